What follows belongs to an exercise in optimizing a design on an open flow for small area and a short achievable clock period; a production flow would make more cautious choices. RTL that was checked went through simulation tests only; none was proved equivalent to the original. The runs stand in the order in which they began. Some may have run side by side, so a run need not build on the results above it, and the first need not be the original design. Not every run is shown, and edits may drop behaviour that the tests do not exercise. The RTL of run 3 was laid out without a check of its function.

[flow/design.v]
package spi_pkg;
    localparam logic [7:0] CMD_DRAW   = 8'h01;
    localparam logic [7:0] CMD_UPLOAD = 8'h02;
    localparam logic [7:0] CMD_CLEAR  = 8'h03;
    localparam logic [7:0] CMD_STATUS = 8'h04;
    localparam int STAT_OVF_BIT   = 7;
    localparam int STAT_FULL_BIT  = 6;
    localparam int STAT_EMPTY_BIT = 5;
    localparam int STAT_LVL_W     = 5;
    typedef struct packed {
        logic [7:0]  id;
        logic [15:0] x;
        logic [15:0] y;
        logic [7:0]  scale;
    } draw_entry_t;
    typedef enum logic [2:0] {
        ST_IDLE,
        ST_CMD,
        ST_DRAW,
        ST_UP_SEL,
        ST_UP_ADDR_H,
        ST_UP_ADDR_L,
        ST_UP_DATA,
        ST_DISCARD
    } state_t;
    function automatic logic [7:0] status_byte(input logic ovf, input logic full,
                                               input logic empty, input logic [31:0] level);
        logic [7:0] s;
        s = '0;
        s[STAT_OVF_BIT]          = ovf;
        s[STAT_FULL_BIT]         = full;
        s[STAT_EMPTY_BIT]        = empty;
        s[STAT_LVL_W-1:0]        = (level > 31) ? 5'd31 : level[STAT_LVL_W-1:0];
        status_byte = s;
    endfunction
endpackage
module draw_fifo
#(
    parameter int  DEPTH = 32
) (
    input  logic                     i_core_clk,
    input  logic                     i_arst_n,
    input  logic                     i_push,
    input  spi_pkg::draw_entry_t     i_push_dat,
    input  logic                     i_pop,
    input  logic                     i_clr,
    output spi_pkg::draw_entry_t     o_head_dat,
    output logic                     o_empty,
    output logic                     o_full,
    output logic [$clog2(DEPTH):0]   o_level,
    output logic                     o_overflow
);
    localparam int AW = $clog2(DEPTH);
    logic [47:0]    r_mem [DEPTH];
    logic [AW-1:0]  r_wr_ptr;
    logic [AW-1:0]  r_rd_ptr;
    logic [AW:0]    r_level;
    logic           r_ovf;
    logic w_full;
    logic w_empty;
    logic w_do_pop;
    logic w_do_push;
    assign w_full    = (r_level == (AW+1)'(DEPTH));
    assign w_empty   = (r_level == '0);
    assign w_do_pop  = i_pop & ~w_empty;
    assign w_do_push = i_push & (~w_full | w_do_pop);
    always_ff @(posedge i_core_clk or negedge i_arst_n) begin
        if (!i_arst_n) begin
            r_wr_ptr <= '0;
            r_rd_ptr <= '0;
            r_level  <= '0;
            r_ovf    <= 1'b0;
        end else if (i_clr) begin
            r_wr_ptr <= '0;
            r_rd_ptr <= '0;
            r_level  <= '0;
            r_ovf    <= 1'b0;
        end else begin
            if (w_do_push) r_wr_ptr <= r_wr_ptr + AW'(1);
            if (w_do_pop)  r_rd_ptr <= r_rd_ptr + AW'(1);
            r_level <= r_level + (AW+1)'(w_do_push) - (AW+1)'(w_do_pop);
            if (i_push && !w_do_push) r_ovf <= 1'b1;
        end
    end
    always_ff @(posedge i_core_clk) begin
        if (w_do_push && !i_clr) r_mem[r_wr_ptr] <= i_push_dat;
    end
    assign o_head_dat = w_empty ? '0 : r_mem[r_rd_ptr];
    assign o_empty    = w_empty;
    assign o_full     = w_full;
    assign o_level    = r_level;
    assign o_overflow = r_ovf;
endmodule
module spi_frame_receiver
#(
    parameter int SPRITE_NUM    = 16,
    parameter int SPRITE_ADDR_W = 12,
    parameter int QUEUE_DEPTH   = 32,
    parameter int SYNC_STAGES   = 2
) (
    input  logic                            clock,
    input  logic                            reset_n,
    input  logic                            spi_sck,
    input  logic                            spi_mosi,
    input  logic                            spi_cs_n,
    output logic                            spi_miso,
    output logic [$clog2(SPRITE_NUM)-1:0]   sprite_w_select,
    output logic                            sprite_w_en,
    output logic [SPRITE_ADDR_W-1:0]        sprite_w_addr,
    output logic [7:0]                      sprite_w_data,
    input  logic                            dequeue,
    output logic                            is_empty,
    output logic [7:0]                      sprite_id,
    output logic [15:0]                     sprite_x,
    output logic [15:0]                     sprite_y,
    output logic [7:0]                      sprite_scale,
    output logic [$clog2(QUEUE_DEPTH):0]    queue_level,
    output logic                            overflow
);
    localparam int SEL_W = $clog2(SPRITE_NUM);
    localparam int LVL_W = $clog2(QUEUE_DEPTH) + 1;
    logic [SYNC_STAGES-1:0] r_sck_sync;
    logic [SYNC_STAGES-1:0] r_mosi_sync;
    logic [SYNC_STAGES-1:0] r_cs_sync;
    logic                   r_sck_prev;
    logic                   r_cs_prev;
    logic [7:0]  r_shift;
    logic [2:0]  r_bit_cnt;
    logic        r_byte_vld;
    logic [7:0]  r_miso_sr;
    logic        r_miso_act;
    spi_pkg::state_t                 r_state;
    logic [2:0]             r_grp;
    spi_pkg::draw_entry_t            r_entry;
    logic [SEL_W-1:0]       r_sel;
    logic [7:0]             r_addr_hi;
    logic [SPRITE_ADDR_W-1:0] r_ptr;
    logic [SPRITE_ADDR_W-1:0] r_waddr;
    logic [7:0]             r_wdata;
    logic                   r_wen;
    logic                   r_push;
    logic                   r_clr;
    spi_pkg::state_t                 w_state_nxt;
    logic [2:0]             w_grp_nxt;
    spi_pkg::draw_entry_t            w_entry_nxt;
    logic [SEL_W-1:0]       w_sel_nxt;
    logic [7:0]             w_addr_hi_nxt;
    logic [SPRITE_ADDR_W-1:0] w_ptr_nxt;
    logic [SPRITE_ADDR_W-1:0] w_waddr_nxt;
    logic [7:0]             w_wdata_nxt;
    logic                   w_wen_nxt;
    logic                   w_push_nxt;
    logic                   w_clr_nxt;
    logic        w_sck;
    logic        w_mosi;
    logic        w_cs;
    logic        w_sck_rise;
    logic        w_sck_fall;
    logic        w_frame_start;
    logic        w_byte_done;
    spi_pkg::draw_entry_t w_head;
    logic        w_empty;
    logic        w_full;
    logic        w_overflow;
    logic [LVL_W-1:0] w_level;
    always_ff @(posedge clock or negedge reset_n) begin
        if (!reset_n) begin
            r_sck_sync  <= '0;
            r_mosi_sync <= '0;
            r_cs_sync   <= '1;
            r_sck_prev  <= 1'b0;
            r_cs_prev   <= 1'b1;
        end else begin
            r_sck_sync  <= SYNC_STAGES'({r_sck_sync, spi_sck});
            r_mosi_sync <= SYNC_STAGES'({r_mosi_sync, spi_mosi});
            r_cs_sync   <= SYNC_STAGES'({r_cs_sync, spi_cs_n});
            r_sck_prev  <= w_sck;
            r_cs_prev   <= w_cs;
        end
    end
    assign w_sck         = r_sck_sync[SYNC_STAGES-1];
    assign w_mosi        = r_mosi_sync[SYNC_STAGES-1];
    assign w_cs          = r_cs_sync[SYNC_STAGES-1];
    assign w_sck_rise    = w_sck & ~r_sck_prev & ~w_cs;
    assign w_sck_fall    = ~w_sck & r_sck_prev;
    assign w_frame_start = r_cs_prev & ~w_cs;
    assign w_byte_done   = w_sck_rise & (r_bit_cnt == 3'd7);
    always_ff @(posedge clock or negedge reset_n) begin
        if (!reset_n) begin
            r_shift    <= '0;
            r_bit_cnt  <= '0;
            r_byte_vld <= 1'b0;
        end else if (w_cs) begin
            r_bit_cnt  <= '0;
            r_byte_vld <= 1'b0;
        end else begin
            r_byte_vld <= w_byte_done;
            if (w_sck_rise) begin
                r_shift   <= {r_shift[6:0], w_mosi};
                r_bit_cnt <= r_bit_cnt + 3'd1;
            end
        end
    end
    always_ff @(posedge clock or negedge reset_n) begin
        if (!reset_n) begin
            r_miso_sr  <= '0;
            r_miso_act <= 1'b0;
        end else if (w_cs) begin
            r_miso_sr  <= '0;
            r_miso_act <= 1'b0;
        end else if (w_frame_start) begin
            r_miso_sr  <= spi_pkg::status_byte(w_overflow, w_full, w_empty, 32'(w_level));
            r_miso_act <= 1'b1;
        end else begin
            if (w_byte_done) r_miso_act <= 1'b0;
            if (w_sck_fall)  r_miso_sr  <= {r_miso_sr[6:0], 1'b0};
        end
    end
    assign spi_miso = r_miso_act & r_miso_sr[7];
    always_ff @(posedge clock or negedge reset_n) begin
        if (!reset_n) begin
            r_state   <= spi_pkg::ST_IDLE;
            r_grp     <= '0;
            r_entry   <= '0;
            r_sel     <= '0;
            r_addr_hi <= '0;
            r_ptr     <= '0;
            r_waddr   <= '0;
            r_wdata   <= '0;
            r_wen     <= 1'b0;
            r_push    <= 1'b0;
            r_clr     <= 1'b0;
        end else begin
            r_state   <= w_state_nxt;
            r_grp     <= w_grp_nxt;
            r_entry   <= w_entry_nxt;
            r_sel     <= w_sel_nxt;
            r_addr_hi <= w_addr_hi_nxt;
            r_ptr     <= w_ptr_nxt;
            r_waddr   <= w_waddr_nxt;
            r_wdata   <= w_wdata_nxt;
            r_wen     <= w_wen_nxt;
            r_push    <= w_push_nxt;
            r_clr     <= w_clr_nxt;
        end
    end
    always_comb begin
        w_state_nxt   = r_state;
        w_grp_nxt     = r_grp;
        w_entry_nxt   = r_entry;
        w_sel_nxt     = r_sel;
        w_addr_hi_nxt = r_addr_hi;
        w_ptr_nxt     = r_ptr;
        w_waddr_nxt   = r_waddr;
        w_wdata_nxt   = r_wdata;
        w_wen_nxt     = 1'b0;
        w_push_nxt    = 1'b0;
        w_clr_nxt     = 1'b0;
        if (w_cs) begin
            w_state_nxt = spi_pkg::ST_IDLE;
            w_grp_nxt   = '0;
        end else if (r_state == spi_pkg::ST_IDLE) begin
            w_state_nxt = spi_pkg::ST_CMD;
        end else if (r_byte_vld) begin
            case (r_state)
                spi_pkg::ST_CMD: begin
                    case (r_shift)
                        spi_pkg::CMD_DRAW: begin
                            w_state_nxt = spi_pkg::ST_DRAW;
                            w_grp_nxt   = '0;
                        end
                        spi_pkg::CMD_UPLOAD: w_state_nxt = spi_pkg::ST_UP_SEL;
                        spi_pkg::CMD_CLEAR: begin
                            w_clr_nxt   = 1'b1;
                            w_state_nxt = spi_pkg::ST_DISCARD;
                        end
                        spi_pkg::CMD_STATUS: w_state_nxt = spi_pkg::ST_DISCARD;
                        default:    w_state_nxt = spi_pkg::ST_DISCARD;
                    endcase
                end
                spi_pkg::ST_DRAW: begin
                    case (r_grp)
                        3'd0:    w_entry_nxt.id       = r_shift;
                        3'd1:    w_entry_nxt.x[15:8]  = r_shift;
                        3'd2:    w_entry_nxt.x[7:0]   = r_shift;
                        3'd3:    w_entry_nxt.y[15:8]  = r_shift;
                        3'd4:    w_entry_nxt.y[7:0]   = r_shift;
                        default: begin
                            w_entry_nxt.scale = r_shift;
                            w_push_nxt        = 1'b1;
                        end
                    endcase
                    w_grp_nxt = (r_grp == 3'd5) ? 3'd0 : r_grp + 3'd1;
                end
                spi_pkg::ST_UP_SEL: begin
                    w_sel_nxt   = r_shift[SEL_W-1:0];
                    w_state_nxt = spi_pkg::ST_UP_ADDR_H;
                end
                spi_pkg::ST_UP_ADDR_H: begin
                    w_addr_hi_nxt = r_shift;
                    w_state_nxt   = spi_pkg::ST_UP_ADDR_L;
                end
                spi_pkg::ST_UP_ADDR_L: begin
                    w_ptr_nxt   = SPRITE_ADDR_W'({r_addr_hi, r_shift});
                    w_state_nxt = spi_pkg::ST_UP_DATA;
                end
                spi_pkg::ST_UP_DATA: begin
                    w_wen_nxt   = 1'b1;
                    w_waddr_nxt = r_ptr;
                    w_wdata_nxt = r_shift;
                    w_ptr_nxt   = r_ptr + SPRITE_ADDR_W'(1);
                end
                default: ;
            endcase
        end
    end
    draw_fifo #(
        .DEPTH (QUEUE_DEPTH)
    ) u_draw_fifo (
        .i_core_clk (clock),
        .i_arst_n   (reset_n),
        .i_push     (r_push),
        .i_push_dat (r_entry),
        .i_pop      (dequeue),
        .i_clr      (r_clr),
        .o_head_dat (w_head),
        .o_empty    (w_empty),
        .o_full     (w_full),
        .o_level    (w_level),
        .o_overflow (w_overflow)
    );
    assign sprite_w_select = r_sel;
    assign sprite_w_en     = r_wen;
    assign sprite_w_addr   = r_waddr;
    assign sprite_w_data   = r_wdata;
    assign is_empty        = w_empty;
    assign sprite_id       = w_head.id;
    assign sprite_x        = w_head.x;
    assign sprite_y        = w_head.y;
    assign sprite_scale    = w_head.scale;
    assign queue_level     = w_level;
    assign overflow        = w_overflow;
endmodule
[flow/config.mk]
export PLATFORM = sky130hd
export DESIGN_NAME = spi_frame_receiver
export DESIGN_NICKNAME = spi_frame_receiver
export VERILOG_FILES = /design/flow/design.v
export SDC_FILE = /design/flow/constraint.sdc
export NUM_CORES = 4
export LEC_CHECK = 0
export CAP_MARGIN = 20
export CORE_MARGIN = 2
export CORE_UTILIZATION = 40
export SLEW_MARGIN = 20
[flow/run.sh]
#!/bin/bash
# synth_recipe.tcl (not shown) runs the flow's synth.tcl, then flattens the netlist and writes it again
# the make line also repeats each setting of config.mk as NAME=value (left out here)
make -C /OpenROAD-flow-scripts/flow DESIGN_CONFIG=/design/flow/config.mk WORK_HOME=/design/flow/orfs CLKGATE_MAP_FILE= SYNTH_SCRIPT=/design/flow/synth_recipe.tcl finish
[flow/constraint.sdc]
create_clock -name core_clock -period 5.5 [get_ports {clock}]
set_input_delay 1.1000 -clock core_clock [delete_from_list [all_inputs] [get_ports {clock}]]
set_output_delay 1.1000 -clock core_clock [all_outputs]
set_load 0.01 [all_outputs]
==> results_dict.tcl, run 1 <==
set metrics [dict create \
    grt_pass1_vias 32500 \
    reg2reg_setup_slack_ns 2.22 \
    hold_ws_ns 0.343 \
    worst_slew_pin_slew_ns 1.10 \
    firstDrtPassIters 5 \
    grt_pass1_wl_um 232000 \
    yosysWarnings 2 \
    synth_flop_cell "edfxtp_1" \
    cp-end-kind "output port" \
    synth_nets 3103 \
    cts_tree "done" \
    final_cell_mix "1536 x edfxtp_1, 289 x mux4_2, 198 x mux2i_1, 172 x clkbuf_16, 135 x dfrtp_1" \
    clock_latency_ns 0.80 \
    holdBufCountCts 0 \
    synth.area.top_cells "edfxtp_1 72%, mux4_2 10%, dfrtp_1 5.4%, mux2i_1 3.1%, mux2_1 1.1%" \
    worstReg2RegEnd "u_draw_fifo.r_mem[9][0]$_DFFE_PP_" \
    crit_type "flop to output port" \
    multi_input_area_um2 14000 \
    area_growth_pct 15.8 \
    rsz0062_at_grt "no" \
    synth_area_um2 64400 \
    grt_usage_pct 19.6 \
    cts_root_buf "clkbuf_16" \
    maxCapViolCount 0 \
    clock.fmax_mhz 188 \
    drive_above_1_share_pct 22.0 \
    wl_um 161000 \
    hold_viol 0 \
    grt.overflow.total 0 \
    period_share_pct 96.5 \
    finalCriticalPeriod_ns 5.31 \
    dieArea_um2 164000 \
    dp_hpwl_um 83400 \
    setup_violations 0 \
    path_clk_slew_ns 0.06 \
    antenna_found_initial 8 \
    synth-async-reset-ratio_pct 8.52 \
    synth_edf_count 1536 \
    cts_made_buffers 171 \
    seq_area_frac_synth_pct 77.2 \
    gp_congestion 0.757 \
    synth-seq-cells 1679 \
    die_y_um 405 \
    cp-start-kind "flop" \
    fp.dieW_um 405 \
    ant_nets 0 \
    ys_types 63 \
    yosysTopAreaCellShare_pct 71.6 \
    layout_commonest_cell "edfxtp_1" \
    r2r_start "u_draw_fifo.r_level[5]$_DFF_PN0_" \
    placed_cell_area_um2 69000 \
    endpoint "sprite_x[3]" \
    pin_count 88 \
    postSynthAreaPerCell_um2 20.9 \
    routed_via_density 5.71 \
    start_util_pct 40.2 \
    arrival_ns 4.21 \
    clk_path_buf_depth 3 \
    grt_start_max_net_pins 87 \
    maxSlewHeadroom_pct 26.5 \
    stdcell_area_um2 74600 \
    row_count 147 \
    wl_per_cell_um 28.7 \
    cts.sinks 1679 \
    num-nets-final 3313 \
    cts_setup_buffers 0 \
    vias 31900 \
    tns_ns 0 \
    fill_cells 13300 \
    reg2reg_depth 7 \
    hold_class "input port to async pin" \
    skew_ns 0.0339 \
    io_buffers 87 \
    required_ns 4.40 \
    post-route-util_pct 46.5 \
    crit_fanout 17 \
    status "no timing/DRC/antenna violations" \
    register_area_um2 49700 \
    coreArea_um2 160000 \
    crit_path_start "u_draw_fifo.r_level[2]$_DFF_PN0_" \
    drv_slew 0 \
    cts_htree_levels 4 \
    drc_errors 0 \
    synth_top_area_cell "edfxtp_1" \
    netlist_instances 3076 \
    drt_iter0_markers 3429 \
]
-- registers in the layout, indices dropped and copies added, names as in the netlist, 2 cells and up --
signal and flops:
u_draw_fifo.r_mem 1536, r_entry 48, r_ptr 12, r_waddr 12
r_miso_sr 8, r_shift 8, r_wdata 8, u_draw_fifo.r_level 6
u_draw_fifo.r_rd_ptr 5, u_draw_fifo.r_wr_ptr 5, r_addr_hi 4, r_sel 4
r_bit_cnt 3, r_grp 3, r_state 3, r_cs_sync 2
r_mosi_sync 2, r_sck_sync 2
-- stage by stage --
stage	setup slack (ns)	cells
final	0.193	5591
after global routing	0.00852	5589
after CTS	0.0516	5588
after detailed placement	0.726	5271
after global placement	0.744	5271
after floorplan	1.27	3076
-- synthesized netlist by cell type (all sizes together), types with 20 or more instances --
master   count
a22o        49
mux2        85
edfxtp    1536
a2111oi     50
mux4       289
a211oi      48
buf         72
a22oi       48
o22ai       52
mux2i      198
a21oi       65
ha          20
inv         23
nand2       30
dfrtp      140
o221ai      47
clkbuf     119
nor2        66
-- logic make-up (layout without fill, tap and decap cells) --
kind of cell               count (synthesis)  count (layout)  share of synthesized area (%)
AOI/OAI and AO/OA                        409             409                           4.68
xor gates and xnor gates                  13              13                          0.177
adders and majority gates                 21              21                          0.420
buffers and inverters                    214             566                           1.59
DFF                                     1679            1679                           77.2
muxes                                    572             572                           14.7
other                                      0               2                              0
and+or+nand+nor                          168             169                           1.31
-- critical path: stages, from the launching register on --
cell	delay (ns)
dfrtp_1	0.43
inv_1	0.11
ha_1	0.22
nand4bb_1	0.31
clkinv_2	0.59
buf_4	0.48
nor3_1	0.61
clkdlybuf4s50_1	0.66
-- how the worst min path moves through the flow --
stage,slack [ns],depth (start not counted),start,end
CTS,0.32,1,reset_n,r_wdata[2]$_DFFE_PN0P_
floorplan,0.33,0,r_mosi_sync[0]$_DFF_PN0_,r_mosi_sync[1]$_DFF_PN0_
global placement,0.33,0,r_mosi_sync[0]$_DFF_PN0_,r_mosi_sync[1]$_DFF_PN0_
global route,0.35,1,reset_n,r_ptr[1]$_DFFE_PN0P_
finish,0.34,1,reset_n,r_wdata[2]$_DFFE_PN0P_
detailed placement,0.34,0,r_mosi_sync[0]$_DFF_PN0_,r_mosi_sync[1]$_DFF_PN0_
-- routing by layer --
layer | track usage (%) | up-vias | part of all wire (%)
met5 | 0 | - | 0.0044
li1 | - | 13300 | -
met1 | 28.2 | 17200 | 43
met2 | 31.1 | 1231 | 48
met4 | 4.77 | 2 | 1.8
met3 | 3.68 | 196 | 7.1
-- repair_timing --
item,CTS,global route
resized for setup,4,1
pin swaps,1,0
cloned,1,0
endpoints found under the setup margin,4,2
-- layout make-up --
cell class                      count  area share (%)
Antenna cell                        2         0.00671
Clock buffer                      231            6.28
Clock inverter                     85            1.12
Inverter                           23           0.117
Multi-Input combinational cell   1184            18.8
Sequential cell                  1679            66.7
Tap cell                         2160            3.62
Timing Repair Buffer              227            3.39
Power of run 1 is not shown: the default activity estimate is doubtful for this run.
==> run 2, diff against run 1 <==
==> flow/design.v (replaced) <==
package spi_pkg;
    localparam logic [7:0] CMD_DRAW   = 8'h01;
    localparam logic [7:0] CMD_UPLOAD = 8'h02;
    localparam logic [7:0] CMD_CLEAR  = 8'h03;
    localparam logic [7:0] CMD_STATUS = 8'h04;
    localparam int STAT_OVF_BIT   = 7;
    localparam int STAT_FULL_BIT  = 6;
    localparam int STAT_EMPTY_BIT = 5;
    localparam int STAT_LVL_W     = 5;
    typedef struct packed {
        logic [7:0]  id;
        logic [15:0] x;
        logic [15:0] y;
        logic [7:0]  scale;
    } draw_entry_t;
    typedef enum logic [2:0] {
        ST_IDLE,
        ST_CMD,
        ST_DRAW,
        ST_UP_SEL,
        ST_UP_ADDR_H,
        ST_UP_ADDR_L,
        ST_UP_DATA,
        ST_DISCARD
    } state_t;
    function automatic logic [7:0] status_byte(input logic ovf, input logic full,
                                               input logic empty, input logic [31:0] level);
        logic [7:0] s;
        s = '0;
        s[STAT_OVF_BIT]          = ovf;
        s[STAT_FULL_BIT]         = full;
        s[STAT_EMPTY_BIT]        = empty;
        s[STAT_LVL_W-1:0]        = (level > 31) ? 5'd31 : level[STAT_LVL_W-1:0];
        status_byte = s;
    endfunction
endpackage
module draw_fifo
#(
    parameter int  DEPTH = 32
) (
    input  logic                     i_core_clk,
    input  logic                     i_arst_n,
    input  logic                     i_push,
    input  spi_pkg::draw_entry_t     i_push_dat,
    input  logic                     i_pop,
    input  logic                     i_clr,
    output spi_pkg::draw_entry_t     o_head_dat,
    output logic                     o_empty,
    output logic                     o_full,
    output logic [$clog2(DEPTH):0]   o_level,
    output logic                     o_overflow
);
    localparam int RN = 31;      
    logic [RN-1:0][47:0] r_ring;
    logic [47:0]   r_head;
    logic [4:0]    r_rd_pos;     
    logic [4:0]    r_wr_pos;     
    logic          r_pend;       
    logic [5:0]    r_level;
    logic          r_empty;
    logic          r_full;
    logic          r_ovf;
    logic [47:0]   w_dat;
    logic [47:0]   w_ring_rd;
    logic [47:0]   w_pop_val;
    logic [47:0]   w_keep_val;
    logic          w_inject;
    logic          w_do_pop;
    logic          w_lvl0, w_lvl1, w_lvl2;
    function automatic logic [4:0] inc31(input logic [4:0] v);
        inc31 = (v == 5'd30) ? 5'd0 : v + 5'd1;
    endfunction
    function automatic logic [4:0] inc31x2(input logic [4:0] v);
        inc31x2 = (v == 5'd29) ? 5'd0 : (v == 5'd30) ? 5'd1 : v + 5'd2;
    endfunction
    assign w_dat    = i_push_dat;
    assign w_lvl0   = r_empty;
    assign w_lvl1   = (r_level == 6'd1);
    assign w_lvl2   = (r_level == 6'd2);
    assign w_do_pop = i_pop & ~r_empty;
    assign w_inject = r_pend & (r_wr_pos == 5'd0);
    always_ff @(posedge i_core_clk) begin
        r_ring <= {r_ring[RN-2:0], w_inject ? w_dat : r_ring[RN-1]};
    end
    always_comb begin
        w_ring_rd = '0;
        for (int i = 0; i < RN; i++)
            if (r_rd_pos == 5'(i)) w_ring_rd = r_ring[i];
    end
    assign w_pop_val  = i_clr ? '0 :
                        ~(w_lvl0 | w_lvl1) ? ((r_pend & w_lvl2) ? w_dat : w_ring_rd) :
                        i_push ? w_dat : '0;
    assign w_keep_val = i_clr ? '0 : (w_lvl0 & i_push) ? w_dat : r_head;
    logic w_ring_push, w_ring_pop;
    assign w_ring_pop  = w_do_pop & ~(w_lvl0 | w_lvl1);
    assign w_ring_push = i_push & ~i_clr & ~w_lvl0 & ~(w_lvl1 & w_do_pop) & (~r_full | w_do_pop);
    logic w_do_push;
    logic [5:0] w_level_nxt;
    assign w_do_push   = i_push & (~r_full | w_do_pop);
    assign w_level_nxt = r_level + 6'(w_do_push) - 6'(w_do_pop);
    always_ff @(posedge i_core_clk or negedge i_arst_n) begin
        if (!i_arst_n) begin
            r_head   <= '0;
            r_rd_pos <= '0;
            r_wr_pos <= '0;
            r_pend   <= 1'b0;
            r_level  <= '0;
            r_empty  <= 1'b1;
            r_full   <= 1'b0;
            r_ovf    <= 1'b0;
        end else begin
            r_head <= w_do_pop ? w_pop_val : w_keep_val;
            if (i_clr) begin
                r_rd_pos <= inc31(r_wr_pos);
                r_wr_pos <= inc31(r_wr_pos);
                r_level  <= '0;
                r_empty  <= 1'b1;
                r_full   <= 1'b0;
                r_ovf    <= 1'b0;
            end else begin
                r_rd_pos <= w_ring_pop  ? inc31x2(r_rd_pos) : inc31(r_rd_pos);
                r_wr_pos <= w_ring_push ? inc31x2(r_wr_pos) : inc31(r_wr_pos);
                r_level  <= w_level_nxt;
                r_empty  <= (w_level_nxt == 6'd0);
                r_full   <= (w_level_nxt == 6'd32);
                if (i_push && !w_do_push) r_ovf <= 1'b1;
            end
            if (w_ring_push)   r_pend <= 1'b1;
            else if (w_inject) r_pend <= 1'b0;
        end
    end
    assign o_head_dat = r_head;
    assign o_empty    = r_empty;
    assign o_full     = r_full;
    assign o_level    = r_level;
    assign o_overflow = r_ovf;
endmodule
module spi_frame_receiver
#(
    parameter int SPRITE_NUM    = 16,
    parameter int SPRITE_ADDR_W = 12,
    parameter int QUEUE_DEPTH   = 32,
    parameter int SYNC_STAGES   = 2
) (
    input  logic                            clock,
    input  logic                            reset_n,
    input  logic                            spi_sck,
    input  logic                            spi_mosi,
    input  logic                            spi_cs_n,
    output logic                            spi_miso,
    output logic [$clog2(SPRITE_NUM)-1:0]   sprite_w_select,
    output logic                            sprite_w_en,
    output logic [SPRITE_ADDR_W-1:0]        sprite_w_addr,
    output logic [7:0]                      sprite_w_data,
    input  logic                            dequeue,
    output logic                            is_empty,
    output logic [7:0]                      sprite_id,
    output logic [15:0]                     sprite_x,
    output logic [15:0]                     sprite_y,
    output logic [7:0]                      sprite_scale,
    output logic [$clog2(QUEUE_DEPTH):0]    queue_level,
    output logic                            overflow
);
    localparam int SEL_W = $clog2(SPRITE_NUM);
    localparam int LVL_W = $clog2(QUEUE_DEPTH) + 1;
    logic [SYNC_STAGES-1:0] r_sck_sync;
    logic [SYNC_STAGES-1:0] r_mosi_sync;
    logic [SYNC_STAGES-1:0] r_cs_sync;
    logic                   r_sck_prev;
    logic                   r_cs_prev;
    logic [7:0]  r_shift;
    logic [2:0]  r_bit_cnt;
    logic        r_byte_vld;
    logic [6:0]  r_miso_sr;      
    logic        r_miso;         
    spi_pkg::state_t        r_state;
    logic [2:0]             r_grp;
    spi_pkg::draw_entry_t   r_entry;
    logic [SEL_W-1:0]       r_sel;
    logic [SPRITE_ADDR_W-1:0] r_ptr;
    logic [SPRITE_ADDR_W-1:0] r_waddr;
    logic [7:0]             r_wdata;
    logic                   r_wen;
    logic                   r_push;
    logic                   r_clr;
    logic        w_sck;
    logic        w_mosi;
    logic        w_cs;
    logic        w_sck_rise;
    logic        w_sck_fall;
    logic        w_frame_start;
    logic        w_byte_done;
    spi_pkg::draw_entry_t w_head;
    logic        w_empty;
    logic        w_full;
    logic        w_overflow;
    logic [LVL_W-1:0] w_level;
    logic [7:0]  w_status;
    always_ff @(posedge clock or negedge reset_n) begin
        if (!reset_n) begin
            r_sck_sync  <= '0;
            r_cs_sync   <= '1;
            r_sck_prev  <= 1'b0;
            r_cs_prev   <= 1'b1;
        end else begin
            r_sck_sync  <= SYNC_STAGES'({r_sck_sync, spi_sck});
            r_cs_sync   <= SYNC_STAGES'({r_cs_sync, spi_cs_n});
            r_sck_prev  <= w_sck;
            r_cs_prev   <= w_cs;
        end
    end
    always_ff @(posedge clock) begin
        r_mosi_sync <= SYNC_STAGES'({r_mosi_sync, spi_mosi});
    end
    assign w_sck         = r_sck_sync[SYNC_STAGES-1];
    assign w_mosi        = r_mosi_sync[SYNC_STAGES-1];
    assign w_cs          = r_cs_sync[SYNC_STAGES-1];
    assign w_sck_rise    = w_sck & ~r_sck_prev & ~w_cs;
    assign w_sck_fall    = ~w_sck & r_sck_prev;
    assign w_frame_start = r_cs_prev & ~w_cs;
    assign w_byte_done   = w_sck_rise & (r_bit_cnt == 3'd7);
    always_ff @(posedge clock or negedge reset_n) begin
        if (!reset_n) begin
            r_bit_cnt  <= '0;
            r_byte_vld <= 1'b0;
        end else if (w_cs) begin
            r_bit_cnt  <= '0;
            r_byte_vld <= 1'b0;
        end else begin
            r_byte_vld <= w_byte_done;
            if (w_sck_rise) r_bit_cnt <= r_bit_cnt + 3'd1;
        end
    end
    always_ff @(posedge clock) begin
        if (w_sck_rise) r_shift <= {r_shift[6:0], w_mosi};
    end
    assign w_status = spi_pkg::status_byte(w_overflow, w_full, w_empty, 32'(w_level));
    always_ff @(posedge clock or negedge reset_n) begin
        if (!reset_n) begin
            r_miso_sr <= '0;
            r_miso    <= 1'b0;
        end else if (w_cs) begin
            r_miso_sr <= '0;
            r_miso    <= 1'b0;
        end else if (w_frame_start) begin
            r_miso_sr <= w_status[6:0];
            r_miso    <= w_status[7];
        end else if (w_byte_done) begin
            r_miso_sr <= '0;
            r_miso    <= 1'b0;
        end else if (w_sck_fall) begin
            r_miso_sr <= {r_miso_sr[5:0], 1'b0};
            r_miso    <= r_miso_sr[6];
        end
    end
    assign spi_miso = r_miso;
    always_ff @(posedge clock or negedge reset_n) begin
        if (!reset_n) begin
            r_state <= spi_pkg::ST_IDLE;
            r_grp   <= '0;
            r_sel   <= '0;
            r_waddr <= '0;
            r_wdata <= '0;
            r_wen   <= 1'b0;
            r_push  <= 1'b0;
            r_clr   <= 1'b0;
        end else begin
            r_wen  <= 1'b0;
            r_push <= 1'b0;
            r_clr  <= 1'b0;
            if (w_cs) begin
                r_state <= spi_pkg::ST_IDLE;
                r_grp   <= '0;
            end else if (r_state == spi_pkg::ST_IDLE) begin
                r_state <= spi_pkg::ST_CMD;
            end else if (r_byte_vld) begin
                case (r_state)
                    spi_pkg::ST_CMD: begin
                        case (r_shift)
                            spi_pkg::CMD_DRAW: begin
                                r_state <= spi_pkg::ST_DRAW;
                                r_grp   <= '0;
                            end
                            spi_pkg::CMD_UPLOAD: r_state <= spi_pkg::ST_UP_SEL;
                            spi_pkg::CMD_CLEAR: begin
                                r_clr   <= 1'b1;
                                r_state <= spi_pkg::ST_DISCARD;
                            end
                            default: r_state <= spi_pkg::ST_DISCARD;
                        endcase
                    end
                    spi_pkg::ST_DRAW: begin
                        if (r_grp == 3'd5) r_push <= 1'b1;
                        r_grp <= (r_grp == 3'd5) ? 3'd0 : r_grp + 3'd1;
                    end
                    spi_pkg::ST_UP_SEL: begin
                        r_sel   <= r_shift[SEL_W-1:0];
                        r_state <= spi_pkg::ST_UP_ADDR_H;
                    end
                    spi_pkg::ST_UP_ADDR_H: r_state <= spi_pkg::ST_UP_ADDR_L;
                    spi_pkg::ST_UP_ADDR_L: r_state <= spi_pkg::ST_UP_DATA;
                    spi_pkg::ST_UP_DATA: begin
                        r_wen   <= 1'b1;
                        r_waddr <= r_ptr;
                        r_wdata <= r_shift;
                    end
                    default: ;
                endcase
            end
        end
    end
    always_ff @(posedge clock) begin
        if (!w_cs && r_byte_vld) begin
            if (r_state == spi_pkg::ST_DRAW) begin
                case (r_grp)
                    3'd0:    r_entry.id       <= r_shift;
                    3'd1:    r_entry.x[15:8]  <= r_shift;
                    3'd2:    r_entry.x[7:0]   <= r_shift;
                    3'd3:    r_entry.y[15:8]  <= r_shift;
                    3'd4:    r_entry.y[7:0]   <= r_shift;
                    default: r_entry.scale    <= r_shift;
                endcase
            end
            if (r_state == spi_pkg::ST_UP_ADDR_H) r_ptr[SPRITE_ADDR_W-1:8] <= r_shift[SPRITE_ADDR_W-9:0];
            if (r_state == spi_pkg::ST_UP_ADDR_L) r_ptr[7:0] <= r_shift;
            if (r_state == spi_pkg::ST_UP_DATA)   r_ptr <= r_ptr + SPRITE_ADDR_W'(1);
        end
    end
    draw_fifo #(
        .DEPTH (QUEUE_DEPTH)
    ) u_draw_fifo (
        .i_core_clk (clock),
        .i_arst_n   (reset_n),
        .i_push     (r_push),
        .i_push_dat (r_entry),
        .i_pop      (dequeue),
        .i_clr      (r_clr),
        .o_head_dat (w_head),
        .o_empty    (w_empty),
        .o_full     (w_full),
        .o_level    (w_level),
        .o_overflow (w_overflow)
    );
    assign sprite_w_select = r_sel;
    assign sprite_w_en     = r_wen;
    assign sprite_w_addr   = r_waddr;
    assign sprite_w_data   = r_wdata;
    assign is_empty        = w_empty;
    assign sprite_id       = w_head.id;
    assign sprite_x        = w_head.x;
    assign sprite_y        = w_head.y;
    assign sprite_scale    = w_head.scale;
    assign queue_level     = w_level;
    assign overflow        = w_overflow;
endmodule
==> run 2 against run 1 <==
Effect of this change: die area decreased by 16%; synthesized cell count increased by 50%; routed wire length increased by 12%; hold slack got worse by 0.0076 ns; flip-flop and latch count decreased by 2; critical path depth increased by 3; count of clock-buffer cells in the layout increased by 2; via count increased by 24%; global-route usage increased by 5.8 points; core utilization decreased by 0.44 points; sequential share of layout area decreased by 10 points; clock skew decreased by 0.0094 ns.
==> results_dict.tcl, run 2 <==
set metrics [dict create \
    status "no timing/DRC/antenna violations" \
    grt_start_max_net_pins 89 \
    largest_register_ffs 1488 \
    grt_pass1_wl_um 259000 \
    vias 39400 \
    area_growth_pct 14.5 \
    holdBufCountCts 0 \
    clk_path_buf_depth 3 \
    netlist_instances 4624 \
    clock_latency_ns 0.80 \
    post-place-ws_ns 1.40 \
    grt_usage_pct 25.4 \
    postSynthAreaPerCell_um2 11.6 \
    reg2reg_setup_slack_ns 1.26 \
    rsz0062_at_grt "no" \
    arrival_ns 4.94 \
    top_regs "u_draw_fifo.r_ring x1488, r_entry x48, u_draw_fifo.r_head x48" \
    dp_hpwl_um 123000 \
    worstReg2RegEnd "u_draw_fifo.r_head[6]$_DFFE_PN0P_" \
    drc_errors 0 \
    register_area_um2 34900 \
    antenna_found_initial 10 \
    layout_setup_ws_ns 1.26 \
    wl_per_cell_um 27.3 \
    tns_ns 0 \
    stdcell_area_um2 61500 \
    synth_nets 4657 \
    dieArea_um2 137000 \
    hold_viol 0 \
    firstDrtPassIters 6 \
    cp-start-kind "flop" \
    maxSlewHeadroom_pct 25.9 \
    synth-async-reset-ratio_pct 7.10 \
    reg2reg_depth 10 \
    worst_slew_pin_slew_ns 1.10 \
    cts.sinks 1677 \
    path_clk_slew_ns 0.06 \
    final_cell_mix "1490 x dfxtp_1, 299 x nand2_1, 273 x nor2_1, 226 x a21oi_1, 213 x o21ai_0" \
    layout_commonest_cell "dfxtp_1" \
    required_ns 6.19 \
    yosysTopAreaCellShare_pct 55.6 \
    min_to "r_mosi_sync[1]$_DFF_P_" \
    cts_root_buf "clkbuf_16" \
    fp.dieW_um 370 \
    cts_setup_buffers 0 \
    period_share_pct 77.1 \
    num-nets-final 4694 \
    grt.overflow.total 0 \
    cp-end-kind "flop" \
    crit_fanout 38 \
    ctsResizeCount 0 \
    finalCriticalPeriod_ns 4.24 \
    io_buffers 87 \
    placed_cell_area_um2 56200 \
    synth-seq-cells 1677 \
    coreArea_um2 133000 \
    drv_slew 0 \
    hold_ws_ns 0.335 \
    routed_via_density 6.01 \
    hold_depth 0 \
    worstHoldStart "r_mosi_sync[0]$_DFF_P_" \
    cts_made_buffers 154 \
    row_count 134 \
    netlist_top_cells_count "1490 x dfxtp_1, 299 x nand2_1, 278 x nor2_1" \
    die_y_um 370 \
    hold_class "flop to flop" \
    gp_congestion 0.958 \
    crit_type "flop to flop" \
    multi_input_area_um2 17200 \
    seq_area_frac_synth_pct 64.9 \
    start_util_pct 40.3 \
    pin_count 88 \
    synthMostInstantiatedCell "dfxtp_1" \
    top_register "u_draw_fifo.r_ring" \
    wl_um 179000 \
    setup_violations 0 \
    synth_edf_count 68 \
    cts_tree "done" \
    fill_cells 12100 \
    synth_area_um2 53700 \
    synth_flop_cell "dfxtp_1" \
    cts_htree_levels 4 \
    yosysWarnings 2 \
    maxCapViolCount 0 \
    drt_iter0_markers 4878 \
    skew_ns 0.0245 \
    synth_top_area_cell "dfxtp_1" \
    ys_types 109 \
    drive_above_1_share_pct 12.2 \
    clock.fmax_mhz 236 \
    grt_pass1_vias 38100 \
    synth.area.top_cells "dfxtp_1 56%, dfrtp_1 5.4%, edfxtp_1 3.8%, a221oi_1 2.3%, a21oi_1 2.1%" \
    ant_nets 0 \
    r2r_start "u_draw_fifo.r_rd_pos[0]$_DFFE_PN0P_" \
]
[run 2: cell count changes in the layout (fill, tap and decap cells not counted), sizes merged, moves of 91 or more]
cell,before,now
dfxtp,0,1490
edfxtp,1536,68
mux4,289,0
nand2,30,303
nor2,67,292
o21ai,13,233
mux2i,198,6
a21oi,65,228
a221oi,0,147
o22ai,52,143
[run 2: per-layer routing]
| layer | vias to the layer above | global-route usage (%) | wire length (um) |
|---|---|---|---|
| met2 | 1902 | 38.5 | 79800 |
| li1 | 17400 | - | - |
| met3 | 399 | 4.20 | 14200 |
| met4 | 2 | 14.1 | 10100 |
| met1 | 19700 | 34.6 | 75200 |
| met5 | - | 0 | 12 |
[run 2: cells by family (layout without fill, tap and decap cells)]
group / count (synthesis) / in the layout / share of synthesized area (%)
AOI/OAI and AO/OA: 1447 / 1447 / 19.3
xor gates and xnor gates: 20 / 20 / 0.326
adders and majority gates: 27 / 27 / 0.643
buffers and inverters: 364 / 528 / 3.35
DFF: 1677 / 1677 / 64.9
muxes: 81 / 81 / 1.68
other: 0 / 2 / 0
and+or+nand+nor: 1008 / 1008 / 9.75
[run 2: layout make-up]
class / count / area share, %
Sequential cell: 1677 / 56.7
Multi-Input combinational cell: 2583 / 28.0
Clock buffer: 233 / 7.67
Tap cell: 1768 / 3.60
Timing Repair Buffer: 209 / 2.95
Clock inverter: 50 / 0.843
Inverter: 36 / 0.220
Antenna cell: 2 / 0.00814
[run 2: worst max-delay path by stage]
| stage | cells past startpoint | end | start |
|---|---|---|---|
| 6_report | 10 | u_draw_fifo.r_head[6]$_DFFE_PN0P_ | u_draw_fifo.r_rd_pos[0]$_DFFE_PN0P_ |
| 5_1_grt | 10 | u_draw_fifo.r_head[5]$_DFFE_PN0P_ | u_draw_fifo.r_rd_pos[0]$_DFFE_PN0P_ |
| 4_1_cts | 10 | u_draw_fifo.r_head[6]$_DFFE_PN0P_ | u_draw_fifo.r_rd_pos[0]$_DFFE_PN0P_ |
| 3_5_place_dp | 10 | u_draw_fifo.r_head[6]$_DFFE_PN0P_ | u_draw_fifo.r_rd_pos[0]$_DFFE_PN0P_ |
| 3_3_place_gp | 10 | u_draw_fifo.r_head[6]$_DFFE_PN0P_ | u_draw_fifo.r_rd_pos[0]$_DFFE_PN0P_ |
| 2_1_floorplan | 12 | u_draw_fifo.r_full$_DFF_PN0_ | dequeue |
[run 2: per-stage QoR]
stage	instances	util, %
after floorplan	4624	-
after global placement	6273	42.2
after detailed placement	6273	42.2
after CTS	6556	46.1
after global routing	6556	46.1
final	6558	46.1
[run 2: critical path, stage by stage (launching register included)]
cell	delay [ns]
dfrtp_1	0.45
inv_1	0.20
ha_4	0.59
nand4bb_1	0.75
nor2_2	0.72
buf_4	0.40
a21oi_1	0.15
a21oi_1	0.20
a211o_1	0.16
o2111ai_1	0.24
a31oi_1	0.25
Power of run 2 is not shown: the default activity estimate is doubtful for this run.
==> run 3, diff against run 2 <==
--- a/flow/design.v
+++ b/flow/design.v
@@ -53,7 +53,7 @@
     localparam int RN = 31;      
     logic [RN-1:0][47:0] r_ring;
     logic [47:0]   r_head;
-    logic [4:0]    r_rd_pos;     
+    logic [RN-1:0] r_rd_oh;      
     logic [4:0]    r_wr_pos;     
     logic          r_pend;       
     logic [5:0]    r_level;
@@ -61,12 +61,9 @@
     logic          r_full;
     logic          r_ovf;
     logic [47:0]   w_dat;
-    logic [47:0]   w_ring_rd;
-    logic [47:0]   w_pop_val;
-    logic [47:0]   w_keep_val;
     logic          w_inject;
     logic          w_do_pop;
-    logic          w_lvl0, w_lvl1, w_lvl2;
+    logic          w_lvl1, w_lvl2, w_ge2;
     function automatic logic [4:0] inc31(input logic [4:0] v);
         inc31 = (v == 5'd30) ? 5'd0 : v + 5'd1;
     endfunction
@@ -74,26 +71,33 @@
         inc31x2 = (v == 5'd29) ? 5'd0 : (v == 5'd30) ? 5'd1 : v + 5'd2;
     endfunction
     assign w_dat    = i_push_dat;
-    assign w_lvl0   = r_empty;
     assign w_lvl1   = (r_level == 6'd1);
     assign w_lvl2   = (r_level == 6'd2);
+    assign w_ge2    = ~r_empty & ~w_lvl1;
     assign w_do_pop = i_pop & ~r_empty;
     assign w_inject = r_pend & (r_wr_pos == 5'd0);
     always_ff @(posedge i_core_clk) begin
         r_ring <= {r_ring[RN-2:0], w_inject ? w_dat : r_ring[RN-1]};
     end
+    logic          w_sel_ring;
+    logic          w_sel_dat_pop;
+    logic          w_sel_dat_keep;
+    logic          w_sel_head;
+    logic [47:0]   w_pop_val;
+    logic [47:0]   w_keep_val;
+    assign w_sel_ring     = ~i_clr & w_ge2 & ~(r_pend & w_lvl2);
+    assign w_sel_dat_pop  = ~i_clr & ((w_ge2 & r_pend & w_lvl2) | (w_lvl1 & i_push));
+    assign w_sel_dat_keep = ~i_clr & r_empty & i_push;
+    assign w_sel_head     = ~i_clr & ~(r_empty & i_push);
     always_comb begin
-        w_ring_rd = '0;
+        w_pop_val = {48{w_sel_dat_pop}} & w_dat;
         for (int i = 0; i < RN; i++)
-            if (r_rd_pos == 5'(i)) w_ring_rd = r_ring[i];
+            w_pop_val = w_pop_val | ({48{w_sel_ring & r_rd_oh[i]}} & r_ring[i]);
     end
-    assign w_pop_val  = i_clr ? '0 :
-                        ~(w_lvl0 | w_lvl1) ? ((r_pend & w_lvl2) ? w_dat : w_ring_rd) :
-                        i_push ? w_dat : '0;
-    assign w_keep_val = i_clr ? '0 : (w_lvl0 & i_push) ? w_dat : r_head;
+    assign w_keep_val = ({48{w_sel_dat_keep}} & w_dat) | ({48{w_sel_head}} & r_head);
     logic w_ring_push, w_ring_pop;
-    assign w_ring_pop  = w_do_pop & ~(w_lvl0 | w_lvl1);
-    assign w_ring_push = i_push & ~i_clr & ~w_lvl0 & ~(w_lvl1 & w_do_pop) & (~r_full | w_do_pop);
+    assign w_ring_pop  = w_do_pop & w_ge2;
+    assign w_ring_push = i_push & ~i_clr & ~r_empty & ~(w_lvl1 & w_do_pop) & (~r_full | w_do_pop);
     logic w_do_push;
     logic [5:0] w_level_nxt;
     assign w_do_push   = i_push & (~r_full | w_do_pop);
@@ -101,7 +105,7 @@
     always_ff @(posedge i_core_clk or negedge i_arst_n) begin
         if (!i_arst_n) begin
             r_head   <= '0;
-            r_rd_pos <= '0;
+            r_rd_oh  <= RN'(1);
             r_wr_pos <= '0;
             r_pend   <= 1'b0;
             r_level  <= '0;
@@ -111,14 +115,15 @@
         end else begin
             r_head <= w_do_pop ? w_pop_val : w_keep_val;
             if (i_clr) begin
-                r_rd_pos <= inc31(r_wr_pos);
-                r_wr_pos <= inc31(r_wr_pos);
+                r_rd_oh  <= RN'(1);
+                r_wr_pos <= '0;
                 r_level  <= '0;
                 r_empty  <= 1'b1;
                 r_full   <= 1'b0;
                 r_ovf    <= 1'b0;
             end else begin
-                r_rd_pos <= w_ring_pop  ? inc31x2(r_rd_pos) : inc31(r_rd_pos);
+                r_rd_oh  <= w_ring_pop  ? {r_rd_oh[RN-3:0], r_rd_oh[RN-1:RN-2]}
+                                        : {r_rd_oh[RN-2:0], r_rd_oh[RN-1]};
                 r_wr_pos <= w_ring_push ? inc31x2(r_wr_pos) : inc31(r_wr_pos);
                 r_level  <= w_level_nxt;
                 r_empty  <= (w_level_nxt == 6'd0);
--- a/flow/config.mk
+++ b/flow/config.mk
@@ -8,4 +8,5 @@
 export CAP_MARGIN = 20
 export CORE_MARGIN = 2
 export CORE_UTILIZATION = 40
+export SETUP_SLACK_MARGIN = 3.0
 export SLEW_MARGIN = 20
==> run 3 against run 2 <==
Effect of this change: final area decreased by 9.3%; hold slack got worse by 0.0072 ns; non-clock buffer count did not move; routed wire length down 15%; via count decreased by 23%; cell count decreased by 21%.
==> results_dict.tcl, run 3 <==
set metrics [dict create \
    cts_tree "done" \
    postSynthAreaPerCell_um2 14.0 \
    grt_usage_pct 24.2 \
    layout_setup_ws_ns 2.90 \
    gp_congestion 0.799 \
    synth-seq-cells 1703 \
    synth_edf_count 68 \
    maxSlewHeadroom_pct 29.8 \
    firstDrtPassIters 8 \
    antenna_found_initial 7 \
    cp-start-kind "flop" \
    top_register "u_draw_fifo.r_ring" \
    top_regs "u_draw_fifo.r_ring x1488, r_entry x48, u_draw_fifo.r_head x48" \
    pin_count 88 \
    wl_um 152000 \
    setup_violations 0 \
    layout_commonest_cell "dfxtp_1" \
    ant_nets 0 \
    synth_area_um2 47200 \
    clock_latency_ns 0.77 \
    ys_types 62 \
    tns_ns 0 \
    path_clk_slew_ns 0.06 \
    drt_iter0_markers 3697 \
    dp_hpwl_um 78100 \
    final_cell_mix "1490 x dfxtp_1, 447 x a22oi_1, 165 x clkbuf_16, 141 x nand4_1, 139 x a221oi_1" \
    grt_start_max_net_pins 90 \
    worst_slew_pin_slew_ns 1.05 \
    synth_flop_cell "dfxtp_1" \
    grt.overflow.total 0 \
    hold_ws_ns 0.328 \
    synth_top_area_cell "dfxtp_1" \
    largest_register_ffs 1488 \
    crit_fanout 3 \
    multi_input_area_um2 10900 \
    skew_ns 0.0263 \
    vias 30400 \
    synth_nets 3408 \
    drv_slew 0 \
    cts_made_buffers 160 \
    rsz0062_at_grt "yes" \
    cp-end-kind "flop" \
    yosysTopAreaCellShare_pct 63.2 \
    arrival_ns 3.25 \
    area_growth_pct 18.1 \
    grt_pass1_wl_um 213000 \
    maxCapViolCount 0 \
    clk_path_buf_depth 3 \
    fp.dieW_um 348 \
    holdBufCountCts 0 \
    crit_type "flop to flop" \
    seq_area_frac_synth_pct 75.2 \
    grt_pass1_vias 30600 \
    fill_cells 10200 \
    routed_via_density 5.86 \
    wl_per_cell_um 29.2 \
    drc_errors 0 \
    dieArea_um2 121000 \
    hold_class "flop to flop" \
    synth-async-reset-ratio_pct 8.51 \
    post-route-util_pct 47.4 \
    register_area_um2 35700 \
    hold_viol 0 \
    die_y_um 348 \
    clock.fmax_mhz 384 \
    status "no timing/DRC/antenna violations" \
    finalCriticalPeriod_ns 2.60 \
    cts_htree_levels 4 \
    cts.sinks 1703 \
    coreArea_um2 118000 \
    synth.area.top_cells "dfxtp_1 63%, dfrtp_1 7.4%, a22oi_1 7.1%, edfxtp_1 4.3%, a221oi_1 2.6%" \
    post-place-ws_ns 1.54 \
    num-nets-final 3554 \
    period_share_pct 47.4 \
    start_util_pct 40.1 \
    cts_root_buf "clkbuf_16" \
    drive_above_1_share_pct 17.1 \
    netlist_top_cells_count "1490 x dfxtp_1, 447 x a22oi_1, 162 x clkbuf_1" \
    required_ns 6.15 \
    netlist_instances 3381 \
    io_buffers 87 \
    yosysWarnings 2 \
    row_count 126 \
    synthMostInstantiatedCell "dfxtp_1" \
]
[run 3: cell types whose count changed after synthesis, moves of 124 or more]
cell     before  now
a21oi_1     226   74
nor2_1      278   39
nand2_1     299  107
nand4_1      17  141
o21ai_0     213   19
o22ai_1     142    0
a22oi_1      55  447
[run 3: worst paths after layout]
check / cells after the start / slack [ns] / to / start
min in group asynchronous: 1 / 0.45 / r_sel[0]$_DFFE_PN0P_ / reset_n
hold reg to reg: 0 / 0.33 / r_mosi_sync[1]$_DFF_P_ / r_mosi_sync[0]$_DFF_P_
setup reg to reg: 12 / 2.90 / u_draw_fifo.r_empty$_DFF_PN1_ / u_draw_fifo.r_empty$_DFF_PN1_
hold / removal: 0 / 0.33 / r_mosi_sync[1]$_DFF_P_ / r_mosi_sync[0]$_DFF_P_
max in group asynchronous: 2 / 3.89 / u_draw_fifo.r_head[15]$_DFF_PN0_ / reset_n
setup / recovery: 12 / 2.90 / u_draw_fifo.r_empty$_DFF_PN1_ / u_draw_fifo.r_empty$_DFF_PN1_
[run 3: logic make-up (layout without fill, tap and decap cells)]
group,Yosys count,after routing,synth area share [%]
buffers and inverters,245,524,2.12
and+or+nand+nor,381,381,4.35
adders and majority gates,21,21,0.572
xor gates and xnor gates,16,16,0.297
DFF,1703,1703,75.2
other,0,2,0
AOI/OAI and AO/OA,941,941,15.7
muxes,74,74,1.76
[run 3: metrics by stage]
stage	instance area (um^2)	cells
final	55800	5198
after global routing	55800	5196
after CTS	55300	5174
after detailed placement	49700	4830
after global placement	49700	4829
after floorplan	47300	3381
[run 3: repair_timing]
item / CTS / global route
pin swaps: 5 / 9
resized for setup: 396 / 36
setup endpoints to repair: 230 / 113
gates cloned: 1 / 0
setup buffers: 48 / 22
[run 3: per-layer routing]
layer	vias up	routed length [um]	global-route usage, %
met3	354	13300	4.34
met2	1616	69000	38.1
met4	4	5750	9.74
met5	-	29	0
li1	13100	-	-
met1	15400	63500	32.9
[run 3: critical path, stage by stage (launching register included)]
cell      delay, ns
dfstp_2        0.54
buf_6          0.11
nand2b_4       0.20
inv_12         0.04
ha_4           0.25
inv_2          0.04
ha_4           0.15
fa_2           0.38
a21oi_2        0.15
nor2_1         0.07
nor2_2         0.15
xnor2_2        0.11
o41ai_2        0.32
[run 3: area by class of cell]
class,instances,share of cell area [%]
clock buffer,238,8.49
clock inverter,57,1.06
inverter,19,0.150
antenna,2,0.00898
timing repair inverter,1,0.0157
sequential,1703,63.9
tap,1536,3.45
multi-input combinational,1433,19.5
timing repair buffer,209,3.34
Power of run 3 is not shown: the default activity estimate is doubtful for this run.
==> run 4, diff against run 3 <==
--- a/flow/design.v
+++ b/flow/design.v
@@ -54,7 +54,8 @@
     logic [RN-1:0][47:0] r_ring;
     logic [47:0]   r_head;
     logic [RN-1:0] r_rd_oh;      
-    logic [4:0]    r_wr_pos;     
+    logic [4:0]    r_phase;
+    logic [4:0]    r_wr_neg;
     logic          r_pend;       
     logic [5:0]    r_level;
     logic          r_empty;
@@ -62,20 +63,21 @@
     logic          r_ovf;
     logic [47:0]   w_dat;
     logic          w_inject;
-    logic          w_do_pop;
-    logic          w_lvl1, w_lvl2, w_ge2;
+    logic          w_pop;
+    logic          w_lvl1, w_lvl2, w_lvl31, w_ge2;
     function automatic logic [4:0] inc31(input logic [4:0] v);
         inc31 = (v == 5'd30) ? 5'd0 : v + 5'd1;
     endfunction
-    function automatic logic [4:0] inc31x2(input logic [4:0] v);
-        inc31x2 = (v == 5'd29) ? 5'd0 : (v == 5'd30) ? 5'd1 : v + 5'd2;
+    function automatic logic [4:0] dec31(input logic [4:0] v);
+        dec31 = (v == 5'd0) ? 5'd30 : v - 5'd1;
     endfunction
     assign w_dat    = i_push_dat;
     assign w_lvl1   = (r_level == 6'd1);
     assign w_lvl2   = (r_level == 6'd2);
+    assign w_lvl31  = (r_level == 6'd31);
     assign w_ge2    = ~r_empty & ~w_lvl1;
-    assign w_do_pop = i_pop & ~r_empty;
-    assign w_inject = r_pend & (r_wr_pos == 5'd0);
+    assign w_pop    = i_pop & ~r_empty;
+    assign w_inject = r_pend & (r_phase == r_wr_neg);
     always_ff @(posedge i_core_clk) begin
         r_ring <= {r_ring[RN-2:0], w_inject ? w_dat : r_ring[RN-1]};
     end
@@ -86,7 +88,7 @@
     logic [47:0]   w_pop_val;
     logic [47:0]   w_keep_val;
     assign w_sel_ring     = ~i_clr & w_ge2 & ~(r_pend & w_lvl2);
-    assign w_sel_dat_pop  = ~i_clr & ((w_ge2 & r_pend & w_lvl2) | (w_lvl1 & i_push));
+    assign w_sel_dat_pop  = ~i_clr & ((r_pend & w_lvl2) | (w_lvl1 & i_push));
     assign w_sel_dat_keep = ~i_clr & r_empty & i_push;
     assign w_sel_head     = ~i_clr & ~(r_empty & i_push);
     always_comb begin
@@ -95,43 +97,48 @@
             w_pop_val = w_pop_val | ({48{w_sel_ring & r_rd_oh[i]}} & r_ring[i]);
     end
     assign w_keep_val = ({48{w_sel_dat_keep}} & w_dat) | ({48{w_sel_head}} & r_head);
-    logic w_ring_push, w_ring_pop;
-    assign w_ring_pop  = w_do_pop & w_ge2;
-    assign w_ring_push = i_push & ~i_clr & ~r_empty & ~(w_lvl1 & w_do_pop) & (~r_full | w_do_pop);
-    logic w_do_push;
-    logic [5:0] w_level_nxt;
-    assign w_do_push   = i_push & (~r_full | w_do_pop);
-    assign w_level_nxt = r_level + 6'(w_do_push) - 6'(w_do_pop);
+    logic w_ring_push;
+    assign w_ring_push = i_push & ~i_clr & ~r_empty & (w_pop ? ~w_lvl1 : ~r_full);
+    logic [5:0] w_lvl_inc, w_lvl_dec;
+    assign w_lvl_inc = r_level + 6'd1;
+    assign w_lvl_dec = r_level - 6'd1;
     always_ff @(posedge i_core_clk or negedge i_arst_n) begin
         if (!i_arst_n) begin
             r_head   <= '0;
             r_rd_oh  <= RN'(1);
-            r_wr_pos <= '0;
+            r_phase  <= '0;
+            r_wr_neg <= '0;
             r_pend   <= 1'b0;
             r_level  <= '0;
             r_empty  <= 1'b1;
             r_full   <= 1'b0;
             r_ovf    <= 1'b0;
         end else begin
-            r_head <= w_do_pop ? w_pop_val : w_keep_val;
+            r_head  <= w_pop ? w_pop_val : w_keep_val;
+            r_phase <= inc31(r_phase);
+            r_pend  <= w_ring_push | (r_pend & ~w_inject);
             if (i_clr) begin
                 r_rd_oh  <= RN'(1);
-                r_wr_pos <= '0;
+                r_wr_neg <= inc31(r_phase);
                 r_level  <= '0;
                 r_empty  <= 1'b1;
                 r_full   <= 1'b0;
                 r_ovf    <= 1'b0;
             end else begin
-                r_rd_oh  <= w_ring_pop  ? {r_rd_oh[RN-3:0], r_rd_oh[RN-1:RN-2]}
-                                        : {r_rd_oh[RN-2:0], r_rd_oh[RN-1]};
-                r_wr_pos <= w_ring_push ? inc31x2(r_wr_pos) : inc31(r_wr_pos);
-                r_level  <= w_level_nxt;
-                r_empty  <= (w_level_nxt == 6'd0);
-                r_full   <= (w_level_nxt == 6'd32);
-                if (i_push && !w_do_push) r_ovf <= 1'b1;
+                r_rd_oh  <= (w_pop & w_ge2) ? {r_rd_oh[RN-3:0], r_rd_oh[RN-1:RN-2]}
+                                            : {r_rd_oh[RN-2:0], r_rd_oh[RN-1]};
+                if (w_ring_push) r_wr_neg <= dec31(r_wr_neg);
+                if (w_pop) begin
+                    r_level <= i_push ? r_level : w_lvl_dec;
+                    r_empty <= ~i_push & w_lvl1;
+                    r_full  <= i_push & r_full;
+                end else begin
+                    r_level <= (i_push & ~r_full) ? w_lvl_inc : r_level;
+                    r_empty <= r_empty & ~i_push;
+                    r_full  <= r_full | (i_push & w_lvl31);
+                    if (i_push && r_full) r_ovf <= 1'b1;
+                end
             end
-            if (w_ring_push)   r_pend <= 1'b1;
-            else if (w_inject) r_pend <= 1'b0;
         end
     end
     assign o_head_dat = r_head;
--- a/flow/config.mk
+++ b/flow/config.mk
@@ -7,6 +7,7 @@
 export LEC_CHECK = 0
 export CAP_MARGIN = 20
 export CORE_MARGIN = 2
-export CORE_UTILIZATION = 40
-export SETUP_SLACK_MARGIN = 3.0
+export CORE_UTILIZATION = 60
+export PLACE_DENSITY = 0.7
+export SETUP_SLACK_MARGIN = 3.5
 export SLEW_MARGIN = 20
==> run 4 against run 3 <==
Effect of this change: die area fell by 32%; final area is 5.0% higher; critical path depth down 11; hold slack better by 0.00099 ns; synthesized cell count grew 1.8%; critical path type is now flop to output port; first-iteration DRC count grew 45%; cell count fell by 5.9%; core utilization grew 27 points; non-clock buffer count grew 123; clock skew grew 0.0070 ns.
==> results_dict.tcl, run 4 <==
set metrics [dict create \
    status "no timing/DRC/antenna violations" \
    post-place-ws_ns 1.87 \
    antenna_found_initial 7 \
    worst_slew_pin_slew_ns 1.16 \
    dp_hpwl_um 78800 \
    synth_xor_area_share_pct 0.496 \
    wl_per_cell_um 34.3 \
    hold_viol 0 \
    path_cells "buf_6" \
    drive_above_1_share_pct 23.4 \
    finalCriticalPeriod_ns 2.60 \
    ant_nets 0 \
    pin_count 88 \
    seq_area_frac_synth_pct 74.7 \
    slowest_delay_ns 0.63 \
    synth_area_um2 47700 \
    grt_pass1_wl_um 231000 \
    synth_nets 3459 \
    period_share_pct 47.2 \
    path_buf_inv 1 \
    rsz0062_at_grt "yes" \
    synth_edf_count 68 \
    fill_cells 4767 \
    final_cell_mix "1490 x dfxtp_1, 242 x a221oi_1, 236 x a22o_1, 206 x a22oi_1, 174 x clkbuf_16" \
    drc_errors 0 \
    maxSlewHeadroom_pct 22.5 \
    clk_path_buf_depth 3 \
    top_regs "u_draw_fifo.r_ring x1488, r_entry x48, u_draw_fifo.r_head x48" \
    synthMostInstantiatedCell "dfxtp_1" \
    clock_latency_ns 0.76 \
    synth-async-reset-ratio_pct 8.78 \
    coreArea_um2 78900 \
    crit_type "flop to output port" \
    layout_commonest_cell "dfxtp_1" \
    layout_setup_ws_ns 2.90 \
    synth_compound_area_share_pct 16.1 \
    cts_tree "done" \
    setup_violations 0 \
    cp-end-kind "output port" \
    gp_congestion 0.888 \
    cts_made_buffers 157 \
    top_register "u_draw_fifo.r_ring" \
    cp_top_family "flip-flops" \
    grt.overflow.total 0 \
    hold_class "flop to flop" \
    holdBufCountCts 0 \
    drv_slew 0 \
    grt_pass1_vias 34200 \
    cts_root_buf "clkbuf_16" \
    synthSimpleGateAreaFrac_pct 4.66 \
    vias 34500 \
    drt_iter0_markers 5376 \
    register_area_um2 35800 \
    synth_flop_cell "dfxtp_1" \
    arrival_ns 1.50 \
    path_clk_slew_ns 0.07 \
    dieArea_um2 81700 \
    firstDrtPassIters 7 \
    required_ns 4.40 \
    maxCapViolCount 0 \
    postSynthAreaPerCell_um2 13.9 \
    die_y_um 286 \
    routed_via_density 7.06 \
    synthAdderAreaFrac_pct 0.289 \
    yosysTopAreaCellShare_pct 62.6 \
    grt_usage_pct 38.9 \
    netlist_instances 3442 \
    yosysWarnings 2 \
    tns_ns 0 \
    cp_slowest_cell "dfstp_4" \
    synth_comb_area_leader "compound AO/OA/AOI/OAI gates" \
    fp.dieW_um 286 \
    multi_input_area_um2 12400 \
    grt_start_max_net_pins 82 \
    synth-seq-cells 1708 \
    cts_htree_levels 4 \
    cp-start-kind "flop" \
    num-nets-final 3731 \
    synth.area.top_cells "dfxtp_1 63%, dfrtp_1 7.6%, a221oi_1 4.5%, a22o_1 4.3%, edfxtp_1 4.3%" \
    skew_ns 0.0333 \
    largest_register_ffs 1488 \
    clock.fmax_mhz 385 \
    ys_types 55 \
    netlist_top_cells_count "1490 x dfxtp_1, 246 x a221oi_1, 236 x a22o_1" \
    row_count 103 \
    cts.sinks 1708 \
    crit_fanout 2 \
    area_growth_pct 22.8 \
    io_buffers 87 \
    synth_top_area_cell "dfxtp_1" \
    wl_um 168000 \
    start_util_pct 60.5 \
    synth.mux.area_fraction_pct 1.79 \
]
-- run 4: cell count changes after synthesis, sizes merged, moves of 23 or more --
cell / change
nand3: +42
a221oi: +108
nor3: +23
a22oi: -224
o311a: -34
nand2: +31
a22o: +111
-- run 4: layer usage --
| layer | GRT usage (%) | vias up | routed length, um |
|---|---|---|---|
| met3 | 12.9 | 822 | 23500 |
| met1 | 50.6 | 17200 | 61600 |
| met4 | 24.3 | 9 | 11200 |
| met2 | 56.4 | 2914 | 71300 |
| met5 | 0.698 | - | 117 |
| li1 | - | 13600 | - |
-- run 4: logic make-up after synthesis --
logic type      count (synthesis)
flops                        1708
mux                            76
fa+ha+maj                      11
simple gates                  439
compound gates                943
xor+xnor                       27
buf+inv                       238
-- run 4: layout make-up --
cell class | count | area share [%]
Clock inverter | 36 | 0.637
Inverter | 13 | 0.0940
Clock buffer | 248 | 8.38
Tap cell | 1050 | 2.24
Multi-Input combinational cell | 1502 | 21.1
Antenna cell | 4 | 0.0171
Sequential cell | 1708 | 61.1
Timing Repair Buffer | 332 | 6.40
-- run 4: worst paths after layout --
path                                                     from                          endpoint  slack (ns)  depth (start not counted)
max                             u_draw_fifo.r_empty$_DFF_PN1_                          is_empty        2.90                          1
min                                    r_mosi_sync[0]$_DFF_P_            r_mosi_sync[1]$_DFF_P_        0.33                          0
max reg2reg                u_draw_fifo.r_level[0]$_DFFE_PN0P_  u_draw_fifo.r_head[37]$_DFF_PN0_        2.91                         12
min reg2reg                            r_mosi_sync[0]$_DFF_P_            r_mosi_sync[1]$_DFF_P_        0.33                          0
max in group asynchronous                             reset_n  u_draw_fifo.r_head[40]$_DFF_PN0_        4.02                          2
min in group asynchronous                             reset_n           r_sck_sync[0]$_DFF_PN0_        0.44                          1
-- run 4: per-stage QoR --
step	cells	utilization [%]	instance area, um^2	hold WS [ns]
2_1_floorplan	3442	-	47800	0.310
3_3_place_gp	4404	62.8	49500	0.319
3_5_place_dp	4404	62.8	49500	0.314
4_1_cts	4848	72.7	57400	0.328
5_1_grt	4890	74.2	58500	0.339
6_report	4893	74.2	58500	0.329
-- run 4: timing repair --
action,4_1_cts,5_1_grt
cloned,12,6
resized for setup,616,183
setup endpoints to repair,295,256
pin swaps,45,79
setup buffers,148,35
Power of run 4 is not shown: the default activity estimate is doubtful for this run.
==> run 5, diff against run 4 <==
--- a/flow/config.mk
+++ b/flow/config.mk
@@ -9,5 +9,5 @@
 export CORE_MARGIN = 2
 export CORE_UTILIZATION = 60
 export PLACE_DENSITY = 0.7
-export SETUP_SLACK_MARGIN = 3.5
+export SETUP_SLACK_MARGIN = 3.0
 export SLEW_MARGIN = 20
==> run 5 against run 4 <==
Effect of this change: non-clock buffer count decreased by 117; sequential share of layout area increased by 3.3 points; cell count decreased by 2.3%; die area unchanged; synthesized cell count unchanged; core utilization decreased by 3.9 points; first-iteration DRC count decreased by 11%; routed wire length decreased by 11%; area after synthesis unchanged; register-to-register slack improved by 0.06 ns; flip-flop and latch count unchanged; critical path type unchanged; highest routed layer unchanged.
==> results_dict.tcl, run 5 <==
set metrics [dict create \
    coreArea_um2 78900 \
    pin_count 88 \
    hold_viol 0 \
    yosysWarnings 2 \
    io_buffers 87 \
    crit_type "flop to output port" \
    register_area_um2 35700 \
    finalCriticalPeriod_ns 2.56 \
    largest_register_ffs 1488 \
    yosysTopAreaCellShare_pct 62.6 \
    row_count 103 \
    synthSimpleGateAreaFrac_pct 4.66 \
    synth_comb_area_leader "compound AO/OA/AOI/OAI gates" \
    fill_cells 5281 \
    synth_top_area_cell "dfxtp_1" \
    worst_slew_pin_slew_ns 1.17 \
    firstDrtPassIters 9 \
    cts_made_buffers 158 \
    area_growth_pct 16.3 \
    seq_area_frac_synth_pct 74.7 \
    start_util_pct 60.5 \
    antenna_found_initial 4 \
    cts_root_buf "clkbuf_16" \
    fp.dieW_um 286 \
    die_y_um 286 \
    gp_congestion 0.859 \
    rsz0062_at_grt "yes" \
    drc_errors 0 \
    grt_pass1_wl_um 216000 \
    cts.sinks 1708 \
    synth_flop_cell "dfxtp_1" \
    synthAdderAreaFrac_pct 0.289 \
    required_ns 4.40 \
    num-nets-final 3611 \
    hold_class "flop to flop" \
    wl_um 149000 \
    synthMostInstantiatedCell "dfxtp_1" \
    dp_hpwl_um 79500 \
    slowest_delay_ns 0.59 \
    routed_via_density 6.76 \
    synth.mux.area_fraction_pct 1.79 \
    crit_fanout 2 \
    period_share_pct 46.6 \
    synth-seq-cells 1708 \
    synth_area_um2 47700 \
    drive_above_1_share_pct 16.4 \
    cp_top_family "flip-flops" \
    synth_xor_area_share_pct 0.496 \
    synth-async-reset-ratio_pct 8.78 \
    top_regs "u_draw_fifo.r_ring x1488, r_entry x48, u_draw_fifo.r_head x48" \
    drv_slew 0 \
    path_cells "buf_6" \
    clock_latency_ns 0.75 \
    postSynthAreaPerCell_um2 13.9 \
    dieArea_um2 81700 \
    ys_types 55 \
    path_clk_slew_ns 0.06 \
    status "no timing/DRC/antenna violations" \
    drt_iter0_markers 4759 \
    setup_violations 0 \
    final_cell_mix "1490 x dfxtp_1, 246 x a221oi_1, 236 x a22o_1, 223 x a22oi_1, 162 x clkbuf_16" \
    cts_tree "done" \
    grt_usage_pct 35.8 \
    multi_input_area_um2 11300 \
    wl_per_cell_um 31.1 \
    maxCapViolCount 0 \
    grt.overflow.total 0 \
    synth.area.top_cells "dfxtp_1 63%, dfrtp_1 7.6%, a221oi_1 4.5%, a22o_1 4.3%, edfxtp_1 4.3%" \
    netlist_top_cells_count "1490 x dfxtp_1, 246 x a221oi_1, 236 x a22o_1" \
    placed_cell_area_um2 49500 \
    ant_nets 0 \
    maxSlewHeadroom_pct 21.9 \
    skew_ns 0.0192 \
    cp-end-kind "output port" \
    clock.fmax_mhz 391 \
    synth_compound_area_share_pct 16.1 \
    tns_ns 0 \
    path_buf_inv 1 \
    grt_pass1_vias 32700 \
    cp-start-kind "flop" \
    grt_start_max_net_pins 89 \
    netlist_instances 3442 \
    cts_htree_levels 4 \
    stdcell_area_um2 55500 \
    top_register "u_draw_fifo.r_ring" \
    synth_nets 3459 \
    layout_commonest_cell "dfxtp_1" \
    holdBufCountCts 0 \
    cp_slowest_cell "dfstp_2" \
    clk_path_buf_depth 3 \
    synth_edf_count 68 \
    arrival_ns 1.46 \
    vias 32300 \
]
==> run 5: area by class of cell <==
class	count	area share, %
sequential	1708	64.4
clock inverter	58	1.37
antenna	1	0.00451
inverter	13	0.0880
multi-input combinational	1498	20.3
clock buffer	237	8.52
tap	1050	2.37
timing repair buffer	215	2.89
==> run 5: path summary, 6_finish.rpt <==
path	from	end	slack (ns)	cells after the start
worst max-delay path	u_draw_fifo.r_empty$_DFF_PN1_	is_empty	2.94	1
worst min-delay path	r_mosi_sync[0]$_DFF_P_	r_mosi_sync[1]$_DFF_P_	0.33	0
worst max register to register	u_draw_fifo.r_rd_oh[9]$_DFF_PN0_	u_draw_fifo.r_head[33]$_DFF_PN0_	2.97	6
worst min register to register	r_mosi_sync[0]$_DFF_P_	r_mosi_sync[1]$_DFF_P_	0.33	0
max in group asynchronous	reset_n	u_draw_fifo.r_head[14]$_DFF_PN0_	3.90	2
min in group asynchronous	reset_n	r_waddr[9]$_DFFE_PN0P_	0.41	1
==> run 5: timing repair <==
action,in CTS,in global routing
gates cloned,2,0
setup endpoints to repair,169,97
pin swaps,3,3
resized for setup,335,34
setup buffers,56,15
==> run 5: per-stage QoR <==
step	setup slack, ns	hold slack, ns	instances	util [%]
after floorplan	3.05	0.310	3442	-
after global placement	2.11	0.312	4411	62.8
after detailed placement	2.06	0.317	4411	62.8
after CTS	2.83	0.328	4764	70.1
after global routing	2.91	0.336	4779	70.3
final	2.94	0.328	4780	70.3
==> run 5: logic make-up after synthesis <==
logic type | count (synthesis)
AO/OA/AOI/OAI | 943
XOR/XNOR | 27
adder cells (fa/ha/maj) | 11
buffers and inverters | 238
flip-flops | 1708
multiplexers | 76
AND/OR/NAND/NOR | 439
==> run 5: layer usage <==
metal	GRT usage [%]	vias up	wire length (um)
met1	47.5	16100	57700
li1	-	13400	-
met2	54.8	2351	67100
met3	9.11	479	16700
met4	18.4	2	7050
met5	0	-	11
Power of run 5 is not shown: the default activity estimate is doubtful for this run.
==> run 6, diff against run 5 <==
--- a/flow/config.mk
+++ b/flow/config.mk
@@ -8,6 +8,8 @@
 export CAP_MARGIN = 20
 export CORE_MARGIN = 2
 export CORE_UTILIZATION = 60
+export CTS_CLUSTER_DIAMETER = 45
+export CTS_CLUSTER_SIZE = 24
 export PLACE_DENSITY = 0.7
 export SETUP_SLACK_MARGIN = 3.0
 export SLEW_MARGIN = 20
==> run 6 against run 5 <==
Effect of this change: still clean on timing, DRC and antenna; hold slack lost 0.0044 ns; register-to-register slack about the same; maximum frequency barely moved; clock skew is 0.0043 ns higher; sequential share of layout area rose by 0.83 points; die area unchanged; synthesized cell count unchanged; final area fell by 1.3%; count of clock-buffer cells in the layout is 72 lower; critical path type unchanged; critical endpoint unchanged; largest cell class unchanged.
==> results_dict.tcl, run 6 <==
set metrics [dict create \
    dp_hpwl_um 79500 \
    path_cells "buf_6" \
    tns_ns 0 \
    wl_um 147000 \
    clock_latency_ns 0.75 \
    worst_slew_pin_slew_ns 1.22 \
    drt_iter0_markers 4720 \
    cts_tree "done" \
    slowest_delay_ns 0.59 \
    grt_usage_pct 35.6 \
    dieArea_um2 81700 \
    wl_per_cell_um 31.2 \
    grt_pass1_vias 32300 \
    pin_count 88 \
    holdBufCountCts 0 \
    cts_made_buffers 139 \
    finalCriticalPeriod_ns 2.56 \
    fill_cells 5391 \
    area_growth_pct 14.9 \
    grt.overflow.total 0 \
    grt_pass1_wl_um 214000 \
    cts_root_buf "clkbuf_16" \
    synthMostInstantiatedCell "dfxtp_1" \
    synth_edf_count 68 \
    netlist_top_cells_count "1490 x dfxtp_1, 246 x a221oi_1, 236 x a22o_1" \
    path_depth 1 \
    yosysWarnings 2 \
    synth_area_um2 47700 \
    crit_fanout 2 \
    synth-async-reset-ratio_pct 8.78 \
    synth.area.top_cells "dfxtp_1 63%, dfrtp_1 7.6%, a221oi_1 4.5%, a22o_1 4.3%, edfxtp_1 4.3%" \
    path_buf_inv 1 \
    grt.met2_usage_pct 55.0 \
    place_inst 4411 \
    firstDrtPassIters 6 \
    start_util_pct 60.5 \
    grtUsageMet1_pct 47.6 \
    io_buffers 87 \
    final_cells 4732 \
    reg2reg_setup_slack_ns 2.96 \
    coreArea_um2 78900 \
    clk_path_buf_depth 3 \
    rsz0062_at_grt "yes" \
    cp_slowest_cell "dfstp_2" \
    seq_area_frac_synth_pct 74.7 \
    crit_type "flop to output port" \
    endpoint "is_empty" \
    setup_violations 0 \
    cts_htree_levels 4 \
    largest_register_ffs 1488 \
    drive_above_1_share_pct 15.7 \
    arrival_ns 1.46 \
    die_y_um 286 \
    path_clk_slew_ns 0.06 \
    use_met3_pct 8.77 \
    hold_class "flop to flop" \
    top_register "u_draw_fifo.r_ring" \
    hold_ws_ns 0.324 \
    fp.dieW_um 286 \
    cp_top_family "flip-flops" \
    drc_errors 0 \
    layout_commonest_cell "dfxtp_1" \
    top_regs "u_draw_fifo.r_ring x1488, r_entry x48, u_draw_fifo.r_head x48" \
    ys_types 55 \
    synth_flop_cell "dfxtp_1" \
    grt_start_max_net_pins 89 \
    crit_path_start "u_draw_fifo.r_empty$_DFF_PN1_" \
    synth-seq-cells 1708 \
    grt.busiest_layer "met2" \
    num-nets-final 3583 \
    r2r_start "u_draw_fifo.r_rd_oh[30]$_DFF_PN0_" \
    antenna_cells 0 \
    final_cell_mix "1490 x dfxtp_1, 246 x a221oi_1, 236 x a22o_1, 223 x a22oi_1, 148 x clkbuf_16" \
    row_count 103 \
    period_share_pct 46.5 \
    netlist_instances 3442 \
    vias 32200 \
    maxCapViolCount 0 \
    synth_nets 3459 \
    gp_congestion 0.859 \
    hold_viol 0 \
    cp-end-kind "output port" \
    worstReg2RegEnd "u_draw_fifo.r_head[1]$_DFF_PN0_" \
    cp-start-kind "flop" \
    cts.sinks 1708 \
    synth_top_area_cell "dfxtp_1" \
    ant_nets 0 \
    reg2reg_depth 6 \
    status "no timing/DRC/antenna violations" \
    drv_slew 0 \
    yosysTopAreaCellShare_pct 62.6 \
    routed_via_density 6.80 \
    postSynthAreaPerCell_um2 13.9 \
    required_ns 4.40 \
    clock.fmax_mhz 391 \
    maxSlewHeadroom_pct 18.8 \
    skew_ns 0.0235 \
    antenna_found_initial 3 \
]
[run 6: changes by cell type in the layout (fill, tap and decap cells not counted), moves of 6 or more]
cell	change
clkbuf_1	-24
clkbuf_16	-14
clkinv_4	+10
buf_2	-8
clkinv_16	-6
clkinv_2	-18
inv_6	+24
clkdlybuf4s15_1	+14
inv_8	+10
clkbuf_8	-34
clkinvlp_4	+7
[run 6: per-layer routing]
| layer | vias up | wire [um] |
|---|---|---|
| li1 | 13300 | - |
| met1 | 16100 | 57200 |
| met2 | 2289 | 66800 |
| met3 | 458 | 16800 |
| met4 | 2 | 6580 |
| met5 | - | 11 |
[run 6: through the flow]
step | cell area (um^2) | util (%) | worst slack, ns
after global placement | 49500 | 62.8 | 2.11
after detailed placement | 49500 | 62.8 | 2.06
after CTS | 54600 | 69.2 | 2.81
final | 54800 | 69.4 | 2.94
after floorplan | 47700 | - | 3.05
after global routing | 54800 | 69.4 | 2.92
[run 6: kinds of logic (layout without fill, tap and decap cells)]
group / Yosys count / in the layout / share of synthesized area [%]
buffers and inverters: 238 / 476 / 1.98
multiplexers: 76 / 76 / 1.79
flip-flops: 1708 / 1708 / 74.7
AND/OR/NAND/NOR: 439 / 439 / 4.66
adder cells (fa/ha/maj): 11 / 11 / 0.289
XOR/XNOR: 27 / 27 / 0.496
AO/OA/AOI/OAI: 943 / 945 / 16.1
[run 6: worst min path at each step]
stage / start / end / slack, ns / depth (start not counted)
2_1_floorplan: r_mosi_sync[0]$_DFF_P_ / r_mosi_sync[1]$_DFF_P_ / 0.31 / 0
3_3_place_gp: r_mosi_sync[0]$_DFF_P_ / r_mosi_sync[1]$_DFF_P_ / 0.31 / 0
3_5_place_dp: r_mosi_sync[0]$_DFF_P_ / r_mosi_sync[1]$_DFF_P_ / 0.32 / 0
4_1_cts: r_mosi_sync[0]$_DFF_P_ / r_mosi_sync[1]$_DFF_P_ / 0.33 / 0
5_1_grt: u_draw_fifo.r_ring[418]$_DFF_P_ / u_draw_fifo.r_ring[466]$_DFF_P_ / 0.33 / 0
6_report: r_mosi_sync[0]$_DFF_P_ / r_mosi_sync[1]$_DFF_P_ / 0.32 / 0
[run 6: area by class of cell]
cell class | instances | area [um^2] | share of cell area [%]
inverter | 13 | 48.8 | 0.0891
clock buffer | 165 | 3820 | 6.97
sequential | 1708 | 35700 | 65.3
timing repair buffer | 206 | 1570 | 2.86
tap | 1050 | 1310 | 2.40
clock inverter | 92 | 993 | 1.81
multi-input combinational | 1498 | 11300 | 20.6
[run 6: what timing repair did]
action,4_1_cts,5_1_grt
setup endpoints to repair,168,90
cloned,2,0
pin swaps,5,2
setup buffers,54,7
resized for setup,314,32
Power of run 6 is not shown: the default activity estimate is doubtful for this run.
==> run 7, diff against run 6 <==
--- a/flow/design.v
+++ b/flow/design.v
@@ -58,7 +58,8 @@
     logic [4:0]    r_wr_neg;
     logic          r_pend;       
     logic [5:0]    r_level;
-    logic          r_empty;
+    logic          r_nempty;     
+    logic          w_empty;
     logic          r_full;
     logic          r_ovf;
     logic [47:0]   w_dat;
@@ -71,34 +72,32 @@
     function automatic logic [4:0] dec31(input logic [4:0] v);
         dec31 = (v == 5'd0) ? 5'd30 : v - 5'd1;
     endfunction
+    assign w_empty  = ~r_nempty;
     assign w_dat    = i_push_dat;
     assign w_lvl1   = (r_level == 6'd1);
     assign w_lvl2   = (r_level == 6'd2);
     assign w_lvl31  = (r_level == 6'd31);
-    assign w_ge2    = ~r_empty & ~w_lvl1;
-    assign w_pop    = i_pop & ~r_empty;
+    assign w_ge2    = ~w_empty & ~w_lvl1;
+    assign w_pop    = i_pop & ~w_empty;
     assign w_inject = r_pend & (r_phase == r_wr_neg);
     always_ff @(posedge i_core_clk) begin
         r_ring <= {r_ring[RN-2:0], w_inject ? w_dat : r_ring[RN-1]};
     end
-    logic          w_sel_ring;
-    logic          w_sel_dat_pop;
-    logic          w_sel_dat_keep;
-    logic          w_sel_head;
-    logic [47:0]   w_pop_val;
-    logic [47:0]   w_keep_val;
-    assign w_sel_ring     = ~i_clr & w_ge2 & ~(r_pend & w_lvl2);
-    assign w_sel_dat_pop  = ~i_clr & ((r_pend & w_lvl2) | (w_lvl1 & i_push));
-    assign w_sel_dat_keep = ~i_clr & r_empty & i_push;
-    assign w_sel_head     = ~i_clr & ~(r_empty & i_push);
+    logic          w_take_ring;
+    logic          w_take_dat;
+    logic          w_take_head;
+    logic [47:0]   w_ring_rd;
+    assign w_take_ring = ~i_clr & w_pop & w_ge2 & ~(r_pend & w_lvl2);
+    assign w_take_dat  = ~i_clr & (w_pop ? ((r_pend & w_lvl2) | (w_lvl1 & i_push))
+                                         : (w_empty & i_push));
+    assign w_take_head = ~i_clr & ~w_pop & ~(w_empty & i_push);
     always_comb begin
-        w_pop_val = {48{w_sel_dat_pop}} & w_dat;
+        w_ring_rd = '0;
         for (int i = 0; i < RN; i++)
-            w_pop_val = w_pop_val | ({48{w_sel_ring & r_rd_oh[i]}} & r_ring[i]);
+            w_ring_rd = w_ring_rd | ({48{r_rd_oh[i]}} & r_ring[i]);
     end
-    assign w_keep_val = ({48{w_sel_dat_keep}} & w_dat) | ({48{w_sel_head}} & r_head);
     logic w_ring_push;
-    assign w_ring_push = i_push & ~i_clr & ~r_empty & (w_pop ? ~w_lvl1 : ~r_full);
+    assign w_ring_push = i_push & ~i_clr & ~w_empty & (w_pop ? ~w_lvl1 : ~r_full);
     logic [5:0] w_lvl_inc, w_lvl_dec;
     assign w_lvl_inc = r_level + 6'd1;
     assign w_lvl_dec = r_level - 6'd1;
@@ -110,18 +109,19 @@
             r_wr_neg <= '0;
             r_pend   <= 1'b0;
             r_level  <= '0;
-            r_empty  <= 1'b1;
+            r_nempty <= 1'b0;
             r_full   <= 1'b0;
             r_ovf    <= 1'b0;
         end else begin
-            r_head  <= w_pop ? w_pop_val : w_keep_val;
+            r_head  <= ({48{w_take_ring}} & w_ring_rd) | ({48{w_take_dat}} & w_dat)
+                     | ({48{w_take_head}} & r_head);
             r_phase <= inc31(r_phase);
             r_pend  <= w_ring_push | (r_pend & ~w_inject);
             if (i_clr) begin
                 r_rd_oh  <= RN'(1);
                 r_wr_neg <= inc31(r_phase);
                 r_level  <= '0;
-                r_empty  <= 1'b1;
+                r_nempty <= 1'b0;
                 r_full   <= 1'b0;
                 r_ovf    <= 1'b0;
             end else begin
@@ -130,11 +130,11 @@
                 if (w_ring_push) r_wr_neg <= dec31(r_wr_neg);
                 if (w_pop) begin
                     r_level <= i_push ? r_level : w_lvl_dec;
-                    r_empty <= ~i_push & w_lvl1;
+                    r_nempty <= i_push | ~w_lvl1;
                     r_full  <= i_push & r_full;
                 end else begin
                     r_level <= (i_push & ~r_full) ? w_lvl_inc : r_level;
-                    r_empty <= r_empty & ~i_push;
+                    r_nempty <= r_nempty | i_push;
                     r_full  <= r_full | (i_push & w_lvl31);
                     if (i_push && r_full) r_ovf <= 1'b1;
                 end
@@ -142,7 +142,7 @@
         end
     end
     assign o_head_dat = r_head;
-    assign o_empty    = r_empty;
+    assign o_empty    = w_empty;
     assign o_full     = r_full;
     assign o_level    = r_level;
     assign o_overflow = r_ovf;
==> run 7 against run 6 <==
Effect of this change: still clean; register-to-register slack better by 0.04 ns; non-clock buffer count is 13 lower; global-route usage is 1.7 points lower; count of clock-buffer cells in the layout is 12 lower; synthesized cell count is 2.6% lower; final area is 1.5% lower; area after synthesis is 1.4% lower; core utilization is 0.23 points higher; first-iteration DRC count is 16% lower; hold slack worse by 0.0038 ns; highest routed layer is now met4.
==> results_dict.tcl, run 7 <==
set metrics [dict create \
    status "no timing/DRC/antenna violations" \
    largest_register_ffs 1488 \
    drv_slew 0 \
    register_area_um2 35700 \
    min_to "u_draw_fifo.r_ring[1216]$_DFF_P_" \
    worstReg2RegEnd "u_draw_fifo.r_head[45]$_DFF_PN0_" \
    layout_commonest_cell "dfxtp_1" \
    slowest_delay_ns 0.66 \
    vias 30700 \
    grt_usage_pct 33.9 \
    row_count 102 \
    multi_input_area_um2 10600 \
    io_buffers 87 \
    hold_class "flop to flop" \
    hold_viol 0 \
    coreArea_um2 77500 \
    wl_um 139000 \
    netlist_top_cells_count "1490 x dfxtp_1, 442 x a22oi_1, 146 x dfrtp_1" \
    num-nets-final 3498 \
    drc_errors 0 \
    worstHoldStart "u_draw_fifo.r_ring[1168]$_DFF_P_" \
    ant_nets 0 \
    path_cells "buf_4 -> a22o_1 -> a221oi_1 -> nand4_1 -> nor3_1 -> o21ai_2" \
    crit_fanout 35 \
    rsz0062_at_grt "yes" \
    antenna_found_initial 3 \
    grt.overflow.total 0 \
    dp_hpwl_um 76900 \
    reg2reg_setup_slack_ns 3.00 \
    grt_start_max_net_pins 88 \
    synth-seq-cells 1708 \
    period_share_pct 45.4 \
    arrival_ns 3.10 \
    synth-async-reset-ratio_pct 8.78 \
    grt_pass1_wl_um 203000 \
    area_growth_pct 14.7 \
    seq_area_frac_synth_pct 75.8 \
    routed_via_density 6.63 \
    clk_path_buf_depth 3 \
    worst_slew_pin_slew_ns 1.12 \
    pin_count 88 \
    crit_type "flop to flop" \
    drt_iter0_markers 3960 \
    cts_tree "done" \
    cp-start-kind "flop" \
    fp.dieW_um 284 \
    r2r_start "u_draw_fifo.r_rd_oh[23]$_DFF_PN0_" \
    synth_nets 3369 \
    reg2reg_depth 6 \
    ys_types 65 \
    yosysWarnings 2 \
    cts_made_buffers 137 \
    required_ns 6.10 \
    path_clk_slew_ns 0.08 \
    firstDrtPassIters 6 \
    drive_above_1_share_pct 15.8 \
    postSynthAreaPerCell_um2 14.0 \
    cp-end-kind "flop" \
    top_register "u_draw_fifo.r_ring" \
    maxCapViolCount 0 \
    grt_pass1_vias 31100 \
    yosysTopAreaCellShare_pct 63.4 \
    start_util_pct 60.7 \
    synth.area.top_cells "dfxtp_1 63%, dfrtp_1 7.8%, a22oi_1 7.1%, edfxtp_1 4.3%, a221oi_1 2.6%" \
    setup_violations 0 \
    clock.fmax_mhz 400 \
    synth_top_area_cell "dfxtp_1" \
    cp_slowest_cell "dfrtp_2" \
    cts_htree_levels 4 \
    synth_area_um2 47000 \
    cts_root_buf "clkbuf_16" \
    skew_ns 0.0329 \
    gp_congestion 0.872 \
    netlist_instances 3352 \
    hold_depth 0 \
    maxSlewHeadroom_pct 25.2 \
    clock_latency_ns 0.75 \
    synthMostInstantiatedCell "dfxtp_1" \
    dieArea_um2 80600 \
    finalCriticalPeriod_ns 2.50 \
    top_regs "u_draw_fifo.r_ring x1488, r_entry x48, u_draw_fifo.r_head x48" \
    tns_ns 0 \
    fill_cells 5194 \
    wl_per_cell_um 30.1 \
    cts.sinks 1708 \
    synth_flop_cell "dfxtp_1" \
    final_cell_mix "1490 x dfxtp_1, 442 x a22oi_1, 142 x clkbuf_16, 139 x a22o_1, 139 x a221oi_1" \
    die_y_um 284 \
    synth_edf_count 68 \
]
run 7: cell types whose count changed after synthesis, sizes merged, moves of 32 or more:
cell    delta
a22oi    +219
a221oi   -108
a22o      -97
nand2     -41
a221o     -39
nand3     -35
clkbuf    -32
run 7: what timing repair did:
action | CTS | global route
setup buffers | 41 | 9
gates resized for setup | 283 | 25
pin swaps | 1 | 0
hold buffers | 0 | 0
endpoints found under the setup margin | 141 | 107
run 7: how the worst max path moves through the flow:
| stage | cells past startpoint | to | from |
|---|---|---|---|
| 2_1_floorplan | 4 | r_entry[32]$_DFFE_PP_ | r_state[2]$_DFFE_PN0P_ |
| 6_report | 6 | u_draw_fifo.r_head[45]$_DFF_PN0_ | u_draw_fifo.r_rd_oh[23]$_DFF_PN0_ |
| 3_5_place_dp | 6 | u_draw_fifo.r_head[47]$_DFF_PN0_ | dequeue |
| 5_1_grt | 5 | u_draw_fifo.r_rd_oh[7]$_DFF_PN0_ | dequeue |
| 4_1_cts | 2 | is_empty | u_draw_fifo.r_nempty$_DFF_PN0_ |
| 3_3_place_gp | 6 | u_draw_fifo.r_head[47]$_DFF_PN0_ | dequeue |
run 7: area by class of cell:
class                   instances  share of cell area [%]
clock inverters                99                    2.29
well taps                    1040                    2.41
flip-flops and latches       1708                    66.1
diodes                          1                 0.00464
inverters                      13                  0.0904
multi-input cells            1428                    19.6
clock buffers                 153                    6.75
repair buffers                193                    2.69
run 7: kinds of logic (layout without fill, tap and decap cells):
logic type | Yosys count | after routing | synth area share (%)
other cells | 0 | 1 | 0
fa+ha+maj | 11 | 11 | 0.293
simple gates | 398 | 398 | 4.53
xor+xnor | 27 | 27 | 0.503
compound gates | 918 | 918 | 15.2
flops | 1708 | 1708 | 75.8
mux | 74 | 74 | 1.77
buf+inv | 216 | 458 | 1.92
run 7: worst max-delay path, delay by kind of cell (launching register included):
family	cells	cell delay (ns)
AOI/OAI and AO/OA	3	0.58
buffers and inverters	1	0.49
DFF	1	0.66
and+or+nand+nor	2	0.61
run 7: layer usage:
metal	GRT usage, %	vias to the layer above	share of wire (%)
met5	0	-	0
met2	53.5	2023	46
met3	6.61	376	10
met4	14.7	0	3.8
met1	46.0	15400	40
li1	-	12900	-
run 7: through the flow:
stage | std cells | util (%) | hold WS (ns) | setup WS, ns | area, um^2
final | 4635 | 69.7 | 0.320 | 3.00 | 54000
after global routing | 4634 | 69.7 | 0.334 | 2.95 | 54000
after CTS | 4625 | 69.6 | 0.328 | 2.92 | 53900
after detailed placement | 4332 | 63.2 | 0.326 | 1.85 | 48900
after global placement | 4332 | 63.1 | 0.315 | 1.98 | 48900
after floorplan | 3352 | - | 0.310 | 3.16 | 47000
Power of run 7 is not shown: the default activity estimate is doubtful for this run.
==> run 8, diff against run 7 <==
--- a/flow/config.mk
+++ b/flow/config.mk
@@ -7,9 +7,9 @@
 export LEC_CHECK = 0
 export CAP_MARGIN = 20
 export CORE_MARGIN = 2
-export CORE_UTILIZATION = 60
-export CTS_CLUSTER_DIAMETER = 45
-export CTS_CLUSTER_SIZE = 24
-export PLACE_DENSITY = 0.7
+export CORE_UTILIZATION = 70
+export CTS_CLUSTER_DIAMETER = 50
+export CTS_CLUSTER_SIZE = 30
+export PLACE_DENSITY = 0.8
 export SETUP_SLACK_MARGIN = 3.0
 export SLEW_MARGIN = 20
==> run 8 against run 7 <==
Effect of this change: area after synthesis did not move; maximum frequency fell by 1.5%; critical path depth stayed put; first-iteration DRC count rose by 18%; core utilization rose by 9.9 points; routed wire length fell by 1.2%; via count is 1.9% higher; critical path type unchanged.
==> results_dict.tcl, run 8 <==
set metrics [dict create \
    ys_types 65 \
    hold_class "flop to flop" \
    required_ns 6.08 \
    postSynthAreaPerCell_um2 14.0 \
    cts_root_buf "clkbuf_16" \
    layout_setup_ws_ns 2.96 \
    grt_pass1_wl_um 202000 \
    antenna_found_initial 5 \
    drt_iter0_markers 4686 \
    firstDrtPassIters 6 \
    drive_above_1_share_pct 13.4 \
    hold_ws_ns 0.314 \
    synth_top_area_cell "dfxtp_1" \
    stdcell_area_um2 53100 \
    gp_congestion 0.882 \
    finalCriticalPeriod_ns 2.54 \
    wl_um 138000 \
    cp-end-kind "flop" \
    hold_viol 0 \
    yosysTopAreaCellShare_pct 63.4 \
    drv_slew 0 \
    netlist_instances 3352 \
    cp_slowest_cell "dfrtp_2" \
    seq_area_frac_synth_pct 75.8 \
    netlist_top_cells_count "1490 x dfxtp_1, 442 x a22oi_1, 146 x dfrtp_1" \
    crit_fanout 33 \
    grt_usage_pct 39.1 \
    drc_errors 0 \
    coreArea_um2 66800 \
    crit_path_start "u_draw_fifo.r_rd_oh[28]$_DFF_PN0_" \
    status "no timing/DRC/antenna violations" \
    dp_hpwl_um 72500 \
    routed_via_density 7.10 \
    vias 31300 \
    die_y_um 263 \
    grt_pass1_vias 32100 \
    cts_tree "done" \
    num-nets-final 3448 \
    period_share_pct 46.1 \
    rsz0062_at_grt "no" \
    clock_latency_ns 0.72 \
    fp.dieW_um 263 \
    dieArea_um2 69300 \
    cp-start-kind "flop" \
    synth-seq-cells 1708 \
    slowest_delay_ns 0.67 \
    maxCapViolCount 0 \
    skew_ns 0.0423 \
    start_util_pct 70.4 \
    area_growth_pct 13.0 \
    clk_path_buf_depth 3 \
    wl_per_cell_um 31.3 \
    synth.area.top_cells "dfxtp_1 63%, dfrtp_1 7.8%, a22oi_1 7.1%, edfxtp_1 4.3%, a221oi_1 2.6%" \
    worstHoldStart "u_draw_fifo.r_ring[949]$_DFF_P_" \
    synthMostInstantiatedCell "dfxtp_1" \
    synth-async-reset-ratio_pct 8.78 \
    synth_area_um2 47000 \
    largest_register_ffs 1488 \
    synth_flop_cell "dfxtp_1" \
    grt_start_max_net_pins 90 \
    placed_cell_area_um2 48600 \
    holdBufCountCts 0 \
    maxSlewHeadroom_pct 25.7 \
    setup_violations 0 \
    worst_slew_pin_slew_ns 1.11 \
    path_clk_slew_ns 0.10 \
    row_count 95 \
    pin_count 88 \
    r2r_start "u_draw_fifo.r_rd_oh[28]$_DFF_PN0_" \
    ant_nets 0 \
    cts.sinks 1708 \
    synth_nets 3369 \
    top_register "u_draw_fifo.r_ring" \
    arrival_ns 3.12 \
    layout_commonest_cell "dfxtp_1" \
    yosysWarnings 2 \
    crit_type "flop to flop" \
    synth_edf_count 68 \
    io_buffers 87 \
    clock.fmax_mhz 394 \
    cts_made_buffers 113 \
    path_buf_inv 1 \
    grt.overflow.total 0 \
    cp_top_family "compound AO/OA/AOI/OAI gates" \
    final_cell_mix "1490 x dfxtp_1, 442 x a22oi_1, 139 x a22o_1, 139 x a221oi_1, 138 x nand4_1" \
    post-place-ws_ns 1.79 \
    path_cells "buf_4 -> a22o_1 -> a221oi_1 -> nand4_1 -> nor3_1 -> o21ai_2" \
    cts_htree_levels 3 \
    tns_ns 0 \
    top_regs "u_draw_fifo.r_ring x1488, r_entry x48, u_draw_fifo.r_head x48" \
]
-- run 8: cell type report --
| class | instances | area, um^2 |
|---|---|---|
| Antenna cell | 1 | 2.50 |
| Clock buffer | 120 | 2930 |
| Clock inverter | 94 | 1410 |
| Fill cell | 3701 | 13700 |
| Inverter | 13 | 48.8 |
| Multi-Input combinational cell | 1429 | 10600 |
| Sequential cell | 1708 | 35700 |
| Tap cell | 873 | 1090 |
| Timing Repair Buffer | 166 | 1350 |
-- run 8: stage by stage --
step / util (%) / std cells
final: 79.5 / 4404
after global placement: 72.7 / 4149
after floorplan: - / 3352
after detailed placement: 72.7 / 4149
after CTS: 79.5 / 4400
after global routing: 79.5 / 4404
-- run 8: worst paths after layout --
check | to | slack, ns | cells past startpoint
min | u_draw_fifo.r_ring[997]$_DFF_P_ | 0.31 | 0
max in group asynchronous | u_draw_fifo.r_rd_oh[22]$_DFF_PN0_ | 4.01 | 2
max reg2reg | u_draw_fifo.r_head[30]$_DFF_PN0_ | 2.96 | 6
min reg2reg | u_draw_fifo.r_ring[997]$_DFF_P_ | 0.31 | 0
max | u_draw_fifo.r_head[30]$_DFF_PN0_ | 2.96 | 6
min in group asynchronous | u_draw_fifo.r_head[37]$_DFF_PN0_ | 0.52 | 1
-- run 8: timing repair --
item | 4_1_cts | 5_1_grt
cloned | 1 | 0
endpoints found under the setup margin | 169 | 99
resized for setup | 189 | 33
pin swaps | 1 | 1
setup buffers | 36 | 3
-- run 8: logic make-up after synthesis --
kind of cell | count (synthesis) | synth area share, %
DFF | 1708 | 75.8
AOI/OAI and AO/OA | 918 | 15.2
and+or+nand+nor | 398 | 4.53
buffers and inverters | 216 | 1.92
muxes | 74 | 1.77
xor gates and xnor gates | 27 | 0.503
adders and majority gates | 11 | 0.293
-- run 8: metal layers --
| metal | GRT usage [%] | share of wire (%) |
|---|---|---|
| met5 | 0 | 0.028 |
| met4 | 20.8 | 5.3 |
| met3 | 9.69 | 12 |
| met2 | 60.7 | 45 |
| met1 | 51.2 | 37 |
-- run 8: worst reg2reg max path, cell delays in order, from the launching register on --
cell and delay [ns]:
dfrtp_2 0.67, buf_4 0.49, a22o_1 0.34, a221oi_1 0.39
nand4_1 0.18, nor3_1 0.25, o21ai_2 0.07
Power of run 8 is not shown: the default activity estimate is doubtful for this run.
==> run 9, diff against run 8 <==
--- a/flow/config.mk
+++ b/flow/config.mk
@@ -11,5 +11,5 @@
 export CTS_CLUSTER_DIAMETER = 50
 export CTS_CLUSTER_SIZE = 30
 export PLACE_DENSITY = 0.8
-export SETUP_SLACK_MARGIN = 3.0
+export SETUP_SLACK_MARGIN = 3.3
 export SLEW_MARGIN = 20
==> run 9 against run 8 <==
Effect of this change: critical path type is now flop to output port; core utilization up 1.6 points; still clean on timing, DRC and antenna; global-route usage increased by 1.3 points; first-iteration DRC count grew 13%.
==> results_dict.tcl, run 9 <==
set metrics [dict create \
    cp_slowest_cell "dfrtp_2" \
    die_y_um 263 \
    skew_ns 0.0400 \
    synth.area.top_cells "dfxtp_1 63%, dfrtp_1 7.8%, a22oi_1 7.1%, edfxtp_1 4.3%, a221oi_1 2.6%" \
    r2r_start "u_draw_fifo.r_level[1]$_DFFE_PN0P_" \
    drc_errors 0 \
    path_clk_slew_ns 0.10 \
    min_to "r_mosi_sync[1]$_DFF_P_" \
    largest_register_ffs 1488 \
    top_regs "u_draw_fifo.r_ring x1488, r_entry x48, u_draw_fifo.r_head x48" \
    period_share_pct 45.1 \
    antenna_cells 0 \
    place_inst 4151 \
    yosysWarnings 2 \
    crit_fanout 2 \
    dieArea_um2 69300 \
    cts_htree_levels 3 \
    ant_nets 0 \
    top_register "u_draw_fifo.r_ring" \
    synth_flop_cell "dfxtp_1" \
    synth_edf_count 68 \
    cts.sinks 1708 \
    synth-async-reset-ratio_pct 8.78 \
    hold_class "flop to flop" \
    vias 32300 \
    fp.dieW_um 263 \
    slowest_delay_ns 0.51 \
    cts_tree "done" \
    pin_count 88 \
    worstReg2RegEnd "u_draw_fifo.r_rd_oh[10]$_DFF_PN0_" \
    row_count 95 \
    seq_area_frac_synth_pct 75.8 \
    tns_ns 0 \
    grt_pass1_wl_um 208000 \
    clock_latency_ns 0.72 \
    synth_nets 3369 \
    drt_iter0_markers 5302 \
    drive_above_1_share_pct 17.0 \
    final_cells 4481 \
    hold_depth 0 \
    antenna_found_initial 2 \
    area_growth_pct 15.2 \
    routed_via_density 7.21 \
    reg2reg_depth 7 \
    drv_slew 0 \
    setup_violations 0 \
    maxSlewHeadroom_pct 30.1 \
    synthMostInstantiatedCell "dfxtp_1" \
    path_cells "buf_6" \
    clock.fmax_mhz 403 \
    wl_um 149000 \
    hold_viol 0 \
    reg2reg_setup_slack_ns 3.22 \
    cp_top_family "flip-flops" \
    start_util_pct 70.4 \
    cts_root_buf "clkbuf_16" \
    path_buf_inv 1 \
    dp_hpwl_um 72700 \
    cts_made_buffers 113 \
    grt_start_max_net_pins 78 \
    wl_per_cell_um 33.2 \
    crit_type "flop to output port" \
    fill_cells 3379 \
    finalCriticalPeriod_ns 2.48 \
    status "no timing/DRC/antenna violations" \
    layout_commonest_cell "dfxtp_1" \
    worstHoldStart "r_mosi_sync[0]$_DFF_P_" \
    yosysTopAreaCellShare_pct 63.4 \
    firstDrtPassIters 9 \
    cp-end-kind "output port" \
    grt.overflow.total 0 \
    required_ns 4.40 \
    cp-start-kind "flop" \
    grt_pass1_vias 31900 \
    rsz0062_at_grt "yes" \
    maxCapViolCount 0 \
    netlist_top_cells_count "1490 x dfxtp_1, 442 x a22oi_1, 146 x dfrtp_1" \
    ys_types 65 \
    postSynthAreaPerCell_um2 14.0 \
    grt_usage_pct 40.4 \
    synth_area_um2 47000 \
    path_depth 1 \
    netlist_instances 3352 \
    worst_slew_pin_slew_ns 1.05 \
    synth-seq-cells 1708 \
    final_cell_mix "1490 x dfxtp_1, 442 x a22oi_1, 139 x a22o_1, 139 x a221oi_1, 138 x nand4_1" \
    post-route-util_pct 81.1 \
    coreArea_um2 66800 \
    synth_top_area_cell "dfxtp_1" \
    clk_path_buf_depth 3 \
    io_buffers 87 \
    gp_congestion 0.882 \
    num-nets-final 3524 \
    arrival_ns 1.38 \
]
run 9: cell counts after synthesis:
No cell type changed its count.
run 9: how the worst max path moves through the flow:
stage / from / end / slack [ns]
finish: u_draw_fifo.r_head[7]$_DFF_PN0_ / sprite_scale[7] / 3.02
global route: u_draw_fifo.r_head[7]$_DFF_PN0_ / sprite_scale[7] / 3.01
CTS: r_state[0]$_DFFE_PN0P_ / r_entry[43]$_DFFE_PP_ / 2.96
detailed placement: dequeue / u_draw_fifo.r_head[14]$_DFF_PN0_ / 1.75
global placement: dequeue / u_draw_fifo.r_head[1]$_DFF_PN0_ / 1.93
floorplan: r_state[2]$_DFFE_PN0P_ / r_entry[10]$_DFFE_PP_ / 3.33
run 9: metal layers:
metal,share of wire [%],global-route usage (%),vias to the layer above
met4,6.5,20.8,2
met3,14,12.4,705
li1,-,-,12900
met1,35,52.2,15900
met5,0.0087,0,-
met2,44,62.0,2808
run 9: cell type report:
type | count | area [um^2] | area share, %
Clock buffer | 124 | 2990 | 5.53
Clock inverter | 92 | 1250 | 2.32
Inverter | 13 | 48.8 | 0.0901
Multi-Input combinational cell | 1430 | 10700 | 19.7
Sequential cell | 1708 | 35800 | 66.0
Tap cell | 873 | 1090 | 2.02
Timing Repair Buffer | 241 | 2360 | 4.37
run 9: logic make-up (layout without fill, tap and decap cells):
| kind of cell | after synthesis | count (layout) | synth area share (%) |
|---|---|---|---|
| flip-flops | 1708 | 1708 | 75.8 |
| multiplexers | 74 | 74 | 1.77 |
| XOR/XNOR | 27 | 27 | 0.503 |
| AND/OR/NAND/NOR | 398 | 399 | 4.53 |
| buffers and inverters | 216 | 470 | 1.92 |
| adder cells (fa/ha/maj) | 11 | 11 | 0.293 |
| AO/OA/AOI/OAI | 918 | 919 | 15.2 |
run 9: per-stage QoR:
step           hold WS (ns)  area, um^2  setup slack [ns]
3_3_place_gp          0.312       48600              1.93
4_1_cts               0.328       53400              2.96
5_1_grt               0.334       54200              3.01
2_1_floorplan         0.310       47000              3.33
3_5_place_dp          0.318       48600              1.75
6_report              0.321       54200              3.02
run 9: timing repair:
action	in CTS	in global routing
setup endpoints to repair	216	252
resized for setup	438	51
hold buffers	0	0
setup buffers	54	55
cloned	1	4
pin swaps	3	3
Power of run 9 is not shown: the default activity estimate is doubtful for this run.
==> run 10, diff against run 9 <==
--- a/flow/config.mk
+++ b/flow/config.mk
@@ -7,9 +7,9 @@
 export LEC_CHECK = 0
 export CAP_MARGIN = 20
 export CORE_MARGIN = 2
-export CORE_UTILIZATION = 70
-export CTS_CLUSTER_DIAMETER = 50
-export CTS_CLUSTER_SIZE = 30
-export PLACE_DENSITY = 0.8
-export SETUP_SLACK_MARGIN = 3.3
+export CORE_UTILIZATION = 60
+export CTS_CLUSTER_DIAMETER = 45
+export CTS_CLUSTER_SIZE = 24
+export PLACE_DENSITY = 0.7
+export SETUP_SLACK_MARGIN = 3.4
 export SLEW_MARGIN = 20
==> run 10 against run 9 <==
Effect of this change: count of clock-buffer cells in the layout grew 37; still clean on timing, DRC and antenna; cell count grew 5.1%; final area grew 1.9%; via count shrank 3.3%; clock skew shrank 0.0080 ns; hold slack gained 0.0050 ns; register-to-register slack gained 0.18 ns; synthesized cell count is the same; core utilization shrank 9.8 points; global-route usage shrank 5.6 points; critical path type unchanged; non-clock buffer count grew 25; first-iteration DRC count shrank 14%.
==> results_dict.tcl, run 10 <==
set metrics [dict create \
    status "no timing/DRC/antenna violations" \
    antenna_found_initial 2 \
    gp_congestion 0.873 \
    hold_viol 0 \
    dp_hpwl_um 74500 \
    synth_area_um2 47000 \
    pin_count 88 \
    period_share_pct 44.8 \
    cp_top_family "flip-flops" \
    drive_above_1_share_pct 18.3 \
    seq_area_frac_synth_pct 75.8 \
    final_cell_mix "1490 x dfxtp_1, 441 x a22oi_1, 150 x clkbuf_16, 139 x a22o_1" \
    cp_slowest_cell "dfrtp_1" \
    vias 31300 \
    fp.dieW_um 284 \
    yosysTopAreaCellShare_pct 63.4 \
    io_buffers 87 \
    clock.fmax_mhz 406 \
    cp-start-kind "flop" \
    synthMostInstantiatedCell "dfxtp_1" \
    skew_ns 0.0320 \
    largest_register_ffs 1488 \
    synth_nets 3369 \
    routed_via_density 6.64 \
    cts_root_buf "clkbuf_16" \
    yosysWarnings 2 \
    wl_per_cell_um 30.9 \
    synth-seq-cells 1708 \
    grt.overflow.total 0 \
    netlist_top_cells_count "1490 x dfxtp_1, 442 x a22oi_1, 146 x dfrtp_1" \
    finalCriticalPeriod_ns 2.46 \
    layout_commonest_cell "dfxtp_1" \
    drc_errors 0 \
    layout_setup_ws_ns 3.04 \
    setup_violations 0 \
    hold_class "flop to flop" \
    cp-end-kind "output port" \
    required_ns 4.40 \
    tns_ns 0 \
    grt_pass1_wl_um 208000 \
    num-nets-final 3573 \
    crit_type "flop to output port" \
    crit_fanout 2 \
    netlist_instances 3352 \
    cts_htree_levels 4 \
    drt_iter0_markers 4577 \
    path_buf_inv 1 \
    post-place-ws_ns 1.97 \
    maxSlewHeadroom_pct 30.9 \
    wl_um 145000 \
    grt_pass1_vias 31700 \
    grt_usage_pct 34.8 \
    coreArea_um2 77500 \
    synth_top_area_cell "dfxtp_1" \
    slowest_delay_ns 0.45 \
    cts.sinks 1708 \
    top_regs "u_draw_fifo.r_ring x1488, r_entry x48, u_draw_fifo.r_head x48" \
    path_clk_slew_ns 0.08 \
    holdBufCountCts 0 \
    synth-async-reset-ratio_pct 8.78 \
    clk_path_buf_depth 3 \
    dieArea_um2 80600 \
    firstDrtPassIters 8 \
    clock_latency_ns 0.74 \
    arrival_ns 1.36 \
    drv_slew 0 \
    ys_types 65 \
    top_register "u_draw_fifo.r_ring" \
    maxCapViolCount 0 \
    worst_slew_pin_slew_ns 1.04 \
    synth.area.top_cells "dfxtp_1 63%, dfrtp_1 7.8%, a22oi_1 7.1%, edfxtp_1 4.3%, a221oi_1 2.6%" \
    ant_nets 0 \
    synth_flop_cell "dfxtp_1" \
    path_cells "buf_2" \
    start_util_pct 60.7 \
    rsz0062_at_grt "yes" \
    cts_made_buffers 138 \
    die_y_um 284 \
    synth_edf_count 68 \
    postSynthAreaPerCell_um2 14.0 \
    row_count 102 \
    area_growth_pct 17.4 \
    cts_tree "done" \
    grt_start_max_net_pins 84 \
]
[run 10: cell type report]
cell class / instances / area (um^2)
inverter: 13 / 48.8
antenna: 1 / 2.50
sequential: 1708 / 35700
timing repair buffer: 266 / 2710
clock buffer: 161 / 3690
multi-input combinational: 1429 / 10700
fill: 4945 / 22300
tap: 1040 / 1300
clock inverter: 91 / 993
[run 10: worst reg2reg max path, delay by kind of cell, from the launching register on]
family / cells / cell delay, ns
compound gates: 3 / 0.73
buf+inv: 1 / 0.29
flops: 1 / 0.62
simple gates: 2 / 0.34
[run 10: routing by layer]
| layer | vias to the layer above | global-route usage (%) | wire length [um] |
|---|---|---|---|
| li1 | 13000 | - | - |
| met1 | 15700 | 46.0 | 56000 |
| met2 | 2091 | 54.6 | 66600 |
| met3 | 409 | 8.05 | 16400 |
| met4 | 0 | 16.5 | 6430 |
| met5 | - | 0 | 0 |
[run 10: metrics by stage]
| stage | hold slack [ns] | cell area [um^2] | util [%] | instances |
|---|---|---|---|---|
| floorplan | 0.310 | 47000 | - | 3352 |
| global placement | 0.313 | 48900 | 63.1 | 4332 |
| detailed placement | 0.319 | 48900 | 63.1 | 4333 |
| CTS | 0.334 | 54400 | 70.2 | 4642 |
| global route | 0.332 | 55200 | 71.3 | 4709 |
| finish | 0.326 | 55200 | 71.3 | 4709 |
[run 10: logic make-up (layout without fill, tap and decap cells)]
kind of cell	Yosys count	count (layout)	synth area share, %
flops	1708	1708	75.8
compound gates	918	918	15.2
simple gates	398	399	4.53
buf+inv	216	531	1.92
mux	74	74	1.77
xor+xnor	27	27	0.503
fa+ha+maj	11	11	0.293
other cells	0	1	0
[run 10: repair_timing]
item	4_1_cts	5_1_grt
resized for setup	461	49
endpoints found under the setup margin	279	152
gates cloned	2	9
setup buffers	55	57
pin swaps	4	6
[run 10: path summary, 6_finish.rpt]
path                                              startpoint                          endpoint  slack, ns  depth (start not counted)
hold / removal               u_draw_fifo.r_ring[236]$_DFF_P_   u_draw_fifo.r_ring[284]$_DFF_P_       0.33                          0
setup reg to reg           u_draw_fifo.r_rd_oh[30]$_DFF_PN0_  u_draw_fifo.r_head[24]$_DFF_PN0_       3.40                          6
setup / recovery            u_draw_fifo.r_head[46]$_DFF_PN0_                      sprite_id[6]       3.04                          1
min in group asynchronous                            reset_n            r_wdata[7]$_DFFE_PN0P_       0.44                          1
max in group asynchronous                            reset_n               r_cs_prev$_DFF_PN1_       3.90                          2
hold reg to reg              u_draw_fifo.r_ring[236]$_DFF_P_   u_draw_fifo.r_ring[284]$_DFF_P_       0.33                          0
Power of run 10 is not shown: the default activity estimate is doubtful for this run.
==> run 11, diff against run 10 <==
--- a/flow/config.mk
+++ b/flow/config.mk
@@ -11,5 +11,5 @@
 export CTS_CLUSTER_DIAMETER = 45
 export CTS_CLUSTER_SIZE = 24
 export PLACE_DENSITY = 0.7
-export SETUP_SLACK_MARGIN = 3.4
+export SETUP_SLACK_MARGIN = 3.2
 export SLEW_MARGIN = 20
==> run 11 against run 10 <==
Effect of this change: still clean; routed wire length is 5.0% lower; setup slack lost 0.013 ns; final area fell by 1.7%; cell count fell by 1.5%; maximum frequency is 0.53% lower; first-iteration DRC count shrank 1.9%; non-clock buffer count decreased by 74; critical path depth unchanged; area after synthesis is the same.
==> results_dict.tcl, run 11 <==
set metrics [dict create \
    holdBufCountCts 0 \
    cp_slowest_cell "dfrtp_2" \
    synth-seq-cells 1708 \
    stdcell_area_um2 54300 \
    hold_viol 0 \
    netlist_instances 3352 \
    hold_class "input port to async pin" \
    maxSlewHeadroom_pct 32.1 \
    skew_ns 0.0395 \
    worst_slew_pin_slew_ns 1.02 \
    path_clk_slew_ns 0.09 \
    grt.busiest_layer "met2" \
    gp_congestion 0.870 \
    cts.sinks 1708 \
    grt_pass1_vias 31200 \
    grtUsageMet1_pct 44.5 \
    coreArea_um2 77500 \
    final_cell_mix "1490 x dfxtp_1, 442 x a22oi_1, 146 x clkbuf_16, 139 x a22o_1, 139 x a221oi_1" \
    placed_cell_area_um2 48800 \
    tns_ns 0 \
    setup_violations 0 \
    top_regs "u_draw_fifo.r_ring x1488, r_entry x48, u_draw_fifo.r_head x48" \
    die_y_um 284 \
    top_register "u_draw_fifo.r_ring" \
    vias 30500 \
    drc_errors 0 \
    antenna_found_initial 2 \
    io_buffers 87 \
    cts_root_buf "clkbuf_16" \
    multi_input_area_um2 10600 \
    rsz0062_at_grt "yes" \
    firstDrtPassIters 8 \
    wl_per_cell_um 29.8 \
    cp_top_family "flip-flops" \
    synth_top_area_cell "dfxtp_1" \
    clock_latency_ns 0.76 \
    layout_commonest_cell "dfxtp_1" \
    crit_fanout 2 \
    largest_register_ffs 1488 \
    yosysWarnings 2 \
    synth-async-reset-ratio_pct 8.78 \
    grt_usage_pct 33.4 \
    postSynthAreaPerCell_um2 14.0 \
    grt_pass1_wl_um 201000 \
    path_cells "buf_6" \
    synth_nets 3369 \
    pin_count 88 \
    yosysTopAreaCellShare_pct 63.4 \
    synth_edf_count 68 \
    slowest_delay_ns 0.48 \
    row_count 102 \
    grt_start_max_net_pins 113 \
    cts_htree_levels 4 \
    routed_via_density 6.58 \
    cts_made_buffers 137 \
    cp-start-kind "flop" \
    maxCapViolCount 0 \
    ys_types 65 \
    drv_slew 0 \
    fp.dieW_um 284 \
    synthMostInstantiatedCell "dfxtp_1" \
    register_area_um2 35700 \
    area_growth_pct 15.4 \
    fill_cells 5178 \
    synth_area_um2 47000 \
    start_util_pct 60.7 \
    crit_type "flop to output port" \
    cp-end-kind "output port" \
    drt_iter0_markers 4492 \
    ant_nets 0 \
    use_met3_pct 7.93 \
    clk_path_buf_depth 3 \
    required_ns 4.40 \
    grt.met2_usage_pct 52.7 \
    period_share_pct 45.0 \
    status "no timing/DRC/antenna violations" \
    arrival_ns 1.38 \
    cts_tree "done" \
    finalCriticalPeriod_ns 2.48 \
    synth.area.top_cells "dfxtp_1 63%, dfrtp_1 7.8%, a22oi_1 7.1%, edfxtp_1 4.3%, a221oi_1 2.6%" \
    num-nets-final 3498 \
    synth_flop_cell "dfxtp_1" \
    netlist_top_cells_count "1490 x dfxtp_1, 442 x a22oi_1, 146 x dfrtp_1" \
    dp_hpwl_um 72700 \
    clock.fmax_mhz 404 \
    drive_above_1_share_pct 16.2 \
    wl_um 138000 \
    seq_area_frac_synth_pct 75.8 \
    grt.overflow.total 0 \
    dieArea_um2 80600 \
    path_buf_inv 1 \
]
-- run 11: timing repair --
item                       4_1_cts  5_1_grt
cloned                           1        1
setup buffers                   45       14
setup endpoints to repair      229      161
gates resized for setup        404       51
pin swaps                        3        1
-- run 11: logic make-up after synthesis --
| logic type | count (synthesis) | share of synthesized area (%) |
|---|---|---|
| adder cells (fa/ha/maj) | 11 | 0.293 |
| AND/OR/NAND/NOR | 398 | 4.53 |
| AO/OA/AOI/OAI | 918 | 15.2 |
| buffers and inverters | 216 | 1.92 |
| XOR/XNOR | 27 | 0.503 |
| multiplexers | 74 | 1.77 |
| flip-flops | 1708 | 75.8 |
-- run 11: path summary, 6_finish.rpt --
| check | startpoint | to | slack, ns | cells past startpoint |
|---|---|---|---|---|
| max | u_draw_fifo.r_head[26]$_DFF_PN0_ | sprite_x[2] | 3.02 | 1 |
| min | reset_n | r_waddr[9]$_DFFE_PN0P_ | 0.28 | 1 |
| max reg2reg | u_draw_fifo.r_rd_oh[8]$_DFF_PN0_ | u_draw_fifo.r_head[33]$_DFF_PN0_ | 3.20 | 6 |
| min reg2reg | u_draw_fifo.r_ring[1301]$_DFF_P_ | u_draw_fifo.r_ring[1349]$_DFF_P_ | 0.32 | 0 |
| max in group asynchronous | reset_n | u_draw_fifo.r_rd_oh[15]$_DFF_PN0_ | 4.09 | 2 |
| min in group core_clock | u_draw_fifo.r_ring[1301]$_DFF_P_ | u_draw_fifo.r_ring[1349]$_DFF_P_ | 0.32 | 0 |
-- run 11: per-stage QoR --
step / setup slack, ns / hold WS (ns) / cells / utilization (%)
after detailed placement: 2.03 / 0.324 / 4321 / 63.0
after CTS: 3.00 / 0.276 / 4621 / 69.6
after floorplan: 3.33 / 0.310 / 3352 / -
after global routing: 3.01 / 0.302 / 4636 / 70.0
final: 3.02 / 0.282 / 4637 / 70.0
after global placement: 1.98 / 0.323 / 4321 / 63.0
-- run 11: layout make-up --
type                    count  share of cell area (%)
repair buffers            192                    3.20
well taps                1040                    2.40
flip-flops and latches   1708                    65.8
clock inverters            86                    1.87
inverters                  13                  0.0899
diodes                      1                 0.00461
clock buffers             168                    7.05
multi-input cells        1429                    19.6
-- run 11: metal layers --
metal,wire (um),part of all wire (%)
met5,52,0.038
met4,5620,4.1
met3,14700,11
met2,63400,46
met1,54300,39
Power of run 11 is not shown: the default activity estimate is doubtful for this run.
==> run 12, diff against run 11 <==
--- a/flow/config.mk
+++ b/flow/config.mk
@@ -7,9 +7,9 @@
 export LEC_CHECK = 0
 export CAP_MARGIN = 20
 export CORE_MARGIN = 2
-export CORE_UTILIZATION = 60
+export CORE_UTILIZATION = 80
 export CTS_CLUSTER_DIAMETER = 45
 export CTS_CLUSTER_SIZE = 24
-export PLACE_DENSITY = 0.7
+export PLACE_DENSITY = 0.88
 export SETUP_SLACK_MARGIN = 3.2
 export SLEW_MARGIN = 20
==> run 12 against run 11 <==
Effect of this change: synthesized cell count did not move; the run now fails in global routing; area after synthesis did not move.
==> results_dict.tcl, run 12 <==
set metrics [dict create \
    cts_root_buf "clkbuf_16" \
    clk_path_buf_depth 3 \
    grt.overflow.total 482 \
    yosysTopAreaCellShare_pct 63.4 \
    start_util_pct 81.2 \
    synth_nets 3369 \
    crit_endpoint "sprite_x[1]" \
    synth-seq-cells 1708 \
    netlist_top_cells_count "1490 x dfxtp_1, 442 x a22oi_1, 146 x dfrtp_1" \
    cts_htree_levels 4 \
    synth.area.top_cells "dfxtp_1 63%, dfrtp_1 7.8%, a22oi_1 7.1%, edfxtp_1 4.3%, a221oi_1 2.6%" \
    synth_top_area_cell "dfxtp_1" \
    grt_usage_pct 89.7 \
    die_y_um 246 \
    firstError "[ERROR GRT-0232] Routing congestion too high. Check the congestion heatmap in the GUI." \
    synth-async-reset-ratio_pct 8.78 \
    cts.sinks 1708 \
    grt_start_max_net_pins 85 \
    netlist_instances 3352 \
    seq_area_frac_synth_pct 75.8 \
    post-place-ws_ns 1.98 \
    cts_made_buffers 133 \
    yosysWarnings 2 \
    postSynthAreaPerCell_um2 14.0 \
    antenna_found_initial 50 \
    row_count 88 \
    synth_edf_count 68 \
    stop_stage "global routing" \
    synthMostInstantiatedCell "dfxtp_1" \
    dp_hpwl_um 76900 \
    synth_flop_cell "dfxtp_1" \
    ys_types 65 \
    fp.dieW_um 246 \
    synth_area_um2 47000 \
    status "did not finish" \
    io_buffers 87 \
    pin_count 88 \
    gp_congestion 0.913 \
    worst-endpoint-pin-kind "primary output" \
]
==> run 12: cell counts after synthesis <==
No cell type changed its count.
==> run 12: kinds of logic after synthesis <==
| kind of cell | share of synthesized area (%) |
|---|---|
| flip-flops | 75.8 |
| multiplexers | 1.77 |
| AND/OR/NAND/NOR | 4.53 |
| XOR/XNOR | 0.503 |
| buffers and inverters | 1.92 |
| adder cells (fa/ha/maj) | 0.293 |
| AO/OA/AOI/OAI | 15.2 |
==> run 12: worst max path at each step <==
| stage | end | depth (start not counted) | slack [ns] |
|---|---|---|---|
| floorplan | r_entry[10]$_DFFE_PP_ | 4 | 3.33 |
| detailed placement | u_draw_fifo.r_rd_oh[16]$_DFF_PN0_ | 5 | 1.98 |
| CTS | sprite_x[1] | 1 | 3.03 |
| global placement | u_draw_fifo.r_rd_oh[19]$_DFF_PN0_ | 5 | 2.11 |
==> run 12: routing by layer <==
layer  GRT usage [%]  GRT overflow
met3            82.3            23
met5            61.7             4
met4            90.2           195
met2            98.1           230
met1            89.6            30
==> run 12: what timing repair did <==
| item | in CTS |
|---|---|
| setup buffers | 54 |
| setup endpoints to repair | 215 |
| cloned | 2 |
| hold buffers | 0 |
| endpoints found under the hold margin | 0 |
| gates resized for setup | 451 |
| pin swaps | 3 |
==> run 12: metrics by stage <==
step | instance area [um^2] | instances | hold slack [ns] | util [%]
floorplan | 47000 | 3352 | 0.310 | -
global placement | 48500 | 4053 | 0.321 | 83.8
detailed placement | 48500 | 4053 | 0.314 | 83.8
CTS | 53600 | 4347 | 0.330 | 92.5
==> run 13, diff against run 12 <==
--- a/flow/config.mk
+++ b/flow/config.mk
@@ -7,9 +7,10 @@
 export LEC_CHECK = 0
 export CAP_MARGIN = 20
 export CORE_MARGIN = 2
-export CORE_UTILIZATION = 80
+export CORE_UTILIZATION = 60
 export CTS_CLUSTER_DIAMETER = 45
 export CTS_CLUSTER_SIZE = 24
-export PLACE_DENSITY = 0.88
+export PLACE_DENSITY = 0.7
 export SETUP_SLACK_MARGIN = 3.2
 export SLEW_MARGIN = 20
+export TNS_END_PERCENT = 20
==> run 13 against run 12 <==
Effect of this change: now clean on timing, DRC and antenna; synthesized cell count unchanged; area after synthesis unchanged.
==> results_dict.tcl, run 13 <==
set metrics [dict create \
    antenna_found_initial 1 \
    crit_type "flop to output port" \
    finalCriticalPeriod_ns 2.48 \
    reg2reg_depth 5 \
    reg2reg_setup_slack_ns 3.05 \
    maxSlewHeadroom_pct 26.1 \
    synth_nets 3369 \
    area_growth_pct 14.9 \
    worstReg2RegEnd "u_draw_fifo.r_head[27]$_DFF_PN0_" \
    coreArea_um2 77500 \
    grt.overflow.total 0 \
    antenna_cells 0 \
    rsz0062_at_grt "yes" \
    ys_types 65 \
    status "no timing/DRC/antenna violations" \
    drc_errors 0 \
    post-route-util_pct 69.8 \
    io_buffers 87 \
    pin_count 88 \
    skew_ns 0.0391 \
    clock.fmax_mhz 404 \
    die_y_um 284 \
    holdBufCountCts 0 \
    final_cells 4621 \
    place_inst 4321 \
    cts_htree_levels 4 \
    slowest_delay_ns 0.48 \
    synth_edf_count 68 \
    grt_start_max_net_pins 113 \
    cts_tree "done" \
    seq_area_frac_synth_pct 75.8 \
    cts_root_buf "clkbuf_16" \
    cts.sinks 1708 \
    vias 30400 \
    yosysWarnings 2 \
    ant_nets 0 \
    synthMostInstantiatedCell "dfxtp_1" \
    cp-end-kind "output port" \
    tns_ns 0 \
    synth-seq-cells 1708 \
    crit_fanout 2 \
    cp_top_family "flip-flops" \
    required_ns 4.40 \
    path_buf_inv 1 \
    hold_class "input port to async pin" \
    wl_um 137000 \
    cts_made_buffers 137 \
    worst_slew_pin_slew_ns 1.11 \
    start_util_pct 60.7 \
    wl_per_cell_um 29.7 \
    synth-async-reset-ratio_pct 8.78 \
    layout_setup_ws_ns 3.02 \
    dp_hpwl_um 72700 \
    post-place-ws_ns 2.03 \
    num-nets-final 3483 \
    largest_register_ffs 1488 \
    synth.area.top_cells "dfxtp_1 63%, dfrtp_1 7.8%, a22oi_1 7.1%, edfxtp_1 4.3%, a221oi_1 2.6%" \
    path_clk_slew_ns 0.09 \
    clk_path_buf_depth 3 \
    fp.dieW_um 284 \
    clock_latency_ns 0.76 \
    gp_congestion 0.870 \
    firstDrtPassIters 6 \
    dieArea_um2 80600 \
    final_cell_mix "1490 x dfxtp_1, 442 x a22oi_1, 146 x clkbuf_16, 139 x a22o_1, 139 x a221oi_1" \
    postSynthAreaPerCell_um2 14.0 \
    cp_slowest_cell "dfrtp_2" \
    yosysTopAreaCellShare_pct 63.4 \
    cp-start-kind "flop" \
    arrival_ns 1.38 \
    period_share_pct 45.0 \
    fill_cells 5213 \
    top_register "u_draw_fifo.r_ring" \
    r2r_start "u_draw_fifo.r_rd_oh[18]$_DFF_PN0_" \
    top_regs "u_draw_fifo.r_ring x1488, r_entry x48, u_draw_fifo.r_head x48" \
    netlist_instances 3352 \
    synth_flop_cell "dfxtp_1" \
    path_cells "buf_6" \
    drt_iter0_markers 4198 \
    grt_pass1_wl_um 199000 \
    drv_slew 0 \
    grt_pass1_vias 31000 \
    drive_above_1_share_pct 15.7 \
    netlist_top_cells_count "1490 x dfxtp_1, 442 x a22oi_1, 146 x dfrtp_1" \
    routed_via_density 6.57 \
    maxCapViolCount 0 \
    grt_usage_pct 33.2 \
    layout_commonest_cell "dfxtp_1" \
    synth_area_um2 47000 \
    row_count 102 \
    synth_top_area_cell "dfxtp_1" \
    setup_violations 0 \
    hold_viol 0 \
]
run 13: cell counts after synthesis:
No cell type changed its count.
run 13: metal layers:
layer  routed length, um  up-vias  GRT usage (%)  part of all wire [%]
li1                    -    12800              -                     -
met1               54000    15200           44.5                    39
met2               63500     1932           52.5                    46
met3               14700      348           7.38                    11
met4                5120        2           13.4                   3.7
met5                  43        -              0                 0.031
run 13: how the worst max path moves through the flow:
stage                                     startpoint                                 end  slack (ns)  depth (start not counted)
floorplan                     r_state[2]$_DFFE_PN0P_               r_entry[10]$_DFFE_PP_        3.33                          4
global placement                             dequeue   u_draw_fifo.r_rd_oh[19]$_DFF_PN0_        1.98                          5
detailed placement                           dequeue     u_draw_fifo.r_head[3]$_DFF_PN0_        2.03                          6
CTS                 u_draw_fifo.r_head[26]$_DFF_PN0_                         sprite_x[2]        3.00                          1
global route                                 dequeue  u_draw_fifo.r_level[3]$_DFFE_PN0P_        2.98                          6
finish              u_draw_fifo.r_head[26]$_DFF_PN0_                         sprite_x[2]        3.02                          1
run 13: metrics by stage:
step	hold WS, ns	cell area (um^2)
3_3_place_gp	0.323	48800
3_5_place_dp	0.324	48800
4_1_cts	0.276	53700
5_1_grt	0.302	54000
6_report	0.282	54000
2_1_floorplan	0.310	47000
run 13: cells by family (layout without fill, tap and decap cells):
logic type / Yosys count / after routing / share of synthesized area [%]
compound gates: 918 / 918 / 15.2
xor+xnor: 27 / 27 / 0.503
fa+ha+maj: 11 / 11 / 0.293
buf+inv: 216 / 445 / 1.92
flops: 1708 / 1708 / 75.8
mux: 74 / 74 / 1.77
simple gates: 398 / 398 / 4.53
run 13: layout make-up:
type | count | area, um^2 | area share [%]
clock inverters | 86 | 1010 | 1.87
well taps | 1040 | 1300 | 2.41
inverters | 13 | 48.8 | 0.0903
clock buffers | 168 | 3820 | 7.08
multi-input cells | 1428 | 10600 | 19.6
flip-flops and latches | 1708 | 35700 | 66.1
repair buffers | 178 | 1570 | 2.90
run 13: what timing repair did:
| action | 4_1_cts | 5_1_grt |
|---|---|---|
| setup endpoints to repair | 229 | 234 |
| setup buffers | 29 | 16 |
| gates cloned | 0 | 1 |
| pin swaps | 0 | 3 |
| gates resized for setup | 326 | 56 |
Power of run 13 is not shown: the default activity estimate is doubtful for this run.
==> run 14, diff against run 13 <==
--- a/flow/config.mk
+++ b/flow/config.mk
@@ -8,9 +8,8 @@
 export CAP_MARGIN = 20
 export CORE_MARGIN = 2
 export CORE_UTILIZATION = 60
-export CTS_CLUSTER_DIAMETER = 45
-export CTS_CLUSTER_SIZE = 24
+export CTS_CLUSTER_DIAMETER = 70
+export CTS_CLUSTER_SIZE = 28
 export PLACE_DENSITY = 0.7
 export SETUP_SLACK_MARGIN = 3.2
 export SLEW_MARGIN = 20
-export TNS_END_PERCENT = 20
==> run 14 against run 13 <==
Effect of this change: still clean; first-iteration DRC count increased by 2.8%; count of clock-buffer cells in the layout is 55 lower; maximum frequency rose by 4.4%; critical endpoint unchanged.
==> results_dict.tcl, run 14 <==
set metrics [dict create \
    cts_htree_levels 3 \
    cp-start-kind "flop" \
    path_buf_inv 1 \
    die_y_um 284 \
    synth-async-reset-ratio_pct 8.78 \
    top_register "u_draw_fifo.r_ring" \
    synth.area.top_cells "dfxtp_1 63%, dfrtp_1 7.8%, a22oi_1 7.1%, edfxtp_1 4.3%, a221oi_1 2.6%" \
    cts.sinks 1708 \
    hold_class "flop to flop" \
    cp_slowest_cell "dfrtp_2" \
    arrival_ns 1.27 \
    wl_um 135000 \
    maxCapViolCount 0 \
    finalCriticalPeriod_ns 2.37 \
    netlist_instances 3352 \
    grt_usage_pct 32.5 \
    synth_compound_area_share_pct 15.2 \
    grtUsageMet1_pct 44.5 \
    grt_pass1_wl_um 196000 \
    required_ns 4.40 \
    firstDrtPassIters 8 \
    yosysTopAreaCellShare_pct 63.4 \
    drc_errors 0 \
    fill_cells 5508 \
    layout_commonest_cell "dfxtp_1" \
    crit_type "flop to output port" \
    pin_count 88 \
    hold_viol 0 \
    use_met3_pct 6.12 \
    worst_slew_pin_slew_ns 1.02 \
    maxSlewHeadroom_pct 32.1 \
    synth-seq-cells 1708 \
    drive_above_1_share_pct 12.4 \
    cts_made_buffers 73 \
    synthSimpleGateAreaFrac_pct 4.53 \
    synth_edf_count 68 \
    fp.dieW_um 284 \
    synthMostInstantiatedCell "dfxtp_1" \
    path_cells "buf_6" \
    cp_top_family "flip-flops" \
    crit_fanout 2 \
    netlist_top_cells_count "1490 x dfxtp_1, 442 x a22oi_1, 146 x dfrtp_1" \
    synthAdderAreaFrac_pct 0.293 \
    largest_register_ffs 1488 \
    coreArea_um2 77500 \
    grt.overflow.total 0 \
    row_count 102 \
    gp_congestion 0.870 \
    synth_xor_area_share_pct 0.503 \
    grt.busiest_layer "met2" \
    slowest_delay_ns 0.48 \
    yosysWarnings 2 \
    synth_top_area_cell "dfxtp_1" \
    clock.fmax_mhz 422 \
    rsz0062_at_grt "yes" \
    cts_root_buf "clkbuf_16" \
    final_cell_mix "1490 x dfxtp_1, 442 x a22oi_1, 139 x a22o_1, 139 x a221oi_1, 138 x nand4_1" \
    drv_slew 0 \
    synth_flop_cell "dfxtp_1" \
    cp-end-kind "output port" \
    period_share_pct 43.1 \
    dp_hpwl_um 72700 \
    wl_per_cell_um 29.9 \
    top_regs "u_draw_fifo.r_ring x1488, r_entry x48, u_draw_fifo.r_head x48" \
    seq_area_frac_synth_pct 75.8 \
    path_clk_slew_ns 0.10 \
    skew_ns 0.0361 \
    clk_path_buf_depth 3 \
    ys_types 65 \
    grt.met2_usage_pct 51.7 \
    start_util_pct 60.7 \
    antenna_found_initial 2 \
    synth_area_um2 47000 \
    num-nets-final 3434 \
    grt_pass1_vias 30000 \
    vias 29900 \
    setup_violations 0 \
    cts_tree "done" \
    grt_start_max_net_pins 113 \
    tns_ns 0 \
    synth_nets 3369 \
    dieArea_um2 80600 \
    io_buffers 87 \
    clock_latency_ns 0.65 \
    area_growth_pct 9.72 \
    synth_comb_area_leader "compound AO/OA/AOI/OAI gates" \
    synth.mux.area_fraction_pct 1.77 \
    status "no timing/DRC/antenna violations" \
    postSynthAreaPerCell_um2 14.0 \
    drt_iter0_markers 4317 \
    ant_nets 0 \
    routed_via_density 6.64 \
]
==> run 14: cell counts after synthesis <==
Identical to the previous run, type by type.
==> run 14: through the flow <==
step | setup slack, ns | std cells | hold slack, ns | instance area [um^2] | util, %
finish | 3.13 | 4505 | 0.341 | 51600 | 66.6
global route | 3.10 | 4504 | 0.338 | 51600 | 66.6
CTS | 3.09 | 4489 | 0.338 | 51300 | 66.2
detailed placement | 2.03 | 4321 | 0.324 | 48800 | 63.0
global placement | 1.98 | 4321 | 0.323 | 48800 | 63.0
floorplan | 3.33 | 3352 | 0.310 | 47000 | -
==> run 14: final timing paths <==
check / start / endpoint / slack [ns] / cells past startpoint
min: u_draw_fifo.r_ring[833]$_DFF_P_ / u_draw_fifo.r_ring[881]$_DFF_P_ / 0.34 / 0
min reg2reg: u_draw_fifo.r_ring[833]$_DFF_P_ / u_draw_fifo.r_ring[881]$_DFF_P_ / 0.34 / 0
max reg2reg: u_draw_fifo.r_rd_oh[2]$_DFF_PN0_ / u_draw_fifo.r_head[33]$_DFF_PN0_ / 3.22 / 6
min in group asynchronous: reset_n / r_waddr[10]$_DFFE_PN0P_ / 0.38 / 1
max: u_draw_fifo.r_head[26]$_DFF_PN0_ / sprite_x[2] / 3.13 / 1
max in group asynchronous: reset_n / u_draw_fifo.r_rd_oh[13]$_DFF_PN0_ / 3.98 / 2
==> run 14: layout make-up <==
class / instances / area [um^2] / area share (%)
Antenna cell: 1 / 2.50 / 0.00485
Clock buffer: 113 / 2070 / 4.02
Clock inverter: 9 / 143 / 0.276
Inverter: 13 / 48.8 / 0.0946
Multi-Input combinational cell: 1429 / 10600 / 20.6
Sequential cell: 1708 / 35700 / 69.2
Tap cell: 1040 / 1300 / 2.52
Timing Repair Buffer: 192 / 1710 / 3.31
==> run 14: routing by layer <==
layer,up-vias,wire length [um]
li1,12700,-
met1,15000,54100
met2,1885,62000
met3,345,13700
met4,0,5030
met5,-,0
==> run 14: cells by family after synthesis <==
logic type / Yosys count
flip-flops: 1708
AND/OR/NAND/NOR: 398
buffers and inverters: 216
adder cells (fa/ha/maj): 11
AO/OA/AOI/OAI: 918
XOR/XNOR: 27
multiplexers: 74
==> run 14: worst register-to-register path, stage by stage, from the launching register on <==
cell and delay [ns]:
dfrtp_2 0.53, buf_4 0.43, a22o_1 0.47, a221oi_1 0.25, nand4_1 0.13, nor3_1 0.29, o21ai_2 0.08
==> run 14: what timing repair did <==
item / CTS / global route
pin swaps: 3 / 2
gates resized for setup: 402 / 39
setup buffers: 45 / 13
cloned: 1 / 1
setup endpoints to repair: 231 / 128
hold buffers: 0 / 0
Power of run 14 is not shown: the default activity estimate is doubtful for this run.
==> run 15, diff against run 14 <==
--- a/flow/config.mk
+++ b/flow/config.mk
@@ -8,8 +8,8 @@
 export CAP_MARGIN = 20
 export CORE_MARGIN = 2
 export CORE_UTILIZATION = 60
-export CTS_CLUSTER_DIAMETER = 70
-export CTS_CLUSTER_SIZE = 28
+export CTS_CLUSTER_DIAMETER = 80
+export CTS_CLUSTER_SIZE = 24
 export PLACE_DENSITY = 0.7
 export SETUP_SLACK_MARGIN = 3.2
 export SLEW_MARGIN = 20
==> run 15 against run 14 <==
Effect of this change: core utilization increased by 0.15 points; critical endpoint unchanged; highest routed layer unchanged; still clean; area after synthesis unchanged; count of clock-buffer cells in the layout increased by 17; global-route usage increased by 0.17 points; sequential share of layout area decreased by 0.15 points; register-to-register slack about the same; maximum frequency decreased by 0.52%; final area increased by 0.22%; non-clock buffer count decreased by 4; synthesized cell count unchanged.
==> results_dict.tcl, run 15 <==
set metrics [dict create \
    routed_via_density 6.65 \
    antenna_found_initial 2 \
    reg2reg_depth 6 \
    io_buffers 87 \
    crit_type "flop to output port" \
    arrival_ns 1.28 \
    maxSlewHeadroom_pct 34.1 \
    ant_nets 0 \
    start_util_pct 60.7 \
    path_cells "buf_6" \
    grt_start_max_net_pins 113 \
    finalCriticalPeriod_ns 2.38 \
    cts_root_buf "clkbuf_16" \
    cp-end-kind "output port" \
    hold_depth 0 \
    required_ns 4.40 \
    die_y_um 284 \
    synthMostInstantiatedCell "dfxtp_1" \
    area_growth_pct 9.97 \
    final_cell_mix "1490 x dfxtp_1, 442 x a22oi_1, 139 x a22o_1, 139 x a221oi_1, 138 x nand4_1" \
    cts.sinks 1708 \
    reg2reg_setup_slack_ns 3.23 \
    cts_tree "done" \
    wl_per_cell_um 30.0 \
    skew_ns 0.0227 \
    path_depth 1 \
    grt_usage_pct 32.7 \
    cts_made_buffers 81 \
    synth-seq-cells 1708 \
    tns_ns 0 \
    hold_class "flop to flop" \
    cp_slowest_cell "dfrtp_2" \
    synth_flop_cell "dfxtp_1" \
    dieArea_um2 80600 \
    coreArea_um2 77500 \
    clock_latency_ns 0.67 \
    synth_area_um2 47000 \
    vias 30000 \
    path_clk_slew_ns 0.09 \
    synth_nets 3369 \
    largest_register_ffs 1488 \
    yosysWarnings 2 \
    cts_htree_levels 3 \
    gp_congestion 0.870 \
    synth_top_area_cell "dfxtp_1" \
    worst_slew_pin_slew_ns 0.989 \
    drt_iter0_markers 4194 \
    crit_fanout 2 \
    status "no timing/DRC/antenna violations" \
    synth-async-reset-ratio_pct 8.78 \
    clk_path_buf_depth 3 \
    rsz0062_at_grt "yes" \
    yosysTopAreaCellShare_pct 63.4 \
    ys_types 65 \
    num-nets-final 3438 \
    pin_count 88 \
    top_regs "u_draw_fifo.r_ring x1488, r_entry x48, u_draw_fifo.r_head x48" \
    wl_um 135000 \
    synth.area.top_cells "dfxtp_1 63%, dfrtp_1 7.8%, a22oi_1 7.1%, edfxtp_1 4.3%, a221oi_1 2.6%" \
    slowest_delay_ns 0.47 \
    dp_hpwl_um 72700 \
    netlist_instances 3352 \
    drive_above_1_share_pct 12.3 \
    postSynthAreaPerCell_um2 14.0 \
    row_count 102 \
    path_buf_inv 1 \
    grt_pass1_wl_um 197000 \
    top_register "u_draw_fifo.r_ring" \
    layout_setup_ws_ns 3.12 \
    layout_commonest_cell "dfxtp_1" \
    maxCapViolCount 0 \
    holdBufCountCts 0 \
    drv_slew 0 \
    grt_pass1_vias 30100 \
    setup_violations 0 \
    clock.fmax_mhz 419 \
    hold_viol 0 \
    post-place-ws_ns 2.03 \
    drc_errors 0 \
    synth_edf_count 68 \
    cp-start-kind "flop" \
    cp_top_family "flip-flops" \
    firstDrtPassIters 9 \
    period_share_pct 43.3 \
    antenna_cells 0 \
    grt.overflow.total 0 \
    fp.dieW_um 284 \
    seq_area_frac_synth_pct 75.8 \
    netlist_top_cells_count "1490 x dfxtp_1, 442 x a22oi_1, 146 x dfrtp_1" \
]
-- run 15: layout make-up --
type	instances	area, um^2
clock inverter	4	50.0
clock buffer	130	2270
inverter	13	48.8
sequential	1708	35700
tap	1040	1300
fill	5506	25700
multi-input combinational	1429	10600
timing repair buffer	188	1700
-- run 15: routing by layer --
metal | GRT usage [%] | wire [um] | up-vias
met3 | 5.72 | 14000 | 301
met2 | 52.1 | 62200 | 1916
met4 | 12.1 | 4600 | 0
met5 | 0 | 0 | -
li1 | - | - | 12700
met1 | 45.0 | 54500 | 15100
-- run 15: worst paths after layout --
kind                                                      to                               from
setup / recovery                                 sprite_x[2]   u_draw_fifo.r_head[26]$_DFF_PN0_
max in group asynchronous  u_draw_fifo.r_rd_oh[13]$_DFF_PN0_                            reset_n
min in group asynchronous             r_waddr[8]$_DFFE_PN0P_                            reset_n
hold reg to reg              u_draw_fifo.r_ring[614]$_DFF_P_    u_draw_fifo.r_ring[566]$_DFF_P_
setup reg to reg            u_draw_fifo.r_head[30]$_DFF_PN0_  u_draw_fifo.r_rd_oh[28]$_DFF_PN0_
hold / removal               u_draw_fifo.r_ring[614]$_DFF_P_    u_draw_fifo.r_ring[566]$_DFF_P_
-- run 15: stage by stage --
step | util, % | area [um^2] | hold WS (ns) | std cells
6_report | 66.8 | 51700 | 0.338 | 4512
5_1_grt | 66.8 | 51700 | 0.348 | 4512
4_1_cts | 66.4 | 51400 | 0.339 | 4501
3_5_place_dp | 63.0 | 48800 | 0.324 | 4321
3_3_place_gp | 63.0 | 48800 | 0.323 | 4321
2_1_floorplan | - | 47000 | 0.310 | 3352
-- run 15: repair_timing --
| action | 4_1_cts | 5_1_grt |
|---|---|---|
| pin swaps | 3 | 1 |
| resized for setup | 407 | 50 |
| cloned | 1 | 1 |
| setup buffers | 45 | 10 |
| endpoints found under the setup margin | 233 | 158 |
-- run 15: cells by family (layout without fill, tap and decap cells) --
| logic type | count (synthesis) | count (layout) | share of synthesized area [%] |
|---|---|---|---|
| compound gates | 918 | 919 | 15.2 |
| xor+xnor | 27 | 27 | 0.503 |
| fa+ha+maj | 11 | 11 | 0.293 |
| buf+inv | 216 | 335 | 1.92 |
| flops | 1708 | 1708 | 75.8 |
| mux | 74 | 74 | 1.77 |
| simple gates | 398 | 398 | 4.53 |
Power of run 15 is not shown: the default activity estimate is doubtful for this run.
==> run 16, diff against run 15 <==
--- a/flow/config.mk
+++ b/flow/config.mk
@@ -7,9 +7,9 @@
 export LEC_CHECK = 0
 export CAP_MARGIN = 20
 export CORE_MARGIN = 2
-export CORE_UTILIZATION = 60
+export CORE_UTILIZATION = 65
 export CTS_CLUSTER_DIAMETER = 80
 export CTS_CLUSTER_SIZE = 24
-export PLACE_DENSITY = 0.7
+export PLACE_DENSITY = 0.75
 export SETUP_SLACK_MARGIN = 3.2
 export SLEW_MARGIN = 20
==> run 16 against run 15 <==
Effect of this change: still clean on timing, DRC and antenna; cell count down 1.6%; global-route usage is 3.5 points higher; flip-flop and latch count unchanged; synthesized cell count unchanged; final area is essentially flat; largest cell class unchanged; highest routed layer unchanged.
==> results_dict.tcl, run 16 <==
set metrics [dict create \
    hold_depth 0 \
    rsz0062_at_grt "yes" \
    wl_per_cell_um 31.3 \
    cts_tree "done" \
    layout_commonest_cell "dfxtp_1" \
    grt_usage_pct 36.2 \
    synthAdderAreaFrac_pct 0.293 \
    area_growth_pct 10.0 \
    cts_htree_levels 3 \
    coreArea_um2 71600 \
    vias 30800 \
    post-place-ws_ns 1.97 \
    drc_errors 0 \
    synth-seq-cells 1708 \
    maxCapViolCount 0 \
    maxSlewHeadroom_pct 35.5 \
    path_depth 1 \
    firstDrtPassIters 8 \
    crit_type "flop to output port" \
    seq_area_frac_synth_pct 75.8 \
    grt.met2_usage_pct 56.5 \
    clock_latency_ns 0.67 \
    cts_root_buf "clkbuf_16" \
    worst_slew_pin_slew_ns 0.961 \
    cts_made_buffers 81 \
    clock.fmax_mhz 419 \
    antenna_cells 0 \
    use_met3_pct 6.67 \
    drt_iter0_markers 4560 \
    dieArea_um2 74500 \
    arrival_ns 1.29 \
    synth.mux.area_fraction_pct 1.77 \
    yosysWarnings 2 \
    slowest_delay_ns 0.45 \
    antenna_found_initial 0 \
    synth_area_um2 47000 \
    layout_setup_ws_ns 3.11 \
    crit_fanout 2 \
    grt.overflow.total 0 \
    r2r_start "r_byte_vld$_DFF_PN0_" \
    start_util_pct 65.7 \
    io_buffers 87 \
    setup_violations 0 \
    synth-async-reset-ratio_pct 8.78 \
    holdBufCountCts 0 \
    cp_slowest_cell "dfrtp_1" \
    worstHoldStart "u_draw_fifo.r_ring[1169]$_DFF_P_" \
    synth_flop_cell "dfxtp_1" \
    path_buf_inv 1 \
    grt_pass1_vias 30800 \
    fp.dieW_um 273 \
    ant_nets 0 \
    path_clk_slew_ns 0.09 \
    top_regs "u_draw_fifo.r_ring x1488, r_entry x48, u_draw_fifo.r_head x48" \
    yosysTopAreaCellShare_pct 63.4 \
    worstReg2RegEnd "r_entry[0]$_DFFE_PP_" \
    cp-start-kind "flop" \
    dp_hpwl_um 75800 \
    synth_compound_area_share_pct 15.2 \
    top_register "u_draw_fifo.r_ring" \
    synthMostInstantiatedCell "dfxtp_1" \
    gp_congestion 0.892 \
    netlist_top_cells_count "1490 x dfxtp_1, 442 x a22oi_1, 146 x dfrtp_1" \
    pin_count 88 \
    wl_um 139000 \
    skew_ns 0.0308 \
    tns_ns 0 \
    synth.area.top_cells "dfxtp_1 63%, dfrtp_1 7.8%, a22oi_1 7.1%, edfxtp_1 4.3%, a221oi_1 2.6%" \
    postSynthAreaPerCell_um2 14.0 \
    largest_register_ffs 1488 \
    period_share_pct 43.4 \
    path_cells "buf_2" \
    cp_top_family "flip-flops" \
    grt.busiest_layer "met2" \
    final_cell_mix "1490 x dfxtp_1, 442 x a22oi_1, 139 x a22o_1, 139 x a221oi_1, 138 x nand4_1" \
    grt_pass1_wl_um 199000 \
    reg2reg_setup_slack_ns 3.20 \
    cts.sinks 1708 \
    num-nets-final 3459 \
    reg2reg_depth 4 \
    required_ns 4.40 \
    min_to "u_draw_fifo.r_ring[1217]$_DFF_P_" \
    ys_types 65 \
    drv_slew 0 \
    synthSimpleGateAreaFrac_pct 4.53 \
    netlist_instances 3352 \
    status "no timing/DRC/antenna violations" \
    synth_xor_area_share_pct 0.503 \
    clk_path_buf_depth 3 \
    die_y_um 273 \
    synth_nets 3369 \
    cp-end-kind "output port" \
    grt_start_max_net_pins 78 \
    synth_comb_area_leader "compound AO/OA/AOI/OAI gates" \
    grtUsageMet1_pct 49.6 \
    hold_class "flop to flop" \
    finalCriticalPeriod_ns 2.39 \
    synth_edf_count 68 \
    routed_via_density 6.94 \
    synth_top_area_cell "dfxtp_1" \
    hold_viol 0 \
    drive_above_1_share_pct 13.0 \
    row_count 98 \
]
run 16: how the worst max path moves through the flow:
| stage | start | endpoint | slack (ns) |
|---|---|---|---|
| floorplan | r_state[2]$_DFFE_PN0P_ | r_entry[10]$_DFFE_PP_ | 3.33 |
| global placement | dequeue | u_draw_fifo.r_rd_oh[6]$_DFF_PN0_ | 2.05 |
| detailed placement | dequeue | u_draw_fifo.r_head[12]$_DFF_PN0_ | 1.97 |
| CTS | u_draw_fifo.r_nempty$_DFF_PN0_ | is_empty | 3.01 |
| global route | u_draw_fifo.r_nempty$_DFF_PN0_ | is_empty | 3.08 |
| finish | u_draw_fifo.r_head[26]$_DFF_PN0_ | sprite_x[2] | 3.11 |
run 16: layer usage:
metal / share of wire [%] / vias up / routed length [um]
li1: - / 12700 / -
met1: 39 / 15400 / 53800
met2: 45 / 2245 / 62600
met3: 11 / 467 / 15900
met4: 4.7 / 0 / 6590
met5: 0 / - / 0
run 16: per-stage QoR:
step	area, um^2	std cells	util (%)	hold slack [ns]
5_1_grt	51700	4439	72.2	0.342
3_3_place_gp	48900	4251	68.3	0.333
3_5_place_dp	48900	4251	68.3	0.336
6_report	51700	4439	72.2	0.337
4_1_cts	51400	4420	71.8	0.338
2_1_floorplan	47000	3352	-	0.310
run 16: timing repair:
action | in CTS | in global routing
pin swaps | 0 | 2
gates resized for setup | 394 | 32
setup buffers | 38 | 18
cloned | 1 | 1
setup endpoints to repair | 229 | 179
run 16: cells by family (layout without fill, tap and decap cells):
kind of cell / count (synthesis) / in the layout
adder cells (fa/ha/maj): 11 / 11
AND/OR/NAND/NOR: 398 / 399
multiplexers: 74 / 74
flip-flops: 1708 / 1708
XOR/XNOR: 27 / 27
AO/OA/AOI/OAI: 918 / 919
buffers and inverters: 216 / 351
run 16: cell type report:
type,instances,area [um^2]
Clock buffer,127,2320
Multi-Input combinational cell,1430,10600
Inverter,13,48.8
Timing Repair Buffer,208,1800
Clock inverter,3,36.3
Fill cell,4598,19900
Tap cell,950,1190
Sequential cell,1708,35700
Power of run 16 is not shown: the default activity estimate is doubtful for this run.
==> run 17, diff against run 16 <==
--- a/flow/config.mk
+++ b/flow/config.mk
@@ -7,9 +7,9 @@
 export LEC_CHECK = 0
 export CAP_MARGIN = 20
 export CORE_MARGIN = 2
-export CORE_UTILIZATION = 65
+export CORE_UTILIZATION = 60
 export CTS_CLUSTER_DIAMETER = 80
 export CTS_CLUSTER_SIZE = 24
-export PLACE_DENSITY = 0.75
-export SETUP_SLACK_MARGIN = 3.2
+export PLACE_DENSITY = 0.7
+export SETUP_SLACK_MARGIN = 3.35
 export SLEW_MARGIN = 20
==> run 17 against run 16 <==
Effect of this change: flip-flop and latch count stayed put; first-iteration DRC count is 6.2% lower; die area is 8.2% higher; global-route usage is 3.0 points lower; highest routed layer unchanged; via count is 1.5% lower; critical path depth stayed put; cell count is 2.9% higher; setup slack worse by 0.016 ns; hold slack better by 0.0057 ns.
==> results_dict.tcl, run 17 <==
set metrics [dict create \
    reg2reg_depth 5 \
    io_buffers 87 \
    grt_start_max_net_pins 113 \
    synth_edf_count 68 \
    r2r_start "u_draw_fifo.r_rd_oh[28]$_DFF_PN0_" \
    reg2reg_setup_slack_ns 3.38 \
    routed_via_density 6.64 \
    top_register "u_draw_fifo.r_ring" \
    path_clk_slew_ns 0.09 \
    path_cells "buf_6" \
    cp_top_family "flip-flops" \
    ys_types 65 \
    num-nets-final 3493 \
    grt_usage_pct 33.1 \
    top_regs "u_draw_fifo.r_ring x1488, r_entry x48, u_draw_fifo.r_head x48" \
    coreArea_um2 77500 \
    maxCapViolCount 0 \
    netlist_top_cells_count "1490 x dfxtp_1, 442 x a22oi_1, 146 x dfrtp_1" \
    netlist_instances 3352 \
    start_util_pct 60.7 \
    gp_congestion 0.870 \
    worst_slew_pin_slew_ns 1.04 \
    fp.dieW_um 284 \
    path_buf_inv 1 \
    cp-start-kind "flop" \
    grt_pass1_vias 30200 \
    cp-end-kind "output port" \
    grt.overflow.total 0 \
    dieArea_um2 80600 \
    fill_cells 5379 \
    endpoint "sprite_x[2]" \
    crit_type "flop to output port" \
    ant_nets 0 \
    drt_iter0_markers 4277 \
    maxSlewHeadroom_pct 30.9 \
    yosysWarnings 2 \
    hold_viol 0 \
    area_growth_pct 11.8 \
    arrival_ns 1.31 \
    setup_violations 0 \
    cts_root_buf "clkbuf_16" \
    crit_fanout 2 \
    crit_path_start "u_draw_fifo.r_head[26]$_DFF_PN0_" \
    cts_tree "done" \
    postSynthAreaPerCell_um2 14.0 \
    row_count 102 \
    hold_class "flop to flop" \
    seq_area_frac_synth_pct 75.8 \
    synth-async-reset-ratio_pct 8.78 \
    synth_area_um2 47000 \
    rsz0062_at_grt "yes" \
    layout_commonest_cell "dfxtp_1" \
    yosysTopAreaCellShare_pct 63.4 \
    drv_slew 0 \
    largest_register_ffs 1488 \
    cts.sinks 1708 \
    synth_top_area_cell "dfxtp_1" \
    pin_count 88 \
    finalCriticalPeriod_ns 2.41 \
    synth.area.top_cells "dfxtp_1 63%, dfrtp_1 7.8%, a22oi_1 7.1%, edfxtp_1 4.3%, a221oi_1 2.6%" \
    period_share_pct 43.7 \
    cts_htree_levels 3 \
    wl_um 141000 \
    skew_ns 0.0264 \
    synth-seq-cells 1708 \
    vias 30300 \
    wl_per_cell_um 30.8 \
    synthMostInstantiatedCell "dfxtp_1" \
    die_y_um 284 \
    worstReg2RegEnd "u_draw_fifo.r_head[27]$_DFF_PN0_" \
    slowest_delay_ns 0.48 \
    path_depth 1 \
    firstDrtPassIters 6 \
    final_cell_mix "1490 x dfxtp_1, 442 x a22oi_1, 139 x a22o_1, 139 x a221oi_1, 138 x nand4_1" \
    clk_path_buf_depth 3 \
    clock_latency_ns 0.67 \
    synth_nets 3369 \
    drive_above_1_share_pct 13.8 \
    cp_slowest_cell "dfrtp_2" \
    drc_errors 0 \
    required_ns 4.40 \
    cts_made_buffers 81 \
    holdBufCountCts 0 \
    dp_hpwl_um 72700 \
    tns_ns 0 \
    synth_flop_cell "dfxtp_1" \
    antenna_found_initial 2 \
    status "no timing/DRC/antenna violations" \
    grt_pass1_wl_um 199000 \
    clock.fmax_mhz 416 \
]
run 17: cell counts after synthesis:
Identical to the previous run, type by type.
run 17: through the flow:
| step | setup slack, ns | hold slack [ns] | area (um^2) | utilization (%) | std cells |
|---|---|---|---|---|---|
| finish | 3.09 | 0.343 | 52600 | 67.8 | 4569 |
| floorplan | 3.33 | 0.310 | 47000 | - | 3352 |
| global route | 3.09 | 0.346 | 52600 | 67.8 | 4567 |
| detailed placement | 2.03 | 0.324 | 48800 | 63.0 | 4321 |
| global placement | 1.98 | 0.323 | 48800 | 63.0 | 4321 |
| CTS | 3.08 | 0.339 | 51700 | 66.7 | 4508 |
run 17: how the worst min path moves through the flow:
stage / cells after the start / slack, ns / startpoint / end
finish: 0 / 0.34 / u_draw_fifo.r_ring[933]$_DFF_P_ / u_draw_fifo.r_ring[981]$_DFF_P_
global route: 0 / 0.35 / u_draw_fifo.r_ring[933]$_DFF_P_ / u_draw_fifo.r_ring[981]$_DFF_P_
CTS: 0 / 0.34 / u_draw_fifo.r_ring[938]$_DFF_P_ / u_draw_fifo.r_ring[986]$_DFF_P_
detailed placement: 0 / 0.32 / r_mosi_sync[0]$_DFF_P_ / r_mosi_sync[1]$_DFF_P_
global placement: 0 / 0.32 / r_mosi_sync[0]$_DFF_P_ / r_mosi_sync[1]$_DFF_P_
floorplan: 0 / 0.31 / r_mosi_sync[0]$_DFF_P_ / r_mosi_sync[1]$_DFF_P_
run 17: kinds of logic after synthesis:
| group | count (synthesis) | share of synthesized area [%] |
|---|---|---|
| compound gates | 918 | 15.2 |
| xor+xnor | 27 | 0.503 |
| fa+ha+maj | 11 | 0.293 |
| buf+inv | 216 | 1.92 |
| flops | 1708 | 75.8 |
| mux | 74 | 1.77 |
| simple gates | 398 | 4.53 |
run 17: routing by layer:
layer  up-vias  part of all wire (%)  global-route usage, %
met1     15300                    40                   45.2
li1      12800                     -                      -
met2      1905                    46                   52.7
met3       349                    11                   6.51
met5         -                     0                      0
met4         0                   4.0                   12.6
run 17: layout make-up:
| cell class | instances | area (um^2) | area share [%] |
|---|---|---|---|
| Antenna cell | 2 | 5.00 | 0.00952 |
| Clock buffer | 130 | 2270 | 4.33 |
| Clock inverter | 4 | 50.0 | 0.0952 |
| Inverter | 13 | 48.8 | 0.0928 |
| Multi-Input combinational cell | 1430 | 10700 | 20.3 |
| Sequential cell | 1708 | 35800 | 68.0 |
| Tap cell | 1040 | 1300 | 2.48 |
| Timing Repair Buffer | 242 | 2470 | 4.70 |
run 17: repair_timing:
action	4_1_cts	5_1_grt
hold endpoints to repair	0	0
setup buffers	52	52
resized for setup	452	66
cloned	1	7
pin swaps	4	3
endpoints found under the setup margin	237	215
Power of run 17 is not shown: the default activity estimate is doubtful for this run.

-- what the ideal ports hide --
The flow's constraints put no driver on any port. The routed layouts listed below were extracted and timed again, unchanged, in two steps.
Step 1 sets driving cells, clkbuf_16 on the clock port and buf_2 on the other inputs (assumed; they add their load-dependent delay and slew).
Step 2 times the ports against the registers' clock, not the clock port: input delays grow and output delays shrink by t, the midpoint of the rising clock arrivals with the driver on.
Three values: ideal ports, drivers, drivers and shift; two values: the first two.
run | t (ns) | setup slack, ns | worst setup path at the end
run 1 | 0.863 | 0.193 / 0.111 / 0.974 | register to output
run 2 | 0.861 | 1.257 / 1.257 / 1.257 | register to register
run 3 | 0.826 | 2.895 / 2.847 / 2.211 | input to register
run 4 | 0.814 | 2.903 / 2.833 / 2.341 | input to register
run 5 | 0.815 | 2.940 / 2.874 / 2.220 | input to register
run 6 | 0.808 | 2.941 / 2.873 / 2.267 | input to register
run 7 | 0.801 | 3.001 / 2.967 / 2.300 | input to register
run 8 | 0.764 | 2.962 / 2.937 / 2.284 | input to register
run 9 | 0.772 | 3.019 / 2.951 / 2.368 | input to register
run 10 | 0.796 | 3.038 / 2.970 / 2.755 | input to register
run 11 | 0.807 | 3.025 / 2.956 / 2.758 | input to register
run 13 | 0.803 | 3.025 / 2.959 / 2.309 | input to register
run 14 | 0.702 | 3.128 / 3.061 / 2.662 | input to register
run 15 | 0.722 | 3.116 / 3.050 / 2.821 | input to register
run 16 | 0.720 | 3.111 / 3.044 / 2.683 | input to register
run 17 | 0.722 | 3.095 / 3.027 / 2.683 | input to register
After both steps every run listed still meets setup and hold. The setup slack of run 5, which loses most, moves by -0.066 ns with the drivers and by -0.720 ns with both steps.
